Context: an optimization exercise on an open-source flow, tuned for small area and a short achievable clock period. The choices shown serve that exercise and are no tape-out recipe. The RTL was checked by simulation tests, not by an equivalence proof against the original design. Runs are listed by start time; runs that overlapped did not see each other's results, and the first one shown may already differ from the original design. Not every run is shown, and edits may drop behaviour that the tests do not exercise.

[design/flow/design.v]
`default_nettype none
package mul_pkg;
    localparam int OPERAND_WIDTH = 16;
    localparam int PRODUCT_WIDTH = 2 * OPERAND_WIDTH;
    localparam int PP_ROWS = OPERAND_WIDTH;
    localparam int PREFIX_STAGES = $clog2(PRODUCT_WIDTH);
    localparam int PIPE_LATENCY = 4;
    typedef logic [PRODUCT_WIDTH-1:0] row_t;
endpackage
`default_nettype wire
`timescale 1ns/100ps
`default_nettype none
module compressor_4_2 (
    input  logic in0,
    input  logic in1,
    input  logic in2,
    input  logic in3,
    input  logic carry_in,
    output logic sum,
    output logic carry,
    output logic carry_out
);
    logic mid_sum;
    assign mid_sum   = in0 ^ in1 ^ in2;
    assign carry_out = (in0 & in1) | (in1 & in2) | (in2 & in0);
    assign sum   = mid_sum ^ in3 ^ carry_in;
    assign carry = (mid_sum & in3) | (in3 & carry_in) | (carry_in & mid_sum);
endmodule
`default_nettype wire
`timescale 1ns/100ps
`default_nettype none
module compressor_row (
    input  logic [3:0][mul_pkg::PRODUCT_WIDTH-1:0] rows_in,
    output mul_pkg::row_t sum_row,
    output mul_pkg::row_t carry_row
);
    logic [mul_pkg::PRODUCT_WIDTH:0]   lateral;
    logic [mul_pkg::PRODUCT_WIDTH-1:0] column_carry;
    assign lateral[0] = 1'b0;
    genvar col;
    generate
        for (col = 0; col < mul_pkg::PRODUCT_WIDTH; col++) begin : g_column
            compressor_4_2 u_cell (
                .in0       (rows_in[0][col]),
                .in1       (rows_in[1][col]),
                .in2       (rows_in[2][col]),
                .in3       (rows_in[3][col]),
                .carry_in  (lateral[col]),
                .sum       (sum_row[col]),
                .carry     (column_carry[col]),
                .carry_out (lateral[col+1])
            );
        end
    endgenerate
    assign carry_row = {column_carry[mul_pkg::PRODUCT_WIDTH-2:0], 1'b0};
endmodule
`default_nettype wire
`timescale 1ns/100ps
`default_nettype none
module reduction_level #(
    parameter int in_rows = 16
) (
    input  logic          clock,
    input  logic          reset,
    input  logic [in_rows-1:0][mul_pkg::PRODUCT_WIDTH-1:0]   rows_in,
    output logic [in_rows/2-1:0][mul_pkg::PRODUCT_WIDTH-1:0] rows_out
);
    localparam int GROUPS   = in_rows / 4;
    localparam int OUT_ROWS = in_rows / 2;
    logic [OUT_ROWS-1:0][mul_pkg::PRODUCT_WIDTH-1:0] next_rows;
    genvar grp;
    generate
        for (grp = 0; grp < GROUPS; grp++) begin : g_group
            compressor_row u_row (
                .rows_in   (rows_in[4*grp +: 4]),
                .sum_row   (next_rows[2*grp]),
                .carry_row (next_rows[2*grp + 1])
            );
        end
    endgenerate
    always_ff @(posedge clock) begin
        if (reset) begin
            rows_out <= '0;
        end else begin
            rows_out <= next_rows;
        end
    end
endmodule
`default_nettype wire
`timescale 1ns/100ps
`default_nettype none
module partial_products (
    input  logic                              clock,
    input  logic                              reset,
    input  logic [mul_pkg::OPERAND_WIDTH-1:0] a,
    input  logic [mul_pkg::OPERAND_WIDTH-1:0] b,
    output logic [mul_pkg::PP_ROWS-1:0][mul_pkg::PRODUCT_WIDTH-1:0] rows
);
    logic [mul_pkg::PP_ROWS-1:0][mul_pkg::PRODUCT_WIDTH-1:0] next_rows;
    genvar r;
    generate
        for (r = 0; r < mul_pkg::PP_ROWS; r++) begin : g_row
            logic [mul_pkg::OPERAND_WIDTH-1:0] masked;
            assign masked = b & {mul_pkg::OPERAND_WIDTH{a[r]}};
            assign next_rows[r] = mul_pkg::row_t'(masked) << r;
        end
    endgenerate
    always_ff @(posedge clock) begin
        if (reset) begin
            rows <= '0;
        end else begin
            rows <= next_rows;
        end
    end
endmodule
`default_nettype wire
`timescale 1ns/100ps
`default_nettype none
module kogge_stone_adder (
    input  mul_pkg::row_t addend_a,
    input  mul_pkg::row_t addend_b,
    output mul_pkg::row_t sum
);
    logic [mul_pkg::PREFIX_STAGES:0][mul_pkg::PRODUCT_WIDTH-1:0]   gen;
    logic [mul_pkg::PREFIX_STAGES-1:0][mul_pkg::PRODUCT_WIDTH-1:0] prop;
    logic [mul_pkg::PRODUCT_WIDTH-1:0]                    carry;
    assign gen[0]  = addend_a & addend_b;
    assign prop[0] = addend_a ^ addend_b;
    genvar level;
    genvar bit_idx;
    generate
        for (level = 1; level <= mul_pkg::PREFIX_STAGES; level++) begin : g_level
            localparam int DIST = 1 << (level - 1);
            for (bit_idx = 0; bit_idx < mul_pkg::PRODUCT_WIDTH; bit_idx++) begin : g_bit
                if (bit_idx >= DIST) begin : g_merge
                    assign gen[level][bit_idx] = gen[level-1][bit_idx]
                        | (prop[level-1][bit_idx] & gen[level-1][bit_idx-DIST]);
                    if (level < mul_pkg::PREFIX_STAGES) begin : g_prop
                        assign prop[level][bit_idx] = prop[level-1][bit_idx]
                            & prop[level-1][bit_idx-DIST];
                    end
                end else begin : g_pass
                    assign gen[level][bit_idx] = gen[level-1][bit_idx];
                    if (level < mul_pkg::PREFIX_STAGES) begin : g_prop
                        assign prop[level][bit_idx] = prop[level-1][bit_idx];
                    end
                end
            end
        end
    endgenerate
    assign carry = {gen[mul_pkg::PREFIX_STAGES][mul_pkg::PRODUCT_WIDTH-2:0], 1'b0};
    assign sum = prop[0] ^ carry;
endmodule
`default_nettype wire
`timescale 1ns/100ps
`default_nettype none
module wallace_multiplier (
    input  logic                              clock,
    input  logic                              reset,
    input  logic [mul_pkg::OPERAND_WIDTH-1:0] a,
    input  logic [mul_pkg::OPERAND_WIDTH-1:0] b,
    output logic [mul_pkg::PRODUCT_WIDTH-1:0] product
);
    logic [mul_pkg::PP_ROWS-1:0][mul_pkg::PRODUCT_WIDTH-1:0]   pp_rows;
    logic [mul_pkg::PP_ROWS/2-1:0][mul_pkg::PRODUCT_WIDTH-1:0] level1_rows;
    logic [mul_pkg::PP_ROWS/4-1:0][mul_pkg::PRODUCT_WIDTH-1:0] level2_rows;
    logic [mul_pkg::PP_ROWS/8-1:0][mul_pkg::PRODUCT_WIDTH-1:0] level3_rows;
    partial_products u_partial_products (
        .clock (clock),
        .reset (reset),
        .a     (a),
        .b     (b),
        .rows  (pp_rows)
    );
    reduction_level #(.in_rows(mul_pkg::PP_ROWS)) u_level1 (
        .clock    (clock),
        .reset    (reset),
        .rows_in  (pp_rows),
        .rows_out (level1_rows)
    );
    reduction_level #(.in_rows(mul_pkg::PP_ROWS/2)) u_level2 (
        .clock    (clock),
        .reset    (reset),
        .rows_in  (level1_rows),
        .rows_out (level2_rows)
    );
    reduction_level #(.in_rows(mul_pkg::PP_ROWS/4)) u_level3 (
        .clock    (clock),
        .reset    (reset),
        .rows_in  (level2_rows),
        .rows_out (level3_rows)
    );
    kogge_stone_adder u_final_adder (
        .addend_a (level3_rows[0]),
        .addend_b (level3_rows[1]),
        .sum      (product)
    );
endmodule
`default_nettype wire
[design/flow/run.sh]
#!/bin/bash
# synth_recipe.tcl (not shown) runs the flow's synth.tcl, then flattens the netlist and writes it again
# the make line also repeats each setting of config.mk as NAME=value (left out here)
make -C /OpenROAD-flow-scripts/flow DESIGN_CONFIG=/design/flow/config.mk WORK_HOME=/design/flow/orfs CLKGATE_MAP_FILE= SYNTH_SCRIPT=/design/flow/synth_recipe.tcl finish
[design/flow/config.mk]
export PLATFORM = sky130hd
export DESIGN_NAME = wallace_multiplier
export DESIGN_NICKNAME = wallace_multiplier
export VERILOG_FILES = /design/flow/design.v
export SDC_FILE = /design/flow/constraint.sdc
export NUM_CORES = 4
export LEC_CHECK = 0
export CAP_MARGIN = 20
export CORE_MARGIN = 2
export CORE_UTILIZATION = 40
export SETUP_SLACK_MARGIN = 0.2
export SLEW_MARGIN = 20
[design/flow/constraint.sdc]
create_clock -name core_clock -period 4.5 [get_ports {clock}]
set_input_delay 0.9000 -clock core_clock [delete_from_list [all_inputs] [get_ports {clock}]]
set_output_delay 0.9000 -clock core_clock [all_outputs]
set_load 0.01 [all_outputs]
==> summary.md, run 1 <==
| Metric | Value |
|---|---|
| Total GRT Usage | 0.141 |
| TritonRoute pass-1 iters | 4 |
| FP Rows | 82 |
| Clock net sink count | around 540 |
| Mapped Avg Cell Area | 12.7 um^2 |
| H-tree Lvls | 2 |
| Synth Cell Area | 20,300 um^2 |
| Final worst slack | roughly 0.36 ns |
| Initial Util | 0.405 |
| Post-synth EDFFs | 0 |
| Via count | approximately 10,000 |
| Drt wl/cell | around 15 um |
| Synthesized flop and latch total | between 500 and 600 |
| Count of pins over their slew limit | 0 |
| Endpoint, Worst Hold | u_level3.rows_out[0] |
| Max-slew headroom | 0.307 |
| Area leader, netlist | dfxtp_1 |
| Share of cells above drive strength 1 | 0.0691 |
| DRC violations left | 0 |
| Reg2reg start | u_level1.rows_out[82] |
| Cell variety after synth | 41 |
| Synthesized instance count | about 1,600 |
| CTS Buf Count | 52 |
| R2R depth | 3 |
| Die H | 229 um |
| Final min period | 4.14 ns |
| Routed WL | 35.6 mm |
| Min-delay src | u_level2.rows_out[0] |
| Unrepaired setup endpoints after global routing | false |
| Worst slew pin tran | 1.04 ns |
| Synthesis Warnings | 4 |
| Final period util | 0.921 |
| WS Path Type | flip-flop to output port |
| Vias per cell | 4.33 |
| Antenna viol nets, final | 0 |
| Die width | 229 um |
| Layout overhead on the synthesized area | 15.2% |
| Data arrival, critical path | between 3 and 4 ns |
| CTS tree | built |
| Top fanout value on the critical path | 4 |
| Final Hold Violating Endpoints | 0 |
| CP endpoint kind | output port |
| Hold depth | 1 |
| Clk Tree Root Cell | clkbuf_16 |
| Clock transition at path regs | 0.06 ns |
| Top FF cell, synth | dfxtp_1 |
| Top cell type's share of synthesized area | 0.529 |
| Final Util | 0.467 |
| First-pass GRT wire length | around 60 mm |
| Max-cap violations | 0 |
| DR iter-0 viols | 351 |
| Register area share after synthesis | 0.529 |
| Deepest clock path buffer count | 3 |
| Largest net degree at the start of global routing | around 170 |
| Finish-stage setup viols | 0 |
| CP startpoint kind | flip-flop |
| Layout Nets | approximately 2,000 |
| Status | finished clean |
| Crit path required time | 3.60 ns |
| Worst-Skew Late Latency | about 0.58 ns |
| # port buffers | 65 |
| Number of global-route vias before repair | 11,228 |
| Post-Syn Nets | ~1,900 |
| Core area | 50,200 um^2 |
| HPWL Detailed | roughly 26 mm |
| Worst hold path type | flip-flop to flip-flop |
| R2r setup slk | 2.72 ns |
| N_diodes | 0 |
| Area of the die | roughly 53,000 um^2 |
| Max Fclk | ~240 MHz |
| Reg2reg end | u_level2.rows_out[18] |
| Placer Congestion | about 0.87 |
| Total gr overflow | 0 |
| Worst Skew | about 0.018 ns |
| Dpl ws | 0.646 ns |
| Hold_buf cts | 0 |
| Initial antenna violation count | 3 |
| Ys async rst share | 0 |
| Setup TNS | 0 ns |
| I/O Pins | 66 |
| Ranking of synthesized cells by area | dfxtp_1, fa_1, nor2b_1, and2_1, ha_1 |
worst max-delay path: stages (launching register included):
cell             delay, ns
dfxtp_1               0.30
ha_1                  0.22
fa_1                  0.47
a21o_1                0.22
a221oi_4              0.34
o21ai_2               0.14
a21boi_2              0.18
o31ai_2               0.11
xor2_1                0.14
clkdlybuf4s50_1       0.55
state kept, by name, indices dropped and copies added (netlist names):
name and count:
u_level1.rows_out 140, u_level2.rows_out 84, u_level3.rows_out 57, u_partial_products.rows 256
logic make-up after synthesis:
kind of cell | share of synthesized area
DFF | 0.529
xor gates and xnor gates | 0.00991
AOI/OAI and AO/OA | 0.0219
buffers and inverters | 0.0203
and+or+nand+nor | 0.181
adders and majority gates | 0.238
area by class of cell:
type	instances	area, um^2
clock buffer	80	1580
clock inverter	14	180
fill	4429	26700
inverter	23	86.3
multi-input combinational	958	9210
sequential	537	10800
tap	672	841
timing repair buffer	80	779
what timing repair did:
action,4_1_cts,5_1_grt
endpoints found under the setup margin,4,2
pin swaps,4,1
hold endpoints to repair,0,0
gates resized for setup,4,5
setup buffers,3,1
layer usage:
metal	vias up	part of all wire	track usage
li1	5040	-	-
met1	4954	0.49	0.198
met2	179	0.45	0.222
met3	52	0.039	0.0248
met4	0	0.021	0.0446
met5	-	0	0
worst max-delay path by stage:
stage	start	end	slack, ns
after floorplan	u_level3.rows_out[39]	product[25]	1.36
after global placement	u_level3.rows_out[39]	product[25]	0.64
after detailed placement	u_level3.rows_out[39]	product[25]	0.65
after CTS	u_level3.rows_out[40]	product[28]	0.23
after global routing	u_level3.rows_out[39]	product[21]	0.20
final	u_level3.rows_out[39]	product[23]	0.36
cells in the mapped netlist (2+ instances only):
library cell    n
a21o_1         10
a21oi_1        20
a221oi_1        2
a31oi_1         3
and2_1        257
and3_1          2
buf_2           3
buf_4           7
clkbuf_1       69
dfxtp_1       537
fa_1          200
ha_1           67
inv_1          23
nand2_1        13
nand2b_1        3
nand3_1         5
nand4_1         6
nor2_1         25
nor2b_1       283
nor3_1          6
nor4b_1         2
o21a_1          3
o21ai_0         6
o21ai_1         7
xnor2_1        14
xor2_1          9
through the flow:
stage	hold slack, ns	cell area, um^2	cells
after CTS	0.438	23400	2363
after detailed placement	0.423	21600	2266
final	0.436	23400	2364
after global routing	0.451	23400	2364
after floorplan	0.414	20300	1597
after global placement	0.423	21600	2266
layout by cell type, fill, tap and decap left out, drive strengths merged, types with 2 or more instances in the layout:
master / instances
clkdlybuf4s50: 60
inv: 25
xor2: 9
ha: 67
nand2b: 3
fa: 200
nand3: 5
nor3: 6
a31oi: 3
xnor2: 14
bufinv: 3
nor4b: 2
o21a: 4
nor2b: 283
clkinv: 8
a221oi: 4
nand2: 13
dfxtp: 537
a21oi: 21
clkbuf: 80
and2: 257
nand4: 6
and3: 2
o21ai: 14
buf: 16
dlygate4sd2: 3
a211oi: 2
nor2: 25
a21o: 10
Power of run 1 is not shown: the default activity estimate is doubtful for this run.
==> run 2: changes to the inputs <==
--- a/design/flow/design.v
+++ b/design/flow/design.v
@@ -161,39 +161,1921 @@
     input  logic [mul_pkg::OPERAND_WIDTH-1:0] b,
     output logic [mul_pkg::PRODUCT_WIDTH-1:0] product
 );
-    logic [mul_pkg::PP_ROWS-1:0][mul_pkg::PRODUCT_WIDTH-1:0]   pp_rows;
-    logic [mul_pkg::PP_ROWS/2-1:0][mul_pkg::PRODUCT_WIDTH-1:0] level1_rows;
-    logic [mul_pkg::PP_ROWS/4-1:0][mul_pkg::PRODUCT_WIDTH-1:0] level2_rows;
-    logic [mul_pkg::PP_ROWS/8-1:0][mul_pkg::PRODUCT_WIDTH-1:0] level3_rows;
-    partial_products u_partial_products (
-        .clock (clock),
-        .reset (reset),
-        .a     (a),
-        .b     (b),
-        .rows  (pp_rows)
-    );
-    reduction_level #(.in_rows(mul_pkg::PP_ROWS)) u_level1 (
-        .clock    (clock),
-        .reset    (reset),
-        .rows_in  (pp_rows),
-        .rows_out (level1_rows)
-    );
-    reduction_level #(.in_rows(mul_pkg::PP_ROWS/2)) u_level2 (
-        .clock    (clock),
-        .reset    (reset),
-        .rows_in  (level1_rows),
-        .rows_out (level2_rows)
-    );
-    reduction_level #(.in_rows(mul_pkg::PP_ROWS/4)) u_level3 (
-        .clock    (clock),
-        .reset    (reset),
-        .rows_in  (level2_rows),
-        .rows_out (level3_rows)
-    );
-    kogge_stone_adder u_final_adder (
-        .addend_a (level3_rows[0]),
-        .addend_b (level3_rows[1]),
-        .sum      (product)
-    );
+    logic [15:0] a_q;
+    logic [7:0]  one_q, two_q, neg_q;
+    logic [17:0] b_ext;
+    logic [7:0]  one_d, two_d, neg_d;
+    assign b_ext = {2'b00, b};
+    genvar gj;
+    generate
+        for (gj = 0; gj < 8; gj++) begin : g_enc
+            logic b_hi, b_mid, b_lo;
+            assign b_hi  = b_ext[2*gj+1];
+            assign b_mid = b_ext[2*gj];
+            if (gj == 0) begin : g_first
+                assign b_lo = 1'b0;
+            end else begin : g_rest
+                assign b_lo = b_ext[2*gj-1];
+            end
+            assign one_d[gj] = b_mid ^ b_lo;
+            assign two_d[gj] = (b_hi & ~b_mid & ~b_lo) | (~b_hi & b_mid & b_lo);
+            assign neg_d[gj] = b_hi;
+        end
+    endgenerate
+    always_ff @(posedge clock) begin
+        a_q   <= a;
+        one_q <= one_d;
+        two_q <= two_d;
+        neg_q <= neg_d;
+    end
+    logic pp1;
+    logic pp2;
+    logic pp3;
+    logic pp4;
+    logic pp5;
+    logic pp6;
+    logic pp7;
+    logic pp8;
+    logic pp9;
+    logic pp10;
+    logic pp11;
+    logic pp12;
+    logic pp13;
+    logic pp14;
+    logic pp15;
+    logic pp16;
+    logic pp17;
+    logic pp18;
+    logic pp19;
+    logic pp20;
+    logic pp21;
+    logic pp22;
+    logic pp23;
+    logic pp24;
+    logic pp25;
+    logic pp26;
+    logic pp27;
+    logic pp28;
+    logic pp29;
+    logic pp30;
+    logic pp31;
+    logic pp32;
+    logic pp33;
+    logic pp34;
+    logic pp35;
+    logic pp36;
+    logic pp37;
+    logic pp38;
+    logic pp39;
+    logic pp40;
+    logic pp41;
+    logic pp42;
+    logic pp43;
+    logic pp44;
+    logic pp45;
+    logic pp46;
+    logic pp47;
+    logic pp48;
+    logic pp49;
+    logic pp50;
+    logic pp51;
+    logic pp52;
+    logic pp53;
+    logic pp54;
+    logic pp55;
+    logic pp56;
+    logic pp57;
+    logic pp58;
+    logic pp59;
+    logic pp60;
+    logic pp61;
+    logic pp62;
+    logic pp63;
+    logic pp64;
+    logic pp65;
+    logic pp66;
+    logic pp67;
+    logic pp68;
+    logic pp69;
+    logic pp70;
+    logic pp71;
+    logic pp72;
+    logic pp73;
+    logic pp74;
+    logic pp75;
+    logic pp76;
+    logic pp77;
+    logic pp78;
+    logic pp79;
+    logic pp80;
+    logic pp81;
+    logic pp82;
+    logic pp83;
+    logic pp84;
+    logic pp85;
+    logic pp86;
+    logic pp87;
+    logic pp88;
+    logic pp89;
+    logic pp90;
+    logic pp91;
+    logic pp92;
+    logic pp93;
+    logic pp94;
+    logic pp95;
+    logic pp96;
+    logic pp97;
+    logic pp98;
+    logic pp99;
+    logic pp100;
+    logic pp101;
+    logic pp102;
+    logic pp103;
+    logic pp104;
+    logic pp105;
+    logic pp106;
+    logic pp107;
+    logic pp108;
+    logic pp109;
+    logic pp110;
+    logic pp111;
+    logic pp112;
+    logic pp113;
+    logic pp114;
+    logic pp115;
+    logic pp116;
+    logic pp117;
+    logic pp118;
+    logic pp119;
+    logic pp120;
+    logic pp121;
+    logic pp122;
+    logic pp123;
+    logic pp124;
+    logic pp125;
+    logic pp126;
+    logic pp127;
+    logic pp128;
+    logic pp129;
+    logic pp130;
+    logic pp131;
+    logic pp132;
+    logic pp133;
+    logic pp134;
+    logic pp135;
+    logic pp136;
+    logic g137;
+    logic g138;
+    logic g139;
+    logic g140;
+    logic g141;
+    logic g142;
+    logic g143;
+    logic g144;
+    logic g145;
+    logic g146;
+    logic g147;
+    logic g148;
+    logic g149;
+    logic g150;
+    logic g151;
+    logic g152;
+    logic nn153;
+    logic nn154;
+    logic nn155;
+    logic nn156;
+    logic nn157;
+    logic nn158;
+    logic nn159;
+    logic nn160;
+    logic x161;
+    logic g162;
+    logic x163;
+    logic g164;
+    logic x165;
+    logic c166;
+    logic x167;
+    logic g168;
+    logic x169;
+    logic c170;
+    logic x171;
+    logic g172;
+    logic x173;
+    logic c174;
+    logic x175;
+    logic c176;
+    logic x177;
+    logic g178;
+    logic x179;
+    logic c180;
+    logic x181;
+    logic c182;
+    logic x183;
+    logic g184;
+    logic x185;
+    logic c186;
+    logic x187;
+    logic c188;
+    logic x189;
+    logic c190;
+    logic x191;
+    logic c192;
+    logic x193;
+    logic c194;
+    logic x195;
+    logic c196;
+    logic x197;
+    logic c198;
+    logic x199;
+    logic c200;
+    logic x201;
+    logic c202;
+    logic x203;
+    logic c204;
+    logic x205;
+    logic c206;
+    logic x207;
+    logic c208;
+    logic x209;
+    logic c210;
+    logic x211;
+    logic c212;
+    logic x213;
+    logic g214;
+    logic x215;
+    logic c216;
+    logic x217;
+    logic c218;
+    logic x219;
+    logic c220;
+    logic x221;
+    logic g222;
+    logic x223;
+    logic c224;
+    logic x225;
+    logic g226;
+    logic x227;
+    logic c228;
+    logic x229;
+    logic c230;
+    logic x231;
+    logic c232;
+    logic x233;
+    logic c234;
+    logic x235;
+    logic c236;
+    logic x237;
+    logic c238;
+    logic x239;
+    logic c240;
+    logic x241;
+    logic c242;
+    logic x243;
+    logic g244;
+    logic x245;
+    logic c246;
+    logic x247;
+    logic c248;
+    logic x249;
+    logic c250;
+    logic x251;
+    logic c252;
+    logic x253;
+    logic c254;
+    logic x255;
+    logic c256;
+    logic x257;
+    logic c258;
+    logic x259;
+    logic c260;
+    logic x261;
+    logic c262;
+    logic x263;
+    logic c264;
+    logic x265;
+    logic c266;
+    logic x267;
+    logic c268;
+    logic x269;
+    logic c270;
+    logic x271;
+    logic c272;
+    logic x273;
+    logic c274;
+    logic x275;
+    logic c276;
+    logic x277;
+    logic c278;
+    logic x279;
+    logic c280;
+    logic x281;
+    logic c282;
+    logic x283;
+    logic c284;
+    logic x285;
+    logic c286;
+    logic x287;
+    logic c288;
+    logic x289;
+    logic c290;
+    logic x291;
+    logic c292;
+    logic x293;
+    logic c294;
+    logic x295;
+    logic c296;
+    logic x297;
+    logic c298;
+    logic x299;
+    logic c300;
+    logic x301;
+    logic c302;
+    logic x303;
+    logic c304;
+    logic x305;
+    logic c306;
+    logic x307;
+    logic c308;
+    logic x309;
+    logic c310;
+    logic x311;
+    logic g312;
+    logic x313;
+    logic c314;
+    logic x315;
+    logic c316;
+    logic x317;
+    logic c318;
+    logic x319;
+    logic c320;
+    logic x321;
+    logic g322;
+    logic x323;
+    logic g324;
+    logic x325;
+    logic g326;
+    logic x327;
+    logic c328;
+    logic x329;
+    logic c330;
+    logic x331;
+    logic c332;
+    logic x333;
+    logic c334;
+    logic x335;
+    logic c336;
+    logic x337;
+    logic c338;
+    logic x339;
+    logic c340;
+    logic x341;
+    logic c342;
+    logic x343;
+    logic c344;
+    logic x345;
+    logic c346;
+    logic x347;
+    logic c348;
+    logic x349;
+    logic c350;
+    logic x351;
+    logic c352;
+    logic x353;
+    logic c354;
+    logic x355;
+    logic c356;
+    logic x357;
+    logic c358;
+    logic x359;
+    logic c360;
+    logic x361;
+    logic c362;
+    logic x363;
+    logic c364;
+    logic x365;
+    logic g366;
+    logic x367;
+    logic g368;
+    logic x369;
+    logic g370;
+    logic x371;
+    logic g372;
+    logic x373;
+    logic c374;
+    logic x375;
+    logic c376;
+    logic x377;
+    logic c378;
+    logic x379;
+    logic c380;
+    logic x381;
+    logic c382;
+    logic x383;
+    logic c384;
+    logic x385;
+    logic c386;
+    logic x387;
+    logic c388;
+    logic x389;
+    logic c390;
+    logic x391;
+    logic c392;
+    logic x393;
+    logic c394;
+    logic x395;
+    logic c396;
+    logic x397;
+    logic c398;
+    logic x399;
+    logic c400;
+    logic x401;
+    logic c402;
+    logic x403;
+    logic c404;
+    logic x405;
+    logic c406;
+    logic x407;
+    logic c408;
+    logic x409;
+    logic c410;
+    logic x411;
+    logic c412;
+    logic x413;
+    logic c414;
+    logic x415;
+    logic c416;
+    logic x417;
+    logic c418;
+    logic x419;
+    logic c420;
+    logic x421;
+    logic g422;
+    logic x423;
+    logic c424;
+    logic x425;
+    logic g426;
+    logic x427;
+    logic g428;
+    logic x429;
+    logic g430;
+    logic x431;
+    logic g432;
+    logic x433;
+    logic g434;
+    logic x435;
+    logic g436;
+    logic x437;
+    logic g438;
+    logic x439;
+    logic g440;
+    logic x441;
+    logic g442;
+    logic x443;
+    logic g444;
+    logic x445;
+    logic g446;
+    logic x447;
+    logic g448;
+    logic x449;
+    logic g450;
+    logic x451;
+    logic g452;
+    logic x453;
+    logic g454;
+    logic x455;
+    logic g456;
+    logic x457;
+    logic g458;
+    logic x459;
+    logic g460;
+    logic x461;
+    logic g462;
+    logic x463;
+    logic g464;
+    logic x465;
+    logic g466;
+    logic x467;
+    logic g468;
+    logic x469;
+    logic g470;
+    logic x471;
+    logic g472;
+    logic x473;
+    logic g474;
+    logic x475;
+    logic g476;
+    logic x477;
+    logic g478;
+    logic x479;
+    logic g480;
+    logic x481;
+    logic g482;
+    logic x483;
+    logic g484;
+    logic g485;
+    logic g486;
+    logic g487;
+    logic g488;
+    logic q489;
+    logic g490;
+    logic q491;
+    logic g492;
+    logic q493;
+    logic g494;
+    logic q495;
+    logic g496;
+    logic q497;
+    logic g498;
+    logic q499;
+    logic g500;
+    logic q501;
+    logic g502;
+    logic q503;
+    logic g504;
+    logic q505;
+    logic g506;
+    logic q507;
+    logic g508;
+    logic q509;
+    logic g510;
+    logic q511;
+    logic g512;
+    logic q513;
+    logic g514;
+    logic q515;
+    logic g516;
+    logic q517;
+    logic g518;
+    logic q519;
+    logic g520;
+    logic q521;
+    logic g522;
+    logic q523;
+    logic g524;
+    logic q525;
+    logic g526;
+    logic q527;
+    logic g528;
+    logic q529;
+    logic g530;
+    logic q531;
+    logic g532;
+    logic q533;
+    logic g534;
+    logic q535;
+    logic g536;
+    logic q537;
+    logic g538;
+    logic q539;
+    logic g540;
+    logic q541;
+    logic g542;
+    logic q543;
+    logic g544;
+    logic g545;
+    logic g546;
+    logic q547;
+    logic g548;
+    logic g549;
+    logic q550;
+    logic g551;
+    logic q552;
+    logic g553;
+    logic q554;
+    logic g555;
+    logic q556;
+    logic g557;
+    logic q558;
+    logic g559;
+    logic q560;
+    logic g561;
+    logic q562;
+    logic g563;
+    logic q564;
+    logic g565;
+    logic q566;
+    logic g567;
+    logic q568;
+    logic g569;
+    logic q570;
+    logic g571;
+    logic q572;
+    logic g573;
+    logic q574;
+    logic g575;
+    logic q576;
+    logic g577;
+    logic q578;
+    logic g579;
+    logic q580;
+    logic g581;
+    logic q582;
+    logic g583;
+    logic q584;
+    logic g585;
+    logic q586;
+    logic g587;
+    logic q588;
+    logic g589;
+    logic q590;
+    logic g591;
+    logic q592;
+    logic g593;
+    logic q594;
+    logic g595;
+    logic q596;
+    logic g597;
+    logic q598;
+    logic g599;
+    logic q600;
+    logic g601;
+    logic q602;
+    logic g603;
+    logic q604;
+    logic g605;
+    logic q606;
+    logic g607;
+    logic q608;
+    logic g609;
+    logic q610;
+    logic g611;
+    logic q612;
+    logic g613;
+    logic q614;
+    logic g615;
+    logic q616;
+    logic g617;
+    logic q618;
+    logic g619;
+    logic q620;
+    logic g621;
+    logic q622;
+    logic g623;
+    logic q624;
+    logic g625;
+    logic q626;
+    logic g627;
+    logic q628;
+    logic g629;
+    logic q630;
+    logic g631;
+    logic q632;
+    logic g633;
+    logic q634;
+    logic g635;
+    logic q636;
+    logic g637;
+    logic q638;
+    logic g639;
+    logic q640;
+    logic g641;
+    logic q642;
+    logic g643;
+    logic q644;
+    logic g645;
+    logic q646;
+    logic g647;
+    logic q648;
+    logic g649;
+    logic q650;
+    logic g651;
+    logic q652;
+    logic g653;
+    logic q654;
+    logic g655;
+    logic q656;
+    logic g657;
+    logic q658;
+    logic g659;
+    logic q660;
+    logic g661;
+    logic q662;
+    logic g663;
+    logic q664;
+    logic g665;
+    logic q666;
+    logic g667;
+    logic q668;
+    logic g669;
+    logic q670;
+    logic g671;
+    logic q672;
+    logic g673;
+    logic q674;
+    logic g675;
+    logic q676;
+    logic g677;
+    logic q678;
+    logic g679;
+    logic q680;
+    logic g681;
+    logic q682;
+    logic g683;
+    logic q684;
+    logic g685;
+    logic q686;
+    logic g687;
+    logic q688;
+    logic g689;
+    logic q690;
+    logic g691;
+    logic q692;
+    logic g693;
+    logic q694;
+    logic g695;
+    logic q696;
+    logic g697;
+    logic q698;
+    logic g699;
+    logic q700;
+    logic g701;
+    logic q702;
+    logic g703;
+    logic q704;
+    logic g705;
+    logic q706;
+    logic g707;
+    logic q708;
+    logic g709;
+    logic q710;
+    logic g711;
+    logic q712;
+    logic g713;
+    logic q714;
+    logic g715;
+    logic q716;
+    logic g717;
+    logic q718;
+    logic g719;
+    logic q720;
+    logic g721;
+    logic q722;
+    logic g723;
+    logic q724;
+    logic g725;
+    logic q726;
+    logic g727;
+    logic q728;
+    logic g729;
+    logic q730;
+    logic g731;
+    logic q732;
+    logic g733;
+    logic q734;
+    logic g735;
+    logic q736;
+    logic g737;
+    logic q738;
+    logic g739;
+    logic x740;
+    logic x741;
+    logic x742;
+    logic x743;
+    logic x744;
+    logic x745;
+    logic x746;
+    logic x747;
+    logic x748;
+    logic x749;
+    logic x750;
+    logic x751;
+    logic x752;
+    logic x753;
+    logic x754;
+    logic x755;
+    logic x756;
+    logic x757;
+    logic x758;
+    logic x759;
+    logic x760;
+    logic x761;
+    logic x762;
+    logic x763;
+    logic x764;
+    logic x765;
+    logic x766;
+    logic x767;
+    logic x768;
+    logic x769;
+    logic x770;
+    logic r2_0_0;
+    logic r2_0_1;
+    logic r2_1_0;
+    logic r2_2_0;
+    logic r2_3_0;
+    logic r2_3_1;
+    logic r2_3_2;
+    logic r2_4_0;
+    logic r2_4_1;
+    logic r2_5_0;
+    logic r2_5_1;
+    logic r2_6_0;
+    logic r2_6_1;
+    logic r2_6_2;
+    logic r2_6_3;
+    logic r2_7_0;
+    logic r2_7_1;
+    logic r2_7_2;
+    logic r2_8_0;
+    logic r2_8_1;
+    logic r2_8_2;
+    logic r2_9_0;
+    logic r2_9_1;
+    logic r2_9_2;
+    logic r2_9_3;
+    logic r2_10_0;
+    logic r2_10_1;
+    logic r2_10_2;
+    logic r2_10_3;
+    logic r2_11_0;
+    logic r2_11_1;
+    logic r2_11_2;
+    logic r2_11_3;
+    logic r2_12_0;
+    logic r2_12_1;
+    logic r2_12_2;
+    logic r2_12_3;
+    logic r2_13_0;
+    logic r2_13_1;
+    logic r2_13_2;
+    logic r2_13_3;
+    logic r2_14_0;
+    logic r2_14_1;
+    logic r2_14_2;
+    logic r2_14_3;
+    logic r2_15_0;
+    logic r2_15_1;
+    logic r2_15_2;
+    logic r2_15_3;
+    logic r2_16_0;
+    logic r2_16_1;
+    logic r2_16_2;
+    logic r2_16_3;
+    logic r2_17_0;
+    logic r2_17_1;
+    logic r2_17_2;
+    logic r2_17_3;
+    logic r2_18_0;
+    logic r2_18_1;
+    logic r2_18_2;
+    logic r2_18_3;
+    logic r2_19_0;
+    logic r2_19_1;
+    logic r2_19_2;
+    logic r2_19_3;
+    logic r2_20_0;
+    logic r2_20_1;
+    logic r2_20_2;
+    logic r2_20_3;
+    logic r2_21_0;
+    logic r2_21_1;
+    logic r2_21_2;
+    logic r2_21_3;
+    logic r2_22_0;
+    logic r2_22_1;
+    logic r2_22_2;
+    logic r2_22_3;
+    logic r2_23_0;
+    logic r2_23_1;
+    logic r2_23_2;
+    logic r2_23_3;
+    logic r2_24_0;
+    logic r2_24_1;
+    logic r2_24_2;
+    logic r2_24_3;
+    logic r2_25_0;
+    logic r2_25_1;
+    logic r2_25_2;
+    logic r2_25_3;
+    logic r2_26_0;
+    logic r2_26_1;
+    logic r2_26_2;
+    logic r2_26_3;
+    logic r2_27_0;
+    logic r2_27_1;
+    logic r2_27_2;
+    logic r2_27_3;
+    logic r2_28_0;
+    logic r2_28_1;
+    logic r2_29_0;
+    logic r2_29_1;
+    logic r2_30_0;
+    logic r2_30_1;
+    logic r2_31_0;
+    logic r2_31_1;
+    logic r2_31_2;
+    logic r3_p0;
+    logic r3_g0;
+    logic r3_p1;
+    logic r3_p2;
+    logic r3_p3;
+    logic r3_g3;
+    logic r3_p4;
+    logic r3_g4;
+    logic r3_p5;
+    logic r3_g5;
+    logic r3_p6;
+    logic r3_g6;
+    logic r3_p7;
+    logic r3_g7;
+    logic r3_p8;
+    logic r3_g8;
+    logic r3_p9;
+    logic r3_g9;
+    logic r3_p10;
+    logic r3_g10;
+    logic r3_p11;
+    logic r3_g11;
+    logic r3_p12;
+    logic r3_g12;
+    logic r3_p13;
+    logic r3_g13;
+    logic r3_p14;
+    logic r3_g14;
+    logic r3_p15;
+    logic r3_g15;
+    logic r3_p16;
+    logic r3_g16;
+    logic r3_p17;
+    logic r3_g17;
+    logic r3_p18;
+    logic r3_g18;
+    logic r3_p19;
+    logic r3_g19;
+    logic r3_p20;
+    logic r3_g20;
+    logic r3_p21;
+    logic r3_g21;
+    logic r3_p22;
+    logic r3_g22;
+    logic r3_p23;
+    logic r3_g23;
+    logic r3_p24;
+    logic r3_g24;
+    logic r3_p25;
+    logic r3_g25;
+    logic r3_p26;
+    logic r3_g26;
+    logic r3_p27;
+    logic r3_g27;
+    logic r3_p28;
+    logic r3_g28;
+    logic r3_p29;
+    logic r3_g29;
+    logic r3_p30;
+    logic r3_g30;
+    logic r3_p31;
+    logic r3_g31;
+    logic [31:0] sum_d;
+    assign pp1 = ((one_q[0] & a_q[0])) ^ neg_q[0];
+    assign pp2 = ((one_q[0] & a_q[1]) | (two_q[0] & a_q[0])) ^ neg_q[0];
+    assign pp3 = ((one_q[0] & a_q[2]) | (two_q[0] & a_q[1])) ^ neg_q[0];
+    assign pp4 = ((one_q[0] & a_q[3]) | (two_q[0] & a_q[2])) ^ neg_q[0];
+    assign pp5 = ((one_q[0] & a_q[4]) | (two_q[0] & a_q[3])) ^ neg_q[0];
+    assign pp6 = ((one_q[0] & a_q[5]) | (two_q[0] & a_q[4])) ^ neg_q[0];
+    assign pp7 = ((one_q[0] & a_q[6]) | (two_q[0] & a_q[5])) ^ neg_q[0];
+    assign pp8 = ((one_q[0] & a_q[7]) | (two_q[0] & a_q[6])) ^ neg_q[0];
+    assign pp9 = ((one_q[0] & a_q[8]) | (two_q[0] & a_q[7])) ^ neg_q[0];
+    assign pp10 = ((one_q[0] & a_q[9]) | (two_q[0] & a_q[8])) ^ neg_q[0];
+    assign pp11 = ((one_q[0] & a_q[10]) | (two_q[0] & a_q[9])) ^ neg_q[0];
+    assign pp12 = ((one_q[0] & a_q[11]) | (two_q[0] & a_q[10])) ^ neg_q[0];
+    assign pp13 = ((one_q[0] & a_q[12]) | (two_q[0] & a_q[11])) ^ neg_q[0];
+    assign pp14 = ((one_q[0] & a_q[13]) | (two_q[0] & a_q[12])) ^ neg_q[0];
+    assign pp15 = ((one_q[0] & a_q[14]) | (two_q[0] & a_q[13])) ^ neg_q[0];
+    assign pp16 = ((one_q[0] & a_q[15]) | (two_q[0] & a_q[14])) ^ neg_q[0];
+    assign pp17 = ((two_q[0] & a_q[15])) ^ neg_q[0];
+    assign pp18 = ((one_q[1] & a_q[0])) ^ neg_q[1];
+    assign pp19 = ((one_q[1] & a_q[1]) | (two_q[1] & a_q[0])) ^ neg_q[1];
+    assign pp20 = ((one_q[1] & a_q[2]) | (two_q[1] & a_q[1])) ^ neg_q[1];
+    assign pp21 = ((one_q[1] & a_q[3]) | (two_q[1] & a_q[2])) ^ neg_q[1];
+    assign pp22 = ((one_q[1] & a_q[4]) | (two_q[1] & a_q[3])) ^ neg_q[1];
+    assign pp23 = ((one_q[1] & a_q[5]) | (two_q[1] & a_q[4])) ^ neg_q[1];
+    assign pp24 = ((one_q[1] & a_q[6]) | (two_q[1] & a_q[5])) ^ neg_q[1];
+    assign pp25 = ((one_q[1] & a_q[7]) | (two_q[1] & a_q[6])) ^ neg_q[1];
+    assign pp26 = ((one_q[1] & a_q[8]) | (two_q[1] & a_q[7])) ^ neg_q[1];
+    assign pp27 = ((one_q[1] & a_q[9]) | (two_q[1] & a_q[8])) ^ neg_q[1];
+    assign pp28 = ((one_q[1] & a_q[10]) | (two_q[1] & a_q[9])) ^ neg_q[1];
+    assign pp29 = ((one_q[1] & a_q[11]) | (two_q[1] & a_q[10])) ^ neg_q[1];
+    assign pp30 = ((one_q[1] & a_q[12]) | (two_q[1] & a_q[11])) ^ neg_q[1];
+    assign pp31 = ((one_q[1] & a_q[13]) | (two_q[1] & a_q[12])) ^ neg_q[1];
+    assign pp32 = ((one_q[1] & a_q[14]) | (two_q[1] & a_q[13])) ^ neg_q[1];
+    assign pp33 = ((one_q[1] & a_q[15]) | (two_q[1] & a_q[14])) ^ neg_q[1];
+    assign pp34 = ((two_q[1] & a_q[15])) ^ neg_q[1];
+    assign pp35 = ((one_q[2] & a_q[0])) ^ neg_q[2];
+    assign pp36 = ((one_q[2] & a_q[1]) | (two_q[2] & a_q[0])) ^ neg_q[2];
+    assign pp37 = ((one_q[2] & a_q[2]) | (two_q[2] & a_q[1])) ^ neg_q[2];
+    assign pp38 = ((one_q[2] & a_q[3]) | (two_q[2] & a_q[2])) ^ neg_q[2];
+    assign pp39 = ((one_q[2] & a_q[4]) | (two_q[2] & a_q[3])) ^ neg_q[2];
+    assign pp40 = ((one_q[2] & a_q[5]) | (two_q[2] & a_q[4])) ^ neg_q[2];
+    assign pp41 = ((one_q[2] & a_q[6]) | (two_q[2] & a_q[5])) ^ neg_q[2];
+    assign pp42 = ((one_q[2] & a_q[7]) | (two_q[2] & a_q[6])) ^ neg_q[2];
+    assign pp43 = ((one_q[2] & a_q[8]) | (two_q[2] & a_q[7])) ^ neg_q[2];
+    assign pp44 = ((one_q[2] & a_q[9]) | (two_q[2] & a_q[8])) ^ neg_q[2];
+    assign pp45 = ((one_q[2] & a_q[10]) | (two_q[2] & a_q[9])) ^ neg_q[2];
+    assign pp46 = ((one_q[2] & a_q[11]) | (two_q[2] & a_q[10])) ^ neg_q[2];
+    assign pp47 = ((one_q[2] & a_q[12]) | (two_q[2] & a_q[11])) ^ neg_q[2];
+    assign pp48 = ((one_q[2] & a_q[13]) | (two_q[2] & a_q[12])) ^ neg_q[2];
+    assign pp49 = ((one_q[2] & a_q[14]) | (two_q[2] & a_q[13])) ^ neg_q[2];
+    assign pp50 = ((one_q[2] & a_q[15]) | (two_q[2] & a_q[14])) ^ neg_q[2];
+    assign pp51 = ((two_q[2] & a_q[15])) ^ neg_q[2];
+    assign pp52 = ((one_q[3] & a_q[0])) ^ neg_q[3];
+    assign pp53 = ((one_q[3] & a_q[1]) | (two_q[3] & a_q[0])) ^ neg_q[3];
+    assign pp54 = ((one_q[3] & a_q[2]) | (two_q[3] & a_q[1])) ^ neg_q[3];
+    assign pp55 = ((one_q[3] & a_q[3]) | (two_q[3] & a_q[2])) ^ neg_q[3];
+    assign pp56 = ((one_q[3] & a_q[4]) | (two_q[3] & a_q[3])) ^ neg_q[3];
+    assign pp57 = ((one_q[3] & a_q[5]) | (two_q[3] & a_q[4])) ^ neg_q[3];
+    assign pp58 = ((one_q[3] & a_q[6]) | (two_q[3] & a_q[5])) ^ neg_q[3];
+    assign pp59 = ((one_q[3] & a_q[7]) | (two_q[3] & a_q[6])) ^ neg_q[3];
+    assign pp60 = ((one_q[3] & a_q[8]) | (two_q[3] & a_q[7])) ^ neg_q[3];
+    assign pp61 = ((one_q[3] & a_q[9]) | (two_q[3] & a_q[8])) ^ neg_q[3];
+    assign pp62 = ((one_q[3] & a_q[10]) | (two_q[3] & a_q[9])) ^ neg_q[3];
+    assign pp63 = ((one_q[3] & a_q[11]) | (two_q[3] & a_q[10])) ^ neg_q[3];
+    assign pp64 = ((one_q[3] & a_q[12]) | (two_q[3] & a_q[11])) ^ neg_q[3];
+    assign pp65 = ((one_q[3] & a_q[13]) | (two_q[3] & a_q[12])) ^ neg_q[3];
+    assign pp66 = ((one_q[3] & a_q[14]) | (two_q[3] & a_q[13])) ^ neg_q[3];
+    assign pp67 = ((one_q[3] & a_q[15]) | (two_q[3] & a_q[14])) ^ neg_q[3];
+    assign pp68 = ((two_q[3] & a_q[15])) ^ neg_q[3];
+    assign pp69 = ((one_q[4] & a_q[0])) ^ neg_q[4];
+    assign pp70 = ((one_q[4] & a_q[1]) | (two_q[4] & a_q[0])) ^ neg_q[4];
+    assign pp71 = ((one_q[4] & a_q[2]) | (two_q[4] & a_q[1])) ^ neg_q[4];
+    assign pp72 = ((one_q[4] & a_q[3]) | (two_q[4] & a_q[2])) ^ neg_q[4];
+    assign pp73 = ((one_q[4] & a_q[4]) | (two_q[4] & a_q[3])) ^ neg_q[4];
+    assign pp74 = ((one_q[4] & a_q[5]) | (two_q[4] & a_q[4])) ^ neg_q[4];
+    assign pp75 = ((one_q[4] & a_q[6]) | (two_q[4] & a_q[5])) ^ neg_q[4];
+    assign pp76 = ((one_q[4] & a_q[7]) | (two_q[4] & a_q[6])) ^ neg_q[4];
+    assign pp77 = ((one_q[4] & a_q[8]) | (two_q[4] & a_q[7])) ^ neg_q[4];
+    assign pp78 = ((one_q[4] & a_q[9]) | (two_q[4] & a_q[8])) ^ neg_q[4];
+    assign pp79 = ((one_q[4] & a_q[10]) | (two_q[4] & a_q[9])) ^ neg_q[4];
+    assign pp80 = ((one_q[4] & a_q[11]) | (two_q[4] & a_q[10])) ^ neg_q[4];
+    assign pp81 = ((one_q[4] & a_q[12]) | (two_q[4] & a_q[11])) ^ neg_q[4];
+    assign pp82 = ((one_q[4] & a_q[13]) | (two_q[4] & a_q[12])) ^ neg_q[4];
+    assign pp83 = ((one_q[4] & a_q[14]) | (two_q[4] & a_q[13])) ^ neg_q[4];
+    assign pp84 = ((one_q[4] & a_q[15]) | (two_q[4] & a_q[14])) ^ neg_q[4];
+    assign pp85 = ((two_q[4] & a_q[15])) ^ neg_q[4];
+    assign pp86 = ((one_q[5] & a_q[0])) ^ neg_q[5];
+    assign pp87 = ((one_q[5] & a_q[1]) | (two_q[5] & a_q[0])) ^ neg_q[5];
+    assign pp88 = ((one_q[5] & a_q[2]) | (two_q[5] & a_q[1])) ^ neg_q[5];
+    assign pp89 = ((one_q[5] & a_q[3]) | (two_q[5] & a_q[2])) ^ neg_q[5];
+    assign pp90 = ((one_q[5] & a_q[4]) | (two_q[5] & a_q[3])) ^ neg_q[5];
+    assign pp91 = ((one_q[5] & a_q[5]) | (two_q[5] & a_q[4])) ^ neg_q[5];
+    assign pp92 = ((one_q[5] & a_q[6]) | (two_q[5] & a_q[5])) ^ neg_q[5];
+    assign pp93 = ((one_q[5] & a_q[7]) | (two_q[5] & a_q[6])) ^ neg_q[5];
+    assign pp94 = ((one_q[5] & a_q[8]) | (two_q[5] & a_q[7])) ^ neg_q[5];
+    assign pp95 = ((one_q[5] & a_q[9]) | (two_q[5] & a_q[8])) ^ neg_q[5];
+    assign pp96 = ((one_q[5] & a_q[10]) | (two_q[5] & a_q[9])) ^ neg_q[5];
+    assign pp97 = ((one_q[5] & a_q[11]) | (two_q[5] & a_q[10])) ^ neg_q[5];
+    assign pp98 = ((one_q[5] & a_q[12]) | (two_q[5] & a_q[11])) ^ neg_q[5];
+    assign pp99 = ((one_q[5] & a_q[13]) | (two_q[5] & a_q[12])) ^ neg_q[5];
+    assign pp100 = ((one_q[5] & a_q[14]) | (two_q[5] & a_q[13])) ^ neg_q[5];
+    assign pp101 = ((one_q[5] & a_q[15]) | (two_q[5] & a_q[14])) ^ neg_q[5];
+    assign pp102 = ((two_q[5] & a_q[15])) ^ neg_q[5];
+    assign pp103 = ((one_q[6] & a_q[0])) ^ neg_q[6];
+    assign pp104 = ((one_q[6] & a_q[1]) | (two_q[6] & a_q[0])) ^ neg_q[6];
+    assign pp105 = ((one_q[6] & a_q[2]) | (two_q[6] & a_q[1])) ^ neg_q[6];
+    assign pp106 = ((one_q[6] & a_q[3]) | (two_q[6] & a_q[2])) ^ neg_q[6];
+    assign pp107 = ((one_q[6] & a_q[4]) | (two_q[6] & a_q[3])) ^ neg_q[6];
+    assign pp108 = ((one_q[6] & a_q[5]) | (two_q[6] & a_q[4])) ^ neg_q[6];
+    assign pp109 = ((one_q[6] & a_q[6]) | (two_q[6] & a_q[5])) ^ neg_q[6];
+    assign pp110 = ((one_q[6] & a_q[7]) | (two_q[6] & a_q[6])) ^ neg_q[6];
+    assign pp111 = ((one_q[6] & a_q[8]) | (two_q[6] & a_q[7])) ^ neg_q[6];
+    assign pp112 = ((one_q[6] & a_q[9]) | (two_q[6] & a_q[8])) ^ neg_q[6];
+    assign pp113 = ((one_q[6] & a_q[10]) | (two_q[6] & a_q[9])) ^ neg_q[6];
+    assign pp114 = ((one_q[6] & a_q[11]) | (two_q[6] & a_q[10])) ^ neg_q[6];
+    assign pp115 = ((one_q[6] & a_q[12]) | (two_q[6] & a_q[11])) ^ neg_q[6];
+    assign pp116 = ((one_q[6] & a_q[13]) | (two_q[6] & a_q[12])) ^ neg_q[6];
+    assign pp117 = ((one_q[6] & a_q[14]) | (two_q[6] & a_q[13])) ^ neg_q[6];
+    assign pp118 = ((one_q[6] & a_q[15]) | (two_q[6] & a_q[14])) ^ neg_q[6];
+    assign pp119 = ((two_q[6] & a_q[15])) ^ neg_q[6];
+    assign pp120 = ((one_q[7] & a_q[0])) ^ neg_q[7];
+    assign pp121 = ((one_q[7] & a_q[1]) | (two_q[7] & a_q[0])) ^ neg_q[7];
+    assign pp122 = ((one_q[7] & a_q[2]) | (two_q[7] & a_q[1])) ^ neg_q[7];
+    assign pp123 = ((one_q[7] & a_q[3]) | (two_q[7] & a_q[2])) ^ neg_q[7];
+    assign pp124 = ((one_q[7] & a_q[4]) | (two_q[7] & a_q[3])) ^ neg_q[7];
+    assign pp125 = ((one_q[7] & a_q[5]) | (two_q[7] & a_q[4])) ^ neg_q[7];
+    assign pp126 = ((one_q[7] & a_q[6]) | (two_q[7] & a_q[5])) ^ neg_q[7];
+    assign pp127 = ((one_q[7] & a_q[7]) | (two_q[7] & a_q[6])) ^ neg_q[7];
+    assign pp128 = ((one_q[7] & a_q[8]) | (two_q[7] & a_q[7])) ^ neg_q[7];
+    assign pp129 = ((one_q[7] & a_q[9]) | (two_q[7] & a_q[8])) ^ neg_q[7];
+    assign pp130 = ((one_q[7] & a_q[10]) | (two_q[7] & a_q[9])) ^ neg_q[7];
+    assign pp131 = ((one_q[7] & a_q[11]) | (two_q[7] & a_q[10])) ^ neg_q[7];
+    assign pp132 = ((one_q[7] & a_q[12]) | (two_q[7] & a_q[11])) ^ neg_q[7];
+    assign pp133 = ((one_q[7] & a_q[13]) | (two_q[7] & a_q[12])) ^ neg_q[7];
+    assign pp134 = ((one_q[7] & a_q[14]) | (two_q[7] & a_q[13])) ^ neg_q[7];
+    assign pp135 = ((one_q[7] & a_q[15]) | (two_q[7] & a_q[14])) ^ neg_q[7];
+    assign pp136 = ((two_q[7] & a_q[15])) ^ neg_q[7];
+    assign g137 = a_q[0] & neg_q[7];
+    assign g138 = a_q[1] & neg_q[7];
+    assign g139 = a_q[2] & neg_q[7];
+    assign g140 = a_q[3] & neg_q[7];
+    assign g141 = a_q[4] & neg_q[7];
+    assign g142 = a_q[5] & neg_q[7];
+    assign g143 = a_q[6] & neg_q[7];
+    assign g144 = a_q[7] & neg_q[7];
+    assign g145 = a_q[8] & neg_q[7];
+    assign g146 = a_q[9] & neg_q[7];
+    assign g147 = a_q[10] & neg_q[7];
+    assign g148 = a_q[11] & neg_q[7];
+    assign g149 = a_q[12] & neg_q[7];
+    assign g150 = a_q[13] & neg_q[7];
+    assign g151 = a_q[14] & neg_q[7];
+    assign g152 = a_q[15] & neg_q[7];
+    assign nn153 = ~neg_q[0];
+    assign nn154 = ~neg_q[1];
+    assign nn155 = ~neg_q[2];
+    assign nn156 = ~neg_q[3];
+    assign nn157 = ~neg_q[4];
+    assign nn158 = ~neg_q[5];
+    assign nn159 = ~neg_q[6];
+    assign nn160 = ~neg_q[7];
+    assign x161 = pp11 ^ pp26;
+    assign g162 = pp11 & pp26;
+    assign x163 = pp12 ^ pp27;
+    assign g164 = pp12 & pp27;
+    assign x165 = pp13 ^ pp28 ^ pp43;
+    assign c166 = (pp13 & pp28) | (pp13 & pp43) | (pp28 & pp43);
+    assign x167 = pp58 ^ pp73;
+    assign g168 = pp58 & pp73;
+    assign x169 = pp14 ^ pp29 ^ pp44;
+    assign c170 = (pp14 & pp29) | (pp14 & pp44) | (pp29 & pp44);
+    assign x171 = pp59 ^ pp74;
+    assign g172 = pp59 & pp74;
+    assign x173 = pp15 ^ pp30 ^ pp45;
+    assign c174 = (pp15 & pp30) | (pp15 & pp45) | (pp30 & pp45);
+    assign x175 = pp60 ^ pp75 ^ pp90;
+    assign c176 = (pp60 & pp75) | (pp60 & pp90) | (pp75 & pp90);
+    assign x177 = pp105 ^ pp120;
+    assign g178 = pp105 & pp120;
+    assign x179 = pp16 ^ pp31 ^ pp46;
+    assign c180 = (pp16 & pp31) | (pp16 & pp46) | (pp31 & pp46);
+    assign x181 = pp61 ^ pp76 ^ pp91;
+    assign c182 = (pp61 & pp76) | (pp61 & pp91) | (pp76 & pp91);
+    assign x183 = pp106 ^ pp121;
+    assign g184 = pp106 & pp121;
+    assign x185 = pp17 ^ pp32 ^ pp47;
+    assign c186 = (pp17 & pp32) | (pp17 & pp47) | (pp32 & pp47);
+    assign x187 = pp62 ^ pp77 ^ pp92;
+    assign c188 = (pp62 & pp77) | (pp62 & pp92) | (pp77 & pp92);
+    assign x189 = pp107 ^ pp122 ^ g137;
+    assign c190 = (pp107 & pp122) | (pp107 & g137) | (pp122 & g137);
+    assign x191 = pp33 ^ pp48 ^ pp63;
+    assign c192 = (pp33 & pp48) | (pp33 & pp63) | (pp48 & pp63);
+    assign x193 = pp78 ^ pp93 ^ pp108;
+    assign c194 = (pp78 & pp93) | (pp78 & pp108) | (pp93 & pp108);
+    assign x195 = pp123 ^ g138 ^ neg_q[0];
+    assign c196 = (pp123 & g138) | (pp123 & neg_q[0]) | (g138 & neg_q[0]);
+    assign x197 = pp34 ^ pp49 ^ pp64;
+    assign c198 = (pp34 & pp49) | (pp34 & pp64) | (pp49 & pp64);
+    assign x199 = pp79 ^ pp94 ^ pp109;
+    assign c200 = (pp79 & pp94) | (pp79 & pp109) | (pp94 & pp109);
+    assign x201 = pp124 ^ g139 ^ neg_q[0];
+    assign c202 = (pp124 & g139) | (pp124 & neg_q[0]) | (g139 & neg_q[0]);
+    assign x203 = pp50 ^ pp65 ^ pp80;
+    assign c204 = (pp50 & pp65) | (pp50 & pp80) | (pp65 & pp80);
+    assign x205 = pp95 ^ pp110 ^ pp125;
+    assign c206 = (pp95 & pp110) | (pp95 & pp125) | (pp110 & pp125);
+    assign x207 = g140 ^ nn154 ^ nn153;
+    assign c208 = (g140 & nn154) | (g140 & nn153) | (nn154 & nn153);
+    assign x209 = pp51 ^ pp66 ^ pp81;
+    assign c210 = (pp51 & pp66) | (pp51 & pp81) | (pp66 & pp81);
+    assign x211 = pp96 ^ pp111 ^ pp126;
+    assign c212 = (pp96 & pp111) | (pp96 & pp126) | (pp111 & pp126);
+    assign x213 = g141 ^ 1'b1;
+    assign g214 = g141 & 1'b1;
+    assign x215 = pp67 ^ pp82 ^ pp97;
+    assign c216 = (pp67 & pp82) | (pp67 & pp97) | (pp82 & pp97);
+    assign x217 = pp112 ^ pp127 ^ g142;
+    assign c218 = (pp112 & pp127) | (pp112 & g142) | (pp127 & g142);
+    assign x219 = pp68 ^ pp83 ^ pp98;
+    assign c220 = (pp68 & pp83) | (pp68 & pp98) | (pp83 & pp98);
+    assign x221 = pp113 ^ pp128;
+    assign g222 = pp113 & pp128;
+    assign x223 = pp84 ^ pp99 ^ pp114;
+    assign c224 = (pp84 & pp99) | (pp84 & pp114) | (pp99 & pp114);
+    assign x225 = pp85 ^ pp100;
+    assign g226 = pp85 & pp100;
+    assign x227 = pp3 ^ pp18 ^ neg_q[1];
+    assign c228 = (pp3 & pp18) | (pp3 & neg_q[1]) | (pp18 & neg_q[1]);
+    assign x229 = pp5 ^ pp20 ^ pp35;
+    assign c230 = (pp5 & pp20) | (pp5 & pp35) | (pp20 & pp35);
+    assign x231 = pp6 ^ pp21 ^ pp36;
+    assign c232 = (pp6 & pp21) | (pp6 & pp36) | (pp21 & pp36);
+    assign x233 = pp7 ^ pp22 ^ pp37;
+    assign c234 = (pp7 & pp22) | (pp7 & pp37) | (pp22 & pp37);
+    assign x235 = pp8 ^ pp23 ^ pp38;
+    assign c236 = (pp8 & pp23) | (pp8 & pp38) | (pp23 & pp38);
+    assign x237 = pp9 ^ pp24 ^ pp39;
+    assign c238 = (pp9 & pp24) | (pp9 & pp39) | (pp24 & pp39);
+    assign x239 = pp54 ^ pp69 ^ neg_q[4];
+    assign c240 = (pp54 & pp69) | (pp54 & neg_q[4]) | (pp69 & neg_q[4]);
+    assign x241 = pp10 ^ pp25 ^ pp40;
+    assign c242 = (pp10 & pp25) | (pp10 & pp40) | (pp25 & pp40);
+    assign x243 = pp55 ^ pp70;
+    assign g244 = pp55 & pp70;
+    assign x245 = x161 ^ pp41 ^ pp56;
+    assign c246 = (x161 & pp41) | (x161 & pp56) | (pp41 & pp56);
+    assign x247 = pp71 ^ pp86 ^ neg_q[5];
+    assign c248 = (pp71 & pp86) | (pp71 & neg_q[5]) | (pp86 & neg_q[5]);
+    assign x249 = g162 ^ x163 ^ pp42;
+    assign c250 = (g162 & x163) | (g162 & pp42) | (x163 & pp42);
+    assign x251 = pp57 ^ pp72 ^ pp87;
+    assign c252 = (pp57 & pp72) | (pp57 & pp87) | (pp72 & pp87);
+    assign x253 = g164 ^ x165 ^ x167;
+    assign c254 = (g164 & x165) | (g164 & x167) | (x165 & x167);
+    assign x255 = pp88 ^ pp103 ^ neg_q[6];
+    assign c256 = (pp88 & pp103) | (pp88 & neg_q[6]) | (pp103 & neg_q[6]);
+    assign x257 = c166 ^ g168 ^ x169;
+    assign c258 = (c166 & g168) | (c166 & x169) | (g168 & x169);
+    assign x259 = x171 ^ pp89 ^ pp104;
+    assign c260 = (x171 & pp89) | (x171 & pp104) | (pp89 & pp104);
+    assign x261 = c170 ^ g172 ^ x173;
+    assign c262 = (c170 & g172) | (c170 & x173) | (g172 & x173);
+    assign x263 = x175 ^ x177 ^ neg_q[7];
+    assign c264 = (x175 & x177) | (x175 & neg_q[7]) | (x177 & neg_q[7]);
+    assign x265 = c174 ^ c176 ^ g178;
+    assign c266 = (c174 & c176) | (c174 & g178) | (c176 & g178);
+    assign x267 = x179 ^ x181 ^ x183;
+    assign c268 = (x179 & x181) | (x179 & x183) | (x181 & x183);
+    assign x269 = c180 ^ c182 ^ g184;
+    assign c270 = (c180 & c182) | (c180 & g184) | (c182 & g184);
+    assign x271 = x185 ^ x187 ^ x189;
+    assign c272 = (x185 & x187) | (x185 & x189) | (x187 & x189);
+    assign x273 = c186 ^ c188 ^ c190;
+    assign c274 = (c186 & c188) | (c186 & c190) | (c188 & c190);
+    assign x275 = x191 ^ x193 ^ x195;
+    assign c276 = (x191 & x193) | (x191 & x195) | (x193 & x195);
+    assign x277 = c192 ^ c194 ^ c196;
+    assign c278 = (c192 & c194) | (c192 & c196) | (c194 & c196);
+    assign x279 = x197 ^ x199 ^ x201;
+    assign c280 = (x197 & x199) | (x197 & x201) | (x199 & x201);
+    assign x281 = c198 ^ c200 ^ c202;
+    assign c282 = (c198 & c200) | (c198 & c202) | (c200 & c202);
+    assign x283 = x203 ^ x205 ^ x207;
+    assign c284 = (x203 & x205) | (x203 & x207) | (x205 & x207);
+    assign x285 = c204 ^ c206 ^ c208;
+    assign c286 = (c204 & c206) | (c204 & c208) | (c206 & c208);
+    assign x287 = x209 ^ x211 ^ x213;
+    assign c288 = (x209 & x211) | (x209 & x213) | (x211 & x213);
+    assign x289 = c210 ^ c212 ^ g214;
+    assign c290 = (c210 & c212) | (c210 & g214) | (c212 & g214);
+    assign x291 = x215 ^ x217 ^ nn155;
+    assign c292 = (x215 & x217) | (x215 & nn155) | (x217 & nn155);
+    assign x293 = c216 ^ c218 ^ x219;
+    assign c294 = (c216 & c218) | (c216 & x219) | (c218 & x219);
+    assign x295 = x221 ^ g143 ^ 1'b1;
+    assign c296 = (x221 & g143) | (x221 & 1'b1) | (g143 & 1'b1);
+    assign x297 = c220 ^ g222 ^ x223;
+    assign c298 = (c220 & g222) | (c220 & x223) | (g222 & x223);
+    assign x299 = pp129 ^ g144 ^ nn156;
+    assign c300 = (pp129 & g144) | (pp129 & nn156) | (g144 & nn156);
+    assign x301 = c224 ^ x225 ^ pp115;
+    assign c302 = (c224 & x225) | (c224 & pp115) | (x225 & pp115);
+    assign x303 = pp130 ^ g145 ^ 1'b1;
+    assign c304 = (pp130 & g145) | (pp130 & 1'b1) | (g145 & 1'b1);
+    assign x305 = g226 ^ pp101 ^ pp116;
+    assign c306 = (g226 & pp101) | (g226 & pp116) | (pp101 & pp116);
+    assign x307 = pp131 ^ g146 ^ nn157;
+    assign c308 = (pp131 & g146) | (pp131 & nn157) | (g146 & nn157);
+    assign x309 = pp102 ^ pp117 ^ pp132;
+    assign c310 = (pp102 & pp117) | (pp102 & pp132) | (pp117 & pp132);
+    assign x311 = g147 ^ 1'b1;
+    assign g312 = g147 & 1'b1;
+    assign x313 = pp118 ^ pp133 ^ g148;
+    assign c314 = (pp118 & pp133) | (pp118 & g148) | (pp133 & g148);
+    assign x315 = pp119 ^ pp134 ^ g149;
+    assign c316 = (pp119 & pp134) | (pp119 & g149) | (pp134 & g149);
+    assign x317 = pp135 ^ g150 ^ nn159;
+    assign c318 = (pp135 & g150) | (pp135 & nn159) | (g150 & nn159);
+    assign x319 = pp136 ^ g151 ^ 1'b1;
+    assign c320 = (pp136 & g151) | (pp136 & 1'b1) | (g151 & 1'b1);
+    assign x321 = r2_6_0 ^ r2_6_1;
+    assign g322 = r2_6_0 & r2_6_1;
+    assign x323 = r2_7_0 ^ r2_7_1;
+    assign g324 = r2_7_0 & r2_7_1;
+    assign x325 = r2_8_0 ^ r2_8_1;
+    assign g326 = r2_8_0 & r2_8_1;
+    assign x327 = r2_9_0 ^ r2_9_1 ^ r2_9_2;
+    assign c328 = (r2_9_0 & r2_9_1) | (r2_9_0 & r2_9_2) | (r2_9_1 & r2_9_2);
+    assign x329 = r2_10_0 ^ r2_10_1 ^ r2_10_2;
+    assign c330 = (r2_10_0 & r2_10_1) | (r2_10_0 & r2_10_2) | (r2_10_1 & r2_10_2);
+    assign x331 = r2_11_0 ^ r2_11_1 ^ r2_11_2;
+    assign c332 = (r2_11_0 & r2_11_1) | (r2_11_0 & r2_11_2) | (r2_11_1 & r2_11_2);
+    assign x333 = r2_12_0 ^ r2_12_1 ^ r2_12_2;
+    assign c334 = (r2_12_0 & r2_12_1) | (r2_12_0 & r2_12_2) | (r2_12_1 & r2_12_2);
+    assign x335 = r2_13_0 ^ r2_13_1 ^ r2_13_2;
+    assign c336 = (r2_13_0 & r2_13_1) | (r2_13_0 & r2_13_2) | (r2_13_1 & r2_13_2);
+    assign x337 = r2_14_0 ^ r2_14_1 ^ r2_14_2;
+    assign c338 = (r2_14_0 & r2_14_1) | (r2_14_0 & r2_14_2) | (r2_14_1 & r2_14_2);
+    assign x339 = r2_15_0 ^ r2_15_1 ^ r2_15_2;
+    assign c340 = (r2_15_0 & r2_15_1) | (r2_15_0 & r2_15_2) | (r2_15_1 & r2_15_2);
+    assign x341 = r2_16_0 ^ r2_16_1 ^ r2_16_2;
+    assign c342 = (r2_16_0 & r2_16_1) | (r2_16_0 & r2_16_2) | (r2_16_1 & r2_16_2);
+    assign x343 = r2_17_0 ^ r2_17_1 ^ r2_17_2;
+    assign c344 = (r2_17_0 & r2_17_1) | (r2_17_0 & r2_17_2) | (r2_17_1 & r2_17_2);
+    assign x345 = r2_18_0 ^ r2_18_1 ^ r2_18_2;
+    assign c346 = (r2_18_0 & r2_18_1) | (r2_18_0 & r2_18_2) | (r2_18_1 & r2_18_2);
+    assign x347 = r2_19_0 ^ r2_19_1 ^ r2_19_2;
+    assign c348 = (r2_19_0 & r2_19_1) | (r2_19_0 & r2_19_2) | (r2_19_1 & r2_19_2);
+    assign x349 = r2_20_0 ^ r2_20_1 ^ r2_20_2;
+    assign c350 = (r2_20_0 & r2_20_1) | (r2_20_0 & r2_20_2) | (r2_20_1 & r2_20_2);
+    assign x351 = r2_21_0 ^ r2_21_1 ^ r2_21_2;
+    assign c352 = (r2_21_0 & r2_21_1) | (r2_21_0 & r2_21_2) | (r2_21_1 & r2_21_2);
+    assign x353 = r2_22_0 ^ r2_22_1 ^ r2_22_2;
+    assign c354 = (r2_22_0 & r2_22_1) | (r2_22_0 & r2_22_2) | (r2_22_1 & r2_22_2);
+    assign x355 = r2_23_0 ^ r2_23_1 ^ r2_23_2;
+    assign c356 = (r2_23_0 & r2_23_1) | (r2_23_0 & r2_23_2) | (r2_23_1 & r2_23_2);
+    assign x357 = r2_24_0 ^ r2_24_1 ^ r2_24_2;
+    assign c358 = (r2_24_0 & r2_24_1) | (r2_24_0 & r2_24_2) | (r2_24_1 & r2_24_2);
+    assign x359 = r2_25_0 ^ r2_25_1 ^ r2_25_2;
+    assign c360 = (r2_25_0 & r2_25_1) | (r2_25_0 & r2_25_2) | (r2_25_1 & r2_25_2);
+    assign x361 = r2_26_0 ^ r2_26_1 ^ r2_26_2;
+    assign c362 = (r2_26_0 & r2_26_1) | (r2_26_0 & r2_26_2) | (r2_26_1 & r2_26_2);
+    assign x363 = r2_27_0 ^ r2_27_1 ^ r2_27_2;
+    assign c364 = (r2_27_0 & r2_27_1) | (r2_27_0 & r2_27_2) | (r2_27_1 & r2_27_2);
+    assign x365 = r2_28_0 ^ r2_28_1;
+    assign g366 = r2_28_0 & r2_28_1;
+    assign x367 = r2_3_0 ^ r2_3_1;
+    assign g368 = r2_3_0 & r2_3_1;
+    assign x369 = r2_4_0 ^ r2_4_1;
+    assign g370 = r2_4_0 & r2_4_1;
+    assign x371 = r2_5_0 ^ r2_5_1;
+    assign g372 = r2_5_0 & r2_5_1;
+    assign x373 = x321 ^ r2_6_2 ^ r2_6_3;
+    assign c374 = (x321 & r2_6_2) | (x321 & r2_6_3) | (r2_6_2 & r2_6_3);
+    assign x375 = g322 ^ x323 ^ r2_7_2;
+    assign c376 = (g322 & x323) | (g322 & r2_7_2) | (x323 & r2_7_2);
+    assign x377 = g324 ^ x325 ^ r2_8_2;
+    assign c378 = (g324 & x325) | (g324 & r2_8_2) | (x325 & r2_8_2);
+    assign x379 = g326 ^ x327 ^ r2_9_3;
+    assign c380 = (g326 & x327) | (g326 & r2_9_3) | (x327 & r2_9_3);
+    assign x381 = c328 ^ x329 ^ r2_10_3;
+    assign c382 = (c328 & x329) | (c328 & r2_10_3) | (x329 & r2_10_3);
+    assign x383 = c330 ^ x331 ^ r2_11_3;
+    assign c384 = (c330 & x331) | (c330 & r2_11_3) | (x331 & r2_11_3);
+    assign x385 = c332 ^ x333 ^ r2_12_3;
+    assign c386 = (c332 & x333) | (c332 & r2_12_3) | (x333 & r2_12_3);
+    assign x387 = c334 ^ x335 ^ r2_13_3;
+    assign c388 = (c334 & x335) | (c334 & r2_13_3) | (x335 & r2_13_3);
+    assign x389 = c336 ^ x337 ^ r2_14_3;
+    assign c390 = (c336 & x337) | (c336 & r2_14_3) | (x337 & r2_14_3);
+    assign x391 = c338 ^ x339 ^ r2_15_3;
+    assign c392 = (c338 & x339) | (c338 & r2_15_3) | (x339 & r2_15_3);
+    assign x393 = c340 ^ x341 ^ r2_16_3;
+    assign c394 = (c340 & x341) | (c340 & r2_16_3) | (x341 & r2_16_3);
+    assign x395 = c342 ^ x343 ^ r2_17_3;
+    assign c396 = (c342 & x343) | (c342 & r2_17_3) | (x343 & r2_17_3);
+    assign x397 = c344 ^ x345 ^ r2_18_3;
+    assign c398 = (c344 & x345) | (c344 & r2_18_3) | (x345 & r2_18_3);
+    assign x399 = c346 ^ x347 ^ r2_19_3;
+    assign c400 = (c346 & x347) | (c346 & r2_19_3) | (x347 & r2_19_3);
+    assign x401 = c348 ^ x349 ^ r2_20_3;
+    assign c402 = (c348 & x349) | (c348 & r2_20_3) | (x349 & r2_20_3);
+    assign x403 = c350 ^ x351 ^ r2_21_3;
+    assign c404 = (c350 & x351) | (c350 & r2_21_3) | (x351 & r2_21_3);
+    assign x405 = c352 ^ x353 ^ r2_22_3;
+    assign c406 = (c352 & x353) | (c352 & r2_22_3) | (x353 & r2_22_3);
+    assign x407 = c354 ^ x355 ^ r2_23_3;
+    assign c408 = (c354 & x355) | (c354 & r2_23_3) | (x355 & r2_23_3);
+    assign x409 = c356 ^ x357 ^ r2_24_3;
+    assign c410 = (c356 & x357) | (c356 & r2_24_3) | (x357 & r2_24_3);
+    assign x411 = c358 ^ x359 ^ r2_25_3;
+    assign c412 = (c358 & x359) | (c358 & r2_25_3) | (x359 & r2_25_3);
+    assign x413 = c360 ^ x361 ^ r2_26_3;
+    assign c414 = (c360 & x361) | (c360 & r2_26_3) | (x361 & r2_26_3);
+    assign x415 = c362 ^ x363 ^ r2_27_3;
+    assign c416 = (c362 & x363) | (c362 & r2_27_3) | (x363 & r2_27_3);
+    assign x417 = c364 ^ x365 ^ 1'b1;
+    assign c418 = (c364 & x365) | (c364 & 1'b1) | (x365 & 1'b1);
+    assign x419 = g366 ^ r2_29_0 ^ r2_29_1;
+    assign c420 = (g366 & r2_29_0) | (g366 & r2_29_1) | (r2_29_0 & r2_29_1);
+    assign x421 = r2_30_0 ^ r2_30_1;
+    assign g422 = r2_30_0 & r2_30_1;
+    assign x423 = r2_31_0 ^ r2_31_1 ^ r2_31_2;
+    assign c424 = (r2_31_0 & r2_31_1) | (r2_31_0 & r2_31_2) | (r2_31_1 & r2_31_2);
+    assign x425 = r2_0_0 ^ r2_0_1;
+    assign g426 = r2_0_0 & r2_0_1;
+    assign x427 = x367 ^ r2_3_2;
+    assign g428 = x367 & r2_3_2;
+    assign x429 = g368 ^ x369;
+    assign g430 = g368 & x369;
+    assign x431 = g370 ^ x371;
+    assign g432 = g370 & x371;
+    assign x433 = g372 ^ x373;
+    assign g434 = g372 & x373;
+    assign x435 = c374 ^ x375;
+    assign g436 = c374 & x375;
+    assign x437 = c376 ^ x377;
+    assign g438 = c376 & x377;
+    assign x439 = c378 ^ x379;
+    assign g440 = c378 & x379;
+    assign x441 = c380 ^ x381;
+    assign g442 = c380 & x381;
+    assign x443 = c382 ^ x383;
+    assign g444 = c382 & x383;
+    assign x445 = c384 ^ x385;
+    assign g446 = c384 & x385;
+    assign x447 = c386 ^ x387;
+    assign g448 = c386 & x387;
+    assign x449 = c388 ^ x389;
+    assign g450 = c388 & x389;
+    assign x451 = c390 ^ x391;
+    assign g452 = c390 & x391;
+    assign x453 = c392 ^ x393;
+    assign g454 = c392 & x393;
+    assign x455 = c394 ^ x395;
+    assign g456 = c394 & x395;
+    assign x457 = c396 ^ x397;
+    assign g458 = c396 & x397;
+    assign x459 = c398 ^ x399;
+    assign g460 = c398 & x399;
+    assign x461 = c400 ^ x401;
+    assign g462 = c400 & x401;
+    assign x463 = c402 ^ x403;
+    assign g464 = c402 & x403;
+    assign x465 = c404 ^ x405;
+    assign g466 = c404 & x405;
+    assign x467 = c406 ^ x407;
+    assign g468 = c406 & x407;
+    assign x469 = c408 ^ x409;
+    assign g470 = c408 & x409;
+    assign x471 = c410 ^ x411;
+    assign g472 = c410 & x411;
+    assign x473 = c412 ^ x413;
+    assign g474 = c412 & x413;
+    assign x475 = c414 ^ x415;
+    assign g476 = c414 & x415;
+    assign x477 = c416 ^ x417;
+    assign g478 = c416 & x417;
+    assign x479 = c418 ^ x419;
+    assign g480 = c418 & x419;
+    assign x481 = c420 ^ x421;
+    assign g482 = c420 & x421;
+    assign x483 = g422 ^ x423;
+    assign g484 = g422 & x423;
+    assign g485 = r3_p1 & r3_g0;
+    assign g486 = r3_p1 & r3_p0;
+    assign g487 = r3_p2 & r3_p1;
+    assign g488 = r3_p3 & r3_p2;
+    assign q489 = r3_g4 | (r3_p4 & r3_g3);
+    assign g490 = r3_p4 & r3_p3;
+    assign q491 = r3_g5 | (r3_p5 & r3_g4);
+    assign g492 = r3_p5 & r3_p4;
+    assign q493 = r3_g6 | (r3_p6 & r3_g5);
+    assign g494 = r3_p6 & r3_p5;
+    assign q495 = r3_g7 | (r3_p7 & r3_g6);
+    assign g496 = r3_p7 & r3_p6;
+    assign q497 = r3_g8 | (r3_p8 & r3_g7);
+    assign g498 = r3_p8 & r3_p7;
+    assign q499 = r3_g9 | (r3_p9 & r3_g8);
+    assign g500 = r3_p9 & r3_p8;
+    assign q501 = r3_g10 | (r3_p10 & r3_g9);
+    assign g502 = r3_p10 & r3_p9;
+    assign q503 = r3_g11 | (r3_p11 & r3_g10);
+    assign g504 = r3_p11 & r3_p10;
+    assign q505 = r3_g12 | (r3_p12 & r3_g11);
+    assign g506 = r3_p12 & r3_p11;
+    assign q507 = r3_g13 | (r3_p13 & r3_g12);
+    assign g508 = r3_p13 & r3_p12;
+    assign q509 = r3_g14 | (r3_p14 & r3_g13);
+    assign g510 = r3_p14 & r3_p13;
+    assign q511 = r3_g15 | (r3_p15 & r3_g14);
+    assign g512 = r3_p15 & r3_p14;
+    assign q513 = r3_g16 | (r3_p16 & r3_g15);
+    assign g514 = r3_p16 & r3_p15;
+    assign q515 = r3_g17 | (r3_p17 & r3_g16);
+    assign g516 = r3_p17 & r3_p16;
+    assign q517 = r3_g18 | (r3_p18 & r3_g17);
+    assign g518 = r3_p18 & r3_p17;
+    assign q519 = r3_g19 | (r3_p19 & r3_g18);
+    assign g520 = r3_p19 & r3_p18;
+    assign q521 = r3_g20 | (r3_p20 & r3_g19);
+    assign g522 = r3_p20 & r3_p19;
+    assign q523 = r3_g21 | (r3_p21 & r3_g20);
+    assign g524 = r3_p21 & r3_p20;
+    assign q525 = r3_g22 | (r3_p22 & r3_g21);
+    assign g526 = r3_p22 & r3_p21;
+    assign q527 = r3_g23 | (r3_p23 & r3_g22);
+    assign g528 = r3_p23 & r3_p22;
+    assign q529 = r3_g24 | (r3_p24 & r3_g23);
+    assign g530 = r3_p24 & r3_p23;
+    assign q531 = r3_g25 | (r3_p25 & r3_g24);
+    assign g532 = r3_p25 & r3_p24;
+    assign q533 = r3_g26 | (r3_p26 & r3_g25);
+    assign g534 = r3_p26 & r3_p25;
+    assign q535 = r3_g27 | (r3_p27 & r3_g26);
+    assign g536 = r3_p27 & r3_p26;
+    assign q537 = r3_g28 | (r3_p28 & r3_g27);
+    assign g538 = r3_p28 & r3_p27;
+    assign q539 = r3_g29 | (r3_p29 & r3_g28);
+    assign g540 = r3_p29 & r3_p28;
+    assign q541 = r3_g30 | (r3_p30 & r3_g29);
+    assign g542 = r3_p30 & r3_p29;
+    assign q543 = r3_g31 | (r3_p31 & r3_g30);
+    assign g544 = r3_p31 & r3_p30;
+    assign g545 = g487 & r3_g0;
+    assign g546 = g487 & r3_p0;
+    assign q547 = r3_g3 | (g488 & g485);
+    assign g548 = g488 & g486;
+    assign g549 = g490 & g487;
+    assign q550 = q491 | (g492 & r3_g3);
+    assign g551 = g492 & g488;
+    assign q552 = q493 | (g494 & q489);
+    assign g553 = g494 & g490;
+    assign q554 = q495 | (g496 & q491);
+    assign g555 = g496 & g492;
+    assign q556 = q497 | (g498 & q493);
+    assign g557 = g498 & g494;
+    assign q558 = q499 | (g500 & q495);
+    assign g559 = g500 & g496;
+    assign q560 = q501 | (g502 & q497);
+    assign g561 = g502 & g498;
+    assign q562 = q503 | (g504 & q499);
+    assign g563 = g504 & g500;
+    assign q564 = q505 | (g506 & q501);
+    assign g565 = g506 & g502;
+    assign q566 = q507 | (g508 & q503);
+    assign g567 = g508 & g504;
+    assign q568 = q509 | (g510 & q505);
+    assign g569 = g510 & g506;
+    assign q570 = q511 | (g512 & q507);
+    assign g571 = g512 & g508;
+    assign q572 = q513 | (g514 & q509);
+    assign g573 = g514 & g510;
+    assign q574 = q515 | (g516 & q511);
+    assign g575 = g516 & g512;
+    assign q576 = q517 | (g518 & q513);
+    assign g577 = g518 & g514;
+    assign q578 = q519 | (g520 & q515);
+    assign g579 = g520 & g516;
+    assign q580 = q521 | (g522 & q517);
+    assign g581 = g522 & g518;
+    assign q582 = q523 | (g524 & q519);
+    assign g583 = g524 & g520;
+    assign q584 = q525 | (g526 & q521);
+    assign g585 = g526 & g522;
+    assign q586 = q527 | (g528 & q523);
+    assign g587 = g528 & g524;
+    assign q588 = q529 | (g530 & q525);
+    assign g589 = g530 & g526;
+    assign q590 = q531 | (g532 & q527);
+    assign g591 = g532 & g528;
+    assign q592 = q533 | (g534 & q529);
+    assign g593 = g534 & g530;
+    assign q594 = q535 | (g536 & q531);
+    assign g595 = g536 & g532;
+    assign q596 = q537 | (g538 & q533);
+    assign g597 = g538 & g534;
+    assign q598 = q539 | (g540 & q535);
+    assign g599 = g540 & g536;
+    assign q600 = q541 | (g542 & q537);
+    assign g601 = g542 & g538;
+    assign q602 = q543 | (g544 & q539);
+    assign g603 = g544 & g540;
+    assign q604 = q489 | (g549 & r3_g0);
+    assign g605 = g549 & r3_p0;
+    assign q606 = q550 | (g551 & g485);
+    assign g607 = g551 & g486;
+    assign q608 = q552 | (g553 & g545);
+    assign g609 = g553 & g546;
+    assign q610 = q554 | (g555 & q547);
+    assign g611 = g555 & g548;
+    assign q612 = q556 | (g557 & q489);
+    assign g613 = g557 & g549;
+    assign q614 = q558 | (g559 & q550);
+    assign g615 = g559 & g551;
+    assign q616 = q560 | (g561 & q552);
+    assign g617 = g561 & g553;
+    assign q618 = q562 | (g563 & q554);
+    assign g619 = g563 & g555;
+    assign q620 = q564 | (g565 & q556);
+    assign g621 = g565 & g557;
+    assign q622 = q566 | (g567 & q558);
+    assign g623 = g567 & g559;
+    assign q624 = q568 | (g569 & q560);
+    assign g625 = g569 & g561;
+    assign q626 = q570 | (g571 & q562);
+    assign g627 = g571 & g563;
+    assign q628 = q572 | (g573 & q564);
+    assign g629 = g573 & g565;
+    assign q630 = q574 | (g575 & q566);
+    assign g631 = g575 & g567;
+    assign q632 = q576 | (g577 & q568);
+    assign g633 = g577 & g569;
+    assign q634 = q578 | (g579 & q570);
+    assign g635 = g579 & g571;
+    assign q636 = q580 | (g581 & q572);
+    assign g637 = g581 & g573;
+    assign q638 = q582 | (g583 & q574);
+    assign g639 = g583 & g575;
+    assign q640 = q584 | (g585 & q576);
+    assign g641 = g585 & g577;
+    assign q642 = q586 | (g587 & q578);
+    assign g643 = g587 & g579;
+    assign q644 = q588 | (g589 & q580);
+    assign g645 = g589 & g581;
+    assign q646 = q590 | (g591 & q582);
+    assign g647 = g591 & g583;
+    assign q648 = q592 | (g593 & q584);
+    assign g649 = g593 & g585;
+    assign q650 = q594 | (g595 & q586);
+    assign g651 = g595 & g587;
+    assign q652 = q596 | (g597 & q588);
+    assign g653 = g597 & g589;
+    assign q654 = q598 | (g599 & q590);
+    assign g655 = g599 & g591;
+    assign q656 = q600 | (g601 & q592);
+    assign g657 = g601 & g593;
+    assign q658 = q602 | (g603 & q594);
+    assign g659 = g603 & g595;
+    assign q660 = q612 | (g613 & r3_g0);
+    assign g661 = g613 & r3_p0;
+    assign q662 = q614 | (g615 & g485);
+    assign g663 = g615 & g486;
+    assign q664 = q616 | (g617 & g545);
+    assign g665 = g617 & g546;
+    assign q666 = q618 | (g619 & q547);
+    assign g667 = g619 & g548;
+    assign q668 = q620 | (g621 & q604);
+    assign g669 = g621 & g605;
+    assign q670 = q622 | (g623 & q606);
+    assign g671 = g623 & g607;
+    assign q672 = q624 | (g625 & q608);
+    assign g673 = g625 & g609;
+    assign q674 = q626 | (g627 & q610);
+    assign g675 = g627 & g611;
+    assign q676 = q628 | (g629 & q612);
+    assign g677 = g629 & g613;
+    assign q678 = q630 | (g631 & q614);
+    assign g679 = g631 & g615;
+    assign q680 = q632 | (g633 & q616);
+    assign g681 = g633 & g617;
+    assign q682 = q634 | (g635 & q618);
+    assign g683 = g635 & g619;
+    assign q684 = q636 | (g637 & q620);
+    assign g685 = g637 & g621;
+    assign q686 = q638 | (g639 & q622);
+    assign g687 = g639 & g623;
+    assign q688 = q640 | (g641 & q624);
+    assign g689 = g641 & g625;
+    assign q690 = q642 | (g643 & q626);
+    assign g691 = g643 & g627;
+    assign q692 = q644 | (g645 & q628);
+    assign g693 = g645 & g629;
+    assign q694 = q646 | (g647 & q630);
+    assign g695 = g647 & g631;
+    assign q696 = q648 | (g649 & q632);
+    assign g697 = g649 & g633;
+    assign q698 = q650 | (g651 & q634);
+    assign g699 = g651 & g635;
+    assign q700 = q652 | (g653 & q636);
+    assign g701 = g653 & g637;
+    assign q702 = q654 | (g655 & q638);
+    assign g703 = g655 & g639;
+    assign q704 = q656 | (g657 & q640);
+    assign g705 = g657 & g641;
+    assign q706 = q658 | (g659 & q642);
+    assign g707 = g659 & g643;
+    assign q708 = q676 | (g677 & r3_g0);
+    assign g709 = g677 & r3_p0;
+    assign q710 = q678 | (g679 & g485);
+    assign g711 = g679 & g486;
+    assign q712 = q680 | (g681 & g545);
+    assign g713 = g681 & g546;
+    assign q714 = q682 | (g683 & q547);
+    assign g715 = g683 & g548;
+    assign q716 = q684 | (g685 & q604);
+    assign g717 = g685 & g605;
+    assign q718 = q686 | (g687 & q606);
+    assign g719 = g687 & g607;
+    assign q720 = q688 | (g689 & q608);
+    assign g721 = g689 & g609;
+    assign q722 = q690 | (g691 & q610);
+    assign g723 = g691 & g611;
+    assign q724 = q692 | (g693 & q660);
+    assign g725 = g693 & g661;
+    assign q726 = q694 | (g695 & q662);
+    assign g727 = g695 & g663;
+    assign q728 = q696 | (g697 & q664);
+    assign g729 = g697 & g665;
+    assign q730 = q698 | (g699 & q666);
+    assign g731 = g699 & g667;
+    assign q732 = q700 | (g701 & q668);
+    assign g733 = g701 & g669;
+    assign q734 = q702 | (g703 & q670);
+    assign g735 = g703 & g671;
+    assign q736 = q704 | (g705 & q672);
+    assign g737 = g705 & g673;
+    assign q738 = q706 | (g707 & q674);
+    assign g739 = g707 & g675;
+    assign x740 = r3_p1 ^ r3_g0;
+    assign x741 = r3_p2 ^ g485;
+    assign x742 = r3_p3 ^ g545;
+    assign x743 = r3_p4 ^ q547;
+    assign x744 = r3_p5 ^ q604;
+    assign x745 = r3_p6 ^ q606;
+    assign x746 = r3_p7 ^ q608;
+    assign x747 = r3_p8 ^ q610;
+    assign x748 = r3_p9 ^ q660;
+    assign x749 = r3_p10 ^ q662;
+    assign x750 = r3_p11 ^ q664;
+    assign x751 = r3_p12 ^ q666;
+    assign x752 = r3_p13 ^ q668;
+    assign x753 = r3_p14 ^ q670;
+    assign x754 = r3_p15 ^ q672;
+    assign x755 = r3_p16 ^ q674;
+    assign x756 = r3_p17 ^ q708;
+    assign x757 = r3_p18 ^ q710;
+    assign x758 = r3_p19 ^ q712;
+    assign x759 = r3_p20 ^ q714;
+    assign x760 = r3_p21 ^ q716;
+    assign x761 = r3_p22 ^ q718;
+    assign x762 = r3_p23 ^ q720;
+    assign x763 = r3_p24 ^ q722;
+    assign x764 = r3_p25 ^ q724;
+    assign x765 = r3_p26 ^ q726;
+    assign x766 = r3_p27 ^ q728;
+    assign x767 = r3_p28 ^ q730;
+    assign x768 = r3_p29 ^ q732;
+    assign x769 = r3_p30 ^ q734;
+    assign x770 = r3_p31 ^ q736;
+    assign sum_d = {x770, x769, x768, x767, x766, x765, x764, x763, x762, x761, x760, x759, x758, x757, x756, x755, x754, x753, x752, x751, x750, x749, x748, x747, x746, x745, x744, x743, x742, x741, x740, r3_p0};
+    always_ff @(posedge clock) begin
+        r2_0_0 <= pp1;
+        r2_0_1 <= neg_q[0];
+        r2_1_0 <= pp2;
+        r2_2_0 <= x227;
+        r2_3_0 <= c228;
+        r2_3_1 <= pp4;
+        r2_3_2 <= pp19;
+        r2_4_0 <= x229;
+        r2_4_1 <= neg_q[2];
+        r2_5_0 <= c230;
+        r2_5_1 <= x231;
+        r2_6_0 <= c232;
+        r2_6_1 <= x233;
+        r2_6_2 <= pp52;
+        r2_6_3 <= neg_q[3];
+        r2_7_0 <= c234;
+        r2_7_1 <= x235;
+        r2_7_2 <= pp53;
+        r2_8_0 <= c236;
+        r2_8_1 <= x237;
+        r2_8_2 <= x239;
+        r2_9_0 <= c238;
+        r2_9_1 <= c240;
+        r2_9_2 <= x241;
+        r2_9_3 <= x243;
+        r2_10_0 <= c242;
+        r2_10_1 <= g244;
+        r2_10_2 <= x245;
+        r2_10_3 <= x247;
+        r2_11_0 <= c246;
+        r2_11_1 <= c248;
+        r2_11_2 <= x249;
+        r2_11_3 <= x251;
+        r2_12_0 <= c250;
+        r2_12_1 <= c252;
+        r2_12_2 <= x253;
+        r2_12_3 <= x255;
+        r2_13_0 <= c254;
+        r2_13_1 <= c256;
+        r2_13_2 <= x257;
+        r2_13_3 <= x259;
+        r2_14_0 <= c258;
+        r2_14_1 <= c260;
+        r2_14_2 <= x261;
+        r2_14_3 <= x263;
+        r2_15_0 <= c262;
+        r2_15_1 <= c264;
+        r2_15_2 <= x265;
+        r2_15_3 <= x267;
+        r2_16_0 <= c266;
+        r2_16_1 <= c268;
+        r2_16_2 <= x269;
+        r2_16_3 <= x271;
+        r2_17_0 <= c270;
+        r2_17_1 <= c272;
+        r2_17_2 <= x273;
+        r2_17_3 <= x275;
+        r2_18_0 <= c274;
+        r2_18_1 <= c276;
+        r2_18_2 <= x277;
+        r2_18_3 <= x279;
+        r2_19_0 <= c278;
+        r2_19_1 <= c280;
+        r2_19_2 <= x281;
+        r2_19_3 <= x283;
+        r2_20_0 <= c282;
+        r2_20_1 <= c284;
+        r2_20_2 <= x285;
+        r2_20_3 <= x287;
+        r2_21_0 <= c286;
+        r2_21_1 <= c288;
+        r2_21_2 <= x289;
+        r2_21_3 <= x291;
+        r2_22_0 <= c290;
+        r2_22_1 <= c292;
+        r2_22_2 <= x293;
+        r2_22_3 <= x295;
+        r2_23_0 <= c294;
+        r2_23_1 <= c296;
+        r2_23_2 <= x297;
+        r2_23_3 <= x299;
+        r2_24_0 <= c298;
+        r2_24_1 <= c300;
+        r2_24_2 <= x301;
+        r2_24_3 <= x303;
+        r2_25_0 <= c302;
+        r2_25_1 <= c304;
+        r2_25_2 <= x305;
+        r2_25_3 <= x307;
+        r2_26_0 <= c306;
+        r2_26_1 <= c308;
+        r2_26_2 <= x309;
+        r2_26_3 <= x311;
+        r2_27_0 <= c310;
+        r2_27_1 <= g312;
+        r2_27_2 <= x313;
+        r2_27_3 <= nn158;
+        r2_28_0 <= c314;
+        r2_28_1 <= x315;
+        r2_29_0 <= c316;
+        r2_29_1 <= x317;
+        r2_30_0 <= c318;
+        r2_30_1 <= x319;
+        r2_31_0 <= c320;
+        r2_31_1 <= g152;
+        r2_31_2 <= nn160;
+    end
+    always_ff @(posedge clock) begin
+        r3_p0 <= x425;
+        r3_g0 <= g426;
+        r3_p1 <= r2_1_0;
+        r3_p2 <= r2_2_0;
+        r3_p3 <= x427;
+        r3_g3 <= g428;
+        r3_p4 <= x429;
+        r3_g4 <= g430;
+        r3_p5 <= x431;
+        r3_g5 <= g432;
+        r3_p6 <= x433;
+        r3_g6 <= g434;
+        r3_p7 <= x435;
+        r3_g7 <= g436;
+        r3_p8 <= x437;
+        r3_g8 <= g438;
+        r3_p9 <= x439;
+        r3_g9 <= g440;
+        r3_p10 <= x441;
+        r3_g10 <= g442;
+        r3_p11 <= x443;
+        r3_g11 <= g444;
+        r3_p12 <= x445;
+        r3_g12 <= g446;
+        r3_p13 <= x447;
+        r3_g13 <= g448;
+        r3_p14 <= x449;
+        r3_g14 <= g450;
+        r3_p15 <= x451;
+        r3_g15 <= g452;
+        r3_p16 <= x453;
+        r3_g16 <= g454;
+        r3_p17 <= x455;
+        r3_g17 <= g456;
+        r3_p18 <= x457;
+        r3_g18 <= g458;
+        r3_p19 <= x459;
+        r3_g19 <= g460;
+        r3_p20 <= x461;
+        r3_g20 <= g462;
+        r3_p21 <= x463;
+        r3_g21 <= g464;
+        r3_p22 <= x465;
+        r3_g22 <= g466;
+        r3_p23 <= x467;
+        r3_g23 <= g468;
+        r3_p24 <= x469;
+        r3_g24 <= g470;
+        r3_p25 <= x471;
+        r3_g25 <= g472;
+        r3_p26 <= x473;
+        r3_g26 <= g474;
+        r3_p27 <= x475;
+        r3_g27 <= g476;
+        r3_p28 <= x477;
+        r3_g28 <= g478;
+        r3_p29 <= x479;
+        r3_g29 <= g480;
+        r3_p30 <= x481;
+        r3_g30 <= g482;
+        r3_p31 <= x483;
+        r3_g31 <= g484;
+    end
+    always_ff @(posedge clock) begin
+        if (reset) begin
+            product <= '0;
+        end else begin
+            product <= sum_d;
+        end
+    end
 endmodule
 `default_nettype wire
--- a/design/flow/config.mk
+++ b/design/flow/config.mk
@@ -8,5 +8,5 @@
 export CAP_MARGIN = 20
 export CORE_MARGIN = 2
 export CORE_UTILIZATION = 40
-export SETUP_SLACK_MARGIN = 0.2
+export SETUP_SLACK_MARGIN = 2.3
 export SLEW_MARGIN = 20
==> run 2 against run 1 <==
Against the previous run:
- still clean on timing, DRC and antenna
- hold slack worse by 0.12 ns
- critical path depth shrank 3
- sequential cell count shrank 298
- clock skew down 0.0070 ns
- clock-buffer cell count is 48 lower
- non-clock buffer count down 6
- synthesized area is 40% lower
- design area decreased by 40%
- utilization rose by 0.39 points
==> summary.md, run 2 <==
| Metric | Value |
|---|---|
| Status | finished clean |
| Ranking of synthesized cells by area | dfxtp_1, fa_1, xnor2_1, a22oi_1, ha_1 |
| Area of the die | approximately 32,000 um^2 |
| Register area share after synthesis | 0.393 |
| Post-Syn Nets | 1,324 |
| R2r setup slk | 2.32 ns |
| Count leader, synth | dfxtp_1 |
| Clk Tree Root Cell | clkbuf_16 |
| Synthesized flop and latch total | between 200 and 250 |
| Layout overhead on the synthesized area | 15.2% |
| Routed WL | 27.1 mm |
| DRC violations left | 0 |
| First-pass GRT wire length | between 40 and 50 mm |
| Finish-stage setup viols | 0 |
| Max-cap violations | 0 |
| Crit path required time | 4.93 ns |
| Mapped Avg Cell Area | 10.7 um^2 |
| Clock net sink count | between 200 and 250 |
| Hold depth | 0 |
| Setup TNS | 0 ns |
| Placer Congestion | between 0.8 and 0.9 |
| Core area | a little under 30,000 um^2 |
| TritonRoute pass-1 iters | 6 |
| I/O Pins | 66 |
| Final Hold Violating Endpoints | 0 |
| Endpoint, Worst Hold | r3_p2 |
| FP Rows | 63 |
| DR iter-0 viols | 627 |
| Reg2reg end | r2_14_3 |
| Number of flip-flops under the largest register name | 32 |
| Number of global-route vias before repair | 7,913 |
| Post-synth EDFFs | 0 |
| Data arrival, critical path | approximately 2.6 ns |
| Die H | 178 um |
| Total GRT Usage | 0.175 |
| Share of cells above drive strength 1 | 0.102 |
| Cell variety after synth | 60 |
| HPWL Detailed | approximately 20 mm |
| Initial Util | 0.409 |
| Final Cell Area | approximately 14,000 um^2 |
| Largest net degree at the start of global routing | 42 |
| Ys async rst share | 0 |
| Synthesis Warnings | 1 |
| CP endpoint kind | flip-flop |
| Fillers | between 2,000 and 3,000 |
| Hold_buf cts | 0 |
| Via count | between 7,000 and 8,000 |
| Biggest regs | product (32), a_q (16) |
| Final min period | between 2 and 2.5 ns |
| R2R depth | 6 |
| DP Area | 13,000 um^2 |
| Top cell type's share of synthesized area | 0.393 |
| N_diodes | 0 |
| CP startpoint kind | flip-flop |
| Worst Skew | roughly 0.011 ns |
| Top FF cell, synth | dfxtp_1 |
| Final period util | 0.485 |
| Antenna viol nets, final | 0 |
| Unrepaired setup endpoints after global routing | true |
| Deepest clock path buffer count | 3 |
| Worst hold path type | flip-flop to flip-flop |
| Min-delay src | r2_2_0 |
| CTS Buf Count | 26 |
| Total gr overflow | 0 |
| CTS tree | built |
| Die width | 178 um |
| Layout Nets | between 1,000 and 1,500 |
| Drt wl/cell | around 17 um |
| WS Path Type | flip-flop to flip-flop |
| Final Util | 0.471 |
| Worst slew pin tran | around 0.56 ns |
| Top fanout value on the critical path | 16 |
| Clock transition at path regs | ~0.06 ns |
| Initial antenna violation count | 0 |
| Largest Register | product |
| Commonest non-fill, non-tap cell in the layout | dfxtp_1 |
| Count of pins over their slew limit | 0 |
| Max-slew headroom | 0.629 |
| Commonest cells after routing, fill and taps aside | dfxtp_1, xnor2_1, a22oi_1 |
| Max Fclk | ~460 MHz |
| H-tree Lvls | 1 |
| Synthesized instance count | ~1,100 |
| Reg2reg start | one_q[5] |
| Area leader, netlist | dfxtp_1 |
| # port buffers | 65 |
| Vias per cell | approximately 5.1 |
| Post-synth top cells | dfxtp_1, xnor2_1, a22oi_1, fa_1, clkbuf_1 |
| Worst-Skew Late Latency | approximately 0.54 ns |
| Synth Cell Area | between 10,000 and 15,000 um^2 |
[run 2: cell types whose count changed after synthesis, moves of 17 or more]
cell / delta
dfxtp_1: -298
a21oi_1: +17
xnor2_1: +131
inv_1: +51
nor2b_1: -275
and2_1: -248
o21ai_0: +20
nand2_1: +43
fa_1: -96
a22oi_1: +120
[run 2: kinds of logic (layout without fill, tap and decap cells)]
group	Yosys count	count (layout)	share of synthesized area
flops	239	239	0.393
compound gates	236	236	0.138
simple gates	167	167	0.0689
buf+inv	167	201	0.0527
xor+xnor	164	164	0.118
fa+ha+maj	155	155	0.223
mux	7	7	0.00647
[run 2: timing repair]
item,4_1_cts,5_1_grt
pin swaps,1,2
endpoints found under the setup margin,76,14
resized for setup,72,16
hold endpoints to repair,0,0
setup buffers,1,2
gates cloned,0,0
[run 2: worst max-delay path: stages (launching register included)]
cell,delay (ns)
dfxtp_2,0.58
a22oi_1,0.17
xnor2_1,0.17
fa_1,0.55
inv_1,0.08
fa_1,0.50
inv_1,0.04
[run 2: layout make-up]
type / count / area (um^2) / share of cell area
multi-input combinational: 729 / 6770 / 0.483
sequential: 239 / 4870 / 0.347
clock buffer: 32 / 713 / 0.0508
timing repair buffer: 74 / 678 / 0.0483
tap: 390 / 488 / 0.0348
inverter: 79 / 297 / 0.0211
clock inverter: 16 / 208 / 0.0148
[run 2: worst max path at each step]
stage | endpoint | slack, ns | cells after the start | start
6_report | r2_14_3 | 2.32 | 6 | one_q[5]
5_1_grt | r2_14_3 | 2.26 | 6 | one_q[5]
4_1_cts | r2_14_3 | 2.30 | 6 | a_q[8]
3_5_place_dp | r2_20_3 | 1.83 | 5 | neg_q[2]
3_3_place_gp | r2_20_3 | 1.89 | 5 | neg_q[2]
2_1_floorplan | r2_20_3 | 2.30 | 7 | a_q[15]
[run 2: through the flow]
step	setup slack, ns	cells	hold slack, ns
CTS	2.30	1557	0.316
global placement	1.89	1508	0.315
detailed placement	1.83	1508	0.312
finish	2.32	1559	0.317
floorplan	2.30	1135	0.310
global route	2.26	1559	0.331
[run 2: layer usage]
metal | GRT usage | part of all wire
met1 | 0.256 | 0.48
met2 | 0.265 | 0.42
met3 | 0.0305 | 0.073
met4 | 0.0467 | 0.024
met5 | 0 | 0
Power of run 2 is not shown: the default activity estimate is doubtful for this run.
--- run 3: outline of the changes from run 2 ---
design/flow/design.v: 2081 -> 1947 lines; modules unchanged: 5
  wallace_multiplier: edited, 1924 -> 1790 lines, shown in part
==> module wallace_multiplier, changes in run 3, first 105 of 2363 lines <==
@@ -196,206 +196,206 @@
     logic g162;
     logic x163;
     logic g164;
-    logic x165;
-    logic c166;
+    logic c165;
+    logic x166;
     logic x167;
     logic g168;
-    logic x169;
-    logic c170;
+    logic c169;
+    logic x170;
     logic x171;
     logic g172;
-    logic x173;
-    logic c174;
-    logic x175;
-    logic c176;
+    logic c173;
+    logic x174;
+    logic c175;
+    logic x176;
     logic x177;
     logic g178;
-    logic x179;
-    logic c180;
-    logic x181;
-    logic c182;
+    logic c179;
+    logic x180;
+    logic c181;
+    logic x182;
     logic x183;
     logic g184;
-    logic x185;
-    logic c186;
-    logic x187;
-    logic c188;
-    logic x189;
-    logic c190;
-    logic x191;
-    logic c192;
-    logic x193;
-    logic c194;
-    logic x195;
-    logic c196;
-    logic x197;
-    logic c198;
-    logic x199;
-    logic c200;
-    logic x201;
-    logic c202;
-    logic x203;
-    logic c204;
-    logic x205;
-    logic c206;
-    logic x207;
-    logic c208;
-    logic x209;
-    logic c210;
-    logic x211;
-    logic c212;
+    logic c185;
+    logic x186;
+    logic c187;
+    logic x188;
+    logic c189;
+    logic x190;
+    logic c191;
+    logic x192;
+    logic c193;
+    logic x194;
+    logic c195;
+    logic x196;
+    logic c197;
+    logic x198;
+    logic c199;
+    logic x200;
+    logic c201;
+    logic x202;
+    logic c203;
+    logic x204;
+    logic c205;
+    logic x206;
+    logic c207;
+    logic x208;
+    logic c209;
+    logic x210;
+    logic c211;
+    logic x212;
     logic x213;
     logic g214;
-    logic x215;
-    logic c216;
-    logic x217;
-    logic c218;
-    logic x219;
-    logic c220;
+    logic c215;
+    logic x216;
+    logic c217;
+    logic x218;
+    logic c219;
removed: design/flow/run.sh
==> design/flow/flow/run.sh (new file) <==
#!/bin/bash
# The standard layout (standard.sh, unchanged synthesis and steps),
# with plain buf_2 cells as the port buffers instead of the delay cells that
# buffer_ports picks by default. Every input and output still gets a buffer.
set -o pipefail
export BUFFER_PORTS_ARGS="-buffer_cell sky130_fd_sc_hd__buf_2"
bash standard.sh > standard.log 2>&1
==> design/flow/standard.sh (new file) <==
#!/bin/bash
# synth_recipe.tcl (not shown) runs the flow's synth.tcl, then flattens the netlist and writes it again
# the make line also repeats each setting of config.mk as NAME=value (left out here)
make -C /OpenROAD-flow-scripts/flow DESIGN_CONFIG=/design/flow/config.mk WORK_HOME=/design/flow/orfs CLKGATE_MAP_FILE= SYNTH_SCRIPT=/design/flow/synth_recipe.tcl "${@:-finish}"
--- a/design/flow/config.mk
+++ b/design/flow/config.mk
@@ -8,5 +8,7 @@
 export CAP_MARGIN = 20
 export CORE_MARGIN = 2
 export CORE_UTILIZATION = 40
-export SETUP_SLACK_MARGIN = 2.3
+export CTS_CLUSTER_DIAMETER = 150
+export CTS_CLUSTER_SIZE = 30
+export SETUP_SLACK_MARGIN = 2.5
 export SLEW_MARGIN = 20
==> run 3 against run 2 <==
Against the previous run:
- routed wire length grew 6.1%
- design area shrank 3.6%
- non-clock buffer count is the same
- register-to-register slack gained 0.22 ns
- worst setup slack gained 0.22 ns
- synthesized area grew 3.4%
- die area grew 3.3%
- hold slack gained 0.038 ns
- sequential share of layout area grew 1.5 points
- critical path type unchanged
- largest cell class unchanged
==> summary.md, run 3 <==
| Metric | Value |
|---|---|
| Layout Nets | approximately 1,400 |
| DRC violations left | 0 |
| Cell variety after synth | 53 |
| Worst slew pin tran | ~0.73 ns |
| Die width | approximately 180 um |
| Layout overhead on the synthesized area | 7.35% |
| FP Rows | 64 |
| Final worst slack | around 2.5 ns |
| Unrepaired setup endpoints after global routing | true |
| Count leader, synth | xnor2_1 |
| DP Area | around 13,000 um^2 |
| DR iter-0 viols | 739 |
| I/O Pins | 66 |
| Top fanout value on the critical path | 6 |
| Top FF cell, synth | dfxtp_1 |
| Final Hold Violating Endpoints | 0 |
| Crit path cell chain | a31oi_2, o21bai_1, a31oi_1, o41ai_4, buf_4, a21oi_2, mux2_4 |
| Data arrival, critical path | approximately 2.3 ns |
| CTS tree | built |
| Ys async rst share | 0 |
| Sequential Area | just under 5000 um^2 |
| Top cell type's share of synthesized area | 0.382 |
| CP endpoint kind | flip-flop |
| Biggest regs | product (32), a_q (16) |
| Core area | 30,800 um^2 |
| Clock net sink count | 240 |
| Synthesized flop and latch total | 240 |
| Max-slew headroom | 0.512 |
| Finish-stage setup viols | 0 |
| Worst-Skew Late Latency | around 0.5 ns |
| Largest Register | product |
| Crit path max-delay family | compound AO/OA/AOI/OAI gates |
| Via count | 8,646 |
| Crit path required time | a little under 5 ns |
| CP bufs+invs | 1 |
| Post-Syn Nets | about 1,400 |
| Commonest cells after routing, fill and taps aside | xnor2_1, dfxtp_1, a22oi_1 |
| Final period util | 0.437 |
| Largest net degree at the start of global routing | 45 |
| N_diodes | 0 |
| Vias per cell | just over 5 |
| Final std cells w/o fill | ~1,700 |
| Routed WL | between 20 and 30 mm |
| Count of pins over their slew limit | 0 |
| HPWL Detailed | 20.1 mm |
| Number of flip-flops under the largest register name | 32 |
| Clock transition at path regs | roughly 0.11 ns |
| Critical Path Max Stage Delay | ~0.39 ns |
| Dpl ws | around 2.2 ns |
| Final min period | between 1.5 and 2 ns |
| Max-cap violations | 0 |
| Clk Tree Root Cell | clkbuf_16 |
| H-tree Lvls | 1 |
| Post-synth EDFFs | 0 |
| First-pass GRT wire length | 45.7 mm |
| Fillers | just under 3,000 |
| R2r setup slk | ~2.5 ns |
| Post-synth top cells | xnor2_1, dfxtp_1, a22oi_1, maj3_1, xor2_1 |
| Mapped Avg Cell Area | just under 10 um^2 |
| Share of cells above drive strength 1 | 0.125 |
| Deepest clock path buffer count | 3 |
| Setup TNS | 0 ns |
| Worst hold path type | flip-flop to flip-flop |
| Worst Skew | about 0.027 ns |
| Final Cell Area | ~14,000 um^2 |
| Commonest non-fill, non-tap cell in the layout | xnor2_1 |
| Synthesis Warnings | 1 |
| Number of global-route vias before repair | between 8,000 and 9,000 |
| Synth Cell Area | 12,600 um^2 |
| Ranking of synthesized cells by area | dfxtp_1, xnor2_1, a22oi_1, maj3_1, ha_1 |
| Total gr overflow | 0 |
| Placer Congestion | roughly 0.85 |
| Area leader, netlist | dfxtp_1 |
| # port buffers | 65 |
| Antenna viol nets, final | 0 |
| Register area share after synthesis | 0.382 |
| Die H | approximately 180 um |
| Initial Util | 0.408 |
| Slowest CP cell | dfxtp_1 |
| TritonRoute pass-1 iters | 5 |
| Drt wl/cell | approximately 17 um |
| Max Fclk | between 500 and 600 MHz |
| CP startpoint kind | flip-flop |
| WS Path Type | flip-flop to flip-flop |
| Area of the die | between 30,000 and 40,000 um^2 |
| Total GRT Usage | 0.173 |
| CTS Buf Count | 11 |
| Cell Count Post-Placement | about 1,700 |
| Multi-input gate area | around 7400 um^2 |
| Initial antenna violation count | 0 |
| Status | finished clean |
| Synthesized instance count | approximately 1,300 |
## run 3: cell count changes after synthesis, moves of 5 or more
cell,change
xnor2_1,+159
fa_1,-104
maj3_1,+69
inv_1,-57
clkbuf_1,-50
buf_2,+46
xor2_1,+44
nor2_1,+22
a31oi_1,+14
a21o_1,+9
nand2_1,+5
nand2b_1,+5
o21ai_0,-5
## run 3: cell families after synthesis
logic type,count (synthesis),share of synthesized area
multiplexers,12,0.0110
AND/OR/NAND/NOR,187,0.0713
AO/OA/AOI/OAI,244,0.136
adder cells (fa/ha/maj),121,0.106
buffers and inverters,106,0.0386
flip-flops,240,0.382
XOR/XNOR,367,0.255
## run 3: routing by layer
layer	vias up	GRT usage	wire length, um
met2	301	0.252	11700
li1	4337	-	-
met4	0	0.0416	444
met1	3977	0.262	14400
met5	-	0	0
met3	31	0.0321	2180
## run 3: cell type report
cell class	instances	area share
multi-input combinational	931	0.546
sequential	240	0.362
inverter	19	0.00528
timing repair buffer	74	0.0296
clock buffer	11	0.0204
tap	396	0.0367
## run 3: path summary, 6_finish.rpt
path / end / depth (start not counted) / from
worst max-delay path: product[19] / 7 / r3_p12
worst max register to register: product[19] / 7 / r3_p12
worst min register to register: r3_p1 / 0 / r2_1_0
worst min-delay path: r3_p1 / 0 / r2_1_0
## run 3: metrics by stage
step / utilization / hold slack (ns)
after floorplan: - / 0.310
after global placement: 0.423 / 0.321
after detailed placement: 0.423 / 0.336
after CTS: 0.435 / 0.357
after global routing: 0.438 / 0.377
final: 0.438 / 0.355
## run 3: timing repair
| action | CTS | global route |
|---|---|---|
| setup buffers | 1 | 2 |
| hold buffers | 0 | 0 |
| setup endpoints to repair | 64 | 28 |
| gates resized for setup | 45 | 25 |
| pin swaps | 5 | 2 |
Power of run 3 is not shown: the default activity estimate is doubtful for this run.
==> run 4: changes to the inputs <==
--- a/design/flow/design.v
+++ b/design/flow/design.v
@@ -508,18 +508,18 @@
     logic x318;
     logic c319;
     logic x320;
-    logic x321;
-    logic g322;
-    logic x323;
-    logic g324;
-    logic x325;
-    logic g326;
+    logic c321;
+    logic x322;
+    logic c323;
+    logic x324;
+    logic c325;
+    logic x326;
     logic c327;
     logic x328;
     logic c329;
     logic x330;
-    logic c331;
-    logic x332;
+    logic x331;
+    logic g332;
     logic c333;
     logic x334;
     logic c335;
@@ -552,20 +552,20 @@
     logic x362;
     logic c363;
     logic x364;
-    logic x365;
-    logic g366;
-    logic x367;
-    logic g368;
+    logic c365;
+    logic x366;
+    logic c367;
+    logic x368;
     logic x369;
     logic g370;
     logic x371;
     logic g372;
-    logic c373;
-    logic x374;
-    logic c375;
-    logic x376;
-    logic c377;
-    logic x378;
+    logic x373;
+    logic g374;
+    logic x375;
+    logic g376;
+    logic x377;
+    logic g378;
     logic c379;
     logic x380;
     logic c381;
@@ -608,10 +608,10 @@
     logic x418;
     logic c419;
     logic x420;
-    logic x421;
-    logic g422;
-    logic c423;
-    logic x424;
+    logic c421;
+    logic x422;
+    logic x423;
+    logic g424;
     logic x425;
     logic g426;
     logic x427;
@@ -670,38 +670,38 @@
     logic g480;
     logic x481;
     logic g482;
-    logic x483;
+    logic g483;
     logic g484;
     logic g485;
-    logic q486;
-    logic q487;
-    logic q488;
-    logic q489;
+    logic g486;
+    logic g487;
+    logic g488;
+    logic g489;
     logic q490;
-    logic q491;
+    logic g491;
     logic q492;
-    logic q493;
+    logic g493;
     logic q494;
-    logic q495;
+    logic g495;
     logic q496;
-    logic q497;
+    logic g497;
     logic q498;
-    logic q499;
-    logic g500;
+    logic g499;
+    logic q500;
     logic g501;
-    logic g502;
+    logic q502;
     logic g503;
-    logic g504;
+    logic q504;
     logic g505;
-    logic g506;
+    logic q506;
     logic g507;
-    logic g508;
+    logic q508;
     logic g509;
-    logic g510;
+    logic q510;
     logic g511;
-    logic g512;
+    logic q512;
     logic g513;
-    logic g514;
+    logic q514;
     logic g515;
     logic q516;
     logic g517;
@@ -733,29 +733,29 @@
     logic g543;
     logic q544;
     logic g545;
-    logic q546;
+    logic g546;
     logic g547;
-    logic q548;
+    logic g548;
     logic g549;
-    logic q550;
+    logic g550;
     logic g551;
-    logic q552;
+    logic g552;
     logic g553;
-    logic q554;
+    logic g554;
     logic g555;
-    logic q556;
+    logic g556;
     logic g557;
-    logic q558;
+    logic g558;
     logic g559;
-    logic q560;
+    logic g560;
     logic g561;
-    logic q562;
+    logic g562;
     logic g563;
-    logic q564;
+    logic g564;
     logic g565;
-    logic q566;
+    logic g566;
     logic g567;
-    logic q568;
+    logic g568;
     logic g569;
     logic q570;
     logic g571;
@@ -791,126 +791,148 @@
     logic g601;
     logic q602;
     logic g603;
-    logic q604;
-    logic g605;
-    logic q606;
-    logic g607;
-    logic q608;
-    logic g609;
-    logic q610;
-    logic g611;
-    logic q612;
-    logic g613;
-    logic x614;
+    logic x604;
+    logic x605;
+    logic x606;
+    logic x607;
+    logic x608;
+    logic x609;
+    logic x610;
+    logic x611;
+    logic g612;
+    logic x613;
+    logic g614;
     logic x615;
-    logic x616;
-    logic x617;
-    logic x618;
+    logic nn616;
+    logic m617;
+    logic o618;
     logic x619;
     logic x620;
-    logic x621;
-    logic x622;
-    logic x623;
+    logic m621;
+    logic g622;
+    logic o623;
     logic x624;
     logic x625;
-    logic x626;
-    logic x627;
-    logic x628;
+    logic m626;
+    logic g627;
+    logic o628;
     logic x629;
     logic x630;
-    logic x631;
-    logic m632;
-    logic x633;
+    logic m631;
+    logic nn632;
+    logic m633;
     logic o634;
     logic x635;
     logic x636;
     logic m637;
-    logic x638;
+    logic g638;
     logic o639;
     logic x640;
     logic x641;
     logic m642;
-    logic x643;
+    logic g643;
     logic o644;
     logic x645;
     logic x646;
     logic m647;
-    logic x648;
-    logic o649;
-    logic x650;
+    logic nn648;
+    logic m649;
+    logic o650;
     logic x651;
-    logic m652;
-    logic x653;
-    logic o654;
-    logic x655;
+    logic x652;
+    logic m653;
+    logic g654;
+    logic o655;
     logic x656;
-    logic m657;
-    logic x658;
-    logic o659;
-    logic x660;
+    logic x657;
+    logic m658;
+    logic g659;
+    logic o660;
     logic x661;
-    logic m662;
-    logic x663;
-    logic o664;
-    logic x665;
-    logic x666;
-    logic m667;
+    logic x662;
+    logic m663;
+    logic nn664;
+    logic m665;
+    logic o666;
+    logic x667;
     logic x668;
-    logic o669;
-    logic x670;
-    logic x671;
-    logic m672;
+    logic m669;
+    logic g670;
+    logic o671;
+    logic x672;
     logic x673;
-    logic o674;
-    logic x675;
-    logic x676;
-    logic m677;
+    logic m674;
+    logic g675;
+    logic o676;
+    logic x677;
     logic x678;
-    logic o679;
-    logic x680;
-    logic x681;
-    logic m682;
+    logic m679;
+    logic nn680;
+    logic m681;
+    logic o682;
     logic x683;
-    logic o684;
-    logic x685;
-    logic x686;
-    logic m687;
+    logic x684;
+    logic m685;
+    logic g686;
+    logic o687;
     logic x688;
-    logic o689;
-    logic x690;
-    logic x691;
-    logic m692;
+    logic x689;
+    logic m690;
+    logic g691;
+    logic o692;
     logic x693;
-    logic o694;
-    logic x695;
-    logic x696;
+    logic x694;
+    logic m695;
+    logic nn696;
     logic m697;
-    logic x698;
-    logic o699;
+    logic o698;
+    logic x699;
     logic x700;
-    logic x701;
-    logic m702;
+    logic m701;
+    logic g702;
+    logic o703;
+    logic x704;
+    logic x705;
+    logic m706;
+    logic g707;
+    logic o708;
+    logic x709;
+    logic x710;
+    logic m711;
+    logic nn712;
+    logic m713;
+    logic o714;
+    logic x715;
+    logic x716;
+    logic m717;
+    logic g718;
+    logic o719;
+    logic x720;
+    logic x721;
+    logic m722;
+    logic g723;
+    logic o724;
+    logic x725;
+    logic x726;
+    logic m727;
     logic r2_0_0;
     logic r2_0_1;
     logic r2_1_0;
     logic r2_2_0;
     logic r2_3_0;
-    logic r2_3_1;
-    logic r2_3_2;
     logic r2_4_0;
     logic r2_4_1;
+    logic r2_4_2;
     logic r2_5_0;
     logic r2_5_1;
     logic r2_6_0;
     logic r2_6_1;
-    logic r2_6_2;
-    logic r2_6_3;
     logic r2_7_0;
     logic r2_7_1;
-    logic r2_7_2;
     logic r2_8_0;
     logic r2_8_1;
     logic r2_8_2;
+    logic r2_8_3;
     logic r2_9_0;
     logic r2_9_1;
     logic r2_9_2;
@@ -985,17 +1007,14 @@
     logic r2_26_3;
     logic r2_27_0;
     logic r2_27_1;
-    logic r2_27_2;
-    logic r2_27_3;
     logic r2_28_0;
     logic r2_28_1;
+    logic r2_28_3;
     logic r2_29_0;
     logic r2_29_1;
     logic r2_30_0;
     logic r2_30_1;
     logic r2_31_0;
-    logic r2_31_1;
-    logic r2_31_2;
     logic r3_p0;
     logic r3_p1;
     logic r3_p2;
@@ -1028,36 +1047,37 @@
     logic r3_p29;
     logic r3_p30;
     logic r3_p31;
-    logic r3_g0;
+    logic r3_G0;
     logic r3_G1;
+    logic r3_G2;
     logic r3_G3;
-    logic r3_g4;
+    logic r3_G4;
     logic r3_G5;
-    logic r3_g6;
+    logic r3_G6;
     logic r3_G7;
-    logic r3_g8;
+    logic r3_G8;
     logic r3_G9;
-    logic r3_g10;
+    logic r3_G10;
     logic r3_G11;
-    logic r3_g12;
+    logic r3_G12;
     logic r3_G13;
-    logic r3_g14;
+    logic r3_G14;
     logic r3_G15;
-    logic r3_g16;
+    logic r3_G16;
     logic r3_G17;
-    logic r3_g18;
+    logic r3_G18;
     logic r3_G19;
-    logic r3_g20;
+    logic r3_G20;
     logic r3_G21;
-    logic r3_g22;
+    logic r3_G22;
     logic r3_G23;
-    logic r3_g24;
+    logic r3_G24;
     logic r3_G25;
-    logic r3_g26;
+    logic r3_G26;
     logic r3_G27;
-    logic r3_g28;
+    logic r3_G28;
     logic r3_G29;
-    logic r3_g30;
+    logic r3_G30;
     logic r3_G31;
     logic [31:0] sum_d;
     assign pp1 = ((one_q[0] & a_q[0])) ^ neg_q[0];
@@ -1380,411 +1400,433 @@
     assign x318 = pp135 ^ g150 ^ nn159;
     assign c319 = (pp136 ^ g151) ? 1'b1 : pp136;
     assign x320 = pp136 ^ g151 ^ 1'b1;
-    assign x321 = r2_6_0 ^ r2_6_1;
-    assign g322 = r2_6_0 & r2_6_1;
-    assign x323 = r2_7_0 ^ r2_7_1;
-    assign g324 = r2_7_0 & r2_7_1;
-    assign x325 = r2_8_0 ^ r2_8_1;
-    assign g326 = r2_8_0 & r2_8_1;
-    assign c327 = (r2_9_0 ^ r2_9_1) ? r2_9_2 : r2_9_0;
-    assign x328 = r2_9_0 ^ r2_9_1 ^ r2_9_2;
-    assign c329 = (r2_10_0 ^ r2_10_1) ? r2_10_2 : r2_10_0;
-    assign x330 = r2_10_0 ^ r2_10_1 ^ r2_10_2;
-    assign c331 = (r2_11_0 ^ r2_11_1) ? r2_11_2 : r2_11_0;
-    assign x332 = r2_11_0 ^ r2_11_1 ^ r2_11_2;
-    assign c333 = (r2_12_0 ^ r2_12_1) ? r2_12_2 : r2_12_0;
-    assign x334 = r2_12_0 ^ r2_12_1 ^ r2_12_2;
-    assign c335 = (r2_13_0 ^ r2_13_1) ? r2_13_2 : r2_13_0;
-    assign x336 = r2_13_0 ^ r2_13_1 ^ r2_13_2;
-    assign c337 = (r2_14_0 ^ r2_14_1) ? r2_14_2 : r2_14_0;
-    assign x338 = r2_14_0 ^ r2_14_1 ^ r2_14_2;
-    assign c339 = (r2_15_0 ^ r2_15_1) ? r2_15_2 : r2_15_0;
-    assign x340 = r2_15_0 ^ r2_15_1 ^ r2_15_2;
-    assign c341 = (r2_16_0 ^ r2_16_1) ? r2_16_2 : r2_16_0;
-    assign x342 = r2_16_0 ^ r2_16_1 ^ r2_16_2;
-    assign c343 = (r2_17_0 ^ r2_17_1) ? r2_17_2 : r2_17_0;
-    assign x344 = r2_17_0 ^ r2_17_1 ^ r2_17_2;
-    assign c345 = (r2_18_0 ^ r2_18_1) ? r2_18_2 : r2_18_0;
-    assign x346 = r2_18_0 ^ r2_18_1 ^ r2_18_2;
-    assign c347 = (r2_19_0 ^ r2_19_1) ? r2_19_2 : r2_19_0;
-    assign x348 = r2_19_0 ^ r2_19_1 ^ r2_19_2;
-    assign c349 = (r2_20_0 ^ r2_20_1) ? r2_20_2 : r2_20_0;
-    assign x350 = r2_20_0 ^ r2_20_1 ^ r2_20_2;
-    assign c351 = (r2_21_0 ^ r2_21_1) ? r2_21_2 : r2_21_0;
-    assign x352 = r2_21_0 ^ r2_21_1 ^ r2_21_2;
-    assign c353 = (r2_22_0 ^ r2_22_1) ? r2_22_2 : r2_22_0;
-    assign x354 = r2_22_0 ^ r2_22_1 ^ r2_22_2;
-    assign c355 = (r2_23_0 ^ r2_23_1) ? r2_23_2 : r2_23_0;
-    assign x356 = r2_23_0 ^ r2_23_1 ^ r2_23_2;
-    assign c357 = (r2_24_0 ^ r2_24_1) ? r2_24_2 : r2_24_0;
-    assign x358 = r2_24_0 ^ r2_24_1 ^ r2_24_2;
-    assign c359 = (r2_25_0 ^ r2_25_1) ? r2_25_2 : r2_25_0;
-    assign x360 = r2_25_0 ^ r2_25_1 ^ r2_25_2;
-    assign c361 = (r2_26_0 ^ r2_26_1) ? r2_26_2 : r2_26_0;
-    assign x362 = r2_26_0 ^ r2_26_1 ^ r2_26_2;
-    assign c363 = (r2_27_0 ^ r2_27_1) ? r2_27_2 : r2_27_0;
-    assign x364 = r2_27_0 ^ r2_27_1 ^ r2_27_2;
-    assign x365 = r2_28_0 ^ r2_28_1;
-    assign g366 = r2_28_0 & r2_28_1;
-    assign x367 = r2_3_0 ^ r2_3_1;
-    assign g368 = r2_3_0 & r2_3_1;
-    assign x369 = r2_4_0 ^ r2_4_1;
-    assign g370 = r2_4_0 & r2_4_1;
-    assign x371 = r2_5_0 ^ r2_5_1;
-    assign g372 = r2_5_0 & r2_5_1;
-    assign c373 = (x321 ^ r2_6_2) ? r2_6_3 : x321;
-    assign x374 = x321 ^ r2_6_2 ^ r2_6_3;
-    assign c375 = (g322 ^ x323) ? r2_7_2 : g322;
-    assign x376 = g322 ^ x323 ^ r2_7_2;
-    assign c377 = (g324 ^ x325) ? r2_8_2 : g324;
-    assign x378 = g324 ^ x325 ^ r2_8_2;
-    assign c379 = (g326 ^ x328) ? r2_9_3 : g326;
-    assign x380 = g326 ^ x328 ^ r2_9_3;
-    assign c381 = (c327 ^ x330) ? r2_10_3 : c327;
-    assign x382 = c327 ^ x330 ^ r2_10_3;
-    assign c383 = (c329 ^ x332) ? r2_11_3 : c329;
-    assign x384 = c329 ^ x332 ^ r2_11_3;
-    assign c385 = (c331 ^ x334) ? r2_12_3 : c331;
-    assign x386 = c331 ^ x334 ^ r2_12_3;
-    assign c387 = (c333 ^ x336) ? r2_13_3 : c333;
-    assign x388 = c333 ^ x336 ^ r2_13_3;
-    assign c389 = (c335 ^ x338) ? r2_14_3 : c335;
-    assign x390 = c335 ^ x338 ^ r2_14_3;
-    assign c391 = (c337 ^ x340) ? r2_15_3 : c337;
-    assign x392 = c337 ^ x340 ^ r2_15_3;
-    assign c393 = (c339 ^ x342) ? r2_16_3 : c339;
-    assign x394 = c339 ^ x342 ^ r2_16_3;
-    assign c395 = (c341 ^ x344) ? r2_17_3 : c341;
-    assign x396 = c341 ^ x344 ^ r2_17_3;
-    assign c397 = (c343 ^ x346) ? r2_18_3 : c343;
-    assign x398 = c343 ^ x346 ^ r2_18_3;
-    assign c399 = (c345 ^ x348) ? r2_19_3 : c345;
-    assign x400 = c345 ^ x348 ^ r2_19_3;
-    assign c401 = (c347 ^ x350) ? r2_20_3 : c347;
-    assign x402 = c347 ^ x350 ^ r2_20_3;
-    assign c403 = (c349 ^ x352) ? r2_21_3 : c349;
-    assign x404 = c349 ^ x352 ^ r2_21_3;
-    assign c405 = (c351 ^ x354) ? r2_22_3 : c351;
-    assign x406 = c351 ^ x354 ^ r2_22_3;
-    assign c407 = (c353 ^ x356) ? r2_23_3 : c353;
-    assign x408 = c353 ^ x356 ^ r2_23_3;
-    assign c409 = (c355 ^ x358) ? r2_24_3 : c355;
-    assign x410 = c355 ^ x358 ^ r2_24_3;
-    assign c411 = (c357 ^ x360) ? r2_25_3 : c357;
-    assign x412 = c357 ^ x360 ^ r2_25_3;
-    assign c413 = (c359 ^ x362) ? r2_26_3 : c359;
-    assign x414 = c359 ^ x362 ^ r2_26_3;
-    assign c415 = (c361 ^ x364) ? r2_27_3 : c361;
-    assign x416 = c361 ^ x364 ^ r2_27_3;
-    assign c417 = (c363 ^ x365) ? 1'b1 : c363;
-    assign x418 = c363 ^ x365 ^ 1'b1;
-    assign c419 = (g366 ^ r2_29_0) ? r2_29_1 : g366;
-    assign x420 = g366 ^ r2_29_0 ^ r2_29_1;
-    assign x421 = r2_30_0 ^ r2_30_1;
-    assign g422 = r2_30_0 & r2_30_1;
-    assign c423 = (r2_31_0 ^ r2_31_1) ? r2_31_2 : r2_31_0;
-    assign x424 = r2_31_0 ^ r2_31_1 ^ r2_31_2;
+    assign c321 = (pp4 ^ pp19) ? c227 : pp4;
+    assign x322 = pp4 ^ pp19 ^ c227;
+    assign c323 = (neg_q[3] ^ pp52) ? c231 : neg_q[3];
+    assign x324 = neg_q[3] ^ pp52 ^ c231;
+    assign c325 = (pp53 ^ c233) ? x236 : pp53;
+    assign x326 = pp53 ^ c233 ^ x236;
+    assign c327 = (nn158 ^ g312) ? c309 : nn158;
+    assign x328 = nn158 ^ g312 ^ c309;
+    assign c329 = (nn160 ^ g152) ? c319 : nn160;
+    assign x330 = nn160 ^ g152 ^ c319;
+    assign x331 = r2_8_0 ^ r2_8_1;
+    assign g332 = r2_8_0 & r2_8_1;
+    assign c333 = (r2_9_0 ^ r2_9_1) ? r2_9_2 : r2_9_0;
+    assign x334 = r2_9_0 ^ r2_9_1 ^ r2_9_2;
+    assign c335 = (r2_10_0 ^ r2_10_1) ? r2_10_2 : r2_10_0;
+    assign x336 = r2_10_0 ^ r2_10_1 ^ r2_10_2;
+    assign c337 = (r2_11_0 ^ r2_11_1) ? r2_11_2 : r2_11_0;
+    assign x338 = r2_11_0 ^ r2_11_1 ^ r2_11_2;
+    assign c339 = (r2_12_0 ^ r2_12_1) ? r2_12_2 : r2_12_0;
+    assign x340 = r2_12_0 ^ r2_12_1 ^ r2_12_2;
+    assign c341 = (r2_13_0 ^ r2_13_1) ? r2_13_2 : r2_13_0;
+    assign x342 = r2_13_0 ^ r2_13_1 ^ r2_13_2;
+    assign c343 = (r2_14_0 ^ r2_14_1) ? r2_14_2 : r2_14_0;
+    assign x344 = r2_14_0 ^ r2_14_1 ^ r2_14_2;
+    assign c345 = (r2_15_0 ^ r2_15_1) ? r2_15_2 : r2_15_0;
+    assign x346 = r2_15_0 ^ r2_15_1 ^ r2_15_2;
+    assign c347 = (r2_16_0 ^ r2_16_1) ? r2_16_2 : r2_16_0;
+    assign x348 = r2_16_0 ^ r2_16_1 ^ r2_16_2;
+    assign c349 = (r2_17_0 ^ r2_17_1) ? r2_17_2 : r2_17_0;
+    assign x350 = r2_17_0 ^ r2_17_1 ^ r2_17_2;
+    assign c351 = (r2_18_0 ^ r2_18_1) ? r2_18_2 : r2_18_0;
+    assign x352 = r2_18_0 ^ r2_18_1 ^ r2_18_2;
+    assign c353 = (r2_19_0 ^ r2_19_1) ? r2_19_2 : r2_19_0;
+    assign x354 = r2_19_0 ^ r2_19_1 ^ r2_19_2;
+    assign c355 = (r2_20_0 ^ r2_20_1) ? r2_20_2 : r2_20_0;
+    assign x356 = r2_20_0 ^ r2_20_1 ^ r2_20_2;
+    assign c357 = (r2_21_0 ^ r2_21_1) ? r2_21_2 : r2_21_0;
+    assign x358 = r2_21_0 ^ r2_21_1 ^ r2_21_2;
+    assign c359 = (r2_22_0 ^ r2_22_1) ? r2_22_2 : r2_22_0;
+    assign x360 = r2_22_0 ^ r2_22_1 ^ r2_22_2;
+    assign c361 = (r2_23_0 ^ r2_23_1) ? r2_23_2 : r2_23_0;
+    assign x362 = r2_23_0 ^ r2_23_1 ^ r2_23_2;
+    assign c363 = (r2_24_0 ^ r2_24_1) ? r2_24_2 : r2_24_0;
+    assign x364 = r2_24_0 ^ r2_24_1 ^ r2_24_2;
+    assign c365 = (r2_25_0 ^ r2_25_1) ? r2_25_2 : r2_25_0;
+    assign x366 = r2_25_0 ^ r2_25_1 ^ r2_25_2;
+    assign c367 = (r2_26_0 ^ r2_26_1) ? r2_26_2 : r2_26_0;
+    assign x368 = r2_26_0 ^ r2_26_1 ^ r2_26_2;
+    assign x369 = r2_28_0 ^ r2_28_1;
+    assign g370 = r2_28_0 & r2_28_1;
+    assign x371 = r2_4_0 ^ r2_4_1;
+    assign g372 = r2_4_0 & r2_4_1;
+    assign x373 = r2_5_0 ^ r2_5_1;
+    assign g374 = r2_5_0 & r2_5_1;
+    assign x375 = r2_6_0 ^ r2_6_1;
+    assign g376 = r2_6_0 & r2_6_1;
+    assign x377 = r2_7_0 ^ r2_7_1;
+    assign g378 = r2_7_0 & r2_7_1;
+    assign c379 = (x331 ^ r2_8_2) ? r2_8_3 : x331;
+    assign x380 = x331 ^ r2_8_2 ^ r2_8_3;
+    assign c381 = (g332 ^ x334) ? r2_9_3 : g332;
+    assign x382 = g332 ^ x334 ^ r2_9_3;
+    assign c383 = (c333 ^ x336) ? r2_10_3 : c333;
+    assign x384 = c333 ^ x336 ^ r2_10_3;
+    assign c385 = (c335 ^ x338) ? r2_11_3 : c335;
+    assign x386 = c335 ^ x338 ^ r2_11_3;
+    assign c387 = (c337 ^ x340) ? r2_12_3 : c337;
+    assign x388 = c337 ^ x340 ^ r2_12_3;
+    assign c389 = (c339 ^ x342) ? r2_13_3 : c339;
+    assign x390 = c339 ^ x342 ^ r2_13_3;
+    assign c391 = (c341 ^ x344) ? r2_14_3 : c341;
+    assign x392 = c341 ^ x344 ^ r2_14_3;
+    assign c393 = (c343 ^ x346) ? r2_15_3 : c343;
+    assign x394 = c343 ^ x346 ^ r2_15_3;
+    assign c395 = (c345 ^ x348) ? r2_16_3 : c345;
+    assign x396 = c345 ^ x348 ^ r2_16_3;
+    assign c397 = (c347 ^ x350) ? r2_17_3 : c347;
+    assign x398 = c347 ^ x350 ^ r2_17_3;
+    assign c399 = (c349 ^ x352) ? r2_18_3 : c349;
+    assign x400 = c349 ^ x352 ^ r2_18_3;
+    assign c401 = (c351 ^ x354) ? r2_19_3 : c351;
+    assign x402 = c351 ^ x354 ^ r2_19_3;
+    assign c403 = (c353 ^ x356) ? r2_20_3 : c353;
+    assign x404 = c353 ^ x356 ^ r2_20_3;
+    assign c405 = (c355 ^ x358) ? r2_21_3 : c355;
+    assign x406 = c355 ^ x358 ^ r2_21_3;
+    assign c407 = (c357 ^ x360) ? r2_22_3 : c357;
+    assign x408 = c357 ^ x360 ^ r2_22_3;
+    assign c409 = (c359 ^ x362) ? r2_23_3 : c359;
+    assign x410 = c359 ^ x362 ^ r2_23_3;
+    assign c411 = (c361 ^ x364) ? r2_24_3 : c361;
+    assign x412 = c361 ^ x364 ^ r2_24_3;
+    assign c413 = (c363 ^ x366) ? r2_25_3 : c363;
+    assign x414 = c363 ^ x366 ^ r2_25_3;
+    assign c415 = (c365 ^ x368) ? r2_26_3 : c365;
+    assign x416 = c365 ^ x368 ^ r2_26_3;
+    assign c417 = (c367 ^ r2_27_0) ? r2_27_1 : c367;
+    assign x418 = c367 ^ r2_27_0 ^ r2_27_1;
+    assign c419 = (x369 ^ r2_28_3) ? 1'b1 : x369;
+    assign x420 = x369 ^ r2_28_3 ^ 1'b1;
+    assign c421 = (g370 ^ r2_29_0) ? r2_29_1 : g370;
+    assign x422 = g370 ^ r2_29_0 ^ r2_29_1;
+    assign x423 = r2_30_0 ^ r2_30_1;
+    assign g424 = r2_30_0 & r2_30_1;
     assign x425 = r2_0_0 ^ r2_0_1;
     assign g426 = r2_0_0 & r2_0_1;
-    assign x427 = x367 ^ r2_3_2;
-    assign g428 = x367 & r2_3_2;
-    assign x429 = g368 ^ x369;
-    assign g430 = g368 & x369;
-    assign x431 = g370 ^ x371;
-    assign g432 = g370 & x371;
-    assign x433 = g372 ^ x374;
-    assign g434 = g372 & x374;
-    assign x435 = c373 ^ x376;
-    assign g436 = c373 & x376;
-    assign x437 = c375 ^ x378;
-    assign g438 = c375 & x378;
-    assign x439 = c377 ^ x380;
-    assign g440 = c377 & x380;
-    assign x441 = c379 ^ x382;
-    assign g442 = c379 & x382;
-    assign x443 = c381 ^ x384;
-    assign g444 = c381 & x384;
-    assign x445 = c383 ^ x386;
-    assign g446 = c383 & x386;
-    assign x447 = c385 ^ x388;
-    assign g448 = c385 & x388;
-    assign x449 = c387 ^ x390;
-    assign g450 = c387 & x390;
-    assign x451 = c389 ^ x392;
-    assign g452 = c389 & x392;
-    assign x453 = c391 ^ x394;
-    assign g454 = c391 & x394;
-    assign x455 = c393 ^ x396;
-    assign g456 = c393 & x396;
-    assign x457 = c395 ^ x398;
-    assign g458 = c395 & x398;
-    assign x459 = c397 ^ x400;
-    assign g460 = c397 & x400;
-    assign x461 = c399 ^ x402;
-    assign g462 = c399 & x402;
-    assign x463 = c401 ^ x404;
-    assign g464 = c401 & x404;
-    assign x465 = c403 ^ x406;
-    assign g466 = c403 & x406;
-    assign x467 = c405 ^ x408;
-    assign g468 = c405 & x408;
-    assign x469 = c407 ^ x410;
-    assign g470 = c407 & x410;
-    assign x471 = c409 ^ x412;
-    assign g472 = c409 & x412;
-    assign x473 = c411 ^ x414;
-    assign g474 = c411 & x414;
-    assign x475 = c413 ^ x416;
-    assign g476 = c413 & x416;
-    assign x477 = c415 ^ x418;
-    assign g478 = c415 & x418;
-    assign x479 = c417 ^ x420;
-    assign g480 = c417 & x420;
-    assign x481 = c419 ^ x421;
-    assign g482 = c419 & x421;
-    assign x483 = g422 ^ x424;
-    assign g484 = g422 & x424;
-    assign g485 = r2_1_0 & g426;
-    assign q486 = g432 | (x431 & g430);
-    assign q487 = g436 | (x435 & g434);
-    assign q488 = g440 | (x439 & g438);
-    assign q489 = g444 | (x443 & g442);
-    assign q490 = g448 | (x447 & g446);
-    assign q491 = g452 | (x451 & g450);
-    assign q492 = g456 | (x455 & g454);
-    assign q493 = g460 | (x459 & g458);
-    assign q494 = g464 | (x463 & g462);
-    assign q495 = g468 | (x467 & g466);
-    assign q496 = g472 | (x471 & g470);
-    assign q497 = g476 | (x475 & g474);
-    assign q498 = g480 | (x479 & g478);
-    assign q499 = g484 | (x483 & g482);
-    assign g500 = r3_p1 & r3_p0;
-    assign g501 = r3_p3 & r3_p2;
-    assign g502 = r3_p5 & r3_p4;
-    assign g503 = r3_p7 & r3_p6;
-    assign g504 = r3_p9 & r3_p8;
-    assign g505 = r3_p11 & r3_p10;
-    assign g506 = r3_p13 & r3_p12;
-    assign g507 = r3_p15 & r3_p14;
-    assign g508 = r3_p17 & r3_p16;
-    assign g509 = r3_p19 & r3_p18;
-    assign g510 = r3_p21 & r3_p20;
-    assign g511 = r3_p23 & r3_p22;
-    assign g512 = r3_p25 & r3_p24;
-    assign g513 = r3_p27 & r3_p26;
-    assign g514 = r3_p29 & r3_p28;
-    assign g515 = r3_p31 & r3_p30;
-    assign q516 = r3_G3 | (g501 & r3_G1);
-    assign g517 = g501 & g500;
-    assign q518 = r3_G5 | (g502 & r3_G3);
-    assign g519 = g502 & g501;
-    assign q520 = r3_G7 | (g503 & r3_G5);
-    assign g521 = g503 & g502;
-    assign q522 = r3_G9 | (g504 & r3_G7);
-    assign g523 = g504 & g503;
-    assign q524 = r3_G11 | (g505 & r3_G9);
-    assign g525 = g505 & g504;
-    assign q526 = r3_G13 | (g506 & r3_G11);
-    assign g527 = g506 & g505;
-    assign q528 = r3_G15 | (g507 & r3_G13);
-    assign g529 = g507 & g506;
-    assign q530 = r3_G17 | (g508 & r3_G15);
-    assign g531 = g508 & g507;
-    assign q532 = r3_G19 | (g509 & r3_G17);
-    assign g533 = g509 & g508;
-    assign q534 = r3_G21 | (g510 & r3_G19);
-    assign g535 = g510 & g509;
-    assign q536 = r3_G23 | (g511 & r3_G21);
-    assign g537 = g511 & g510;
-    assign q538 = r3_G25 | (g512 & r3_G23);
-    assign g539 = g512 & g511;
-    assign q540 = r3_G27 | (g513 & r3_G25);
-    assign g541 = g513 & g512;
-    assign q542 = r3_G29 | (g514 & r3_G27);
-    assign g543 = g514 & g513;
-    assign q544 = r3_G31 | (g515 & r3_G29);
-    assign g545 = g515 & g514;
-    assign q546 = q518 | (g519 & r3_G1);
-    assign g547 = g519 & g500;
-    assign q548 = q520 | (g521 & q516);
-    assign g549 = g521 & g517;
-    assign q550 = q522 | (g523 & q518);
-    assign g551 = g523 & g519;
-    assign q552 = q524 | (g525 & q520);
-    assign g553 = g525 & g521;
-    assign q554 = q526 | (g527 & q522);
-    assign g555 = g527 & g523;
-    assign q556 = q528 | (g529 & q524);
-    assign g557 = g529 & g525;
-    assign q558 = q530 | (g531 & q526);
-    assign g559 = g531 & g527;
-    assign q560 = q532 | (g533 & q528);
-    assign g561 = g533 & g529;
-    assign q562 = q534 | (g535 & q530);
-    assign g563 = g535 & g531;
-    assign q564 = q536 | (g537 & q532);
-    assign g565 = g537 & g533;
-    assign q566 = q538 | (g539 & q534);
-    assign g567 = g539 & g535;
-    assign q568 = q540 | (g541 & q536);
-    assign g569 = g541 & g537;
-    assign q570 = q542 | (g543 & q538);
-    assign g571 = g543 & g539;
-    assign q572 = q544 | (g545 & q540);
-    assign g573 = g545 & g541;
-    assign q574 = q550 | (g551 & r3_G1);
-    assign g575 = g551 & g500;
-    assign q576 = q552 | (g553 & q516);
-    assign g577 = g553 & g517;
-    assign q578 = q554 | (g555 & q546);
-    assign g579 = g555 & g547;
-    assign q580 = q556 | (g557 & q548);
-    assign g581 = g557 & g549;
-    assign q582 = q558 | (g559 & q550);
-    assign g583 = g559 & g551;
-    assign q584 = q560 | (g561 & q552);
-    assign g585 = g561 & g553;
-    assign q586 = q562 | (g563 & q554);
-    assign g587 = g563 & g555;
-    assign q588 = q564 | (g565 & q556);
-    assign g589 = g565 & g557;
-    assign q590 = q566 | (g567 & q558);
-    assign g591 = g567 & g559;
-    assign q592 = q568 | (g569 & q560);
-    assign g593 = g569 & g561;
-    assign q594 = q570 | (g571 & q562);
-    assign g595 = g571 & g563;
-    assign q596 = q572 | (g573 & q564);
-    assign g597 = g573 & g565;
-    assign q598 = q582 | (g583 & r3_G1);
-    assign g599 = g583 & g500;
-    assign q600 = q584 | (g585 & q516);
-    assign g601 = g585 & g517;
-    assign q602 = q586 | (g587 & q546);
-    assign g603 = g587 & g547;
-    assign q604 = q588 | (g589 & q548);
-    assign g605 = g589 & g549;
-    assign q606 = q590 | (g591 & q574);
-    assign g607 = g591 & g575;
-    assign q608 = q592 | (g593 & q576);
-    assign g609 = g593 & g577;
-    assign q610 = q594 | (g595 & q578);
-    assign g611 = g595 & g579;
-    assign q612 = q596 | (g597 & q580);
-    assign g613 = g597 & g581;
-    assign x614 = g501 ^ r3_G1;
-    assign x615 = g502 ^ q516;
-    assign x616 = g503 ^ q546;
-    assign x617 = g504 ^ q548;
-    assign x618 = g505 ^ q574;
-    assign x619 = g506 ^ q576;
-    assign x620 = g507 ^ q578;
-    assign x621 = g508 ^ q580;
-    assign x622 = g509 ^ q598;
-    assign x623 = g510 ^ q600;
-    assign x624 = g511 ^ q602;
-    assign x625 = g512 ^ q604;
-    assign x626 = g513 ^ q606;
-    assign x627 = g514 ^ q608;
-    assign x628 = g515 ^ q610;
-    assign x629 = r3_p1 ^ r3_g0;
-    assign x630 = r3_p2 ^ r3_G1;
-    assign x631 = r3_p3 ^ r3_p2;
-    assign m632 = r3_G1 ? x631 : r3_p3;
-    assign x633 = r3_p4 ^ q516;
-    assign o634 = r3_g4 | r3_p4;
-    assign x635 = r3_p5 ^ o634;
-    assign x636 = r3_p5 ^ r3_g4;
-    assign m637 = q516 ? x635 : x636;
-    assign x638 = r3_p6 ^ q546;
-    assign o639 = r3_g6 | r3_p6;
-    assign x640 = r3_p7 ^ o639;
-    assign x641 = r3_p7 ^ r3_g6;
-    assign m642 = q546 ? x640 : x641;
-    assign x643 = r3_p8 ^ q548;
-    assign o644 = r3_g8 | r3_p8;
-    assign x645 = r3_p9 ^ o644;
-    assign x646 = r3_p9 ^ r3_g8;
-    assign m647 = q548 ? x645 : x646;
-    assign x648 = r3_p10 ^ q574;
-    assign o649 = r3_g10 | r3_p10;
-    assign x650 = r3_p11 ^ o649;
-    assign x651 = r3_p11 ^ r3_g10;
-    assign m652 = q574 ? x650 : x651;
-    assign x653 = r3_p12 ^ q576;
-    assign o654 = r3_g12 | r3_p12;
-    assign x655 = r3_p13 ^ o654;
-    assign x656 = r3_p13 ^ r3_g12;
-    assign m657 = q576 ? x655 : x656;
-    assign x658 = r3_p14 ^ q578;
-    assign o659 = r3_g14 | r3_p14;
-    assign x660 = r3_p15 ^ o659;
-    assign x661 = r3_p15 ^ r3_g14;
-    assign m662 = q578 ? x660 : x661;
-    assign x663 = r3_p16 ^ q580;
-    assign o664 = r3_g16 | r3_p16;
-    assign x665 = r3_p17 ^ o664;
-    assign x666 = r3_p17 ^ r3_g16;
-    assign m667 = q580 ? x665 : x666;
-    assign x668 = r3_p18 ^ q598;
-    assign o669 = r3_g18 | r3_p18;
-    assign x670 = r3_p19 ^ o669;
-    assign x671 = r3_p19 ^ r3_g18;
-    assign m672 = q598 ? x670 : x671;
-    assign x673 = r3_p20 ^ q600;
-    assign o674 = r3_g20 | r3_p20;
-    assign x675 = r3_p21 ^ o674;
-    assign x676 = r3_p21 ^ r3_g20;
-    assign m677 = q600 ? x675 : x676;
-    assign x678 = r3_p22 ^ q602;
-    assign o679 = r3_g22 | r3_p22;
-    assign x680 = r3_p23 ^ o679;
-    assign x681 = r3_p23 ^ r3_g22;
-    assign m682 = q602 ? x680 : x681;
-    assign x683 = r3_p24 ^ q604;
-    assign o684 = r3_g24 | r3_p24;
-    assign x685 = r3_p25 ^ o684;
-    assign x686 = r3_p25 ^ r3_g24;
-    assign m687 = q604 ? x685 : x686;
-    assign x688 = r3_p26 ^ q606;
-    assign o689 = r3_g26 | r3_p26;
-    assign x690 = r3_p27 ^ o689;
-    assign x691 = r3_p27 ^ r3_g26;
-    assign m692 = q606 ? x690 : x691;
-    assign x693 = r3_p28 ^ q608;
-    assign o694 = r3_g28 | r3_p28;
-    assign x695 = r3_p29 ^ o694;
-    assign x696 = r3_p29 ^ r3_g28;
-    assign m697 = q608 ? x695 : x696;
-    assign x698 = r3_p30 ^ q610;
-    assign o699 = r3_g30 | r3_p30;
-    assign x700 = r3_p31 ^ o699;
-    assign x701 = r3_p31 ^ r3_g30;
-    assign m702 = q610 ? x700 : x701;
-    assign sum_d = {m702, x698, m697, x693, m692, x688, m687, x683, m682, x678, m677, x673, m672, x668, m667, x663, m662, x658, m657, x653, m652, x648, m647, x643, m642, x638, m637, x633, m632, x630, x629, r3_p0};
+    assign x427 = x371 ^ r2_4_2;
+    assign g428 = x371 & r2_4_2;
+    assign x429 = g372 ^ x373;
+    assign g430 = g372 & x373;
+    assign x431 = g374 ^ x375;
+    assign g432 = g374 & x375;
+    assign x433 = g376 ^ x377;
+    assign g434 = g376 & x377;
+    assign x435 = g378 ^ x380;
+    assign g436 = g378 & x380;
+    assign x437 = c379 ^ x382;
+    assign g438 = c379 & x382;
+    assign x439 = c381 ^ x384;
+    assign g440 = c381 & x384;
+    assign x441 = c383 ^ x386;
+    assign g442 = c383 & x386;
+    assign x443 = c385 ^ x388;
+    assign g444 = c385 & x388;
+    assign x445 = c387 ^ x390;
+    assign g446 = c387 & x390;
+    assign x447 = c389 ^ x392;
+    assign g448 = c389 & x392;
+    assign x449 = c391 ^ x394;
+    assign g450 = c391 & x394;
+    assign x451 = c393 ^ x396;
+    assign g452 = c393 & x396;
+    assign x453 = c395 ^ x398;
+    assign g454 = c395 & x398;
+    assign x455 = c397 ^ x400;
+    assign g456 = c397 & x400;
+    assign x457 = c399 ^ x402;
+    assign g458 = c399 & x402;
+    assign x459 = c401 ^ x404;
+    assign g460 = c401 & x404;
+    assign x461 = c403 ^ x406;
+    assign g462 = c403 & x406;
+    assign x463 = c405 ^ x408;
+    assign g464 = c405 & x408;
+    assign x465 = c407 ^ x410;
+    assign g466 = c407 & x410;
+    assign x467 = c409 ^ x412;
+    assign g468 = c409 & x412;
+    assign x469 = c411 ^ x414;
+    assign g470 = c411 & x414;
+    assign x471 = c413 ^ x416;
+    assign g472 = c413 & x416;
+    assign x473 = c415 ^ x418;
+    assign g474 = c415 & x418;
+    assign x475 = c417 ^ x420;
+    assign g476 = c417 & x420;
+    assign x477 = c419 ^ x422;
+    assign g478 = c419 & x422;
+    assign x479 = c421 ^ x423;
+    assign g480 = c421 & x423;
+    assign x481 = g424 ^ r2_31_0;
+    assign g482 = g424 & r2_31_0;
+    assign g483 = r2_1_0 & g426;
+    assign g484 = r2_1_0 & x425;
+    assign g485 = r2_3_0 & r2_2_0;
+    assign g486 = r2_2_0 & g483;
+    assign g487 = r2_2_0 & g484;
+    assign g488 = g485 & g483;
+    assign g489 = g485 & g484;
+    assign q490 = g430 | (x429 & g428);
+    assign g491 = x429 & x427;
+    assign q492 = g434 | (x433 & g432);
+    assign g493 = x433 & x431;
+    assign q494 = g432 | (x431 & q490);
+    assign g495 = x431 & g491;
+    assign q496 = q492 | (g493 & q490);
+    assign g497 = g493 & g491;
+    assign q498 = g438 | (x437 & g436);
+    assign g499 = x437 & x435;
+    assign q500 = g442 | (x441 & g440);
+    assign g501 = x441 & x439;
+    assign q502 = g440 | (x439 & q498);
+    assign g503 = x439 & g499;
+    assign q504 = q500 | (g501 & q498);
+    assign g505 = g501 & g499;
+    assign q506 = g446 | (x445 & g444);
+    assign g507 = x445 & x443;
+    assign q508 = g450 | (x449 & g448);
+    assign g509 = x449 & x447;
+    assign q510 = g448 | (x447 & q506);
+    assign g511 = x447 & g507;
+    assign q512 = q508 | (g509 & q506);
+    assign g513 = g509 & g507;
+    assign q514 = g454 | (x453 & g452);
+    assign g515 = x453 & x451;
+    assign q516 = g458 | (x457 & g456);
+    assign g517 = x457 & x455;
+    assign q518 = g456 | (x455 & q514);
+    assign g519 = x455 & g515;
+    assign q520 = q516 | (g517 & q514);
+    assign g521 = g517 & g515;
+    assign q522 = g462 | (x461 & g460);
+    assign g523 = x461 & x459;
+    assign q524 = g466 | (x465 & g464);
+    assign g525 = x465 & x463;
+    assign q526 = g464 | (x463 & q522);
+    assign g527 = x463 & g523;
+    assign q528 = q524 | (g525 & q522);
+    assign g529 = g525 & g523;
+    assign q530 = g470 | (x469 & g468);
+    assign g531 = x469 & x467;
+    assign q532 = g474 | (x473 & g472);
+    assign g533 = x473 & x471;
+    assign q534 = g472 | (x471 & q530);
+    assign g535 = x471 & g531;
+    assign q536 = q532 | (g533 & q530);
+    assign g537 = g533 & g531;
+    assign q538 = g478 | (x477 & g476);
+    assign g539 = x477 & x475;
+    assign q540 = g482 | (x481 & g480);
+    assign g541 = x481 & x479;
+    assign q542 = g480 | (x479 & q538);
+    assign g543 = x479 & g539;
+    assign q544 = q540 | (g541 & q538);
+    assign g545 = g541 & g539;
+    assign g546 = r3_p1 & r3_p0;
+    assign g547 = r3_p2 & g546;
+    assign g548 = r3_p3 & g547;
+    assign g549 = r3_p5 & r3_p4;
+    assign g550 = r3_p6 & g549;
+    assign g551 = r3_p7 & g550;
+    assign g552 = r3_p9 & r3_p8;
+    assign g553 = r3_p10 & g552;
+    assign g554 = r3_p11 & g553;
+    assign g555 = r3_p13 & r3_p12;
+    assign g556 = r3_p14 & g555;
+    assign g557 = r3_p15 & g556;
+    assign g558 = r3_p17 & r3_p16;
+    assign g559 = r3_p18 & g558;
+    assign g560 = r3_p19 & g559;
+    assign g561 = r3_p21 & r3_p20;
+    assign g562 = r3_p22 & g561;
+    assign g563 = r3_p23 & g562;
+    assign g564 = r3_p25 & r3_p24;
+    assign g565 = r3_p26 & g564;
+    assign g566 = r3_p27 & g565;
+    assign g567 = r3_p29 & r3_p28;
+    assign g568 = r3_p30 & g567;
+    assign g569 = r3_p31 & g568;
+    assign q570 = r3_G7 | (g551 & r3_G3);
+    assign g571 = g551 & g548;
+    assign q572 = r3_G11 | (g554 & r3_G7);
+    assign g573 = g554 & g551;
+    assign q574 = r3_G15 | (g557 & r3_G11);
+    assign g575 = g557 & g554;
+    assign q576 = r3_G19 | (g560 & r3_G15);
+    assign g577 = g560 & g557;
+    assign q578 = r3_G23 | (g563 & r3_G19);
+    assign g579 = g563 & g560;
+    assign q580 = r3_G27 | (g566 & r3_G23);
+    assign g581 = g566 & g563;
+    assign q582 = r3_G31 | (g569 & r3_G27);
+    assign g583 = g569 & g566;
+    assign q584 = q572 | (g573 & r3_G3);
+    assign g585 = g573 & g548;
+    assign q586 = q574 | (g575 & q570);
+    assign g587 = g575 & g571;
+    assign q588 = q576 | (g577 & q572);
+    assign g589 = g577 & g573;
+    assign q590 = q578 | (g579 & q574);
+    assign g591 = g579 & g575;
+    assign q592 = q580 | (g581 & q576);
+    assign g593 = g581 & g577;
+    assign q594 = q582 | (g583 & q578);
+    assign g595 = g583 & g579;
+    assign q596 = q588 | (g589 & r3_G3);
+    assign g597 = g589 & g548;
+    assign q598 = q590 | (g591 & q570);
+    assign g599 = g591 & g571;
+    assign q600 = q592 | (g593 & q584);
+    assign g601 = g593 & g585;
+    assign q602 = q594 | (g595 & q586);
+    assign g603 = g595 & g587;
+    assign x604 = g551 ^ r3_G3;
+    assign x605 = g554 ^ q570;
+    assign x606 = g557 ^ q584;
+    assign x607 = g560 ^ q586;
+    assign x608 = g563 ^ q596;
+    assign x609 = g566 ^ q598;
+    assign x610 = g569 ^ q600;
+    assign x611 = r3_p1 ^ r3_G0;
+    assign g612 = r3_p1 & r3_p0;
+    assign x613 = r3_p2 ^ r3_G1;
+    assign g614 = r3_p2 & g612;
+    assign x615 = r3_p3 ^ r3_G2;
+    assign nn616 = ~r3_p4;
+    assign m617 = r3_G3 ? nn616 : r3_p4;
+    assign o618 = r3_G4 | r3_p4;
+    assign x619 = r3_p5 ^ o618;
+    assign x620 = r3_p5 ^ r3_G4;
+    assign m621 = r3_G3 ? x619 : x620;
+    assign g622 = r3_p5 & r3_p4;
+    assign o623 = r3_G5 | g622;
+    assign x624 = r3_p6 ^ o623;
+    assign x625 = r3_p6 ^ r3_G5;
+    assign m626 = r3_G3 ? x624 : x625;
+    assign g627 = r3_p6 & g622;
+    assign o628 = r3_G6 | g627;
+    assign x629 = r3_p7 ^ o628;
+    assign x630 = r3_p7 ^ r3_G6;
+    assign m631 = r3_G3 ? x629 : x630;
+    assign nn632 = ~r3_p8;
+    assign m633 = q570 ? nn632 : r3_p8;
+    assign o634 = r3_G8 | r3_p8;
+    assign x635 = r3_p9 ^ o634;
+    assign x636 = r3_p9 ^ r3_G8;
+    assign m637 = q570 ? x635 : x636;
+    assign g638 = r3_p9 & r3_p8;
+    assign o639 = r3_G9 | g638;
+    assign x640 = r3_p10 ^ o639;
+    assign x641 = r3_p10 ^ r3_G9;
+    assign m642 = q570 ? x640 : x641;
+    assign g643 = r3_p10 & g638;
+    assign o644 = r3_G10 | g643;
+    assign x645 = r3_p11 ^ o644;
+    assign x646 = r3_p11 ^ r3_G10;
+    assign m647 = q570 ? x645 : x646;
+    assign nn648 = ~r3_p12;
+    assign m649 = q584 ? nn648 : r3_p12;
+    assign o650 = r3_G12 | r3_p12;
+    assign x651 = r3_p13 ^ o650;
+    assign x652 = r3_p13 ^ r3_G12;
+    assign m653 = q584 ? x651 : x652;
+    assign g654 = r3_p13 & r3_p12;
+    assign o655 = r3_G13 | g654;
+    assign x656 = r3_p14 ^ o655;
+    assign x657 = r3_p14 ^ r3_G13;
+    assign m658 = q584 ? x656 : x657;
+    assign g659 = r3_p14 & g654;
+    assign o660 = r3_G14 | g659;
+    assign x661 = r3_p15 ^ o660;
+    assign x662 = r3_p15 ^ r3_G14;
+    assign m663 = q584 ? x661 : x662;
+    assign nn664 = ~r3_p16;
+    assign m665 = q586 ? nn664 : r3_p16;
+    assign o666 = r3_G16 | r3_p16;
+    assign x667 = r3_p17 ^ o666;
+    assign x668 = r3_p17 ^ r3_G16;
+    assign m669 = q586 ? x667 : x668;
+    assign g670 = r3_p17 & r3_p16;
+    assign o671 = r3_G17 | g670;
+    assign x672 = r3_p18 ^ o671;
+    assign x673 = r3_p18 ^ r3_G17;
+    assign m674 = q586 ? x672 : x673;
+    assign g675 = r3_p18 & g670;
+    assign o676 = r3_G18 | g675;
+    assign x677 = r3_p19 ^ o676;
+    assign x678 = r3_p19 ^ r3_G18;
+    assign m679 = q586 ? x677 : x678;
+    assign nn680 = ~r3_p20;
+    assign m681 = q596 ? nn680 : r3_p20;
+    assign o682 = r3_G20 | r3_p20;
+    assign x683 = r3_p21 ^ o682;
+    assign x684 = r3_p21 ^ r3_G20;
+    assign m685 = q596 ? x683 : x684;
+    assign g686 = r3_p21 & r3_p20;
+    assign o687 = r3_G21 | g686;
+    assign x688 = r3_p22 ^ o687;
+    assign x689 = r3_p22 ^ r3_G21;
+    assign m690 = q596 ? x688 : x689;
+    assign g691 = r3_p22 & g686;
+    assign o692 = r3_G22 | g691;
+    assign x693 = r3_p23 ^ o692;
+    assign x694 = r3_p23 ^ r3_G22;
+    assign m695 = q596 ? x693 : x694;
+    assign nn696 = ~r3_p24;
+    assign m697 = q598 ? nn696 : r3_p24;
+    assign o698 = r3_G24 | r3_p24;
+    assign x699 = r3_p25 ^ o698;
+    assign x700 = r3_p25 ^ r3_G24;
+    assign m701 = q598 ? x699 : x700;
+    assign g702 = r3_p25 & r3_p24;
+    assign o703 = r3_G25 | g702;
+    assign x704 = r3_p26 ^ o703;
+    assign x705 = r3_p26 ^ r3_G25;
+    assign m706 = q598 ? x704 : x705;
+    assign g707 = r3_p26 & g702;
+    assign o708 = r3_G26 | g707;
+    assign x709 = r3_p27 ^ o708;
+    assign x710 = r3_p27 ^ r3_G26;
+    assign m711 = q598 ? x709 : x710;
+    assign nn712 = ~r3_p28;
+    assign m713 = q600 ? nn712 : r3_p28;
+    assign o714 = r3_G28 | r3_p28;
+    assign x715 = r3_p29 ^ o714;
+    assign x716 = r3_p29 ^ r3_G28;
+    assign m717 = q600 ? x715 : x716;
+    assign g718 = r3_p29 & r3_p28;
+    assign o719 = r3_G29 | g718;
+    assign x720 = r3_p30 ^ o719;
+    assign x721 = r3_p30 ^ r3_G29;
+    assign m722 = q600 ? x720 : x721;
+    assign g723 = r3_p30 & g718;
+    assign o724 = r3_G30 | g723;
+    assign x725 = r3_p31 ^ o724;
+    assign x726 = r3_p31 ^ r3_G30;
+    assign m727 = q600 ? x725 : x726;
+    assign sum_d = {m727, m722, m717, m713, m711, m706, m701, m697, m695, m690, m685, m681, m679, m674, m669, m665, m663, m658, m653, m649, m647, m642, m637, m633, m631, m626, m621, m617, x615, x613, x611, r3_p0};
     always_ff @(posedge clock) begin
         r2_0_0 <= pp1;
         r2_0_1 <= neg_q[0];
         r2_1_0 <= pp2;
         r2_2_0 <= x228;
-        r2_3_0 <= c227;
-        r2_3_1 <= pp4;
-        r2_3_2 <= pp19;
+        r2_3_0 <= x322;
         r2_4_0 <= x230;
         r2_4_1 <= neg_q[2];
+        r2_4_2 <= c321;
         r2_5_0 <= c229;
         r2_5_1 <= x232;
-        r2_6_0 <= c231;
-        r2_6_1 <= x234;
-        r2_6_2 <= pp52;
-        r2_6_3 <= neg_q[3];
-        r2_7_0 <= c233;
-        r2_7_1 <= x236;
-        r2_7_2 <= pp53;
+        r2_6_0 <= x234;
+        r2_6_1 <= x324;
+        r2_7_0 <= c323;
+        r2_7_1 <= x326;
         r2_8_0 <= c235;
         r2_8_1 <= x238;
         r2_8_2 <= x240;
+        r2_8_3 <= c325;
         r2_9_0 <= c237;
         r2_9_1 <= c239;
         r2_9_2 <= x242;
@@ -1857,84 +1899,82 @@
         r2_26_1 <= c307;
         r2_26_2 <= x310;
         r2_26_3 <= x311;
-        r2_27_0 <= c309;
-        r2_27_1 <= g312;
-        r2_27_2 <= x314;
-        r2_27_3 <= nn158;
+        r2_27_0 <= x314;
+        r2_27_1 <= x328;
         r2_28_0 <= c313;
         r2_28_1 <= x316;
+        r2_28_3 <= c327;
         r2_29_0 <= c315;
         r2_29_1 <= x318;
         r2_30_0 <= c317;
         r2_30_1 <= x320;
-        r2_31_0 <= c319;
-        r2_31_1 <= g152;
-        r2_31_2 <= nn160;
+        r2_31_0 <= x330;
     end
     always_ff @(posedge clock) begin
         r3_p0 <= x425;
         r3_p1 <= r2_1_0;
         r3_p2 <= r2_2_0;
-        r3_p3 <= x427;
-        r3_p4 <= x429;
-        r3_p5 <= x431;
-        r3_p6 <= x433;
-        r3_p7 <= x435;
-        r3_p8 <= x437;
-        r3_p9 <= x439;
-        r3_p10 <= x441;
-        r3_p11 <= x443;
-        r3_p12 <= x445;
-        r3_p13 <= x447;
-        r3_p14 <= x449;
-        r3_p15 <= x451;
-        r3_p16 <= x453;
-        r3_p17 <= x455;
-        r3_p18 <= x457;
-        r3_p19 <= x459;
-        r3_p20 <= x461;
-        r3_p21 <= x463;
-        r3_p22 <= x465;
-        r3_p23 <= x467;
-        r3_p24 <= x469;
-        r3_p25 <= x471;
-        r3_p26 <= x473;
-        r3_p27 <= x475;
-        r3_p28 <= x477;
-        r3_p29 <= x479;
-        r3_p30 <= x481;
-        r3_p31 <= x483;
-        r3_g0 <= g426;
-        r3_G1 <= g485;
-        r3_G3 <= g428;
-        r3_g4 <= g430;
-        r3_G5 <= q486;
-        r3_g6 <= g434;
-        r3_G7 <= q487;
-        r3_g8 <= g438;
-        r3_G9 <= q488;
-        r3_g10 <= g442;
-        r3_G11 <= q489;
-        r3_g12 <= g446;
-        r3_G13 <= q490;
-        r3_g14 <= g450;
-        r3_G15 <= q491;
-        r3_g16 <= g454;
-        r3_G17 <= q492;
-        r3_g18 <= g458;
-        r3_G19 <= q493;
-        r3_g20 <= g462;
-        r3_G21 <= q494;
-        r3_g22 <= g466;
-        r3_G23 <= q495;
-        r3_g24 <= g470;
-        r3_G25 <= q496;
-        r3_g26 <= g474;
-        r3_G27 <= q497;
-        r3_g28 <= g478;
-        r3_G29 <= q498;
-        r3_g30 <= g482;
-        r3_G31 <= q499;
+        r3_p3 <= r2_3_0;
+        r3_p4 <= x427;
+        r3_p5 <= x429;
+        r3_p6 <= x431;
+        r3_p7 <= x433;
+        r3_p8 <= x435;
+        r3_p9 <= x437;
+        r3_p10 <= x439;
+        r3_p11 <= x441;
+        r3_p12 <= x443;
+        r3_p13 <= x445;
+        r3_p14 <= x447;
+        r3_p15 <= x449;
+        r3_p16 <= x451;
+        r3_p17 <= x453;
+        r3_p18 <= x455;
+        r3_p19 <= x457;
+        r3_p20 <= x459;
+        r3_p21 <= x461;
+        r3_p22 <= x463;
+        r3_p23 <= x465;
+        r3_p24 <= x467;
+        r3_p25 <= x469;
+        r3_p26 <= x471;
+        r3_p27 <= x473;
+        r3_p28 <= x475;
+        r3_p29 <= x477;
+        r3_p30 <= x479;
+        r3_p31 <= x481;
+        r3_G0 <= g426;
+        r3_G1 <= g483;
+        r3_G2 <= g486;
+        r3_G3 <= g488;
+        r3_G4 <= g428;
+        r3_G5 <= q490;
+        r3_G6 <= q494;
+        r3_G7 <= q496;
+        r3_G8 <= g436;
+        r3_G9 <= q498;
+        r3_G10 <= q502;
+        r3_G11 <= q504;
+        r3_G12 <= g444;
+        r3_G13 <= q506;
+        r3_G14 <= q510;
+        r3_G15 <= q512;
+        r3_G16 <= g452;
+        r3_G17 <= q514;
+        r3_G18 <= q518;
+        r3_G19 <= q520;
+        r3_G20 <= g460;
+        r3_G21 <= q522;
+        r3_G22 <= q526;
+        r3_G23 <= q528;
+        r3_G24 <= g468;
+        r3_G25 <= q530;
+        r3_G26 <= q534;
+        r3_G27 <= q536;
+        r3_G28 <= g476;
+        r3_G29 <= q538;
+        r3_G30 <= q542;
+        r3_G31 <= q544;
     end
     always_ff @(posedge clock) begin
         if (reset) begin
--- a/design/flow/config.mk
+++ b/design/flow/config.mk
@@ -9,6 +9,6 @@
 export CORE_MARGIN = 2
 export CORE_UTILIZATION = 40
 export CTS_CLUSTER_DIAMETER = 150
-export CTS_CLUSTER_SIZE = 30
+export CTS_CLUSTER_SIZE = 25
 export SETUP_SLACK_MARGIN = 2.5
 export SLEW_MARGIN = 20
==> run 4 against run 3 <==
Against the previous run:
- still clean on timing, DRC and antenna
- non-clock buffer count is 6 higher
- sequential cell count shrank 5
- sequential share of layout area shrank 0.30 points
- synthesized area fell by 0.93%
- worst setup slack better by 0.011 ns
- via count fell by 6.7%
- global-route usage fell by 0.94 points
- routed wire length down 7.2%
- utilization down 0.069 points
- die area shrank 0.91%
- first-iteration DRC count decreased by 29%
- hold slack worse by 0.0023 ns
==> summary.md, run 4 <==
| Metric | Value |
|---|---|
| Post-synthesis compound-gate area fraction | 0.124 |
| Final min period | 1.95 ns |
| Commonest cells after routing, fill and taps aside | xnor2_1, dfxtp_1, a22oi_1 |
| Final Hold Violating Endpoints | 0 |
| Worst-Skew Late Latency | slightly above 0.5 ns |
| Critical Path Max Stage Delay | about 0.34 ns |
| Synth Cell Area | approximately 12,000 um^2 |
| Antenna viol nets, final | 0 |
| Mapped Avg Cell Area | 10.2 um^2 |
| Finish-stage setup viols | 0 |
| FP Rows | between 60 and 70 |
| Post-synthesis simple-gate area fraction | 0.0667 |
| Fillers | slightly below 3,000 |
| Total gr overflow | 0 |
| Crit path cell chain | and4_4, a211oi_4, buf_4, nor4b_4, o21a_2, a31oi_1, mux2_1 |
| Status | finished clean |
| Initial antenna violation count | 0 |
| Post-synthesis adder-cell area fraction | 0.109 |
| Register area share after synthesis | 0.377 |
| Reg2reg start | r3_p5 |
| Max-slew headroom | 0.532 |
| Top cell type's share of synthesized area | 0.377 |
| Total GRT Usage | 0.164 |
| CTS tree | built |
| Mux share of post-synthesis cell area | 0.0122 |
| Hold_buf cts | 0 |
| Worst hold path type | flip-flop to flip-flop |
| First-pass GRT wire length | about 43 mm |
| Clock transition at path regs | about 0.090 ns |
| Post-Syn Nets | about 1,300 |
| Core area | around 30,000 um^2 |
| CP startpoint kind | flip-flop |
| Post-synth top cells | xnor2_1, dfxtp_1, a22oi_1, xor2_1, nor2_1 |
| Area leader, netlist | dfxtp_1 |
| Count leader, synth | xnor2_1 |
| TritonRoute pass-1 iters | 5 |
| Number of flip-flops under the largest register name | 32 |
| Top FF cell, synth | dfxtp_1 |
| Setup TNS | 0 ns |
| Synthesis Warnings | 1 |
| Worst Skew | 0.0385 ns |
| Area of the die | about 33,000 um^2 |
| Crit path required time | 4.87 ns |
| Commonest non-fill, non-tap cell in the layout | xnor2_1 |
| Deepest clock path buffer count | 3 |
| Placer Congestion | around 0.85 |
| Slowest CP cell | dfxtp_2 |
| Initial Util | 0.407 |
| Vias per cell | ~5.0 |
| Drt wl/cell | between 15 and 20 um |
| Number of global-route vias before repair | ~8,000 |
| I/O Pins | 66 |
| Die H | about 180 um |
| R2r setup slk | 2.55 ns |
| Routed WL | about 27 mm |
| Largest Register | product |
| Ys async rst share | 0 |
| CTS Buf Count | 13 |
| Count of pins over their slew limit | 0 |
| DRC violations left | 0 |
| Unrepaired setup endpoints after global routing | true |
| HPWL Detailed | approximately 19 mm |
| Clock net sink count | approximately 240 |
| Biggest regs | product (32), a_q (16) |
| Die width | 181 um |
| Post-synth EDFFs | 0 |
| Layout Nets | about 1,300 |
| Main combinational cell family by area after synthesis | XOR/XNOR gates |
| Worst slew pin tran | about 0.7 ns |
| Clk Tree Root Cell | clkbuf_16 |
| Min-delay src | r2_2_0 |
| Cell variety after synth | 52 |
| Synthesized flop and latch total | around 240 |
| Data arrival, critical path | around 2.3 ns |
| H-tree Lvls | 1 |
| CP endpoint kind | flip-flop |
| R2R depth | 7 |
| Top fanout value on the critical path | 5 |
| WS Path Type | flip-flop to flip-flop |
| # port buffers | 65 |
| Endpoint, Worst Hold | r3_p2 |
| Final period util | 0.434 |
| Reg2reg end | product[31] |
| Layout overhead on the synthesized area | 7.63% |
| Share of cells above drive strength 1 | 0.178 |
| Hold depth | 0 |
| Largest net degree at the start of global routing | 40 |
| Max-cap violations | 0 |
| Via count | about 8,100 |
| Ranking of synthesized cells by area | dfxtp_1, xnor2_1, a22oi_1, xor2_1, ha_1 |
| N_diodes | 0 |
| Max Fclk | between 500 and 600 MHz |
| Synthesized instance count | 1,221 |
| XOR/XNOR Fraction of Synth Area | 0.261 |
| DR iter-0 viols | approximately 530 |
run 4: changes by cell type in the layout (fill, tap and decap cells not counted), sizes merged, moves of 4 or more:
cell | before | now
o21ai | 24 | 11
buf | 74 | 80
and4 | 1 | 5
xor2 | 63 | 67
nand4 | 8 | 2
a21oi | 38 | 28
dfxtp | 240 | 235
nand2 | 61 | 54
a31oi | 16 | 6
run 4: routing by layer:
layer,vias up,global-route usage,share of wire
met5,-,0,0
met2,232,0.243,0.42
li1,4116,-,-
met4,0,0.0471,0.016
met3,30,0.0255,0.062
met1,3687,0.244,0.51
run 4: cell type report:
type / count / area, um^2 / share of cell area
multi-input combinational: 885 / 7270 / 0.541
clock buffer: 13 / 325 / 0.0242
timing repair buffer: 80 / 438 / 0.0326
tap: 396 / 495 / 0.0369
clock inverter: 2 / 25.0 / 0.00186
inverter: 14 / 52.6 / 0.00391
sequential: 235 / 4820 / 0.359
run 4: repair_timing:
action / 4_1_cts / 5_1_grt
gates cloned: 0 / 0
pin swaps: 9 / 24
setup buffers: 2 / 8
setup endpoints to repair: 61 / 48
resized for setup: 44 / 52
run 4: critical path: cells and delay by family (launching register included):
family	cells	cell delay, ns
and+or+nand+nor	2	0.26
AOI/OAI and AO/OA	3	0.71
DFF	1	0.34
muxes	1	0.33
buffers and inverters	1	0.18
run 4: cell families (layout without fill, tap and decap cells):
family / Yosys count / after routing
muxes: 14 / 14
adders and majority gates: 121 / 121
AOI/OAI and AO/OA: 205 / 205
DFF: 235 / 235
and+or+nand+nor: 173 / 173
xor gates and xnor gates: 372 / 372
buffers and inverters: 101 / 109
run 4: worst max path at each step:
stage | startpoint | endpoint | slack (ns) | cells past startpoint
after floorplan | neg_q[7] | r2_16_1 | 2.52 | 7
after global placement | neg_q[3] | r2_20_0 | 2.22 | 3
after detailed placement | neg_q[3] | r2_18_2 | 2.17 | 4
after CTS | r3_G3 | product[31] | 2.48 | 7
after global routing | r2_24_0 | r3_G27 | 2.44 | 8
final | r3_p5 | product[31] | 2.55 | 7
run 4: stage by stage:
stage               std cells  instance area, um^2  hold slack (ns)  worst slack, ns   util
floorplan                1221                12500            0.323             2.52      -
global placement         1600                12800            0.333             2.22  0.416
detailed placement       1600                12800            0.336             2.17  0.416
CTS                      1617                13200            0.355             2.48  0.431
global route             1625                13400            0.365             2.44  0.438
finish                   1625                13400            0.352             2.55  0.438
Power of run 4 is not shown: the default activity estimate is doubtful for this run.
==> run 5: changes to the inputs <==
--- a/design/flow/design.v
+++ b/design/flow/design.v
@@ -677,64 +677,64 @@
     logic g487;
     logic g488;
     logic g489;
-    logic q490;
-    logic g491;
-    logic q492;
-    logic g493;
-    logic q494;
-    logic g495;
-    logic q496;
-    logic g497;
-    logic q498;
-    logic g499;
-    logic q500;
-    logic g501;
-    logic q502;
-    logic g503;
-    logic q504;
-    logic g505;
-    logic q506;
-    logic g507;
-    logic q508;
-    logic g509;
-    logic q510;
-    logic g511;
-    logic q512;
-    logic g513;
-    logic q514;
-    logic g515;
-    logic q516;
-    logic g517;
-    logic q518;
-    logic g519;
-    logic q520;
-    logic g521;
-    logic q522;
-    logic g523;
-    logic q524;
-    logic g525;
-    logic q526;
-    logic g527;
-    logic q528;
-    logic g529;
-    logic q530;
-    logic g531;
-    logic q532;
-    logic g533;
-    logic q534;
-    logic g535;
-    logic q536;
-    logic g537;
-    logic q538;
-    logic g539;
-    logic q540;
-    logic g541;
-    logic q542;
-    logic g543;
-    logic q544;
-    logic g545;
+    logic x490;
+    logic x491;
+    logic x492;
+    logic q493;
+    logic g494;
+    logic q495;
+    logic g496;
+    logic q497;
+    logic g498;
+    logic q499;
+    logic g500;
+    logic q501;
+    logic g502;
+    logic q503;
+    logic g504;
+    logic q505;
+    logic g506;
+    logic q507;
+    logic g508;
+    logic q509;
+    logic g510;
+    logic q511;
+    logic g512;
+    logic q513;
+    logic g514;
+    logic q515;
+    logic g516;
+    logic q517;
+    logic g518;
+    logic q519;
+    logic g520;
+    logic q521;
+    logic g522;
+    logic q523;
+    logic g524;
+    logic q525;
+    logic g526;
+    logic q527;
+    logic g528;
+    logic q529;
+    logic g530;
+    logic q531;
+    logic g532;
+    logic q533;
+    logic g534;
+    logic q535;
+    logic g536;
+    logic q537;
+    logic g538;
+    logic q539;
+    logic g540;
+    logic q541;
+    logic g542;
+    logic q543;
+    logic g544;
+    logic q545;
     logic g546;
-    logic g547;
+    logic q547;
     logic g548;
     logic g549;
     logic g550;
@@ -758,163 +758,151 @@
     logic g568;
     logic g569;
     logic q570;
-    logic g571;
-    logic q572;
-    logic g573;
-    logic q574;
-    logic g575;
-    logic q576;
-    logic g577;
-    logic q578;
-    logic g579;
-    logic q580;
-    logic g581;
-    logic q582;
-    logic g583;
+    logic q571;
+    logic g572;
+    logic q573;
+    logic g574;
+    logic q575;
+    logic g576;
+    logic q577;
+    logic g578;
+    logic q579;
+    logic g580;
+    logic q581;
+    logic g582;
+    logic q583;
     logic q584;
-    logic g585;
-    logic q586;
-    logic g587;
-    logic q588;
-    logic g589;
-    logic q590;
-    logic g591;
-    logic q592;
-    logic g593;
+    logic q585;
+    logic g586;
+    logic q587;
+    logic g588;
+    logic q589;
+    logic g590;
+    logic q591;
+    logic g592;
+    logic q593;
     logic q594;
-    logic g595;
+    logic q595;
     logic q596;
-    logic g597;
-    logic q598;
-    logic g599;
-    logic q600;
-    logic g601;
-    logic q602;
-    logic g603;
-    logic x604;
-    logic x605;
-    logic x606;
+    logic x597;
+    logic x598;
+    logic x599;
+    logic x600;
+    logic x601;
+    logic x602;
+    logic x603;
+    logic nn604;
+    logic m605;
+    logic o606;
     logic x607;
     logic x608;
-    logic x609;
-    logic x610;
-    logic x611;
-    logic g612;
+    logic m609;
+    logic g610;
+    logic o611;
+    logic x612;
     logic x613;
-    logic g614;
-    logic x615;
-    logic nn616;
-    logic m617;
-    logic o618;
-    logic x619;
-    logic x620;
+    logic m614;
+    logic g615;
+    logic o616;
+    logic x617;
+    logic x618;
+    logic m619;
+    logic nn620;
     logic m621;
-    logic g622;
-    logic o623;
+    logic o622;
+    logic x623;
     logic x624;
-    logic x625;
-    logic m626;
-    logic g627;
-    logic o628;
+    logic m625;
+    logic g626;
+    logic o627;
+    logic x628;
     logic x629;
-    logic x630;
-    logic m631;
-    logic nn632;
-    logic m633;
-    logic o634;
-    logic x635;
-    logic x636;
+    logic m630;
+    logic g631;
+    logic o632;
+    logic x633;
+    logic x634;
+    logic m635;
+    logic nn636;
     logic m637;
-    logic g638;
-    logic o639;
+    logic o638;
+    logic x639;
     logic x640;
-    logic x641;
-    logic m642;
-    logic g643;
-    logic o644;
+    logic m641;
+    logic g642;
+    logic o643;
+    logic x644;
     logic x645;
-    logic x646;
-    logic m647;
-    logic nn648;
-    logic m649;
-    logic o650;
-    logic x651;
-    logic x652;
+    logic m646;
+    logic g647;
+    logic o648;
+    logic x649;
+    logic x650;
+    logic m651;
+    logic nn652;
     logic m653;
-    logic g654;
-    logic o655;
+    logic o654;
+    logic x655;
     logic x656;
-    logic x657;
-    logic m658;
-    logic g659;
-    logic o660;
+    logic m657;
+    logic g658;
+    logic o659;
+    logic x660;
     logic x661;
-    logic x662;
-    logic m663;
-    logic nn664;
-    logic m665;
-    logic o666;
-    logic x667;
-    logic x668;
+    logic m662;
+    logic g663;
+    logic o664;
+    logic x665;
+    logic x666;
+    logic m667;
+    logic nn668;
     logic m669;
-    logic g670;
-    logic o671;
+    logic o670;
+    logic x671;
     logic x672;
-    logic x673;
-    logic m674;
-    logic g675;
-    logic o676;
+    logic m673;
+    logic g674;
+    logic o675;
+    logic x676;
     logic x677;
-    logic x678;
-    logic m679;
-    logic nn680;
-    logic m681;
-    logic o682;
-    logic x683;
-    logic x684;
+    logic m678;
+    logic g679;
+    logic o680;
+    logic x681;
+    logic x682;
+    logic m683;
+    logic nn684;
     logic m685;
-    logic g686;
-    logic o687;
+    logic o686;
+    logic x687;
     logic x688;
-    logic x689;
-    logic m690;
-    logic g691;
-    logic o692;
+    logic m689;
+    logic g690;
+    logic o691;
+    logic x692;
     logic x693;
-    logic x694;
-    logic m695;
-    logic nn696;
-    logic m697;
-    logic o698;
-    logic x699;
-    logic x700;
+    logic m694;
+    logic g695;
+    logic o696;
+    logic x697;
+    logic x698;
+    logic m699;
+    logic nn700;
     logic m701;
-    logic g702;
-    logic o703;
+    logic o702;
+    logic x703;
     logic x704;
-    logic x705;
-    logic m706;
-    logic g707;
-    logic o708;
+    logic m705;
+    logic g706;
+    logic o707;
+    logic x708;
     logic x709;
-    logic x710;
-    logic m711;
-    logic nn712;
-    logic m713;
-    logic o714;
-    logic x715;
-    logic x716;
-    logic m717;
-    logic g718;
-    logic o719;
-    logic x720;
-    logic x721;
-    logic m722;
-    logic g723;
-    logic o724;
-    logic x725;
-    logic x726;
-    logic m727;
+    logic m710;
+    logic g711;
+    logic o712;
+    logic x713;
+    logic x714;
+    logic m715;
     logic r2_0_0;
     logic r2_0_1;
     logic r2_1_0;
@@ -1015,10 +1003,10 @@
     logic r2_30_0;
     logic r2_30_1;
     logic r2_31_0;
-    logic r3_p0;
-    logic r3_p1;
-    logic r3_p2;
-    logic r3_p3;
+    logic r3_s0;
+    logic r3_s1;
+    logic r3_s2;
+    logic r3_s3;
     logic r3_p4;
     logic r3_p5;
     logic r3_p6;
@@ -1047,9 +1035,6 @@
     logic r3_p29;
     logic r3_p30;
     logic r3_p31;
-    logic r3_G0;
-    logic r3_G1;
-    logic r3_G2;
     logic r3_G3;
     logic r3_G4;
     logic r3_G5;
@@ -1286,7 +1271,7 @@
     assign x204 = pp50 ^ pp65 ^ pp80;
     assign c205 = (pp95 ^ pp110) ? pp125 : pp95;
     assign x206 = pp95 ^ pp110 ^ pp125;
-    assign c207 = (g140 ^ nn154) ? nn153 : g140;
+    assign c207 = (g140 & nn154) | (g140 & nn153) | (nn154 & nn153);
     assign x208 = g140 ^ nn154 ^ nn153;
     assign c209 = (pp51 ^ pp66) ? pp81 : pp51;
     assign x210 = pp51 ^ pp66 ^ pp81;
@@ -1308,7 +1293,7 @@
     assign g226 = pp85 & pp100;
     assign c227 = (pp3 ^ pp18) ? neg_q[1] : pp3;
     assign x228 = pp3 ^ pp18 ^ neg_q[1];
-    assign c229 = (pp5 ^ pp20) ? pp35 : pp5;
+    assign c229 = (pp5 & pp20) | (pp5 & pp35) | (pp20 & pp35);
     assign x230 = pp5 ^ pp20 ^ pp35;
     assign c231 = (pp6 ^ pp21) ? pp36 : pp6;
     assign x232 = pp6 ^ pp21 ^ pp36;
@@ -1316,25 +1301,25 @@
     assign x234 = pp7 ^ pp22 ^ pp37;
     assign c235 = (pp8 ^ pp23) ? pp38 : pp8;
     assign x236 = pp8 ^ pp23 ^ pp38;
-    assign c237 = (pp9 ^ pp24) ? pp39 : pp9;
+    assign c237 = (pp9 & pp24) | (pp9 & pp39) | (pp24 & pp39);
     assign x238 = pp9 ^ pp24 ^ pp39;
-    assign c239 = (pp54 ^ pp69) ? neg_q[4] : pp54;
+    assign c239 = (pp54 & pp69) | (pp54 & neg_q[4]) | (pp69 & neg_q[4]);
     assign x240 = pp54 ^ pp69 ^ neg_q[4];
-    assign c241 = (pp10 ^ pp25) ? pp40 : pp10;
+    assign c241 = (pp10 & pp25) | (pp10 & pp40) | (pp25 & pp40);
     assign x242 = pp10 ^ pp25 ^ pp40;
     assign x243 = pp55 ^ pp70;
     assign g244 = pp55 & pp70;
     assign c245 = (x161 ^ pp41) ? pp56 : x161;
     assign x246 = x161 ^ pp41 ^ pp56;
-    assign c247 = (pp71 ^ pp86) ? neg_q[5] : pp71;
+    assign c247 = (pp71 & pp86) | (pp71 & neg_q[5]) | (pp86 & neg_q[5]);
     assign x248 = pp71 ^ pp86 ^ neg_q[5];
     assign c249 = (g162 ^ x163) ? pp42 : g162;
     assign x250 = g162 ^ x163 ^ pp42;
-    assign c251 = (pp57 ^ pp72) ? pp87 : pp57;
+    assign c251 = (pp57 & pp72) | (pp57 & pp87) | (pp72 & pp87);
     assign x252 = pp57 ^ pp72 ^ pp87;
     assign c253 = (g164 ^ x166) ? x167 : g164;
     assign x254 = g164 ^ x166 ^ x167;
-    assign c255 = (pp88 ^ pp103) ? neg_q[6] : pp88;
+    assign c255 = (pp88 & pp103) | (pp88 & neg_q[6]) | (pp103 & neg_q[6]);
     assign x256 = pp88 ^ pp103 ^ neg_q[6];
     assign c257 = (c165 ^ g168) ? x170 : c165;
     assign x258 = c165 ^ g168 ^ x170;
@@ -1378,25 +1363,25 @@
     assign x296 = x221 ^ g143 ^ 1'b1;
     assign c297 = (c219 ^ g222) ? x224 : c219;
     assign x298 = c219 ^ g222 ^ x224;
-    assign c299 = (pp129 ^ g144) ? nn156 : pp129;
+    assign c299 = (pp129 & g144) | (pp129 & nn156) | (g144 & nn156);
     assign x300 = pp129 ^ g144 ^ nn156;
     assign c301 = (c223 ^ x225) ? pp115 : c223;
     assign x302 = c223 ^ x225 ^ pp115;
-    assign c303 = (pp130 ^ g145) ? 1'b1 : pp130;
+    assign c303 = (pp130 & g145) | (pp130 & 1'b1) | (g145 & 1'b1);
     assign x304 = pp130 ^ g145 ^ 1'b1;
-    assign c305 = (g226 ^ pp101) ? pp116 : g226;
+    assign c305 = (g226 & pp101) | (g226 & pp116) | (pp101 & pp116);
     assign x306 = g226 ^ pp101 ^ pp116;
-    assign c307 = (pp131 ^ g146) ? nn157 : pp131;
+    assign c307 = (pp131 & g146) | (pp131 & nn157) | (g146 & nn157);
     assign x308 = pp131 ^ g146 ^ nn157;
     assign c309 = (pp102 ^ pp117) ? pp132 : pp102;
     assign x310 = pp102 ^ pp117 ^ pp132;
     assign x311 = g147 ^ 1'b1;
     assign g312 = g147 & 1'b1;
-    assign c313 = (pp118 ^ pp133) ? g148 : pp118;
+    assign c313 = (pp118 & pp133) | (pp118 & g148) | (pp133 & g148);
     assign x314 = pp118 ^ pp133 ^ g148;
-    assign c315 = (pp119 ^ pp134) ? g149 : pp119;
+    assign c315 = (pp119 & pp134) | (pp119 & g149) | (pp134 & g149);
     assign x316 = pp119 ^ pp134 ^ g149;
-    assign c317 = (pp135 ^ g150) ? nn159 : pp135;
+    assign c317 = (pp135 & g150) | (pp135 & nn159) | (g150 & nn159);
     assign x318 = pp135 ^ g150 ^ nn159;
     assign c319 = (pp136 ^ g151) ? 1'b1 : pp136;
     assign x320 = pp136 ^ g151 ^ 1'b1;
@@ -1458,7 +1443,7 @@
     assign g376 = r2_6_0 & r2_6_1;
     assign x377 = r2_7_0 ^ r2_7_1;
     assign g378 = r2_7_0 & r2_7_1;
-    assign c379 = (x331 ^ r2_8_2) ? r2_8_3 : x331;
+    assign c379 = (x331 & r2_8_2) | (x331 & r2_8_3) | (r2_8_2 & r2_8_3);
     assign x380 = x331 ^ r2_8_2 ^ r2_8_3;
     assign c381 = (g332 ^ x334) ? r2_9_3 : g332;
     assign x382 = g332 ^ x334 ^ r2_9_3;
@@ -1498,9 +1483,9 @@
     assign x416 = c365 ^ x368 ^ r2_26_3;
     assign c417 = (c367 ^ r2_27_0) ? r2_27_1 : c367;
     assign x418 = c367 ^ r2_27_0 ^ r2_27_1;
-    assign c419 = (x369 ^ r2_28_3) ? 1'b1 : x369;
+    assign c419 = (x369 & r2_28_3) | (x369 & 1'b1) | (r2_28_3 & 1'b1);
     assign x420 = x369 ^ r2_28_3 ^ 1'b1;
-    assign c421 = (g370 ^ r2_29_0) ? r2_29_1 : g370;
+    assign c421 = (g370 & r2_29_0) | (g370 & r2_29_1) | (r2_29_0 & r2_29_1);
     assign x422 = g370 ^ r2_29_0 ^ r2_29_1;
     assign x423 = r2_30_0 ^ r2_30_1;
     assign g424 = r2_30_0 & r2_30_1;
@@ -1569,65 +1554,65 @@
     assign g487 = r2_2_0 & g484;
     assign g488 = g485 & g483;
     assign g489 = g485 & g484;
-    assign q490 = g430 | (x429 & g428);
-    assign g491 = x429 & x427;
-    assign q492 = g434 | (x433 & g432);
-    assign g493 = x433 & x431;
-    assign q494 = g432 | (x431 & q490);
-    assign g495 = x431 & g491;
-    assign q496 = q492 | (g493 & q490);
-    assign g497 = g493 & g491;
-    assign q498 = g438 | (x437 & g436);
-    assign g499 = x437 & x435;
-    assign q500 = g442 | (x441 & g440);
-    assign g501 = x441 & x439;
-    assign q502 = g440 | (x439 & q498);
-    assign g503 = x439 & g499;
-    assign q504 = q500 | (g501 & q498);
-    assign g505 = g501 & g499;
-    assign q506 = g446 | (x445 & g444);
-    assign g507 = x445 & x443;
-    assign q508 = g450 | (x449 & g448);
-    assign g509 = x449 & x447;
-    assign q510 = g448 | (x447 & q506);
-    assign g511 = x447 & g507;
-    assign q512 = q508 | (g509 & q506);
-    assign g513 = g509 & g507;
-    assign q514 = g454 | (x453 & g452);
-    assign g515 = x453 & x451;
-    assign q516 = g458 | (x457 & g456);
-    assign g517 = x457 & x455;
-    assign q518 = g456 | (x455 & q514);
-    assign g519 = x455 & g515;
-    assign q520 = q516 | (g517 & q514);
-    assign g521 = g517 & g515;
-    assign q522 = g462 | (x461 & g460);
-    assign g523 = x461 & x459;
-    assign q524 = g466 | (x465 & g464);
-    assign g525 = x465 & x463;
-    assign q526 = g464 | (x463 & q522);
-    assign g527 = x463 & g523;
-    assign q528 = q524 | (g525 & q522);
-    assign g529 = g525 & g523;
-    assign q530 = g470 | (x469 & g468);
-    assign g531 = x469 & x467;
-    assign q532 = g474 | (x473 & g472);
-    assign g533 = x473 & x471;
-    assign q534 = g472 | (x471 & q530);
-    assign g535 = x471 & g531;
-    assign q536 = q532 | (g533 & q530);
-    assign g537 = g533 & g531;
-    assign q538 = g478 | (x477 & g476);
-    assign g539 = x477 & x475;
-    assign q540 = g482 | (x481 & g480);
-    assign g541 = x481 & x479;
-    assign q542 = g480 | (x479 & q538);
-    assign g543 = x479 & g539;
-    assign q544 = q540 | (g541 & q538);
-    assign g545 = g541 & g539;
-    assign g546 = r3_p1 & r3_p0;
-    assign g547 = r3_p2 & g546;
-    assign g548 = r3_p3 & g547;
+    assign x490 = r2_1_0 ^ g426;
+    assign x491 = r2_2_0 ^ g483;
+    assign x492 = r2_3_0 ^ g486;
+    prefix_node u_pn1 (.g_hi(g430), .p_hi(x429), .g_lo(g428), .g_out(q493));
+    assign g494 = x429 & x427;
+    prefix_node u_pn2 (.g_hi(g434), .p_hi(x433), .g_lo(g432), .g_out(q495));
+    assign g496 = x433 & x431;
+    prefix_node u_pn3 (.g_hi(g432), .p_hi(x431), .g_lo(q493), .g_out(q497));
+    assign g498 = x431 & g494;
+    prefix_node u_pn4 (.g_hi(q495), .p_hi(g496), .g_lo(q493), .g_out(q499));
+    assign g500 = g496 & g494;
+    prefix_node u_pn5 (.g_hi(g438), .p_hi(x437), .g_lo(g436), .g_out(q501));
+    assign g502 = x437 & x435;
+    prefix_node u_pn6 (.g_hi(g442), .p_hi(x441), .g_lo(g440), .g_out(q503));
+    assign g504 = x441 & x439;
+    prefix_node u_pn7 (.g_hi(g440), .p_hi(x439), .g_lo(q501), .g_out(q505));
+    assign g506 = x439 & g502;
+    prefix_node u_pn8 (.g_hi(q503), .p_hi(g504), .g_lo(q501), .g_out(q507));
+    assign g508 = g504 & g502;
+    prefix_node u_pn9 (.g_hi(g446), .p_hi(x445), .g_lo(g444), .g_out(q509));
+    assign g510 = x445 & x443;
+    prefix_node u_pn10 (.g_hi(g450), .p_hi(x449), .g_lo(g448), .g_out(q511));
+    assign g512 = x449 & x447;
+    prefix_node u_pn11 (.g_hi(g448), .p_hi(x447), .g_lo(q509), .g_out(q513));
+    assign g514 = x447 & g510;
+    prefix_node u_pn12 (.g_hi(q511), .p_hi(g512), .g_lo(q509), .g_out(q515));
+    assign g516 = g512 & g510;
+    prefix_node u_pn13 (.g_hi(g454), .p_hi(x453), .g_lo(g452), .g_out(q517));
+    assign g518 = x453 & x451;
+    prefix_node u_pn14 (.g_hi(g458), .p_hi(x457), .g_lo(g456), .g_out(q519));
+    assign g520 = x457 & x455;
+    prefix_node u_pn15 (.g_hi(g456), .p_hi(x455), .g_lo(q517), .g_out(q521));
+    assign g522 = x455 & g518;
+    prefix_node u_pn16 (.g_hi(q519), .p_hi(g520), .g_lo(q517), .g_out(q523));
+    assign g524 = g520 & g518;
+    prefix_node u_pn17 (.g_hi(g462), .p_hi(x461), .g_lo(g460), .g_out(q525));
+    assign g526 = x461 & x459;
+    prefix_node u_pn18 (.g_hi(g466), .p_hi(x465), .g_lo(g464), .g_out(q527));
+    assign g528 = x465 & x463;
+    prefix_node u_pn19 (.g_hi(g464), .p_hi(x463), .g_lo(q525), .g_out(q529));
+    assign g530 = x463 & g526;
+    prefix_node u_pn20 (.g_hi(q527), .p_hi(g528), .g_lo(q525), .g_out(q531));
+    assign g532 = g528 & g526;
+    prefix_node u_pn21 (.g_hi(g470), .p_hi(x469), .g_lo(g468), .g_out(q533));
+    assign g534 = x469 & x467;
+    prefix_node u_pn22 (.g_hi(g474), .p_hi(x473), .g_lo(g472), .g_out(q535));
+    assign g536 = x473 & x471;
+    prefix_node u_pn23 (.g_hi(g472), .p_hi(x471), .g_lo(q533), .g_out(q537));
+    assign g538 = x471 & g534;
+    prefix_node u_pn24 (.g_hi(q535), .p_hi(g536), .g_lo(q533), .g_out(q539));
+    assign g540 = g536 & g534;
+    prefix_node u_pn25 (.g_hi(g478), .p_hi(x477), .g_lo(g476), .g_out(q541));
+    assign g542 = x477 & x475;
+    prefix_node u_pn26 (.g_hi(g482), .p_hi(x481), .g_lo(g480), .g_out(q543));
+    assign g544 = x481 & x479;
+    prefix_node u_pn27 (.g_hi(g480), .p_hi(x479), .g_lo(q541), .g_out(q545));
+    assign g546 = x479 & g542;
+    prefix_node u_pn28 (.g_hi(q543), .p_hi(g544), .g_lo(q541), .g_out(q547));
+    assign g548 = g544 & g542;
     assign g549 = r3_p5 & r3_p4;
     assign g550 = r3_p6 & g549;
     assign g551 = r3_p7 & g550;
@@ -1649,165 +1634,153 @@
     assign g567 = r3_p29 & r3_p28;
     assign g568 = r3_p30 & g567;
     assign g569 = r3_p31 & g568;
-    assign q570 = r3_G7 | (g551 & r3_G3);
-    assign g571 = g551 & g548;
-    assign q572 = r3_G11 | (g554 & r3_G7);
-    assign g573 = g554 & g551;
-    assign q574 = r3_G15 | (g557 & r3_G11);
-    assign g575 = g557 & g554;
-    assign q576 = r3_G19 | (g560 & r3_G15);
-    assign g577 = g560 & g557;
-    assign q578 = r3_G23 | (g563 & r3_G19);
-    assign g579 = g563 & g560;
-    assign q580 = r3_G27 | (g566 & r3_G23);
-    assign g581 = g566 & g563;
-    assign q582 = r3_G31 | (g569 & r3_G27);
-    assign g583 = g569 & g566;
-    assign q584 = q572 | (g573 & r3_G3);
-    assign g585 = g573 & g548;
-    assign q586 = q574 | (g575 & q570);
-    assign g587 = g575 & g571;
-    assign q588 = q576 | (g577 & q572);
-    assign g589 = g577 & g573;
-    assign q590 = q578 | (g579 & q574);
-    assign g591 = g579 & g575;
-    assign q592 = q580 | (g581 & q576);
-    assign g593 = g581 & g577;
-    assign q594 = q582 | (g583 & q578);
-    assign g595 = g583 & g579;
-    assign q596 = q588 | (g589 & r3_G3);
-    assign g597 = g589 & g548;
-    assign q598 = q590 | (g591 & q570);
-    assign g599 = g591 & g571;
-    assign q600 = q592 | (g593 & q584);
-    assign g601 = g593 & g585;
-    assign q602 = q594 | (g595 & q586);
-    assign g603 = g595 & g587;
-    assign x604 = g551 ^ r3_G3;
-    assign x605 = g554 ^ q570;
-    assign x606 = g557 ^ q584;
-    assign x607 = g560 ^ q586;
-    assign x608 = g563 ^ q596;
-    assign x609 = g566 ^ q598;
-    assign x610 = g569 ^ q600;
-    assign x611 = r3_p1 ^ r3_G0;
-    assign g612 = r3_p1 & r3_p0;
-    assign x613 = r3_p2 ^ r3_G1;
-    assign g614 = r3_p2 & g612;
-    assign x615 = r3_p3 ^ r3_G2;
-    assign nn616 = ~r3_p4;
-    assign m617 = r3_G3 ? nn616 : r3_p4;
-    assign o618 = r3_G4 | r3_p4;
-    assign x619 = r3_p5 ^ o618;
-    assign x620 = r3_p5 ^ r3_G4;
-    assign m621 = r3_G3 ? x619 : x620;
-    assign g622 = r3_p5 & r3_p4;
-    assign o623 = r3_G5 | g622;
-    assign x624 = r3_p6 ^ o623;
-    assign x625 = r3_p6 ^ r3_G5;
-    assign m626 = r3_G3 ? x624 : x625;
-    assign g627 = r3_p6 & g622;
-    assign o628 = r3_G6 | g627;
-    assign x629 = r3_p7 ^ o628;
-    assign x630 = r3_p7 ^ r3_G6;
-    assign m631 = r3_G3 ? x629 : x630;
-    assign nn632 = ~r3_p8;
-    assign m633 = q570 ? nn632 : r3_p8;
-    assign o634 = r3_G8 | r3_p8;
-    assign x635 = r3_p9 ^ o634;
-    assign x636 = r3_p9 ^ r3_G8;
-    assign m637 = q570 ? x635 : x636;
-    assign g638 = r3_p9 & r3_p8;
-    assign o639 = r3_G9 | g638;
-    assign x640 = r3_p10 ^ o639;
-    assign x641 = r3_p10 ^ r3_G9;
-    assign m642 = q570 ? x640 : x641;
-    assign g643 = r3_p10 & g638;
-    assign o644 = r3_G10 | g643;
-    assign x645 = r3_p11 ^ o644;
-    assign x646 = r3_p11 ^ r3_G10;
-    assign m647 = q570 ? x645 : x646;
-    assign nn648 = ~r3_p12;
-    assign m649 = q584 ? nn648 : r3_p12;
-    assign o650 = r3_G12 | r3_p12;
-    assign x651 = r3_p13 ^ o650;
-    assign x652 = r3_p13 ^ r3_G12;
-    assign m653 = q584 ? x651 : x652;
-    assign g654 = r3_p13 & r3_p12;
-    assign o655 = r3_G13 | g654;
-    assign x656 = r3_p14 ^ o655;
-    assign x657 = r3_p14 ^ r3_G13;
-    assign m658 = q584 ? x656 : x657;
-    assign g659 = r3_p14 & g654;
-    assign o660 = r3_G14 | g659;
-    assign x661 = r3_p15 ^ o660;
-    assign x662 = r3_p15 ^ r3_G14;
-    assign m663 = q584 ? x661 : x662;
-    assign nn664 = ~r3_p16;
-    assign m665 = q586 ? nn664 : r3_p16;
-    assign o666 = r3_G16 | r3_p16;
-    assign x667 = r3_p17 ^ o666;
-    assign x668 = r3_p17 ^ r3_G16;
-    assign m669 = q586 ? x667 : x668;
-    assign g670 = r3_p17 & r3_p16;
-    assign o671 = r3_G17 | g670;
-    assign x672 = r3_p18 ^ o671;
-    assign x673 = r3_p18 ^ r3_G17;
-    assign m674 = q586 ? x672 : x673;
-    assign g675 = r3_p18 & g670;
-    assign o676 = r3_G18 | g675;
-    assign x677 = r3_p19 ^ o676;
-    assign x678 = r3_p19 ^ r3_G18;
-    assign m679 = q586 ? x677 : x678;
-    assign nn680 = ~r3_p20;
-    assign m681 = q596 ? nn680 : r3_p20;
-    assign o682 = r3_G20 | r3_p20;
-    assign x683 = r3_p21 ^ o682;
-    assign x684 = r3_p21 ^ r3_G20;
-    assign m685 = q596 ? x683 : x684;
-    assign g686 = r3_p21 & r3_p20;
-    assign o687 = r3_G21 | g686;
-    assign x688 = r3_p22 ^ o687;
-    assign x689 = r3_p22 ^ r3_G21;
-    assign m690 = q596 ? x688 : x689;
-    assign g691 = r3_p22 & g686;
-    assign o692 = r3_G22 | g691;
-    assign x693 = r3_p23 ^ o692;
-    assign x694 = r3_p23 ^ r3_G22;
-    assign m695 = q596 ? x693 : x694;
-    assign nn696 = ~r3_p24;
-    assign m697 = q598 ? nn696 : r3_p24;
-    assign o698 = r3_G24 | r3_p24;
-    assign x699 = r3_p25 ^ o698;
-    assign x700 = r3_p25 ^ r3_G24;
-    assign m701 = q598 ? x699 : x700;
-    assign g702 = r3_p25 & r3_p24;
-    assign o703 = r3_G25 | g702;
-    assign x704 = r3_p26 ^ o703;
-    assign x705 = r3_p26 ^ r3_G25;
-    assign m706 = q598 ? x704 : x705;
-    assign g707 = r3_p26 & g702;
-    assign o708 = r3_G26 | g707;
-    assign x709 = r3_p27 ^ o708;
-    assign x710 = r3_p27 ^ r3_G26;
-    assign m711 = q598 ? x709 : x710;
-    assign nn712 = ~r3_p28;
-    assign m713 = q600 ? nn712 : r3_p28;
-    assign o714 = r3_G28 | r3_p28;
-    assign x715 = r3_p29 ^ o714;
-    assign x716 = r3_p29 ^ r3_G28;
-    assign m717 = q600 ? x715 : x716;
-    assign g718 = r3_p29 & r3_p28;
-    assign o719 = r3_G29 | g718;
-    assign x720 = r3_p30 ^ o719;
-    assign x721 = r3_p30 ^ r3_G29;
-    assign m722 = q600 ? x720 : x721;
-    assign g723 = r3_p30 & g718;
-    assign o724 = r3_G30 | g723;
-    assign x725 = r3_p31 ^ o724;
-    assign x726 = r3_p31 ^ r3_G30;
-    assign m727 = q600 ? x725 : x726;
-    assign sum_d = {m727, m722, m717, m713, m711, m706, m701, m697, m695, m690, m685, m681, m679, m674, m669, m665, m663, m658, m653, m649, m647, m642, m637, m633, m631, m626, m621, m617, x615, x613, x611, r3_p0};
+    prefix_node u_pn29 (.g_hi(r3_G7), .p_hi(g551), .g_lo(r3_G3), .g_out(q570));
+    prefix_node u_pn30 (.g_hi(r3_G11), .p_hi(g554), .g_lo(r3_G7), .g_out(q571));
+    assign g572 = g554 & g551;
+    prefix_node u_pn31 (.g_hi(r3_G15), .p_hi(g557), .g_lo(r3_G11), .g_out(q573));
+    assign g574 = g557 & g554;
+    prefix_node u_pn32 (.g_hi(r3_G19), .p_hi(g560), .g_lo(r3_G15), .g_out(q575));
+    assign g576 = g560 & g557;
+    prefix_node u_pn33 (.g_hi(r3_G23), .p_hi(g563), .g_lo(r3_G19), .g_out(q577));
+    assign g578 = g563 & g560;
+    prefix_node u_pn34 (.g_hi(r3_G27), .p_hi(g566), .g_lo(r3_G23), .g_out(q579));
+    assign g580 = g566 & g563;
+    prefix_node u_pn35 (.g_hi(r3_G31), .p_hi(g569), .g_lo(r3_G27), .g_out(q581));
+    assign g582 = g569 & g566;
+    prefix_node u_pn36 (.g_hi(q571), .p_hi(g572), .g_lo(r3_G3), .g_out(q583));
+    prefix_node u_pn37 (.g_hi(q573), .p_hi(g574), .g_lo(q570), .g_out(q584));
+    prefix_node u_pn38 (.g_hi(q575), .p_hi(g576), .g_lo(q571), .g_out(q585));
+    assign g586 = g576 & g572;
+    prefix_node u_pn39 (.g_hi(q577), .p_hi(g578), .g_lo(q573), .g_out(q587));
+    assign g588 = g578 & g574;
+    prefix_node u_pn40 (.g_hi(q579), .p_hi(g580), .g_lo(q575), .g_out(q589));
+    assign g590 = g580 & g576;
+    prefix_node u_pn41 (.g_hi(q581), .p_hi(g582), .g_lo(q577), .g_out(q591));
+    assign g592 = g582 & g578;
+    prefix_node u_pn42 (.g_hi(q585), .p_hi(g586), .g_lo(r3_G3), .g_out(q593));
+    prefix_node u_pn43 (.g_hi(q587), .p_hi(g588), .g_lo(q570), .g_out(q594));
+    prefix_node u_pn44 (.g_hi(q589), .p_hi(g590), .g_lo(q583), .g_out(q595));
+    prefix_node u_pn45 (.g_hi(q591), .p_hi(g592), .g_lo(q584), .g_out(q596));
+    assign x597 = g551 ^ r3_G3;
+    assign x598 = g554 ^ q570;
+    assign x599 = g557 ^ q583;
+    assign x600 = g560 ^ q584;
+    assign x601 = g563 ^ q593;
+    assign x602 = g566 ^ q594;
+    assign x603 = g569 ^ q595;
+    assign nn604 = ~r3_p4;
+    assign m605 = r3_G3 ? nn604 : r3_p4;
+    assign o606 = r3_G4 | r3_p4;
+    assign x607 = r3_p5 ^ o606;
+    assign x608 = r3_p5 ^ r3_G4;
+    assign m609 = r3_G3 ? x607 : x608;
+    assign g610 = r3_p5 & r3_p4;
+    assign o611 = r3_G5 | g610;
+    assign x612 = r3_p6 ^ o611;
+    assign x613 = r3_p6 ^ r3_G5;
+    assign m614 = r3_G3 ? x612 : x613;
+    assign g615 = r3_p6 & g610;
+    assign o616 = r3_G6 | g615;
+    assign x617 = r3_p7 ^ o616;
+    assign x618 = r3_p7 ^ r3_G6;
+    assign m619 = r3_G3 ? x617 : x618;
+    assign nn620 = ~r3_p8;
+    assign m621 = q570 ? nn620 : r3_p8;
+    assign o622 = r3_G8 | r3_p8;
+    assign x623 = r3_p9 ^ o622;
+    assign x624 = r3_p9 ^ r3_G8;
+    assign m625 = q570 ? x623 : x624;
+    assign g626 = r3_p9 & r3_p8;
+    assign o627 = r3_G9 | g626;
+    assign x628 = r3_p10 ^ o627;
+    assign x629 = r3_p10 ^ r3_G9;
+    assign m630 = q570 ? x628 : x629;
+    assign g631 = r3_p10 & g626;
+    assign o632 = r3_G10 | g631;
+    assign x633 = r3_p11 ^ o632;
+    assign x634 = r3_p11 ^ r3_G10;
+    assign m635 = q570 ? x633 : x634;
+    assign nn636 = ~r3_p12;
+    assign m637 = q583 ? nn636 : r3_p12;
+    assign o638 = r3_G12 | r3_p12;
+    assign x639 = r3_p13 ^ o638;
+    assign x640 = r3_p13 ^ r3_G12;
+    assign m641 = q583 ? x639 : x640;
+    assign g642 = r3_p13 & r3_p12;
+    assign o643 = r3_G13 | g642;
+    assign x644 = r3_p14 ^ o643;
+    assign x645 = r3_p14 ^ r3_G13;
+    assign m646 = q583 ? x644 : x645;
+    assign g647 = r3_p14 & g642;
+    assign o648 = r3_G14 | g647;
+    assign x649 = r3_p15 ^ o648;
+    assign x650 = r3_p15 ^ r3_G14;
+    assign m651 = q583 ? x649 : x650;
+    assign nn652 = ~r3_p16;
+    assign m653 = q584 ? nn652 : r3_p16;
+    assign o654 = r3_G16 | r3_p16;
+    assign x655 = r3_p17 ^ o654;
+    assign x656 = r3_p17 ^ r3_G16;
+    assign m657 = q584 ? x655 : x656;
+    assign g658 = r3_p17 & r3_p16;
+    assign o659 = r3_G17 | g658;
+    assign x660 = r3_p18 ^ o659;
+    assign x661 = r3_p18 ^ r3_G17;
+    assign m662 = q584 ? x660 : x661;
+    assign g663 = r3_p18 & g658;
+    assign o664 = r3_G18 | g663;
+    assign x665 = r3_p19 ^ o664;
+    assign x666 = r3_p19 ^ r3_G18;
+    assign m667 = q584 ? x665 : x666;
+    assign nn668 = ~r3_p20;
+    assign m669 = q593 ? nn668 : r3_p20;
+    assign o670 = r3_G20 | r3_p20;
+    assign x671 = r3_p21 ^ o670;
+    assign x672 = r3_p21 ^ r3_G20;
+    assign m673 = q593 ? x671 : x672;
+    assign g674 = r3_p21 & r3_p20;
+    assign o675 = r3_G21 | g674;
+    assign x676 = r3_p22 ^ o675;
+    assign x677 = r3_p22 ^ r3_G21;
+    assign m678 = q593 ? x676 : x677;
+    assign g679 = r3_p22 & g674;
+    assign o680 = r3_G22 | g679;
+    assign x681 = r3_p23 ^ o680;
+    assign x682 = r3_p23 ^ r3_G22;
+    assign m683 = q593 ? x681 : x682;
+    assign nn684 = ~r3_p24;
+    assign m685 = q594 ? nn684 : r3_p24;
+    assign o686 = r3_G24 | r3_p24;
+    assign x687 = r3_p25 ^ o686;
+    assign x688 = r3_p25 ^ r3_G24;
+    assign m689 = q594 ? x687 : x688;
+    assign g690 = r3_p25 & r3_p24;
+    assign o691 = r3_G25 | g690;
+    assign x692 = r3_p26 ^ o691;
+    assign x693 = r3_p26 ^ r3_G25;
+    assign m694 = q594 ? x692 : x693;
+    assign g695 = r3_p26 & g690;
+    assign o696 = r3_G26 | g695;
+    assign x697 = r3_p27 ^ o696;
+    assign x698 = r3_p27 ^ r3_G26;
+    assign m699 = q594 ? x697 : x698;
+    assign nn700 = ~r3_p28;
+    assign m701 = q595 ? nn700 : r3_p28;
+    assign o702 = r3_G28 | r3_p28;
+    assign x703 = r3_p29 ^ o702;
+    assign x704 = r3_p29 ^ r3_G28;
+    assign m705 = q595 ? x703 : x704;
+    assign g706 = r3_p29 & r3_p28;
+    assign o707 = r3_G29 | g706;
+    assign x708 = r3_p30 ^ o707;
+    assign x709 = r3_p30 ^ r3_G29;
+    assign m710 = q595 ? x708 : x709;
+    assign g711 = r3_p30 & g706;
+    assign o712 = r3_G30 | g711;
+    assign x713 = r3_p31 ^ o712;
+    assign x714 = r3_p31 ^ r3_G30;
+    assign m715 = q595 ? x713 : x714;
+    assign sum_d = {m715, m710, m705, m701, m699, m694, m689, m685, m683, m678, m673, m669, m667, m662, m657, m653, m651, m646, m641, m637, m635, m630, m625, m621, m619, m614, m609, m605, r3_s3, r3_s2, r3_s1, r3_s0};
     always_ff @(posedge clock) begin
         r2_0_0 <= pp1;
         r2_0_1 <= neg_q[0];
@@ -1911,10 +1884,10 @@
         r2_31_0 <= x330;
     end
     always_ff @(posedge clock) begin
-        r3_p0 <= x425;
-        r3_p1 <= r2_1_0;
-        r3_p2 <= r2_2_0;
-        r3_p3 <= r2_3_0;
+        r3_s0 <= x425;
+        r3_s1 <= x490;
+        r3_s2 <= x491;
+        r3_s3 <= x492;
         r3_p4 <= x427;
         r3_p5 <= x429;
         r3_p6 <= x431;
@@ -1943,38 +1916,35 @@
         r3_p29 <= x477;
         r3_p30 <= x479;
         r3_p31 <= x481;
-        r3_G0 <= g426;
-        r3_G1 <= g483;
-        r3_G2 <= g486;
         r3_G3 <= g488;
         r3_G4 <= g428;
-        r3_G5 <= q490;
-        r3_G6 <= q494;
-        r3_G7 <= q496;
+        r3_G5 <= q493;
+        r3_G6 <= q497;
+        r3_G7 <= q499;
         r3_G8 <= g436;
-        r3_G9 <= q498;
-        r3_G10 <= q502;
-        r3_G11 <= q504;
+        r3_G9 <= q501;
+        r3_G10 <= q505;
+        r3_G11 <= q507;
         r3_G12 <= g444;
-        r3_G13 <= q506;
-        r3_G14 <= q510;
-        r3_G15 <= q512;
+        r3_G13 <= q509;
+        r3_G14 <= q513;
+        r3_G15 <= q515;
         r3_G16 <= g452;
-        r3_G17 <= q514;
-        r3_G18 <= q518;
-        r3_G19 <= q520;
+        r3_G17 <= q517;
+        r3_G18 <= q521;
+        r3_G19 <= q523;
         r3_G20 <= g460;
-        r3_G21 <= q522;
-        r3_G22 <= q526;
-        r3_G23 <= q528;
+        r3_G21 <= q525;
+        r3_G22 <= q529;
+        r3_G23 <= q531;
         r3_G24 <= g468;
-        r3_G25 <= q530;
-        r3_G26 <= q534;
-        r3_G27 <= q536;
+        r3_G25 <= q533;
+        r3_G26 <= q537;
+        r3_G27 <= q539;
         r3_G28 <= g476;
-        r3_G29 <= q538;
-        r3_G30 <= q542;
-        r3_G31 <= q544;
+        r3_G29 <= q541;
+        r3_G30 <= q545;
+        r3_G31 <= q547;
     end
     always_ff @(posedge clock) begin
         if (reset) begin
@@ -1984,4 +1954,12 @@
         end
     end
 endmodule
+module prefix_node (
+    input  logic g_hi,
+    input  logic p_hi,
+    input  logic g_lo,
+    output logic g_out
+);
+    assign g_out = g_hi | (p_hi & g_lo);
+endmodule
 `default_nettype wire
==> design/flow/flow/run.sh (replaced) <==
#!/bin/bash
# The standard layout (standard.sh, unchanged synthesis and steps),
# with plain buf_1 cells as the port buffers instead of the delay cells that
# buffer_ports picks by default. Every input and output still gets a buffer.
set -o pipefail
export BUFFER_PORTS_ARGS="-buffer_cell sky130_fd_sc_hd__buf_1"
bash standard.sh > standard.log 2>&1
--- a/design/flow/config.mk
+++ b/design/flow/config.mk
@@ -10,5 +10,7 @@
 export CORE_UTILIZATION = 40
 export CTS_CLUSTER_DIAMETER = 150
 export CTS_CLUSTER_SIZE = 25
-export SETUP_SLACK_MARGIN = 2.5
+export SETUP_SLACK_MARGIN = 2.6
 export SLEW_MARGIN = 20
+export SYNTH_HIERARCHICAL = 1
+export SYNTH_MINIMUM_KEEP_SIZE = 0
==> run 5 against run 4 <==
Against the previous run:
- routed wire length grew 2.8%
- critical path depth decreased by 2
- sequential cell count decreased by 3
- critical endpoint is now r2_15_1
- critical path type unchanged
- cell count fell by 2.5%
- hold slack better by 0.094 ns
- worst setup slack better by 0.095 ns
==> summary.md, run 5 <==
| Metric | Value |
|---|---|
| Worst-Skew Late Latency | around 0.50 ns |
| Count of pins over their slew limit | 0 |
| Layout overhead on the synthesized area | 10.5% |
| Crit path max-delay family | XOR/XNOR gates |
| DRC violations left | 0 |
| Largest Register | product |
| Biggest regs | product (32), a_q (16) |
| Vias per cell | around 5.1 |
| Clock net sink count | 232 |
| Max-slew headroom | 0.704 |
| Final Hold Violating Endpoints | 0 |
| Ys async rst share | 0 |
| HPWL Detailed | around 19 mm |
| CP startpoint kind | flip-flop |
| Number of global-route vias before repair | between 7,000 and 8,000 |
| Top cell type's share of synthesized area | 0.368 |
| Deepest clock path buffer count | 3 |
| Max-cap violations | 0 |
| Commonest non-fill, non-tap cell in the layout | xnor2_1 |
| Reg2reg start | one_q[4] |
| Antenna viol nets, final | 0 |
| Post-synth top cells | dfxtp_1, xnor2_1, a22oi_1, maj3_1, ha_1 |
| Placer Congestion | approximately 0.8 |
| Final period util | 0.413 |
| Share of cells above drive strength 1 | 0.173 |
| Register area share after synthesis | 0.368 |
| CTS Buf Count | 13 |
| # port buffers | 65 |
| Final min period | about 1.9 ns |
| Drt wl/cell | about 17 um |
| Core area | 31,300 um^2 |
| Hold_buf cts | 0 |
| Area leader, netlist | dfxtp_1 |
| H-tree Lvls | 1 |
| Synthesized flop and latch total | approximately 230 |
| Max Fclk | approximately 540 MHz |
| Cell variety after synth | 38 |
| Area of the die | 33,000 um^2 |
| Worst hold path type | flip-flop to flip-flop |
| FP Rows | between 60 and 70 |
| Hold depth | 1 |
| Number of flip-flops under the largest register name | 32 |
| Layout Nets | around 1,300 |
| Initial antenna violation count | 0 |
| R2r setup slk | roughly 2.6 ns |
| WS Path Type | flip-flop to flip-flop |
| Sequential Area | 4780 um^2 |
| Critical Path Max Stage Delay | slightly below 0.5 ns |
| Crit path required time | 4.89 ns |
| Worst Skew | ~0.035 ns |
| Finish-stage setup viols | 0 |
| Commonest cells after routing, fill and taps aside | xnor2_1, dfxtp_1, a22oi_1 |
| Worst slew pin tran | 0.444 ns |
| Top fanout value on the critical path | 9 |
| Status | finished clean |
| Ranking of synthesized cells by area | dfxtp_1, xnor2_1, xor3_1, a22oi_1, ha_1 |
| First-pass GRT wire length | between 40 and 50 mm |
| Clk Tree Root Cell | clkbuf_16 |
| Mapped Avg Cell Area | between 10 and 15 um^2 |
| Synth Cell Area | roughly 13,000 um^2 |
| Min-delay src | r3_s0 |
| Setup TNS | 0 ns |
| Die H | 182 um |
| Die width | about 180 um |
| Largest net degree at the start of global routing | 33 |
| Crit path cell chain | buf_12, a22oi_2, xnor2_1, xor3_1, maj3_2 |
| R2R depth | 5 |
| DR iter-0 viols | ~580 |
| Clock transition at path regs | ~0.11 ns |
| I/O Pins | between 60 and 70 |
| Fillers | 2,951 |
| Data arrival, critical path | 2.24 ns |
| Top FF cell, synth | dfxtp_1 |
| Slowest CP cell | xor3_1 |
| Post-synth EDFFs | 0 |
| Initial Util | 0.403 |
| CP bufs+invs | 1 |
| Endpoint, Worst Hold | product[0] |
| Synthesized instance count | 1,142 |
| Routed WL | 27.4 mm |
| Total GRT Usage | 0.167 |
| Total gr overflow | 0 |
| N_diodes | 0 |
| Unrepaired setup endpoints after global routing | true |
| CP endpoint kind | flip-flop |
| Count leader, synth | dfxtp_1 |
| Post-Syn Nets | ~1,200 |
| TritonRoute pass-1 iters | 5 |
| CTS tree | built |
| Via count | about 8,000 |
| Multi-input gate area | about 7500 um^2 |
| Synthesis Warnings | 7 |
| Reg2reg end | r2_15_1 |
run 5: kinds of logic (layout without fill, tap and decap cells):
logic type / after synthesis / after routing / synth area share
xor gates and xnor gates: 311 / 311 / 0.264
DFF: 232 / 232 / 0.368
AOI/OAI and AO/OA: 204 / 204 / 0.124
muxes: 4 / 4 / 0.00357
and+or+nand+nor: 125 / 125 / 0.0477
adders and majority gates: 141 / 141 / 0.135
buffers and inverters: 125 / 166 / 0.0568
run 5: repair_timing:
| item | CTS | global route |
|---|---|---|
| pin swaps | 6 | 11 |
| endpoints found under the hold margin | 0 | 0 |
| gates resized for setup | 70 | 67 |
| setup buffers | 5 | 33 |
| endpoints found under the setup margin | 74 | 54 |
run 5: worst max-delay path by stage:
stage,start,endpoint,slack (ns),depth (start not counted)
floorplan,one_q[7],r2_27_1,2.57,6
global placement,one_q[4],r2_23_2,2.18,4
detailed placement,a_q[10],r2_16_3,2.15,4
CTS,two_q[0],r2_15_0,2.60,4
global route,r3_p20,product[31],2.56,8
finish,one_q[4],r2_15_1,2.64,5
run 5: Yosys stat by module, one instance, submodules excluded:
| module | cells | flops+latches |
|---|---|---|
| wallace_multiplier | 1102 | 232 |
| prefix_node | 1 | 0 |
run 5: metal layers:
layer  track usage  vias to the layer above  wire length (um)
met4        0.0514                        0               618
met3        0.0251                       38              1630
li1              -                     3951                 -
met2         0.263                      229             12100
met1         0.235                     3821             13000
met5             0                        -                 0
run 5: area by class of cell:
type                    count  area share
clock inverters             1     0.00144
multi-input cells         785       0.538
clock buffers              13      0.0233
flip-flops and latches    232       0.343
well taps                 402      0.0361
repair buffers            111      0.0469
inverters                  41      0.0110
run 5: stage by stage:
stage                     utilization  std cells  setup slack [ns]  hold slack (ns)  instance area (um^2)
after floorplan                     -       1142              2.57            0.326                 12600
after global placement          0.411       1533              2.18            0.418                 12900
after detailed placement        0.411       1533              2.15            0.429                 12900
after CTS                       0.427       1552              2.60            0.447                 13400
after global routing            0.445       1585              2.56            0.463                 13900
final                           0.445       1585              2.64            0.446                 13900
run 5: worst reg2reg max path: stages, from the launching register on:
cell and delay (ns):
dfxtp_4 0.43, buf_12 0.16, a22oi_2 0.19, xnor2_1 0.16, xor3_1 0.49, maj3_2 0.31
Power of run 5 is not shown: the default activity estimate is doubtful for this run.
==> run 6: changes to the inputs <==
==> design/flow/design.v: back to that of run 4 <==
--- a/design/flow/config.mk
+++ b/design/flow/config.mk
@@ -10,7 +10,5 @@
 export CORE_UTILIZATION = 40
 export CTS_CLUSTER_DIAMETER = 150
 export CTS_CLUSTER_SIZE = 25
-export SETUP_SLACK_MARGIN = 2.6
+export SETUP_SLACK_MARGIN = 2.5
 export SLEW_MARGIN = 20
-export SYNTH_HIERARCHICAL = 1
-export SYNTH_MINIMUM_KEEP_SIZE = 0
==> run 6 against run 5 <==
Against the previous run:
- sequential share of layout area up 1.6 points
- via count up 1.1%
- register-to-register slack worse by 0.07 ns
- global-route usage down 0.19 points
==> summary.md, run 6 <==
| Metric | Value |
|---|---|
| WS Path Type | flip-flop to flip-flop |
| CP most frequent cell | a21o_1 |
| Ys async rst share | 0 |
| Slowest CP cell | dfxtp_2 |
| Cell variety after synth | 52 |
| CP endpoint kind | flip-flop |
| Synth Cell Area | approximately 12,000 um^2 |
| DRC violations left | 0 |
| Count of pins over their slew limit | 0 |
| Finish-stage setup viols | 0 |
| Status | finished clean |
| Count leader, synth | xnor2_1 |
| Final Cell Area | 13,400 um^2 |
| Clock transition at path regs | 0.10 ns |
| Core area | 30,700 um^2 |
| Placer Congestion | 0.849 |
| Ranking of synthesized cells by area | dfxtp_1, xnor2_1, a22oi_1, xor2_1, ha_1 |
| Worst Skew | roughly 0.013 ns |
| TritonRoute pass-1 iters | 5 |
| Biggest regs | product (32), a_q (16) |
| Mapped Avg Cell Area | between 10 and 15 um^2 |
| Synthesis Warnings | 1 |
| Die H | around 180 um |
| Crit path max-delay family | adder cells |
| Number of flip-flops under the largest register name | 32 |
| Synthesized instance count | 1,221 |
| Via count | approximately 8,100 |
| Layout overhead on the synthesized area | 7.05% |
| First-pass GRT wire length | approximately 44 mm |
| Drt wl/cell | 16.6 um |
| N_diodes | 0 |
| Antenna viol nets, final | 0 |
| Final period util | 0.429 |
| Max-slew headroom | 0.483 |
| Total GRT Usage | 0.165 |
| Hold_buf cts | 0 |
| Initial antenna violation count | 0 |
| Crit path required time | 4.86 ns |
| Area leader, netlist | dfxtp_1 |
| Commonest non-fill, non-tap cell in the layout | xnor2_1 |
| Top FF cell, synth | dfxtp_1 |
| HPWL Detailed | 18.9 mm |
| Endpoint, Worst Hold | r3_p2 |
| R2r setup slk | approximately 2.6 ns |
| I/O Pins | 66 |
| Final Hold Violating Endpoints | 0 |
| Area of the die | approximately 33,000 um^2 |
| Die width | 181 um |
| Total gr overflow | 0 |
| Reg2reg start | r2_24_0 |
| CP bufs+invs | 0 |
| Worst hold path type | flip-flop to flip-flop |
| Largest Register | product |
| Initial Util | 0.407 |
| Levels on crit path | 7 |
| Top fanout value on the critical path | 2 |
| Post-synth top cells | xnor2_1, dfxtp_1, a22oi_1, xor2_1, nor2_1 |
| Vias per cell | roughly 5 |
| Clock net sink count | 235 |
| Register area share after synthesis | 0.377 |
| Setup TNS | 0 ns |
| Layout Nets | roughly 1,300 |
| R2R depth | 7 |
| Worst-Skew Late Latency | around 0.48 ns |
| Post-Syn Nets | 1,301 |
| Min-delay src | r2_2_0 |
| CP startpoint kind | flip-flop |
| Post-synth EDFFs | 0 |
| Final min period | 1.93 ns |
| # port buffers | 65 |
| DP Area | 12,700 um^2 |
| Largest net degree at the start of global routing | 40 |
| DR iter-0 viols | 576 |
| Fillers | about 3,000 |
| Number of global-route vias before repair | 8,092 |
| CTS tree | built |
| Top cell type's share of synthesized area | 0.377 |
| Unrepaired setup endpoints after global routing | true |
| Crit path cell chain | maj3_2, xnor2_2, xnor2_2, ha_4, a21o_1, a21o_1, a21o_1 |
| FP Rows | 64 |
| Clk Tree Root Cell | clkbuf_16 |
| Worst slew pin tran | between 0.7 and 0.8 ns |
| CTS Buf Count | 13 |
| H-tree Lvls | 1 |
| Hold depth | 0 |
| Critical Path Max Stage Delay | 0.35 ns |
| Routed WL | about 27 mm |
| Share of cells above drive strength 1 | 0.123 |
| Commonest cells after routing, fill and taps aside | xnor2_1, dfxtp_1, a22oi_1 |
| Synthesized flop and latch total | between 200 and 250 |
| Deepest clock path buffer count | 3 |
| Data arrival, critical path | about 2.3 ns |
| Max-cap violations | 0 |
| Reg2reg end | r3_G27 |
| Max Fclk | around 520 MHz |
[run 6: changes by cell type in the layout (fill, tap and decap cells not counted), moves of 14 or more]
| cell | previous run | this run |
|---|---|---|
| nand2_1 | 33 | 54 |
| xor3_1 | 36 | 0 |
| a21o_1 | 39 | 20 |
| fa_1 | 14 | 0 |
| xnor2_1 | 210 | 296 |
| xor2_1 | 39 | 65 |
| dfxtp_4 | 32 | 14 |
| inv_1 | 41 | 14 |
| a21oi_1 | 9 | 26 |
| dfxtp_2 | 12 | 32 |
| buf_4 | 39 | 11 |
| nor2_1 | 43 | 61 |
[run 6: area by class of cell]
type                    instances  area (um^2)  share of cell area
clock buffers                  13          325              0.0244
multi-input cells             885         7340               0.550
flip-flops and latches        235         4800               0.359
clock inverters                 1         16.3             0.00122
well taps                     396          495              0.0371
inverters                      14         52.6             0.00394
repair buffers                 76          328              0.0246
[run 6: how the worst max path moves through the flow]
stage             start           to  slack, ns
3_5_place_dp   neg_q[4]      r2_20_1       2.22
5_1_grt         r2_20_0       r3_G23       2.45
4_1_cts           r3_p4  product[31]       2.50
3_3_place_gp   neg_q[1]      r2_20_0       2.22
2_1_floorplan  neg_q[7]      r2_16_1       2.52
6_report        r2_24_0       r3_G27       2.57
[run 6: layer usage]
metal	track usage	up-vias	wire length, um	share of wire
li1	-	4121	-	-
met1	0.247	3779	13800	0.51
met2	0.250	198	11200	0.42
met3	0.0214	32	1550	0.057
met4	0.0374	0	373	0.014
met5	0	-	0	0
[run 6: per-stage QoR]
step / hold slack, ns / setup slack [ns] / instances / util
global placement: 0.350 / 2.22 / 1600 / 0.414
floorplan: 0.323 / 2.52 / 1221 / -
global route: 0.378 / 2.45 / 1620 / 0.435
finish: 0.369 / 2.57 / 1620 / 0.435
CTS: 0.370 / 2.50 / 1617 / 0.428
detailed placement: 0.356 / 2.22 / 1600 / 0.414
[run 6: logic make-up (layout without fill, tap and decap cells)]
family	Yosys count	count (layout)	share of synthesized area
flops	235	235	0.377
simple gates	173	173	0.0667
mux	14	14	0.0122
buf+inv	101	104	0.0499
fa+ha+maj	121	121	0.109
xor+xnor	372	372	0.261
compound gates	205	205	0.124
[run 6: what timing repair did]
item | in CTS | in global routing
setup endpoints to repair | 60 | 23
setup buffers | 3 | 3
pin swaps | 6 | 21
gates resized for setup | 44 | 46
Power of run 6 is not shown: the default activity estimate is doubtful for this run.
==> run 7: changes to the inputs <==
--- a/design/flow/design.v
+++ b/design/flow/design.v
@@ -673,13 +673,13 @@
     logic g483;
     logic g484;
     logic g485;
-    logic g486;
+    logic q486;
     logic g487;
-    logic g488;
+    logic q488;
     logic g489;
-    logic q490;
+    logic g490;
     logic g491;
-    logic q492;
+    logic g492;
     logic g493;
     logic q494;
     logic g495;
@@ -693,60 +693,60 @@
     logic g503;
     logic q504;
     logic g505;
-    logic q506;
-    logic g507;
-    logic q508;
-    logic g509;
-    logic q510;
-    logic g511;
-    logic q512;
-    logic g513;
-    logic q514;
-    logic g515;
-    logic q516;
-    logic g517;
-    logic q518;
-    logic g519;
-    logic q520;
-    logic g521;
-    logic q522;
-    logic g523;
-    logic q524;
-    logic g525;
-    logic q526;
-    logic g527;
-    logic q528;
-    logic g529;
-    logic q530;
-    logic g531;
-    logic q532;
-    logic g533;
-    logic q534;
-    logic g535;
-    logic q536;
-    logic g537;
-    logic q538;
-    logic g539;
-    logic q540;
-    logic g541;
-    logic q542;
-    logic g543;
-    logic q544;
-    logic g545;
+    logic x506;
+    logic x507;
+    logic x508;
+    logic x509;
+    logic x510;
+    logic x511;
+    logic x512;
+    logic q513;
+    logic g514;
+    logic q515;
+    logic g516;
+    logic q517;
+    logic g518;
+    logic q519;
+    logic g520;
+    logic q521;
+    logic g522;
+    logic q523;
+    logic g524;
+    logic q525;
+    logic g526;
+    logic q527;
+    logic g528;
+    logic q529;
+    logic g530;
+    logic q531;
+    logic g532;
+    logic q533;
+    logic g534;
+    logic q535;
+    logic g536;
+    logic q537;
+    logic g538;
+    logic q539;
+    logic g540;
+    logic q541;
+    logic g542;
+    logic q543;
+    logic g544;
+    logic q545;
     logic g546;
-    logic g547;
+    logic q547;
     logic g548;
-    logic g549;
+    logic q549;
     logic g550;
-    logic g551;
+    logic q551;
     logic g552;
-    logic g553;
+    logic q553;
     logic g554;
-    logic g555;
+    logic q555;
     logic g556;
-    logic g557;
+    logic q557;
     logic g558;
-    logic g559;
+    logic q559;
     logic g560;
     logic g561;
     logic g562;
@@ -757,16 +757,16 @@
     logic g567;
     logic g568;
     logic g569;
-    logic q570;
+    logic g570;
     logic g571;
-    logic q572;
+    logic g572;
     logic g573;
-    logic q574;
+    logic g574;
     logic g575;
-    logic q576;
+    logic g576;
     logic g577;
-    logic q578;
-    logic g579;
+    logic g578;
+    logic q579;
     logic q580;
     logic g581;
     logic q582;
@@ -778,7 +778,7 @@
     logic q588;
     logic g589;
     logic q590;
-    logic g591;
+    logic q591;
     logic q592;
     logic g593;
     logic q594;
@@ -786,135 +786,110 @@
     logic q596;
     logic g597;
     logic q598;
-    logic g599;
+    logic q599;
     logic q600;
-    logic g601;
-    logic q602;
-    logic g603;
+    logic x601;
+    logic x602;
+    logic x603;
     logic x604;
     logic x605;
     logic x606;
-    logic x607;
-    logic x608;
-    logic x609;
+    logic nn607;
+    logic m608;
+    logic o609;
     logic x610;
     logic x611;
-    logic g612;
-    logic x613;
-    logic g614;
+    logic m612;
+    logic g613;
+    logic o614;
     logic x615;
-    logic nn616;
+    logic x616;
     logic m617;
-    logic o618;
-    logic x619;
+    logic g618;
+    logic o619;
     logic x620;
-    logic m621;
-    logic g622;
-    logic o623;
-    logic x624;
-    logic x625;
-    logic m626;
-    logic g627;
-    logic o628;
-    logic x629;
-    logic x630;
-    logic m631;
-    logic nn632;
+    logic x621;
+    logic m622;
+    logic nn623;
+    logic m624;
+    logic o625;
+    logic x626;
+    logic x627;
+    logic m628;
+    logic g629;
+    logic o630;
+    logic x631;
+    logic x632;
     logic m633;
-    logic o634;
-    logic x635;
+    logic g634;
+    logic o635;
     logic x636;
-    logic m637;
-    logic g638;
-    logic o639;
-    logic x640;
-    logic x641;
-    logic m642;
-    logic g643;
-    logic o644;
-    logic x645;
-    logic x646;
-    logic m647;
-    logic nn648;
+    logic x637;
+    logic m638;
+    logic nn639;
+    logic m640;
+    logic o641;
+    logic x642;
+    logic x643;
+    logic m644;
+    logic g645;
+    logic o646;
+    logic x647;
+    logic x648;
     logic m649;
-    logic o650;
-    logic x651;
+    logic g650;
+    logic o651;
     logic x652;
-    logic m653;
-    logic g654;
-    logic o655;
-    logic x656;
-    logic x657;
-    logic m658;
-    logic g659;
-    logic o660;
-    logic x661;
-    logic x662;
-    logic m663;
-    logic nn664;
+    logic x653;
+    logic m654;
+    logic nn655;
+    logic m656;
+    logic o657;
+    logic x658;
+    logic x659;
+    logic m660;
+    logic g661;
+    logic o662;
+    logic x663;
+    logic x664;
     logic m665;
-    logic o666;
-    logic x667;
+    logic g666;
+    logic o667;
     logic x668;
-    logic m669;
-    logic g670;
-    logic o671;
-    logic x672;
-    logic x673;
-    logic m674;
-    logic g675;
-    logic o676;
-    logic x677;
-    logic x678;
-    logic m679;
-    logic nn680;
+    logic x669;
+    logic m670;
+    logic nn671;
+    logic m672;
+    logic o673;
+    logic x674;
+    logic x675;
+    logic m676;
+    logic g677;
+    logic o678;
+    logic x679;
+    logic x680;
     logic m681;
-    logic o682;
-    logic x683;
+    logic g682;
+    logic o683;
     logic x684;
-    logic m685;
-    logic g686;
-    logic o687;
-    logic x688;
-    logic x689;
-    logic m690;
-    logic g691;
-    logic o692;
-    logic x693;
-    logic x694;
-    logic m695;
-    logic nn696;
+    logic x685;
+    logic m686;
+    logic nn687;
+    logic m688;
+    logic o689;
+    logic x690;
+    logic x691;
+    logic m692;
+    logic g693;
+    logic o694;
+    logic x695;
+    logic x696;
     logic m697;
-    logic o698;
-    logic x699;
+    logic g698;
+    logic o699;
     logic x700;
-    logic m701;
-    logic g702;
-    logic o703;
-    logic x704;
-    logic x705;
-    logic m706;
-    logic g707;
-    logic o708;
-    logic x709;
-    logic x710;
-    logic m711;
-    logic nn712;
-    logic m713;
-    logic o714;
-    logic x715;
-    logic x716;
-    logic m717;
-    logic g718;
-    logic o719;
-    logic x720;
-    logic x721;
-    logic m722;
-    logic g723;
-    logic o724;
-    logic x725;
-    logic x726;
-    logic m727;
+    logic x701;
+    logic m702;
     logic r2_0_0;
     logic r2_0_1;
     logic r2_1_0;
@@ -1015,14 +990,14 @@
     logic r2_30_0;
     logic r2_30_1;
     logic r2_31_0;
-    logic r3_p0;
-    logic r3_p1;
-    logic r3_p2;
-    logic r3_p3;
-    logic r3_p4;
-    logic r3_p5;
-    logic r3_p6;
-    logic r3_p7;
+    logic r3_s0;
+    logic r3_s1;
+    logic r3_s2;
+    logic r3_s3;
+    logic r3_s4;
+    logic r3_s5;
+    logic r3_s6;
+    logic r3_s7;
     logic r3_p8;
     logic r3_p9;
     logic r3_p10;
@@ -1047,13 +1022,6 @@
     logic r3_p29;
     logic r3_p30;
     logic r3_p31;
-    logic r3_G0;
-    logic r3_G1;
-    logic r3_G2;
-    logic r3_G3;
-    logic r3_G4;
-    logic r3_G5;
-    logic r3_G6;
     logic r3_G7;
     logic r3_G8;
     logic r3_G9;
@@ -1286,7 +1254,7 @@
     assign x204 = pp50 ^ pp65 ^ pp80;
     assign c205 = (pp95 ^ pp110) ? pp125 : pp95;
     assign x206 = pp95 ^ pp110 ^ pp125;
-    assign c207 = (g140 ^ nn154) ? nn153 : g140;
+    assign c207 = (g140 & nn154) | (g140 & nn153) | (nn154 & nn153);
     assign x208 = g140 ^ nn154 ^ nn153;
     assign c209 = (pp51 ^ pp66) ? pp81 : pp51;
     assign x210 = pp51 ^ pp66 ^ pp81;
@@ -1308,7 +1276,7 @@
     assign g226 = pp85 & pp100;
     assign c227 = (pp3 ^ pp18) ? neg_q[1] : pp3;
     assign x228 = pp3 ^ pp18 ^ neg_q[1];
-    assign c229 = (pp5 ^ pp20) ? pp35 : pp5;
+    assign c229 = (pp5 & pp20) | (pp5 & pp35) | (pp20 & pp35);
     assign x230 = pp5 ^ pp20 ^ pp35;
     assign c231 = (pp6 ^ pp21) ? pp36 : pp6;
     assign x232 = pp6 ^ pp21 ^ pp36;
@@ -1316,25 +1284,25 @@
     assign x234 = pp7 ^ pp22 ^ pp37;
     assign c235 = (pp8 ^ pp23) ? pp38 : pp8;
     assign x236 = pp8 ^ pp23 ^ pp38;
-    assign c237 = (pp9 ^ pp24) ? pp39 : pp9;
+    assign c237 = (pp9 & pp24) | (pp9 & pp39) | (pp24 & pp39);
     assign x238 = pp9 ^ pp24 ^ pp39;
-    assign c239 = (pp54 ^ pp69) ? neg_q[4] : pp54;
+    assign c239 = (pp54 & pp69) | (pp54 & neg_q[4]) | (pp69 & neg_q[4]);
     assign x240 = pp54 ^ pp69 ^ neg_q[4];
-    assign c241 = (pp10 ^ pp25) ? pp40 : pp10;
+    assign c241 = (pp10 & pp25) | (pp10 & pp40) | (pp25 & pp40);
     assign x242 = pp10 ^ pp25 ^ pp40;
     assign x243 = pp55 ^ pp70;
     assign g244 = pp55 & pp70;
     assign c245 = (x161 ^ pp41) ? pp56 : x161;
     assign x246 = x161 ^ pp41 ^ pp56;
-    assign c247 = (pp71 ^ pp86) ? neg_q[5] : pp71;
+    assign c247 = (pp71 & pp86) | (pp71 & neg_q[5]) | (pp86 & neg_q[5]);
     assign x248 = pp71 ^ pp86 ^ neg_q[5];
     assign c249 = (g162 ^ x163) ? pp42 : g162;
     assign x250 = g162 ^ x163 ^ pp42;
-    assign c251 = (pp57 ^ pp72) ? pp87 : pp57;
+    assign c251 = (pp57 & pp72) | (pp57 & pp87) | (pp72 & pp87);
     assign x252 = pp57 ^ pp72 ^ pp87;
     assign c253 = (g164 ^ x166) ? x167 : g164;
     assign x254 = g164 ^ x166 ^ x167;
-    assign c255 = (pp88 ^ pp103) ? neg_q[6] : pp88;
+    assign c255 = (pp88 & pp103) | (pp88 & neg_q[6]) | (pp103 & neg_q[6]);
     assign x256 = pp88 ^ pp103 ^ neg_q[6];
     assign c257 = (c165 ^ g168) ? x170 : c165;
     assign x258 = c165 ^ g168 ^ x170;
@@ -1378,25 +1346,25 @@
     assign x296 = x221 ^ g143 ^ 1'b1;
     assign c297 = (c219 ^ g222) ? x224 : c219;
     assign x298 = c219 ^ g222 ^ x224;
-    assign c299 = (pp129 ^ g144) ? nn156 : pp129;
+    assign c299 = (pp129 & g144) | (pp129 & nn156) | (g144 & nn156);
     assign x300 = pp129 ^ g144 ^ nn156;
     assign c301 = (c223 ^ x225) ? pp115 : c223;
     assign x302 = c223 ^ x225 ^ pp115;
-    assign c303 = (pp130 ^ g145) ? 1'b1 : pp130;
+    assign c303 = (pp130 & g145) | (pp130 & 1'b1) | (g145 & 1'b1);
     assign x304 = pp130 ^ g145 ^ 1'b1;
-    assign c305 = (g226 ^ pp101) ? pp116 : g226;
+    assign c305 = (g226 & pp101) | (g226 & pp116) | (pp101 & pp116);
     assign x306 = g226 ^ pp101 ^ pp116;
-    assign c307 = (pp131 ^ g146) ? nn157 : pp131;
+    assign c307 = (pp131 & g146) | (pp131 & nn157) | (g146 & nn157);
     assign x308 = pp131 ^ g146 ^ nn157;
     assign c309 = (pp102 ^ pp117) ? pp132 : pp102;
     assign x310 = pp102 ^ pp117 ^ pp132;
     assign x311 = g147 ^ 1'b1;
     assign g312 = g147 & 1'b1;
-    assign c313 = (pp118 ^ pp133) ? g148 : pp118;
+    assign c313 = (pp118 & pp133) | (pp118 & g148) | (pp133 & g148);
     assign x314 = pp118 ^ pp133 ^ g148;
-    assign c315 = (pp119 ^ pp134) ? g149 : pp119;
+    assign c315 = (pp119 & pp134) | (pp119 & g149) | (pp134 & g149);
     assign x316 = pp119 ^ pp134 ^ g149;
-    assign c317 = (pp135 ^ g150) ? nn159 : pp135;
+    assign c317 = (pp135 & g150) | (pp135 & nn159) | (g150 & nn159);
     assign x318 = pp135 ^ g150 ^ nn159;
     assign c319 = (pp136 ^ g151) ? 1'b1 : pp136;
     assign x320 = pp136 ^ g151 ^ 1'b1;
@@ -1458,7 +1426,7 @@
     assign g376 = r2_6_0 & r2_6_1;
     assign x377 = r2_7_0 ^ r2_7_1;
     assign g378 = r2_7_0 & r2_7_1;
-    assign c379 = (x331 ^ r2_8_2) ? r2_8_3 : x331;
+    assign c379 = (x331 & r2_8_2) | (x331 & r2_8_3) | (r2_8_2 & r2_8_3);
     assign x380 = x331 ^ r2_8_2 ^ r2_8_3;
     assign c381 = (g332 ^ x334) ? r2_9_3 : g332;
     assign x382 = g332 ^ x334 ^ r2_9_3;
@@ -1498,9 +1466,9 @@
     assign x416 = c365 ^ x368 ^ r2_26_3;
     assign c417 = (c367 ^ r2_27_0) ? r2_27_1 : c367;
     assign x418 = c367 ^ r2_27_0 ^ r2_27_1;
-    assign c419 = (x369 ^ r2_28_3) ? 1'b1 : x369;
+    assign c419 = (x369 & r2_28_3) | (x369 & 1'b1) | (r2_28_3 & 1'b1);
     assign x420 = x369 ^ r2_28_3 ^ 1'b1;
-    assign c421 = (g370 ^ r2_29_0) ? r2_29_1 : g370;
+    assign c421 = (g370 & r2_29_0) | (g370 & r2_29_1) | (r2_29_0 & r2_29_1);
     assign x422 = g370 ^ r2_29_0 ^ r2_29_1;
     assign x423 = r2_30_0 ^ r2_30_1;
     assign g424 = r2_30_0 & r2_30_1;
@@ -1565,249 +1533,224 @@
     assign g483 = r2_1_0 & g426;
     assign g484 = r2_1_0 & x425;
     assign g485 = r2_3_0 & r2_2_0;
-    assign g486 = r2_2_0 & g483;
-    assign g487 = r2_2_0 & g484;
-    assign g488 = g485 & g483;
-    assign g489 = g485 & g484;
-    assign q490 = g430 | (x429 & g428);
-    assign g491 = x429 & x427;
-    assign q492 = g434 | (x433 & g432);
-    assign g493 = x433 & x431;
-    assign q494 = g432 | (x431 & q490);
-    assign g495 = x431 & g491;
-    assign q496 = q492 | (g493 & q490);
-    assign g497 = g493 & g491;
-    assign q498 = g438 | (x437 & g436);
-    assign g499 = x437 & x435;
-    assign q500 = g442 | (x441 & g440);
-    assign g501 = x441 & x439;
-    assign q502 = g440 | (x439 & q498);
-    assign g503 = x439 & g499;
-    assign q504 = q500 | (g501 & q498);
-    assign g505 = g501 & g499;
-    assign q506 = g446 | (x445 & g444);
-    assign g507 = x445 & x443;
-    assign q508 = g450 | (x449 & g448);
-    assign g509 = x449 & x447;
-    assign q510 = g448 | (x447 & q506);
-    assign g511 = x447 & g507;
-    assign q512 = q508 | (g509 & q506);
-    assign g513 = g509 & g507;
-    assign q514 = g454 | (x453 & g452);
-    assign g515 = x453 & x451;
-    assign q516 = g458 | (x457 & g456);
-    assign g517 = x457 & x455;
-    assign q518 = g456 | (x455 & q514);
-    assign g519 = x455 & g515;
-    assign q520 = q516 | (g517 & q514);
-    assign g521 = g517 & g515;
-    assign q522 = g462 | (x461 & g460);
-    assign g523 = x461 & x459;
-    assign q524 = g466 | (x465 & g464);
-    assign g525 = x465 & x463;
-    assign q526 = g464 | (x463 & q522);
-    assign g527 = x463 & g523;
-    assign q528 = q524 | (g525 & q522);
-    assign g529 = g525 & g523;
-    assign q530 = g470 | (x469 & g468);
-    assign g531 = x469 & x467;
-    assign q532 = g474 | (x473 & g472);
-    assign g533 = x473 & x471;
-    assign q534 = g472 | (x471 & q530);
-    assign g535 = x471 & g531;
-    assign q536 = q532 | (g533 & q530);
-    assign g537 = g533 & g531;
-    assign q538 = g478 | (x477 & g476);
-    assign g539 = x477 & x475;
-    assign q540 = g482 | (x481 & g480);
-    assign g541 = x481 & x479;
-    assign q542 = g480 | (x479 & q538);
-    assign g543 = x479 & g539;
-    assign q544 = q540 | (g541 & q538);
-    assign g545 = g541 & g539;
-    assign g546 = r3_p1 & r3_p0;
-    assign g547 = r3_p2 & g546;
-    assign g548 = r3_p3 & g547;
-    assign g549 = r3_p5 & r3_p4;
-    assign g550 = r3_p6 & g549;
-    assign g551 = r3_p7 & g550;
-    assign g552 = r3_p9 & r3_p8;
-    assign g553 = r3_p10 & g552;
-    assign g554 = r3_p11 & g553;
-    assign g555 = r3_p13 & r3_p12;
-    assign g556 = r3_p14 & g555;
-    assign g557 = r3_p15 & g556;
-    assign g558 = r3_p17 & r3_p16;
-    assign g559 = r3_p18 & g558;
-    assign g560 = r3_p19 & g559;
-    assign g561 = r3_p21 & r3_p20;
-    assign g562 = r3_p22 & g561;
-    assign g563 = r3_p23 & g562;
-    assign g564 = r3_p25 & r3_p24;
-    assign g565 = r3_p26 & g564;
-    assign g566 = r3_p27 & g565;
-    assign g567 = r3_p29 & r3_p28;
-    assign g568 = r3_p30 & g567;
-    assign g569 = r3_p31 & g568;
-    assign q570 = r3_G7 | (g551 & r3_G3);
-    assign g571 = g551 & g548;
-    assign q572 = r3_G11 | (g554 & r3_G7);
-    assign g573 = g554 & g551;
-    assign q574 = r3_G15 | (g557 & r3_G11);
-    assign g575 = g557 & g554;
-    assign q576 = r3_G19 | (g560 & r3_G15);
-    assign g577 = g560 & g557;
-    assign q578 = r3_G23 | (g563 & r3_G19);
-    assign g579 = g563 & g560;
-    assign q580 = r3_G27 | (g566 & r3_G23);
+    prefix_node u_pn1 (.g_hi(g430), .p_hi(x429), .g_lo(g428), .g_out(q486));
+    assign g487 = x429 & x427;
+    prefix_node u_pn2 (.g_hi(g434), .p_hi(x433), .g_lo(g432), .g_out(q488));
+    assign g489 = x433 & x431;
+    assign g490 = r2_2_0 & g483;
+    assign g491 = r2_2_0 & g484;
+    assign g492 = g485 & g483;
+    assign g493 = g485 & g484;
+    prefix_node u_pn3 (.g_hi(g432), .p_hi(x431), .g_lo(q486), .g_out(q494));
+    assign g495 = x431 & g487;
+    prefix_node u_pn4 (.g_hi(q488), .p_hi(g489), .g_lo(q486), .g_out(q496));
+    assign g497 = g489 & g487;
+    prefix_node u_pn5 (.g_hi(g428), .p_hi(x427), .g_lo(g492), .g_out(q498));
+    assign g499 = x427 & g493;
+    prefix_node u_pn6 (.g_hi(q486), .p_hi(g487), .g_lo(g492), .g_out(q500));
+    assign g501 = g487 & g493;
+    prefix_node u_pn7 (.g_hi(q494), .p_hi(g495), .g_lo(g492), .g_out(q502));
+    assign g503 = g495 & g493;
+    prefix_node u_pn8 (.g_hi(q496), .p_hi(g497), .g_lo(g492), .g_out(q504));
+    assign g505 = g497 & g493;
+    assign x506 = r2_1_0 ^ g426;
+    assign x507 = r2_2_0 ^ g483;
+    assign x508 = r2_3_0 ^ g490;
+    assign x509 = x427 ^ g492;
+    assign x510 = x429 ^ q498;
+    assign x511 = x431 ^ q500;
+    assign x512 = x433 ^ q502;
+    prefix_node u_pn9 (.g_hi(g438), .p_hi(x437), .g_lo(g436), .g_out(q513));
+    assign g514 = x437 & x435;
+    prefix_node u_pn10 (.g_hi(g442), .p_hi(x441), .g_lo(g440), .g_out(q515));
+    assign g516 = x441 & x439;
+    prefix_node u_pn11 (.g_hi(g440), .p_hi(x439), .g_lo(q513), .g_out(q517));
+    assign g518 = x439 & g514;
+    prefix_node u_pn12 (.g_hi(q515), .p_hi(g516), .g_lo(q513), .g_out(q519));
+    assign g520 = g516 & g514;
+    prefix_node u_pn13 (.g_hi(g446), .p_hi(x445), .g_lo(g444), .g_out(q521));
+    assign g522 = x445 & x443;
+    prefix_node u_pn14 (.g_hi(g450), .p_hi(x449), .g_lo(g448), .g_out(q523));
+    assign g524 = x449 & x447;
+    prefix_node u_pn15 (.g_hi(g448), .p_hi(x447), .g_lo(q521), .g_out(q525));
+    assign g526 = x447 & g522;
+    prefix_node u_pn16 (.g_hi(q523), .p_hi(g524), .g_lo(q521), .g_out(q527));
+    assign g528 = g524 & g522;
+    prefix_node u_pn17 (.g_hi(g454), .p_hi(x453), .g_lo(g452), .g_out(q529));
+    assign g530 = x453 & x451;
+    prefix_node u_pn18 (.g_hi(g458), .p_hi(x457), .g_lo(g456), .g_out(q531));
+    assign g532 = x457 & x455;
+    prefix_node u_pn19 (.g_hi(g456), .p_hi(x455), .g_lo(q529), .g_out(q533));
+    assign g534 = x455 & g530;
+    prefix_node u_pn20 (.g_hi(q531), .p_hi(g532), .g_lo(q529), .g_out(q535));
+    assign g536 = g532 & g530;
+    prefix_node u_pn21 (.g_hi(g462), .p_hi(x461), .g_lo(g460), .g_out(q537));
+    assign g538 = x461 & x459;
+    prefix_node u_pn22 (.g_hi(g466), .p_hi(x465), .g_lo(g464), .g_out(q539));
+    assign g540 = x465 & x463;
+    prefix_node u_pn23 (.g_hi(g464), .p_hi(x463), .g_lo(q537), .g_out(q541));
+    assign g542 = x463 & g538;
+    prefix_node u_pn24 (.g_hi(q539), .p_hi(g540), .g_lo(q537), .g_out(q543));
+    assign g544 = g540 & g538;
+    prefix_node u_pn25 (.g_hi(g470), .p_hi(x469), .g_lo(g468), .g_out(q545));
+    assign g546 = x469 & x467;
+    prefix_node u_pn26 (.g_hi(g474), .p_hi(x473), .g_lo(g472), .g_out(q547));
+    assign g548 = x473 & x471;
+    prefix_node u_pn27 (.g_hi(g472), .p_hi(x471), .g_lo(q545), .g_out(q549));
+    assign g550 = x471 & g546;
+    prefix_node u_pn28 (.g_hi(q547), .p_hi(g548), .g_lo(q545), .g_out(q551));
+    assign g552 = g548 & g546;
+    prefix_node u_pn29 (.g_hi(g478), .p_hi(x477), .g_lo(g476), .g_out(q553));
+    assign g554 = x477 & x475;
+    prefix_node u_pn30 (.g_hi(g482), .p_hi(x481), .g_lo(g480), .g_out(q555));
+    assign g556 = x481 & x479;
+    prefix_node u_pn31 (.g_hi(g480), .p_hi(x479), .g_lo(q553), .g_out(q557));
+    assign g558 = x479 & g554;
+    prefix_node u_pn32 (.g_hi(q555), .p_hi(g556), .g_lo(q553), .g_out(q559));
+    assign g560 = g556 & g554;
+    assign g561 = r3_p9 & r3_p8;
+    assign g562 = r3_p10 & g561;
+    assign g563 = r3_p11 & g562;
+    assign g564 = r3_p13 & r3_p12;
+    assign g565 = r3_p14 & g564;
+    assign g566 = r3_p15 & g565;
+    assign g567 = r3_p17 & r3_p16;
+    assign g568 = r3_p18 & g567;
+    assign g569 = r3_p19 & g568;
+    assign g570 = r3_p21 & r3_p20;
+    assign g571 = r3_p22 & g570;
+    assign g572 = r3_p23 & g571;
+    assign g573 = r3_p25 & r3_p24;
+    assign g574 = r3_p26 & g573;
+    assign g575 = r3_p27 & g574;
+    assign g576 = r3_p29 & r3_p28;
+    assign g577 = r3_p30 & g576;
+    assign g578 = r3_p31 & g577;
+    prefix_node u_pn33 (.g_hi(r3_G11), .p_hi(g563), .g_lo(r3_G7), .g_out(q579));
+    prefix_node u_pn34 (.g_hi(r3_G15), .p_hi(g566), .g_lo(r3_G11), .g_out(q580));
     assign g581 = g566 & g563;
-    assign q582 = r3_G31 | (g569 & r3_G27);
+    prefix_node u_pn35 (.g_hi(r3_G19), .p_hi(g569), .g_lo(r3_G15), .g_out(q582));
     assign g583 = g569 & g566;
-    assign q584 = q572 | (g573 & r3_G3);
-    assign g585 = g573 & g548;
-    assign q586 = q574 | (g575 & q570);
-    assign g587 = g575 & g571;
-    assign q588 = q576 | (g577 & q572);
-    assign g589 = g577 & g573;
-    assign q590 = q578 | (g579 & q574);
-    assign g591 = g579 & g575;
-    assign q592 = q580 | (g581 & q576);
-    assign g593 = g581 & g577;
-    assign q594 = q582 | (g583 & q578);
-    assign g595 = g583 & g579;
-    assign q596 = q588 | (g589 & r3_G3);
-    assign g597 = g589 & g548;
-    assign q598 = q590 | (g591 & q570);
-    assign g599 = g591 & g571;
-    assign q600 = q592 | (g593 & q584);
-    assign g601 = g593 & g585;
-    assign q602 = q594 | (g595 & q586);
-    assign g603 = g595 & g587;
-    assign x604 = g551 ^ r3_G3;
-    assign x605 = g554 ^ q570;
-    assign x606 = g557 ^ q584;
-    assign x607 = g560 ^ q586;
-    assign x608 = g563 ^ q596;
-    assign x609 = g566 ^ q598;
-    assign x610 = g569 ^ q600;
-    assign x611 = r3_p1 ^ r3_G0;
-    assign g612 = r3_p1 & r3_p0;
-    assign x613 = r3_p2 ^ r3_G1;
-    assign g614 = r3_p2 & g612;
-    assign x615 = r3_p3 ^ r3_G2;
-    assign nn616 = ~r3_p4;
-    assign m617 = r3_G3 ? nn616 : r3_p4;
-    assign o618 = r3_G4 | r3_p4;
-    assign x619 = r3_p5 ^ o618;
-    assign x620 = r3_p5 ^ r3_G4;
-    assign m621 = r3_G3 ? x619 : x620;
-    assign g622 = r3_p5 & r3_p4;
-    assign o623 = r3_G5 | g622;
-    assign x624 = r3_p6 ^ o623;
-    assign x625 = r3_p6 ^ r3_G5;
-    assign m626 = r3_G3 ? x624 : x625;
-    assign g627 = r3_p6 & g622;
-    assign o628 = r3_G6 | g627;
-    assign x629 = r3_p7 ^ o628;
-    assign x630 = r3_p7 ^ r3_G6;
-    assign m631 = r3_G3 ? x629 : x630;
-    assign nn632 = ~r3_p8;
-    assign m633 = q570 ? nn632 : r3_p8;
-    assign o634 = r3_G8 | r3_p8;
-    assign x635 = r3_p9 ^ o634;
-    assign x636 = r3_p9 ^ r3_G8;
-    assign m637 = q570 ? x635 : x636;
-    assign g638 = r3_p9 & r3_p8;
-    assign o639 = r3_G9 | g638;
-    assign x640 = r3_p10 ^ o639;
-    assign x641 = r3_p10 ^ r3_G9;
-    assign m642 = q570 ? x640 : x641;
-    assign g643 = r3_p10 & g638;
-    assign o644 = r3_G10 | g643;
-    assign x645 = r3_p11 ^ o644;
-    assign x646 = r3_p11 ^ r3_G10;
-    assign m647 = q570 ? x645 : x646;
-    assign nn648 = ~r3_p12;
-    assign m649 = q584 ? nn648 : r3_p12;
-    assign o650 = r3_G12 | r3_p12;
-    assign x651 = r3_p13 ^ o650;
-    assign x652 = r3_p13 ^ r3_G12;
-    assign m653 = q584 ? x651 : x652;
-    assign g654 = r3_p13 & r3_p12;
-    assign o655 = r3_G13 | g654;
-    assign x656 = r3_p14 ^ o655;
-    assign x657 = r3_p14 ^ r3_G13;
-    assign m658 = q584 ? x656 : x657;
-    assign g659 = r3_p14 & g654;
-    assign o660 = r3_G14 | g659;
-    assign x661 = r3_p15 ^ o660;
-    assign x662 = r3_p15 ^ r3_G14;
-    assign m663 = q584 ? x661 : x662;
-    assign nn664 = ~r3_p16;
-    assign m665 = q586 ? nn664 : r3_p16;
-    assign o666 = r3_G16 | r3_p16;
-    assign x667 = r3_p17 ^ o666;
-    assign x668 = r3_p17 ^ r3_G16;
-    assign m669 = q586 ? x667 : x668;
-    assign g670 = r3_p17 & r3_p16;
-    assign o671 = r3_G17 | g670;
-    assign x672 = r3_p18 ^ o671;
-    assign x673 = r3_p18 ^ r3_G17;
-    assign m674 = q586 ? x672 : x673;
-    assign g675 = r3_p18 & g670;
-    assign o676 = r3_G18 | g675;
-    assign x677 = r3_p19 ^ o676;
-    assign x678 = r3_p19 ^ r3_G18;
-    assign m679 = q586 ? x677 : x678;
-    assign nn680 = ~r3_p20;
-    assign m681 = q596 ? nn680 : r3_p20;
-    assign o682 = r3_G20 | r3_p20;
-    assign x683 = r3_p21 ^ o682;
-    assign x684 = r3_p21 ^ r3_G20;
-    assign m685 = q596 ? x683 : x684;
-    assign g686 = r3_p21 & r3_p20;
-    assign o687 = r3_G21 | g686;
-    assign x688 = r3_p22 ^ o687;
-    assign x689 = r3_p22 ^ r3_G21;
-    assign m690 = q596 ? x688 : x689;
-    assign g691 = r3_p22 & g686;
-    assign o692 = r3_G22 | g691;
-    assign x693 = r3_p23 ^ o692;
-    assign x694 = r3_p23 ^ r3_G22;
-    assign m695 = q596 ? x693 : x694;
-    assign nn696 = ~r3_p24;
-    assign m697 = q598 ? nn696 : r3_p24;
-    assign o698 = r3_G24 | r3_p24;
-    assign x699 = r3_p25 ^ o698;
-    assign x700 = r3_p25 ^ r3_G24;
-    assign m701 = q598 ? x699 : x700;
-    assign g702 = r3_p25 & r3_p24;
-    assign o703 = r3_G25 | g702;
-    assign x704 = r3_p26 ^ o703;
-    assign x705 = r3_p26 ^ r3_G25;
-    assign m706 = q598 ? x704 : x705;
-    assign g707 = r3_p26 & g702;
-    assign o708 = r3_G26 | g707;
-    assign x709 = r3_p27 ^ o708;
-    assign x710 = r3_p27 ^ r3_G26;
-    assign m711 = q598 ? x709 : x710;
-    assign nn712 = ~r3_p28;
-    assign m713 = q600 ? nn712 : r3_p28;
-    assign o714 = r3_G28 | r3_p28;
-    assign x715 = r3_p29 ^ o714;
-    assign x716 = r3_p29 ^ r3_G28;
-    assign m717 = q600 ? x715 : x716;
-    assign g718 = r3_p29 & r3_p28;
-    assign o719 = r3_G29 | g718;
-    assign x720 = r3_p30 ^ o719;
-    assign x721 = r3_p30 ^ r3_G29;
-    assign m722 = q600 ? x720 : x721;
-    assign g723 = r3_p30 & g718;
-    assign o724 = r3_G30 | g723;
-    assign x725 = r3_p31 ^ o724;
-    assign x726 = r3_p31 ^ r3_G30;
-    assign m727 = q600 ? x725 : x726;
-    assign sum_d = {m727, m722, m717, m713, m711, m706, m701, m697, m695, m690, m685, m681, m679, m674, m669, m665, m663, m658, m653, m649, m647, m642, m637, m633, m631, m626, m621, m617, x615, x613, x611, r3_p0};
+    prefix_node u_pn36 (.g_hi(r3_G23), .p_hi(g572), .g_lo(r3_G19), .g_out(q584));
+    assign g585 = g572 & g569;
+    prefix_node u_pn37 (.g_hi(r3_G27), .p_hi(g575), .g_lo(r3_G23), .g_out(q586));
+    assign g587 = g575 & g572;
+    prefix_node u_pn38 (.g_hi(r3_G31), .p_hi(g578), .g_lo(r3_G27), .g_out(q588));
+    assign g589 = g578 & g575;
+    prefix_node u_pn39 (.g_hi(q580), .p_hi(g581), .g_lo(r3_G7), .g_out(q590));
+    prefix_node u_pn40 (.g_hi(q582), .p_hi(g583), .g_lo(q579), .g_out(q591));
+    prefix_node u_pn41 (.g_hi(q584), .p_hi(g585), .g_lo(q580), .g_out(q592));
+    assign g593 = g585 & g581;
+    prefix_node u_pn42 (.g_hi(q586), .p_hi(g587), .g_lo(q582), .g_out(q594));
+    assign g595 = g587 & g583;
+    prefix_node u_pn43 (.g_hi(q588), .p_hi(g589), .g_lo(q584), .g_out(q596));
+    assign g597 = g589 & g585;
+    prefix_node u_pn44 (.g_hi(q592), .p_hi(g593), .g_lo(r3_G7), .g_out(q598));
+    prefix_node u_pn45 (.g_hi(q594), .p_hi(g595), .g_lo(q579), .g_out(q599));
+    prefix_node u_pn46 (.g_hi(q596), .p_hi(g597), .g_lo(q590), .g_out(q600));
+    assign x601 = g563 ^ r3_G7;
+    assign x602 = g566 ^ q579;
+    assign x603 = g569 ^ q590;
+    assign x604 = g572 ^ q591;
+    assign x605 = g575 ^ q598;
+    assign x606 = g578 ^ q599;
+    assign nn607 = ~r3_p8;
+    assign m608 = r3_G7 ? nn607 : r3_p8;
+    assign o609 = r3_G8 | r3_p8;
+    assign x610 = r3_p9 ^ o609;
+    assign x611 = r3_p9 ^ r3_G8;
+    assign m612 = r3_G7 ? x610 : x611;
+    assign g613 = r3_p9 & r3_p8;
+    assign o614 = r3_G9 | g613;
+    assign x615 = r3_p10 ^ o614;
+    assign x616 = r3_p10 ^ r3_G9;
+    assign m617 = r3_G7 ? x615 : x616;
+    assign g618 = r3_p10 & g613;
+    assign o619 = r3_G10 | g618;
+    assign x620 = r3_p11 ^ o619;
+    assign x621 = r3_p11 ^ r3_G10;
+    assign m622 = r3_G7 ? x620 : x621;
+    assign nn623 = ~r3_p12;
+    assign m624 = q579 ? nn623 : r3_p12;
+    assign o625 = r3_G12 | r3_p12;
+    assign x626 = r3_p13 ^ o625;
+    assign x627 = r3_p13 ^ r3_G12;
+    assign m628 = q579 ? x626 : x627;
+    assign g629 = r3_p13 & r3_p12;
+    assign o630 = r3_G13 | g629;
+    assign x631 = r3_p14 ^ o630;
+    assign x632 = r3_p14 ^ r3_G13;
+    assign m633 = q579 ? x631 : x632;
+    assign g634 = r3_p14 & g629;
+    assign o635 = r3_G14 | g634;
+    assign x636 = r3_p15 ^ o635;
+    assign x637 = r3_p15 ^ r3_G14;
+    assign m638 = q579 ? x636 : x637;
+    assign nn639 = ~r3_p16;
+    assign m640 = q590 ? nn639 : r3_p16;
+    assign o641 = r3_G16 | r3_p16;
+    assign x642 = r3_p17 ^ o641;
+    assign x643 = r3_p17 ^ r3_G16;
+    assign m644 = q590 ? x642 : x643;
+    assign g645 = r3_p17 & r3_p16;
+    assign o646 = r3_G17 | g645;
+    assign x647 = r3_p18 ^ o646;
+    assign x648 = r3_p18 ^ r3_G17;
+    assign m649 = q590 ? x647 : x648;
+    assign g650 = r3_p18 & g645;
+    assign o651 = r3_G18 | g650;
+    assign x652 = r3_p19 ^ o651;
+    assign x653 = r3_p19 ^ r3_G18;
+    assign m654 = q590 ? x652 : x653;
+    assign nn655 = ~r3_p20;
+    assign m656 = q591 ? nn655 : r3_p20;
+    assign o657 = r3_G20 | r3_p20;
+    assign x658 = r3_p21 ^ o657;
+    assign x659 = r3_p21 ^ r3_G20;
+    assign m660 = q591 ? x658 : x659;
+    assign g661 = r3_p21 & r3_p20;
+    assign o662 = r3_G21 | g661;
+    assign x663 = r3_p22 ^ o662;
+    assign x664 = r3_p22 ^ r3_G21;
+    assign m665 = q591 ? x663 : x664;
+    assign g666 = r3_p22 & g661;
+    assign o667 = r3_G22 | g666;
+    assign x668 = r3_p23 ^ o667;
+    assign x669 = r3_p23 ^ r3_G22;
+    assign m670 = q591 ? x668 : x669;
+    assign nn671 = ~r3_p24;
+    assign m672 = q598 ? nn671 : r3_p24;
+    assign o673 = r3_G24 | r3_p24;
+    assign x674 = r3_p25 ^ o673;
+    assign x675 = r3_p25 ^ r3_G24;
+    assign m676 = q598 ? x674 : x675;
+    assign g677 = r3_p25 & r3_p24;
+    assign o678 = r3_G25 | g677;
+    assign x679 = r3_p26 ^ o678;
+    assign x680 = r3_p26 ^ r3_G25;
+    assign m681 = q598 ? x679 : x680;
+    assign g682 = r3_p26 & g677;
+    assign o683 = r3_G26 | g682;
+    assign x684 = r3_p27 ^ o683;
+    assign x685 = r3_p27 ^ r3_G26;
+    assign m686 = q598 ? x684 : x685;
+    assign nn687 = ~r3_p28;
+    assign m688 = q599 ? nn687 : r3_p28;
+    assign o689 = r3_G28 | r3_p28;
+    assign x690 = r3_p29 ^ o689;
+    assign x691 = r3_p29 ^ r3_G28;
+    assign m692 = q599 ? x690 : x691;
+    assign g693 = r3_p29 & r3_p28;
+    assign o694 = r3_G29 | g693;
+    assign x695 = r3_p30 ^ o694;
+    assign x696 = r3_p30 ^ r3_G29;
+    assign m697 = q599 ? x695 : x696;
+    assign g698 = r3_p30 & g693;
+    assign o699 = r3_G30 | g698;
+    assign x700 = r3_p31 ^ o699;
+    assign x701 = r3_p31 ^ r3_G30;
+    assign m702 = q599 ? x700 : x701;
+    assign sum_d = {m702, m697, m692, m688, m686, m681, m676, m672, m670, m665, m660, m656, m654, m649, m644, m640, m638, m633, m628, m624, m622, m617, m612, m608, r3_s7, r3_s6, r3_s5, r3_s4, r3_s3, r3_s2, r3_s1, r3_s0};
     always_ff @(posedge clock) begin
         r2_0_0 <= pp1;
         r2_0_1 <= neg_q[0];
@@ -1911,14 +1854,14 @@
         r2_31_0 <= x330;
     end
     always_ff @(posedge clock) begin
-        r3_p0 <= x425;
-        r3_p1 <= r2_1_0;
-        r3_p2 <= r2_2_0;
-        r3_p3 <= r2_3_0;
-        r3_p4 <= x427;
-        r3_p5 <= x429;
-        r3_p6 <= x431;
-        r3_p7 <= x433;
+        r3_s0 <= x425;
+        r3_s1 <= x506;
+        r3_s2 <= x507;
+        r3_s3 <= x508;
+        r3_s4 <= x509;
+        r3_s5 <= x510;
+        r3_s6 <= x511;
+        r3_s7 <= x512;
         r3_p8 <= x435;
         r3_p9 <= x437;
         r3_p10 <= x439;
@@ -1943,38 +1886,31 @@
         r3_p29 <= x477;
         r3_p30 <= x479;
         r3_p31 <= x481;
-        r3_G0 <= g426;
-        r3_G1 <= g483;
-        r3_G2 <= g486;
-        r3_G3 <= g488;
-        r3_G4 <= g428;
-        r3_G5 <= q490;
-        r3_G6 <= q494;
-        r3_G7 <= q496;
+        r3_G7 <= q504;
         r3_G8 <= g436;
-        r3_G9 <= q498;
-        r3_G10 <= q502;
-        r3_G11 <= q504;
+        r3_G9 <= q513;
+        r3_G10 <= q517;
+        r3_G11 <= q519;
         r3_G12 <= g444;
-        r3_G13 <= q506;
-        r3_G14 <= q510;
-        r3_G15 <= q512;
+        r3_G13 <= q521;
+        r3_G14 <= q525;
+        r3_G15 <= q527;
         r3_G16 <= g452;
-        r3_G17 <= q514;
-        r3_G18 <= q518;
-        r3_G19 <= q520;
+        r3_G17 <= q529;
+        r3_G18 <= q533;
+        r3_G19 <= q535;
         r3_G20 <= g460;
-        r3_G21 <= q522;
-        r3_G22 <= q526;
-        r3_G23 <= q528;
+        r3_G21 <= q537;
+        r3_G22 <= q541;
+        r3_G23 <= q543;
         r3_G24 <= g468;
-        r3_G25 <= q530;
-        r3_G26 <= q534;
-        r3_G27 <= q536;
+        r3_G25 <= q545;
+        r3_G26 <= q549;
+        r3_G27 <= q551;
         r3_G28 <= g476;
-        r3_G29 <= q538;
-        r3_G30 <= q542;
-        r3_G31 <= q544;
+        r3_G29 <= q553;
+        r3_G30 <= q557;
+        r3_G31 <= q559;
     end
     always_ff @(posedge clock) begin
         if (reset) begin
@@ -1984,4 +1920,12 @@
         end
     end
 endmodule
+module prefix_node (
+    input  logic g_hi,
+    input  logic p_hi,
+    input  logic g_lo,
+    output logic g_out
+);
+    assign g_out = g_hi | (p_hi & g_lo);
+endmodule
 `default_nettype wire
--- a/design/flow/config.mk
+++ b/design/flow/config.mk
@@ -10,5 +10,7 @@
 export CORE_UTILIZATION = 40
 export CTS_CLUSTER_DIAMETER = 150
 export CTS_CLUSTER_SIZE = 25
-export SETUP_SLACK_MARGIN = 2.5
+export SETUP_SLACK_MARGIN = 2.55
 export SLEW_MARGIN = 20
+export SYNTH_HIERARCHICAL = 1
+export SYNTH_MINIMUM_KEEP_SIZE = 0
==> run 7 against run 6 <==
Against the previous run:
- via count is 2.7% lower
- register-to-register slack improved by 0.04 ns
- die area grew 0.55%
- synthesized area increased by 0.56%
- routed wire length shrank 1.2%
- first-iteration DRC count grew 12%
- worst setup slack better by 0.040 ns
- hold slack improved by 0.073 ns
- critical endpoint is now r3_G23
- largest cell class unchanged
==> summary.md, run 7 <==
| Metric | Value |
|---|---|
| Area of the die | 32,800 um^2 |
| Top cell type's share of synthesized area | 0.364 |
| Post-Syn Nets | 1,227 |
| Layout overhead on the synthesized area | 8.38% |
| Antenna viol nets, final | 0 |
| TritonRoute pass-1 iters | 5 |
| Routed WL | approximately 27 mm |
| Total gr overflow | 0 |
| Clock net sink count | ~230 |
| Clock transition at path regs | between 0.1 and 0.15 ns |
| Count of pins over their slew limit | 0 |
| Number of global-route vias before repair | 7,672 |
| Synthesized instance count | 1,129 |
| Unrepaired setup endpoints after global routing | true |
| Max-cap violations | 0 |
| R2r setup slk | between 2 and 3 ns |
| CP endpoint kind | flip-flop |
| Data arrival, critical path | ~2.3 ns |
| Reg2reg start | r2_20_1 |
| N_diodes | 0 |
| Synthesis Warnings | 7 |
| Number of flip-flops under the largest register name | 32 |
| Initial Util | 0.408 |
| First-pass GRT wire length | ~43 mm |
| H-tree Lvls | 1 |
| Core area | a little over 30,000 um^2 |
| DRC violations left | 0 |
| Commonest cells after routing, fill and taps aside | xnor2_1, dfxtp_1, a22oi_1 |
| Via count | 7,911 |
| Synth Cell Area | between 10,000 and 15,000 um^2 |
| Top fanout value on the critical path | 3 |
| I/O Pins | 66 |
| Crit path required time | roughly 5 ns |
| Final Hold Violating Endpoints | 0 |
| Reg2reg end | r3_G23 |
| FP Rows | 64 |
| Final min period | 1.89 ns |
| Initial antenna violation count | 0 |
| HPWL Detailed | around 19 mm |
| Post-synth EDFFs | 0 |
| Area leader, netlist | dfxtp_1 |
| Share of cells above drive strength 1 | 0.131 |
| CTS Buf Count | 13 |
| Post-synth top cells | xnor2_1, dfxtp_1, a22oi_1, maj3_1, ha_1 |
| Largest Register | product |
| Worst slew pin tran | between 0.4 and 0.5 ns |
| Largest net degree at the start of global routing | 33 |
| Top FF cell, synth | dfxtp_1 |
| Clk Tree Root Cell | clkbuf_16 |
| Worst hold path type | flip-flop to flip-flop |
| Status | finished clean |
| Layout Nets | between 1,000 and 1,500 |
| Drt wl/cell | roughly 17 um |
| Endpoint, Worst Hold | product[5] |
| Cell variety after synth | slightly above 40 |
| Mapped Avg Cell Area | ~11 um^2 |
| Ys async rst share | 0 |
| Fillers | 2,934 |
| Hold_buf cts | 0 |
| Total GRT Usage | 0.162 |
| Final Util | 0.442 |
| CTS tree | built |
| Die H | 181 um |
| Min Hold Slack | 0.442 ns |
| Ranking of synthesized cells by area | dfxtp_1, xnor2_1, xor3_1, a22oi_1, ha_1 |
| Deepest clock path buffer count | 3 |
| Final period util | 0.420 |
| DR iter-0 viols | 644 |
| Hold depth | 1 |
| Placer Congestion | about 0.84 |
| Vias per cell | 5.08 |
| Setup TNS | 0 ns |
| Biggest regs | product (32), a_q (16) |
| Synthesized flop and latch total | 228 |
| WS Path Type | flip-flop to flip-flop |
| Die width | 181 um |
| Count leader, synth | xnor2_1 |
| R2R depth | 6 |
| CP startpoint kind | flip-flop |
| Finish-stage setup viols | 0 |
| Worst Skew | approximately 0.031 ns |
| Max-slew headroom | 0.732 |
| Commonest non-fill, non-tap cell in the layout | xnor2_1 |
| Worst-Skew Late Latency | 0.50 ns |
| Min-delay src | r3_s5 |
| Max Fclk | 529 MHz |
| Register area share after synthesis | 0.364 |
| # port buffers | 65 |
-- run 7: worst max-delay path by stage --
stage | cells past startpoint | to | slack, ns | start
2_1_floorplan | 6 | r2_27_1 | 2.57 | one_q[7]
3_3_place_gp | 4 | r2_16_3 | 2.12 | a_q[9]
3_5_place_dp | 4 | r2_16_3 | 2.06 | a_q[10]
4_1_cts | 4 | r2_16_3 | 2.52 | two_q[3]
5_1_grt | 4 | r2_18_2 | 2.50 | a_q[3]
6_report | 6 | r3_G23 | 2.61 | r2_20_1
-- run 7: area by class of cell --
cell class / instances / area [um^2] / area share
multi-input combinational: 777 / 7330 / 0.539
tap: 396 / 495 / 0.0364
sequential: 228 / 4700 / 0.346
clock inverter: 2 / 38.8 / 0.00285
inverter: 40 / 150 / 0.0110
timing repair buffer: 101 / 552 / 0.0406
clock buffer: 13 / 325 / 0.0239
-- run 7: cells by family (layout without fill, tap and decap cells) --
logic type / Yosys count / in the layout / synth area share
AND/OR/NAND/NOR: 119 / 119 / 0.0466
adder cells (fa/ha/maj): 144 / 144 / 0.138
flip-flops: 228 / 228 / 0.364
buffers and inverters: 124 / 156 / 0.0587
XOR/XNOR: 311 / 311 / 0.266
AO/OA/AOI/OAI: 199 / 199 / 0.123
multiplexers: 4 / 4 / 0.00359
-- run 7: critical path: stages, from the launching register on --
cell,delay [ns]
dfxtp_4,0.37
maj3_2,0.36
xnor2_2,0.16
xnor2_2,0.21
ha_4,0.24
a21o_1,0.19
a21o_1,0.22
-- run 7: per-module statistics from Yosys, one instance, submodules excluded --
module              copies in the design  cells
wallace_multiplier                     1   1088
prefix_node                           41      1
-- run 7: metal layers --
layer / GRT usage / routed length, um / vias up
li1: - / - / 3888
met1: 0.238 / 13200 / 3771
met2: 0.247 / 11400 / 218
met3: 0.0262 / 1530 / 34
met4: 0.0446 / 509 / 0
met5: 0 / 0 / -
-- run 7: what timing repair did --
item                                   4_1_cts  5_1_grt
setup buffers                                0       28
endpoints found under the hold margin        0        0
gates resized for setup                     60       31
pin swaps                                    3        8
setup endpoints to repair                   73       41
-- run 7: through the flow --
step | cells | area (um^2) | worst slack [ns]
global placement | 1514 | 12800 | 2.12
CTS | 1529 | 13200 | 2.52
finish | 1557 | 13600 | 2.61
detailed placement | 1514 | 12800 | 2.06
global route | 1557 | 13600 | 2.50
floorplan | 1129 | 12500 | 2.57
Power of run 7 is not shown: the default activity estimate is doubtful for this run.
==> run 8: changes to the inputs <==
--- a/design/flow/config.mk
+++ b/design/flow/config.mk
@@ -10,7 +10,7 @@
 export CORE_UTILIZATION = 40
 export CTS_CLUSTER_DIAMETER = 150
 export CTS_CLUSTER_SIZE = 25
-export SETUP_SLACK_MARGIN = 2.55
+export SETUP_SLACK_MARGIN = 2.5
 export SLEW_MARGIN = 20
 export SYNTH_HIERARCHICAL = 1
 export SYNTH_MINIMUM_KEEP_SIZE = 0
==> run 8 against run 7 <==
Against the previous run:
- hold slack better by 0.0024 ns
- global-route usage increased by 0.31 points
- cell count decreased by 1.9%
- die area unchanged
- sequential cell count unchanged
- worst setup slack worse by 0.055 ns
- critical endpoint unchanged
- largest cell class unchanged
==> summary.md, run 8 <==
| Metric | Value |
|---|---|
| Vias per cell | between 5 and 6 |
| Data arrival, critical path | ~2.3 ns |
| CP bufs+invs | 0 |
| Top fanout value on the critical path | 3 |
| N_diodes | 0 |
| Max-cap violations | 0 |
| CP endpoint kind | flip-flop |
| Count leader, synth | xnor2_1 |
| Share of cells above drive strength 1 | 0.0972 |
| Largest Register | product |
| Critical Path Max Stage Delay | roughly 0.38 ns |
| Ys async rst share | 0 |
| Deepest clock path buffer count | 3 |
| Largest net degree at the start of global routing | 33 |
| Post-synthesis simple-gate area fraction | 0.0466 |
| Layout Nets | around 1,200 |
| FP Rows | 64 |
| Final Hold Violating Endpoints | 0 |
| Total GRT Usage | 0.166 |
| Crit path required time | 4.87 ns |
| Final worst slack | between 2 and 3 ns |
| CTS Buf Count | 13 |
| Placer Congestion | 0.795 |
| Synth Cell Area | approximately 13,000 um^2 |
| Total gr overflow | 0 |
| Mapped Avg Cell Area | 11.1 um^2 |
| Ranking of synthesized cells by area | dfxtp_1, xnor2_1, xor3_1, a22oi_1, ha_1 |
| XOR/XNOR Fraction of Synth Area | 0.266 |
| Commonest non-fill, non-tap cell in the layout | xnor2_1 |
| Status | finished clean |
| Synthesized instance count | 1,129 |
| Area of the die | approximately 33,000 um^2 |
| WS Path Type | flip-flop to flip-flop |
| Die H | 181 um |
| DR iter-0 viols | about 430 |
| Worst-Skew Late Latency | about 0.49 ns |
| Synthesized flop and latch total | 228 |
| Unrepaired setup endpoints after global routing | true |
| Clk Tree Root Cell | clkbuf_16 |
| Via count | ~7,800 |
| Post-synthesis adder-cell area fraction | 0.138 |
| Clock net sink count | 228 |
| Worst slew pin tran | 0.559 ns |
| Drt wl/cell | 17.6 um |
| Biggest regs | product (32), a_q (16) |
| Dpl ws | roughly 2.2 ns |
| Cell variety after synth | between 40 and 50 |
| Max Fclk | a little over 500 MHz |
| Crit path cell chain | maj3_2, maj3_1, ha_1, and2_1, a21o_1 |
| Layout overhead on the synthesized area | 5.67% |
| Main combinational cell family by area after synthesis | XOR/XNOR gates |
| Count of pins over their slew limit | 0 |
| Synthesis Warnings | 7 |
| I/O Pins | 66 |
| Hold_buf cts | 0 |
| Clock transition at path regs | 0.10 ns |
| Area leader, netlist | dfxtp_1 |
| Initial antenna violation count | 0 |
| CTS tree | built |
| Slowest CP cell | maj3_1 |
| Finish-stage setup viols | 0 |
| Final min period | 1.95 ns |
| Post-synth top cells | xnor2_1, dfxtp_1, a22oi_1, maj3_1, ha_1 |
| Worst Skew | approximately 0.029 ns |
| HPWL Detailed | 18.8 mm |
| CP startpoint kind | flip-flop |
| Number of global-route vias before repair | about 7,700 |
| Number of setup buffers added after CTS | 0 |
| Antenna viol nets, final | 0 |
| Routed WL | 26.9 mm |
| Top cell type's share of synthesized area | 0.364 |
| Worst hold path type | flip-flop to flip-flop |
| H-tree Lvls | 1 |
| # port buffers | 65 |
| Register area share after synthesis | 0.364 |
| Die width | between 150 and 200 um |
| Setup TNS | 0 ns |
| Final period util | 0.433 |
| Core area | a little over 30,000 um^2 |
| Mux share of post-synthesis cell area | 0.00359 |
| Post-Syn Nets | between 1,000 and 1,500 |
| First-pass GRT wire length | roughly 43 mm |
| Post-synthesis compound-gate area fraction | 0.123 |
| TritonRoute pass-1 iters | 7 |
| Max-slew headroom | 0.627 |
| Top FF cell, synth | dfxtp_1 |
| Commonest cells after routing, fill and taps aside | xnor2_1, dfxtp_1, a22oi_1 |
| Crit path max-delay family | adder cells |
| DRC violations left | 0 |
| Initial Util | 0.408 |
| Number of flip-flops under the largest register name | 32 |
| Post-synth EDFFs | 0 |
-- run 8: cell counts after synthesis --
Identical to the previous run, type by type.
-- run 8: area by class of cell --
type / count / area [um^2]
clock buffers: 13 / 325
inverters: 40 / 150
flip-flops and latches: 228 / 4680
clock inverters: 1 / 30.0
multi-input cells: 777 / 7260
well taps: 396 / 495
fillers: 2986 / 17500
repair buffers: 73 / 304
-- run 8: per-layer routing --
| metal | GRT usage | vias up | wire (um) |
|---|---|---|---|
| met4 | 0.0442 | 0 | 506 |
| met3 | 0.0258 | 32 | 1310 |
| met1 | 0.239 | 3729 | 13300 |
| li1 | - | 3819 | - |
| met2 | 0.258 | 200 | 11800 |
| met5 | 0 | - | 0 |
-- run 8: logic make-up (layout without fill, tap and decap cells) --
group	count (synthesis)	after routing
XOR/XNOR	311	311
flip-flops	228	228
AO/OA/AOI/OAI	199	199
adder cells (fa/ha/maj)	144	144
buffers and inverters	124	127
AND/OR/NAND/NOR	119	119
multiplexers	4	4
-- run 8: per-module statistics from Yosys (local to each module, per instance) --
module,copies in the design,flip-flops and latches
wallace_multiplier,1,228
prefix_node,41,0
-- run 8: what timing repair did --
item,in CTS,in global routing
gates resized for setup,43,28
pin swaps,0,1
setup endpoints to repair,65,26
-- run 8: final timing paths --
| check | startpoint | cells past startpoint | slack (ns) | end |
|---|---|---|---|---|
| setup / recovery | r2_20_1 | 5 | 2.55 | r3_G23 |
| hold reg to reg | r3_s2 | 1 | 0.44 | product[2] |
| hold / removal | r3_s2 | 1 | 0.44 | product[2] |
| setup reg to reg | r2_20_1 | 5 | 2.55 | r3_G23 |
-- run 8: per-stage QoR --
stage          instance area [um^2]  utilization  hold WS, ns  std cells
5_1_grt                       13300        0.431        0.465       1528
6_report                      13300        0.431        0.444       1528
3_5_place_dp                  12800        0.415        0.429       1514
4_1_cts                       13200        0.428        0.449       1528
2_1_floorplan                 12500            -        0.332       1129
3_3_place_gp                  12800        0.415        0.425       1514
Power of run 8 is not shown: the default activity estimate is doubtful for this run.

separate check: timing with driven ports:
The flow's constraints put no driver on any port. The routed layouts listed below were extracted and timed again, unchanged, in two steps.
Step 1 (the two cells are an assumption about what drives the block):
set clk [get_ports {clock}]
set_driving_cell -lib_cell sky130_fd_sc_hd__clkbuf_16 $clk
set_driving_cell -lib_cell sky130_fd_sc_hd__buf_2 [delete_from_list [all_inputs] $clk]
Step 2 also shifts input and output timing later by t, the mid clock arrival at the registers, as if the neighbouring blocks saw the same clock.
a / b / c = no drivers / after step 1 / after step 2; a / b = the first two.
run | t (ns) | slack for setup (ns) | hold slack, ns | worst register clock-pin slew, ns | worst slew at a driven data input, ns
run 1 | 0.625 | 0.356 / 0.306 / 0.930 | 0.436 / 0.436 / 0.436 | 0.06 / 0.06 | 0.05
run 2 | 0.577 | 2.316 / 2.316 / 2.157 | 0.317 / 0.317 / 0.317 | 0.06 / 0.06 | 0.04
run 3 | 0.518 | 2.535 / 2.535 / 2.319 | 0.355 / 0.355 / 0.355 | 0.12 / 0.12 | 0.04
run 4 | 0.535 | 2.546 / 2.546 / 2.496 | 0.352 / 0.352 / 0.352 | 0.11 / 0.11 | 0.04
run 5 | 0.526 | 2.641 / 2.611 / 2.641 | 0.446 / 0.446 / 0.446 | 0.11 / 0.11 | 0.04
run 6 | 0.514 | 2.568 / 2.568 / 2.370 | 0.369 / 0.369 / 0.369 | 0.10 / 0.10 | 0.03
run 7 | 0.536 | 2.608 / 2.568 / 2.608 | 0.442 / 0.442 / 0.442 | 0.11 / 0.11 | 0.03
run 8 | 0.524 | 2.553 / 2.553 / 2.553 | 0.444 / 0.444 / 0.444 | 0.10 / 0.10 | 0.04
After both steps setup and hold are still met in every run listed. For run 3, which loses most, drivers alone change the setup slack by 0.000 ns; drivers and shift together by -0.216 ns.
